Background: an optimization exercise with open tools, aiming at small area, a short achievable clock period and few clock cycles per item. Do not read the settings as production practice. In this exercise RTL edits were held to simulation tests only and were not proved equivalent to the original. Order is by start time. A run may have started before the one above it ended, and the first run may already hold edits. Not every run is shown, and edits may drop behaviour that the tests do not exercise. No activity file was given, so power comes from the tool's default toggle rates.

## design/flow/constraint.sdc

```tcl
create_clock -name core_clock -period 15.0 [get_ports {clock}]
set_input_delay 3.0000 -clock core_clock [delete_from_list [all_inputs] [get_ports {clock}]]
set_output_delay 3.0000 -clock core_clock [all_outputs]
set_load 0.01 [all_outputs]
```

## design/flow/config.mk

```make
export PLATFORM = sky130hd
export DESIGN_NAME = stft_magnitude_spectrogram
export DESIGN_NICKNAME = stft_magnitude_spectrogram
export VERILOG_FILES = /design/flow/design.v
export SDC_FILE = /design/flow/constraint.sdc
export NUM_CORES = 4
export LEC_CHECK = 0
export CAP_MARGIN = 20
export CELL_PAD_IN_SITES_DETAIL_PLACEMENT = 1
export CORE_MARGIN = 2
export CORE_UTILIZATION = 20
export PLACE_DENSITY = 0.3
export SLEW_MARGIN = 20
```

## design/flow/design.v

```verilog
package stft_pkg;
   localparam int FRAME_DEFAULT = 64;
   localparam int SAMPLE_W      = 16;
   localparam int BIN_W         = 6;
   localparam int MAG_W         = 16;
   localparam int FIDX_W        = 16;
   localparam int HOP_W         = 7;
   localparam int CPX_W         = 24;
   localparam logic [HOP_W-1:0] HOP_RESET = 7'd16;
   typedef struct packed {
      logic signed [CPX_W-1:0] re;
      logic signed [CPX_W-1:0] im;
   } cplx_type;
   function automatic logic [16:0] win_val(input logic [5:0] i);
      case (i)
         6'd0: win_val = 17'd0;
         6'd1: win_val = 17'd81;
         6'd2: win_val = 17'd325;
         6'd3: win_val = 17'd728;
         6'd4: win_val = 17'd1287;
         6'd5: win_val = 17'd1995;
         6'd6: win_val = 17'd2847;
         6'd7: win_val = 17'd3833;
         6'd8: win_val = 17'd4944;
         6'd9: win_val = 17'd6169;
         6'd10: win_val = 17'd7495;
         6'd11: win_val = 17'd8909;
         6'd12: win_val = 17'd10398;
         6'd13: win_val = 17'd11947;
         6'd14: win_val = 17'd13539;
         6'd15: win_val = 17'd15160;
         6'd16: win_val = 17'd16792;
         6'd17: win_val = 17'd18421;
         6'd18: win_val = 17'd20030;
         6'd19: win_val = 17'd21602;
         6'd20: win_val = 17'd23123;
         6'd21: win_val = 17'd24576;
         6'd22: win_val = 17'd25948;
         6'd23: win_val = 17'd27225;
         6'd24: win_val = 17'd28394;
         6'd25: win_val = 17'd29444;
         6'd26: win_val = 17'd30364;
         6'd27: win_val = 17'd31145;
         6'd28: win_val = 17'd31780;
         6'd29: win_val = 17'd32261;
         6'd30: win_val = 17'd32585;
         6'd31: win_val = 17'd32748;
         6'd32: win_val = 17'd32748;
         6'd33: win_val = 17'd32585;
         6'd34: win_val = 17'd32261;
         6'd35: win_val = 17'd31780;
         6'd36: win_val = 17'd31145;
         6'd37: win_val = 17'd30364;
         6'd38: win_val = 17'd29444;
         6'd39: win_val = 17'd28394;
         6'd40: win_val = 17'd27225;
         6'd41: win_val = 17'd25948;
         6'd42: win_val = 17'd24576;
         6'd43: win_val = 17'd23123;
         6'd44: win_val = 17'd21602;
         6'd45: win_val = 17'd20030;
         6'd46: win_val = 17'd18421;
         6'd47: win_val = 17'd16792;
         6'd48: win_val = 17'd15160;
         6'd49: win_val = 17'd13539;
         6'd50: win_val = 17'd11947;
         6'd51: win_val = 17'd10398;
         6'd52: win_val = 17'd8909;
         6'd53: win_val = 17'd7495;
         6'd54: win_val = 17'd6169;
         6'd55: win_val = 17'd4944;
         6'd56: win_val = 17'd3833;
         6'd57: win_val = 17'd2847;
         6'd58: win_val = 17'd1995;
         6'd59: win_val = 17'd1287;
         6'd60: win_val = 17'd728;
         6'd61: win_val = 17'd325;
         6'd62: win_val = 17'd81;
         6'd63: win_val = 17'd0;
         default: win_val = 17'd0;
      endcase
   endfunction
   function automatic logic signed [15:0] cos_val(input logic [4:0] i);
      case (i)
         5'd0: cos_val = 16'd32767;
         5'd1: cos_val = 16'd32610;
         5'd2: cos_val = 16'd32138;
         5'd3: cos_val = 16'd31357;
         5'd4: cos_val = 16'd30274;
         5'd5: cos_val = 16'd28899;
         5'd6: cos_val = 16'd27246;
         5'd7: cos_val = 16'd25330;
         5'd8: cos_val = 16'd23170;
         5'd9: cos_val = 16'd20788;
         5'd10: cos_val = 16'd18205;
         5'd11: cos_val = 16'd15447;
         5'd12: cos_val = 16'd12540;
         5'd13: cos_val = 16'd9512;
         5'd14: cos_val = 16'd6393;
         5'd15: cos_val = 16'd3212;
         5'd16: cos_val = 16'd0;
         5'd17: cos_val = 16'd62324;
         5'd18: cos_val = 16'd59143;
         5'd19: cos_val = 16'd56024;
         5'd20: cos_val = 16'd52996;
         5'd21: cos_val = 16'd50089;
         5'd22: cos_val = 16'd47331;
         5'd23: cos_val = 16'd44748;
         5'd24: cos_val = 16'd42366;
         5'd25: cos_val = 16'd40206;
         5'd26: cos_val = 16'd38290;
         5'd27: cos_val = 16'd36637;
         5'd28: cos_val = 16'd35262;
         5'd29: cos_val = 16'd34179;
         5'd30: cos_val = 16'd33398;
         5'd31: cos_val = 16'd32926;
         default: cos_val = 16'd0;
      endcase
   endfunction
   function automatic logic signed [15:0] sin_val(input logic [4:0] i);
      case (i)
         5'd0: sin_val = 16'd0;
         5'd1: sin_val = 16'd3212;
         5'd2: sin_val = 16'd6393;
         5'd3: sin_val = 16'd9512;
         5'd4: sin_val = 16'd12540;
         5'd5: sin_val = 16'd15447;
         5'd6: sin_val = 16'd18205;
         5'd7: sin_val = 16'd20788;
         5'd8: sin_val = 16'd23170;
         5'd9: sin_val = 16'd25330;
         5'd10: sin_val = 16'd27246;
         5'd11: sin_val = 16'd28899;
         5'd12: sin_val = 16'd30274;
         5'd13: sin_val = 16'd31357;
         5'd14: sin_val = 16'd32138;
         5'd15: sin_val = 16'd32610;
         5'd16: sin_val = 16'd32767;
         5'd17: sin_val = 16'd32610;
         5'd18: sin_val = 16'd32138;
         5'd19: sin_val = 16'd31357;
         5'd20: sin_val = 16'd30274;
         5'd21: sin_val = 16'd28899;
         5'd22: sin_val = 16'd27246;
         5'd23: sin_val = 16'd25330;
         5'd24: sin_val = 16'd23170;
         5'd25: sin_val = 16'd20788;
         5'd26: sin_val = 16'd18205;
         5'd27: sin_val = 16'd15447;
         5'd28: sin_val = 16'd12540;
         5'd29: sin_val = 16'd9512;
         5'd30: sin_val = 16'd6393;
         5'd31: sin_val = 16'd3212;
         default: sin_val = 16'd0;
      endcase
   endfunction
endpackage
module stft_ram #(
   parameter int WIDTH = 16,
   parameter int DEPTH = 64
) (
   input  logic                     clock,
   input  logic                     wr_en,
   input  logic [$clog2(DEPTH)-1:0] wr_addr,
   input  logic [WIDTH-1:0]         wr_data,
   input  logic [$clog2(DEPTH)-1:0] rd_addr,
   output logic [WIDTH-1:0]         rd_data
);
   logic [WIDTH-1:0] mem_ff [DEPTH];
   logic [WIDTH-1:0] rd_data_ff;
   always_ff @(posedge clock) begin
      if (wr_en) mem_ff[wr_addr] <= wr_data;
      rd_data_ff <= mem_ff[rd_addr];
   end
   assign rd_data = rd_data_ff;
endmodule
module stft_magnitude_spectrogram (
   input  logic                              clock,
   input  logic                              reset,
   input  logic                              req_valid,
   output logic                              req_ready,
   input  logic signed [stft_pkg::SAMPLE_W-1:0] req_sample,
   input  logic                              req_clip_start,
   output logic                              rsp_valid,
   input  logic                              rsp_ready,
   output logic [stft_pkg::BIN_W-1:0]        rsp_bin_index,
   output logic [stft_pkg::MAG_W-1:0]        rsp_magnitude,
   output logic [stft_pkg::FIDX_W-1:0]       rsp_frame_index,
   output logic                              rsp_last_bin,
   input  logic                              csr_valid,
   output logic                              csr_ready,
   input  logic [stft_pkg::HOP_W-1:0]        csr_hop_size
);
   localparam int FRAME = stft_pkg::FRAME_DEFAULT;
   localparam int LOG   = $clog2(FRAME);
   localparam int IDX_W = LOG;
   localparam int BF_W  = LOG - 1;
   localparam int STG_W = $clog2(LOG);
   localparam int CNT_W = $clog2(FRAME + 1);
   localparam int K_W   = $clog2(FRAME / 2 + 1);
   localparam int HX_W  = (CNT_W > stft_pkg::HOP_W) ? CNT_W : stft_pkg::HOP_W;
   localparam int CW    = stft_pkg::CPX_W;
   localparam int PW    = 2 * CW;
   localparam int SQ_W  = PW + 1;
   localparam int IT_W  = 5;
   typedef enum logic [4:0] {
      ST_IDLE, ST_LOAD, ST_LDEND, ST_RA, ST_RB, ST_M0, ST_M1, ST_M2, ST_M3,
      ST_W0, ST_W1, ST_GRD, ST_GSQ0, ST_GSQ1, ST_ROOT, ST_OUT, ST_WAIT
   } state_type;
   state_type                   state_ff;
   logic [IDX_W-1:0]            wp_ff;
   logic [CNT_W-1:0]            fill_ff;
   logic [CNT_W-1:0]            hcnt_ff;
   logic [stft_pkg::FIDX_W-1:0] frame_ff;
   logic [stft_pkg::FIDX_W-1:0] fidx_ff;
   logic [stft_pkg::HOP_W-1:0]  hop_ff;
   logic [IDX_W-1:0]            ld_cnt_ff;
   logic                        ld_vld_ff;
   logic [IDX_W-1:0]            ld_idx_ff;
   logic [STG_W-1:0]            stg_ff;
   logic [BF_W-1:0]             bf_ff;
   stft_pkg::cplx_type          a_ff;
   stft_pkg::cplx_type          b_ff;
   logic signed [PW-1:0]        p_ff;
   logic signed [PW-1:0]        tr_ff;
   logic signed [PW-1:0]        ti_ff;
   logic [K_W-1:0]              k_ff;
   logic signed [CW-1:0]        im_ff;
   logic [PW-1:0]               sq_ff;
   logic [SQ_W-1:0]             rn_ff;
   logic [SQ_W-1:0]             res_ff;
   logic [SQ_W-1:0]             bit_ff;
   logic [IT_W-1:0]             it_ff;
   logic                        rsp_valid_ff;
   logic [stft_pkg::BIN_W-1:0]  rsp_bin_ff;
   logic [stft_pkg::MAG_W-1:0]  rsp_mag_ff;
   logic [stft_pkg::FIDX_W-1:0] rsp_fidx_ff;
   logic                        rsp_last_ff;
   logic [16:0]        win_rom [FRAME];
   logic signed [15:0] cos_rom [FRAME/2];
   logic signed [15:0] sin_rom [FRAME/2];
   for (genvar gi = 0; gi < FRAME; gi++) begin : g_win
      assign win_rom[gi] = stft_pkg::win_val(6'(gi));
   end
   for (genvar gt = 0; gt < FRAME / 2; gt++) begin : g_twd
      assign cos_rom[gt] = stft_pkg::cos_val(5'(gt));
      assign sin_rom[gt] = stft_pkg::sin_val(5'(gt));
   end
   logic req_beat;
   assign req_ready = (state_ff == ST_IDLE);
   assign req_beat       = req_valid && req_ready;
   assign csr_ready = 1'b1;
   assign rsp_valid       = rsp_valid_ff;
   assign rsp_bin_index   = rsp_bin_ff;
   assign rsp_magnitude   = rsp_mag_ff;
   assign rsp_frame_index = rsp_fidx_ff;
   assign rsp_last_bin    = rsp_last_ff;
   logic [CNT_W-1:0]            fill_base;
   logic [CNT_W-1:0]            hop_base;
   logic [stft_pkg::FIDX_W-1:0] frame_base;
   logic [CNT_W-1:0]            fill_inc;
   logic [CNT_W-1:0]            hc_inc;
   logic [HX_W-1:0]             hop_x;
   logic [HX_W-1:0]             hop_eff;
   logic [CNT_W-1:0]            fill_in;
   logic [CNT_W-1:0]            hcnt_in;
   logic                        fire;
   always_comb begin
      fill_base  = req_clip_start ? '0 : fill_ff;
      hop_base   = req_clip_start ? '0 : hcnt_ff;
      frame_base = req_clip_start ? '0 : frame_ff;
      fill_inc   = fill_base + CNT_W'(1);
      hc_inc     = hop_base + CNT_W'(1);
      hop_x      = HX_W'(hop_ff);
      if (hop_x == '0)                  hop_eff = HX_W'(1);
      else if (hop_x > HX_W'(FRAME))    hop_eff = HX_W'(FRAME);
      else                              hop_eff = hop_x;
      if (fill_base < CNT_W'(FRAME)) begin
         fill_in = fill_inc;
         fire    = (fill_inc == CNT_W'(FRAME));
         hcnt_in = fire ? '0 : hop_base;
      end else begin
         fill_in = fill_base;
         fire    = (HX_W'(hc_inc) >= hop_eff);
         hcnt_in = fire ? '0 : hc_inc;
      end
   end
   logic [15:0] ring_rd;
   stft_ram #(.WIDTH(stft_pkg::SAMPLE_W), .DEPTH(FRAME)) u_ring (
      .clock   (clock),
      .wr_en   (req_beat),
      .wr_addr (wp_ff),
      .wr_data (req_sample),
      .rd_addr (wp_ff + ld_cnt_ff),
      .rd_data (ring_rd)
   );
   logic signed [33:0]  win_prod;
   logic signed [33:0]  win_rnd;
   logic [IDX_W-1:0]    ld_rev;
   always_comb begin
      win_prod = $signed(ring_rd) * $signed({1'b0, win_rom[ld_idx_ff]});
      win_rnd  = (win_prod + 34'sd16384) >>> 15;
      for (int b = 0; b < IDX_W; b++) ld_rev[b] = ld_idx_ff[IDX_W-1-b];
   end
   logic [IDX_W-1:0] bf_x;
   logic [IDX_W-1:0] half;
   logic [IDX_W-1:0] jj;
   logic [IDX_W-1:0] grp;
   logic [IDX_W-1:0] addr_a;
   logic [IDX_W-1:0] addr_b;
   logic [IDX_W-1:0] wsh;
   logic [BF_W-1:0]  widx;
   always_comb begin
      bf_x   = IDX_W'(bf_ff);
      half   = IDX_W'(1) << stg_ff;
      jj     = bf_x & (half - IDX_W'(1));
      grp    = ((bf_x >> stg_ff) << 1) << stg_ff;
      addr_a = grp | jj;
      addr_b = addr_a | half;
      wsh    = jj << (STG_W'(LOG - 1) - stg_ff);
      widx   = wsh[BF_W-1:0];
   end
   stft_pkg::cplx_type   tb_rd;
   logic signed [CW-1:0] mul_a;
   logic signed [CW-1:0] mul_b;
   logic signed [PW-1:0] prod;
   always_comb begin
      mul_a = tb_rd.re;
      mul_b = CW'(cos_rom[widx]);
      case (state_ff)
         ST_M1:   begin mul_a = b_ff.im; mul_b = CW'(sin_rom[widx]); end
         ST_M2:   begin mul_a = b_ff.im; mul_b = CW'(cos_rom[widx]); end
         ST_M3:   begin mul_a = b_ff.re; mul_b = CW'(sin_rom[widx]); end
         ST_GSQ0: begin mul_a = tb_rd.re; mul_b = tb_rd.re; end
         ST_GSQ1: begin mul_a = im_ff; mul_b = im_ff; end
         default: begin mul_a = tb_rd.re; mul_b = CW'(cos_rom[widx]); end
      endcase
      prod = mul_a * mul_b;
   end
   logic signed [PW-1:0] ar;
   logic signed [PW-1:0] ai;
   logic signed [PW-1:0] sum_ar;
   logic signed [PW-1:0] sum_ai;
   logic signed [PW-1:0] dif_br;
   logic signed [PW-1:0] dif_bi;
   stft_pkg::cplx_type   new_a;
   stft_pkg::cplx_type   new_b;
   stft_pkg::cplx_type   ld_word;
   always_comb begin
      ar       = PW'(a_ff.re) <<< 15;
      ai       = PW'(a_ff.im) <<< 15;
      sum_ar   = (ar + tr_ff + PW'(32768)) >>> 16;
      sum_ai   = (ai + ti_ff + PW'(32768)) >>> 16;
      dif_br   = (ar - tr_ff + PW'(32768)) >>> 16;
      dif_bi   = (ai - ti_ff + PW'(32768)) >>> 16;
      new_a.re = sum_ar[CW-1:0];
      new_a.im = sum_ai[CW-1:0];
      new_b.re = dif_br[CW-1:0];
      new_b.im = dif_bi[CW-1:0];
      ld_word.re = win_rnd[CW-1:0];
      ld_word.im = '0;
   end
   logic                tb_we;
   logic [IDX_W-1:0]    tb_waddr;
   stft_pkg::cplx_type  tb_wdata;
   logic [IDX_W-1:0]    tb_raddr;
   always_comb begin
      tb_we    = ld_vld_ff || (state_ff == ST_W0) || (state_ff == ST_W1);
      tb_waddr = addr_b;
      tb_wdata = new_b;
      if (ld_vld_ff) begin
         tb_waddr = ld_rev;
         tb_wdata = ld_word;
      end else if (state_ff == ST_W0) begin
         tb_waddr = addr_a;
         tb_wdata = new_a;
      end
      case (state_ff)
         ST_RB:   tb_raddr = addr_b;
         ST_GRD:  tb_raddr = IDX_W'(k_ff);
         default: tb_raddr = addr_a;
      endcase
   end
   stft_ram #(.WIDTH(PW), .DEPTH(FRAME)) u_tbuf (
      .clock   (clock),
      .wr_en   (tb_we),
      .wr_addr (tb_waddr),
      .wr_data (tb_wdata),
      .rd_addr (tb_raddr),
      .rd_data (tb_rd)
   );
   logic [SQ_W-1:0]            trial;
   logic [SQ_W-1:0]            root_rnd;
   logic [stft_pkg::MAG_W-1:0] mag_sat;
   always_comb begin
      trial    = res_ff + bit_ff;
      root_rnd = (rn_ff > res_ff) ? res_ff + SQ_W'(1) : res_ff;
      mag_sat  = (root_rnd > SQ_W'(16'hFFFF)) ? 16'hFFFF : root_rnd[stft_pkg::MAG_W-1:0];
   end
   always_ff @(posedge clock) begin
      if (reset) begin
         state_ff     <= ST_IDLE;
         wp_ff        <= '0;
         fill_ff      <= '0;
         hcnt_ff      <= '0;
         frame_ff     <= '0;
         hop_ff       <= stft_pkg::HOP_RESET;
         ld_vld_ff    <= 1'b0;
         rsp_valid_ff <= 1'b0;
      end else begin
         ld_vld_ff <= 1'b0;
         if (csr_valid) hop_ff <= csr_hop_size;
         case (state_ff)
            ST_IDLE: begin
               if (req_beat) begin
                  wp_ff   <= wp_ff + IDX_W'(1);
                  fill_ff <= fill_in;
                  hcnt_ff <= hcnt_in;
                  if (fire) begin
                     fidx_ff   <= frame_base;
                     frame_ff  <= frame_base + 16'd1;
                     ld_cnt_ff <= '0;
                     stg_ff    <= '0;
                     bf_ff     <= '0;
                     state_ff  <= ST_LOAD;
                  end else begin
                     frame_ff  <= frame_base;
                  end
               end
            end
            ST_LOAD: begin
               ld_vld_ff <= 1'b1;
               ld_idx_ff <= ld_cnt_ff;
               ld_cnt_ff <= ld_cnt_ff + IDX_W'(1);
               if (ld_cnt_ff == IDX_W'(FRAME - 1)) state_ff <= ST_LDEND;
            end
            ST_LDEND: state_ff <= ST_RA;
            ST_RA:    state_ff <= ST_RB;
            ST_RB: begin
               a_ff     <= tb_rd;
               state_ff <= ST_M0;
            end
            ST_M0: begin
               b_ff     <= tb_rd;
               p_ff     <= prod;
               state_ff <= ST_M1;
            end
            ST_M1: begin
               tr_ff    <= p_ff + prod;
               state_ff <= ST_M2;
            end
            ST_M2: begin
               p_ff     <= prod;
               state_ff <= ST_M3;
            end
            ST_M3: begin
               ti_ff    <= p_ff - prod;
               state_ff <= ST_W0;
            end
            ST_W0: state_ff <= ST_W1;
            ST_W1: begin
               bf_ff <= bf_ff + BF_W'(1);
               if (bf_ff == BF_W'(FRAME / 2 - 1)) begin
                  if (stg_ff == STG_W'(LOG - 1)) begin
                     k_ff     <= '0;
                     state_ff <= ST_GRD;
                  end else begin
                     stg_ff   <= stg_ff + STG_W'(1);
                     state_ff <= ST_RA;
                  end
               end else begin
                  state_ff <= ST_RA;
               end
            end
            ST_GRD: state_ff <= ST_GSQ0;
            ST_GSQ0: begin
               im_ff    <= tb_rd.im;
               sq_ff    <= $unsigned(prod);
               state_ff <= ST_GSQ1;
            end
            ST_GSQ1: begin
               rn_ff    <= {1'b0, sq_ff} + {1'b0, $unsigned(prod)};
               res_ff   <= '0;
               bit_ff   <= SQ_W'(1) << (PW - 2);
               it_ff    <= '0;
               state_ff <= ST_ROOT;
            end
            ST_ROOT: begin
               if (rn_ff >= trial) begin
                  rn_ff  <= rn_ff - trial;
                  res_ff <= (res_ff >> 1) + bit_ff;
               end else begin
                  res_ff <= res_ff >> 1;
               end
               bit_ff <= bit_ff >> 2;
               it_ff  <= it_ff + IT_W'(1);
               if (it_ff == IT_W'(PW / 2 - 1)) state_ff <= ST_OUT;
            end
            ST_OUT: begin
               rsp_valid_ff <= 1'b1;
               rsp_bin_ff   <= stft_pkg::BIN_W'(k_ff);
               rsp_mag_ff   <= mag_sat;
               rsp_fidx_ff  <= fidx_ff;
               rsp_last_ff  <= (k_ff == K_W'(FRAME / 2));
               state_ff     <= ST_WAIT;
            end
            ST_WAIT: begin
               if (rsp_ready) begin
                  rsp_valid_ff <= 1'b0;
                  if (k_ff == K_W'(FRAME / 2)) begin
                     state_ff <= ST_IDLE;
                  end else begin
                     k_ff     <= k_ff + K_W'(1);
                     state_ff <= ST_GRD;
                  end
               end
            end
            default: state_ff <= ST_IDLE;
         endcase
      end
   end
endmodule
```

## design/flow/run.sh

```bash
#!/bin/bash
# synth_recipe.tcl (not shown) runs the flow's synth.tcl, then flattens the netlist and writes it again
# the make line also repeats each setting of config.mk as NAME=value (left out here)
make -C /OpenROAD-flow-scripts/flow DESIGN_CONFIG=/design/flow/config.mk WORK_HOME=/design/flow/orfs CLKGATE_MAP_FILE= SYNTH_SCRIPT=/design/flow/synth_recipe.tcl finish
```

==> results.json, run 1 <==
{
  "ys_top_cells_by_area": "edfxtp_1, fa_1, nand2_1",
  "yosysMostFrequentCell": "edfxtp_1",
  "dpl.cell_count": 34550,
  "cp_slowest_cell": "nor4bb_2",
  "yosys_register_bits": 4706,
  "design.die.area_mm2": 1.190,
  "drt-wirelength-per-cell_um": 26.49,
  "core-area_mm2": 1.179,
  "synth_edf_count": 4592,
  "final_nets": 21100,
  "synthFlopType": "edfxtp_1",
  "ys_warn_count": 6,
  "worstMarginPinSlew_ns": 1.412,
  "drc_errors": 0,
  "drtIter0Drc": 11230,
  "synth_cell_type_count": 117,
  "highest_layer": "met5",
  "die_h_um": 1091,
  "critPathArrivalTime_ns": 15.08,
  "wl_met3_um": 31850,
  "synth.avg_cell_area_um2": 12.21,
  "cp_max_fo": 22,
  "clock_skew_ns": 0.1126,
  "outcome": "timing/DRC/antenna clean",
  "grt_pass1_wl_um": 1332000,
  "drive_above_1_share_pct": 10.47,
  "wl_um": 945600,
  "ant_nets": 0,
  "synth-seq-area-share_pct": 59.34,
  "cp_common_cell": "fa_1",
  "clockBufferDepth": 5,
  "critPathKind": "flop to flop",
  "finalHoldViolCount": 0,
  "final_cells": 35700,
  "startpoint_type": "flop",
  "port_buffers": 69,
  "clk_pin_slew_ns": 0.07,
  "cts_buffers": 609,
  "cts_num_sinks": 4706,
  "synth_top_area_share_pct": 58.37,
  "hpwlAfterDp_um": 588000,
  "slowest_delay_ns": 0.65,
  "vias": 157700,
  "die_w_um": 1091,
  "cts_tree": "built",
  "clk_latency_ns": 1.17,
  "grt_antenna_before_repair": 106,
  "syn-cell-area_mm2": 0.2362,
  "root_buffer": "clkbuf_16",
  "critPathTopFamily": "adder cells",
  "maxSlewViolCount": 0,
  "synthTopCellsByCount": "edfxtp_1, nand2_1, nand3_1, inv_1, nor2_1",
  "viasPerCell": 4.419,
  "wl_met1_um": 452200,
  "regArea_mm2": 0.1402,
  "yosysTopAreaCell": "edfxtp_1",
  "finalCritPeriodShare_pct": 95.24,
  "ios": 71,
  "timing.hold.worst.class": "flop to flop",
  "grt_pass1_vias": 166900,
  "critPathRequiredTime_ns": 15.80,
  "start_util_pct": 20.03,
  "grt_max_degree": 115,
  "synth_cells": 19350,
  "row_count": 399,
  "final-setup-viol-count": 0,
  "synthArstFlopShare_pct": 0,
  "fin_setup_tns_ns": 0,
  "post-route-min-period_ns": 14.29,
  "drt-pass1-iter-count": 6,
  "overflow": 0,
  "route.met2.wl_um": 443200,
  "rsz0062_at_grt": "false",
  "syn_to_final_growth_pct": 17.46,
  "relSlewSlack_pct": 5.851,
  "whs_ns": 0.4190,
  "maxCapViolCount": 0,
  "max_freq_ghz": 0.07000,
  "fill_cells": 129900,
  "grt_use_total_pct": 15.45,
  "h-tree-depth": 6,
  "gp_congestion": 0.8014,
  "multi_input_area_mm2": 0.08874,
  "endpoint_kind": "flop",
  "path_buf_inv": 8
}
==> flip-flops by register name, indices dropped and copies added (netlist names), 16 cells and up <==
signal,flops
ti_ff,40
im_ff,24
u_ring.mem_ff,1024
u_tbuf.rd_data_ff,48
u_ring.rd_data_ff,16
rsp_fidx_ff,16
bit_ff,24
fidx_ff,16
a_ff,48
frame_ff,16
u_tbuf.mem_ff,3072
rsp_mag_ff,16
sq_ff,48
p_ff,40
rn_ff,49
b_ff,48
res_ff,49
tr_ff,40
==> path summary, 6_finish.rpt <==
path / slack, ns / endpoint / cells after the start / startpoint
worst min register to register: 0.42 / rsp_fidx_ff[2] / 0 / fidx_ff[2]
worst max-delay path: 0.71 / rn_ff[46] / 49 / stg_ff[0]
worst max register to register: 0.71 / rn_ff[46] / 49 / stg_ff[0]
worst min-delay path: 0.42 / rsp_fidx_ff[2] / 0 / fidx_ff[2]
==> placed cells by master (no fill, tap or decap), types with 493 or more instances in the layout <==
| cell | instances |
|---|---|
| nand3_1 | 1713 |
| nor2_1 | 724 |
| edfxtp_1 | 4592 |
| buf_4 | 553 |
| nand2_1 | 3924 |
| a21oi_1 | 574 |
| fa_1 | 793 |
| a311oi_1 | 493 |
| clkbuf_16 | 621 |
| ha_1 | 749 |
| inv_1 | 1224 |
==> metal layers <==
metal  vias up  GRT usage [%]
li1      70150              -
met1     84090          21.85
met2      2609          25.56
met3       900          1.701
met4         2          3.121
met5         -              0
==> metrics by stage <==
stage | instance area [um^2] | utilization, % | setup WS, ns
floorplan | 236200 | - | 2.850
global placement | 258500 | 21.92 | 0.2783
detailed placement | 258600 | 21.93 | 0.2613
CTS | 277300 | 23.52 | 0.1940
global route | 277400 | 23.53 | 0.07730
finish | 277500 | 23.53 | 0.7135
==> cells by family after synthesis <==
| logic type | synth area share (%) |
|---|---|
| and+or+nand+nor | 13.93 |
| DFF | 59.34 |
| AOI/OAI and AO/OA | 7.157 |
| buffers and inverters | 3.834 |
| adders and majority gates | 10.70 |
| xor gates and xnor gates | 1.597 |
| muxes | 3.448 |
| other | 0.001587 |
==> layout make-up <==
class,instances,area share (%)
diodes,57,0.05140
clock buffers,785,5.869
clock inverters,302,0.8797
inverters,1230,1.665
multi-input cells,12320,31.98
flip-flops and latches,4706,50.52
well taps,15640,7.052
repair buffers,660,1.988
==> worst register-to-register path, delay by kind of cell (launching register included) <==
family / cells / cell delay [ns]
adder cells (fa/ha/maj): 11 / 4.98
buffers and inverters: 8 / 0.94
AO/OA/AOI/OAI: 17 / 4.64
AND/OR/NAND/NOR: 12 / 2.80
flip-flops: 1 / 0.41
XOR/XNOR: 1 / 0.23
==> timing repair <==
| action | in CTS | in global routing |
|---|---|---|
| hold buffers | 0 | 0 |
| setup buffers | 0 | 0 |
| setup endpoints to repair | 0 | 14 |
| gates resized for setup | 0 | 9 |
Testbench counts, summed over its fixed seeds: cycles 185,616, frames 72.
Power of run 1 is left out: the tool's default activity adds up to more than one toggle a clock period on the data nets, which glitch-free logic cannot reach.
==> inputs of run 2 (changes only) <==
==> design/flow/design.v (replaced) <==
package stft_pkg;
   localparam int FRAME_DEFAULT = 64;
   localparam int SAMPLE_W      = 16;
   localparam int BIN_W         = 6;
   localparam int MAG_W         = 16;
   localparam int FIDX_W        = 16;
   localparam int HOP_W         = 7;
   localparam int CPX_W         = 24;
   localparam logic [HOP_W-1:0] HOP_RESET = 7'd16;
   typedef struct packed {
      logic signed [CPX_W-1:0] re;
      logic signed [CPX_W-1:0] im;
   } cplx_type;
   function automatic logic [16:0] win_val(input logic [5:0] i);
      case (i)
         6'd0: win_val = 17'd0;
         6'd1: win_val = 17'd81;
         6'd2: win_val = 17'd325;
         6'd3: win_val = 17'd728;
         6'd4: win_val = 17'd1287;
         6'd5: win_val = 17'd1995;
         6'd6: win_val = 17'd2847;
         6'd7: win_val = 17'd3833;
         6'd8: win_val = 17'd4944;
         6'd9: win_val = 17'd6169;
         6'd10: win_val = 17'd7495;
         6'd11: win_val = 17'd8909;
         6'd12: win_val = 17'd10398;
         6'd13: win_val = 17'd11947;
         6'd14: win_val = 17'd13539;
         6'd15: win_val = 17'd15160;
         6'd16: win_val = 17'd16792;
         6'd17: win_val = 17'd18421;
         6'd18: win_val = 17'd20030;
         6'd19: win_val = 17'd21602;
         6'd20: win_val = 17'd23123;
         6'd21: win_val = 17'd24576;
         6'd22: win_val = 17'd25948;
         6'd23: win_val = 17'd27225;
         6'd24: win_val = 17'd28394;
         6'd25: win_val = 17'd29444;
         6'd26: win_val = 17'd30364;
         6'd27: win_val = 17'd31145;
         6'd28: win_val = 17'd31780;
         6'd29: win_val = 17'd32261;
         6'd30: win_val = 17'd32585;
         6'd31: win_val = 17'd32748;
         6'd32: win_val = 17'd32748;
         6'd33: win_val = 17'd32585;
         6'd34: win_val = 17'd32261;
         6'd35: win_val = 17'd31780;
         6'd36: win_val = 17'd31145;
         6'd37: win_val = 17'd30364;
         6'd38: win_val = 17'd29444;
         6'd39: win_val = 17'd28394;
         6'd40: win_val = 17'd27225;
         6'd41: win_val = 17'd25948;
         6'd42: win_val = 17'd24576;
         6'd43: win_val = 17'd23123;
         6'd44: win_val = 17'd21602;
         6'd45: win_val = 17'd20030;
         6'd46: win_val = 17'd18421;
         6'd47: win_val = 17'd16792;
         6'd48: win_val = 17'd15160;
         6'd49: win_val = 17'd13539;
         6'd50: win_val = 17'd11947;
         6'd51: win_val = 17'd10398;
         6'd52: win_val = 17'd8909;
         6'd53: win_val = 17'd7495;
         6'd54: win_val = 17'd6169;
         6'd55: win_val = 17'd4944;
         6'd56: win_val = 17'd3833;
         6'd57: win_val = 17'd2847;
         6'd58: win_val = 17'd1995;
         6'd59: win_val = 17'd1287;
         6'd60: win_val = 17'd728;
         6'd61: win_val = 17'd325;
         6'd62: win_val = 17'd81;
         6'd63: win_val = 17'd0;
         default: win_val = 17'd0;
      endcase
   endfunction
   function automatic logic signed [15:0] cos_val(input logic [4:0] i);
      case (i)
         5'd0: cos_val = 16'd32767;
         5'd1: cos_val = 16'd32610;
         5'd2: cos_val = 16'd32138;
         5'd3: cos_val = 16'd31357;
         5'd4: cos_val = 16'd30274;
         5'd5: cos_val = 16'd28899;
         5'd6: cos_val = 16'd27246;
         5'd7: cos_val = 16'd25330;
         5'd8: cos_val = 16'd23170;
         5'd9: cos_val = 16'd20788;
         5'd10: cos_val = 16'd18205;
         5'd11: cos_val = 16'd15447;
         5'd12: cos_val = 16'd12540;
         5'd13: cos_val = 16'd9512;
         5'd14: cos_val = 16'd6393;
         5'd15: cos_val = 16'd3212;
         5'd16: cos_val = 16'd0;
         5'd17: cos_val = 16'd62324;
         5'd18: cos_val = 16'd59143;
         5'd19: cos_val = 16'd56024;
         5'd20: cos_val = 16'd52996;
         5'd21: cos_val = 16'd50089;
         5'd22: cos_val = 16'd47331;
         5'd23: cos_val = 16'd44748;
         5'd24: cos_val = 16'd42366;
         5'd25: cos_val = 16'd40206;
         5'd26: cos_val = 16'd38290;
         5'd27: cos_val = 16'd36637;
         5'd28: cos_val = 16'd35262;
         5'd29: cos_val = 16'd34179;
         5'd30: cos_val = 16'd33398;
         5'd31: cos_val = 16'd32926;
         default: cos_val = 16'd0;
      endcase
   endfunction
   function automatic logic signed [15:0] sin_val(input logic [4:0] i);
      case (i)
         5'd0: sin_val = 16'd0;
         5'd1: sin_val = 16'd3212;
         5'd2: sin_val = 16'd6393;
         5'd3: sin_val = 16'd9512;
         5'd4: sin_val = 16'd12540;
         5'd5: sin_val = 16'd15447;
         5'd6: sin_val = 16'd18205;
         5'd7: sin_val = 16'd20788;
         5'd8: sin_val = 16'd23170;
         5'd9: sin_val = 16'd25330;
         5'd10: sin_val = 16'd27246;
         5'd11: sin_val = 16'd28899;
         5'd12: sin_val = 16'd30274;
         5'd13: sin_val = 16'd31357;
         5'd14: sin_val = 16'd32138;
         5'd15: sin_val = 16'd32610;
         5'd16: sin_val = 16'd32767;
         5'd17: sin_val = 16'd32610;
         5'd18: sin_val = 16'd32138;
         5'd19: sin_val = 16'd31357;
         5'd20: sin_val = 16'd30274;
         5'd21: sin_val = 16'd28899;
         5'd22: sin_val = 16'd27246;
         5'd23: sin_val = 16'd25330;
         5'd24: sin_val = 16'd23170;
         5'd25: sin_val = 16'd20788;
         5'd26: sin_val = 16'd18205;
         5'd27: sin_val = 16'd15447;
         5'd28: sin_val = 16'd12540;
         5'd29: sin_val = 16'd9512;
         5'd30: sin_val = 16'd6393;
         5'd31: sin_val = 16'd3212;
         default: sin_val = 16'd0;
      endcase
   endfunction
endpackage
module stft_ram #(
   parameter int WIDTH = 16,
   parameter int DEPTH = 64
) (
   input  logic                     clock,
   input  logic                     wr_en,
   input  logic [$clog2(DEPTH)-1:0] wr_addr,
   input  logic [WIDTH-1:0]         wr_data,
   input  logic [$clog2(DEPTH)-1:0] rd_addr,
   output logic [WIDTH-1:0]         rd_data
);
   logic [WIDTH-1:0] mem_ff [DEPTH];
   logic [WIDTH-1:0] rd_data_ff;
   always_ff @(posedge clock) begin
      if (wr_en) mem_ff[wr_addr] <= wr_data;
      rd_data_ff <= mem_ff[rd_addr];
   end
   assign rd_data = rd_data_ff;
endmodule
module stft_sdf #(
   parameter int D     = 2,
   parameter bit AREAL = 1'b0
) (
   input  logic               clock,
   input  logic               reset,
   input  logic               en,
   input  logic               in_v,
   input  logic [4:0]         in_t,
   input  logic               ph_b,
   input  logic [31:0]        u,
   input  logic signed [16:0] tr,
   input  logic signed [16:0] ti,
   input  logic               zr,
   input  logic               zi,
   output logic [31:0]        o,
   output logic               o_v,
   output logic [4:0]         o_t
);
   logic [D*32-1:0] dl;
   logic [D-1:0]    dv;
   logic [D*5-1:0]  dt;
   logic signed [15:0] a_re;
   logic signed [15:0] a_im;
   logic signed [17:0] sa_re;
   logic signed [17:0] sa_im;
   logic signed [17:0] sb_re;
   logic signed [17:0] sb_im;
   logic [31:0]        dl_in;
   logic [31:0]        out;
   always_comb begin
      a_re  = dl[D*32-1 -: 16];
      a_im  = AREAL ? 16'sd0 : dl[D*32-17 -: 16];
      sa_re = 18'(a_re) + 18'(tr) + 18'sd1;
      sa_im = 18'(a_im) + 18'(ti) + 18'sd1;
      sb_re = 18'(a_re) - 18'(tr) + 18'({17'd0, zr});
      sb_im = 18'(a_im) - 18'(ti) + 18'({17'd0, zi});
      dl_in = ph_b ? {sb_re[16:1], sb_im[16:1]} : u;
      out   = ph_b ? {sa_re[16:1], sa_im[16:1]} : dl[D*32-1 -: 32];
   end
   if (D == 1) begin : g_d1
      always_ff @(posedge clock) begin
         if (en) begin
            dl <= dl_in;
            dt <= in_t;
         end
      end
      always_ff @(posedge clock) begin
         if (reset)   dv <= '0;
         else if (en) dv <= in_v;
      end
   end else begin : g_dn
      always_ff @(posedge clock) begin
         if (en) begin
            dl <= {dl[(D-1)*32-1:0], dl_in};
            dt <= {dt[(D-1)*5-1:0], in_t};
         end
      end
      always_ff @(posedge clock) begin
         if (reset)   dv <= '0;
         else if (en) dv <= {dv[D-2:0], in_v};
      end
   end
   always_ff @(posedge clock) begin
      if (en) begin
         o   <= out;
         o_t <= dt[D*5-1 -: 5];
      end
   end
   always_ff @(posedge clock) begin
      if (reset)   o_v <= 1'b0;
      else if (en) o_v <= dv[D-1];
   end
endmodule
module stft_rot #(
   parameter int S = 3
) (
   input  logic        clock,
   input  logic        reset,
   input  logic        en,
   input  logic        in_v,
   input  logic [4:0]  in_t,
   input  logic [31:0] in_d,
   output logic        m_v,
   output logic [4:0]  m_t,
   output logic        m_b,
   output logic [35:0] m_d
);
   logic [4:0]         widx;
   logic signed [15:0] c;
   logic signed [15:0] s;
   logic signed [15:0] re;
   logic signed [15:0] im;
   logic signed [32:0] t_r;
   logic signed [32:0] t_i;
   logic signed [32:0] p_rc, p_is, p_ic, p_rs;
   logic               ph;
   always_comb begin
      widx = 5'((in_t & 5'((1 << S) - 1)) << (5 - S));
      c    = stft_pkg::cos_val(widx);
      s    = stft_pkg::sin_val(widx);
      re   = in_d[31:16];
      im   = in_d[15:0];
      p_rc = re * c;
      p_is = im * s;
      p_ic = im * c;
      p_rs = re * s;
      t_r  = p_rc + p_is;
      t_i  = p_ic - p_rs;
      ph   = in_v && in_t[S];
   end
   always_ff @(posedge clock) begin
      if (en) begin
         m_t <= in_t;
         m_b <= ph;
         if (ph) m_d <= {t_r[31:15], (t_r[14:0] == 15'd0), t_i[31:15], (t_i[14:0] == 15'd0)};
         else    m_d <= {in_d, 4'd0};
      end
   end
   always_ff @(posedge clock) begin
      if (reset)   m_v <= 1'b0;
      else if (en) m_v <= in_v;
   end
endmodule
module stft_magnitude_spectrogram (
   input  logic                              clock,
   input  logic                              reset,
   input  logic                              req_valid,
   output logic                              req_ready,
   input  logic signed [stft_pkg::SAMPLE_W-1:0] req_sample,
   input  logic                              req_clip_start,
   output logic                              rsp_valid,
   input  logic                              rsp_ready,
   output logic [stft_pkg::BIN_W-1:0]        rsp_bin_index,
   output logic [stft_pkg::MAG_W-1:0]        rsp_magnitude,
   output logic [stft_pkg::FIDX_W-1:0]       rsp_frame_index,
   output logic                              rsp_last_bin,
   input  logic                              csr_valid,
   output logic                              csr_ready,
   input  logic [stft_pkg::HOP_W-1:0]        csr_hop_size
);
   localparam int FRAME = 64;
   function automatic logic [4:0] rev5(input logic [4:0] x);
      rev5 = {x[0], x[1], x[2], x[3], x[4]};
   endfunction
   function automatic logic signed [32:0] mul32767(input logic signed [16:0] v);
      mul32767 = (33'(v) <<< 15) - 33'(v);
   endfunction
   function automatic logic signed [32:0] mul23170(input logic signed [16:0] v);
      mul23170 = (33'(v) <<< 14) + (33'(v) <<< 13) - (33'(v) <<< 11)
               + (33'(v) <<< 9) + (33'(v) <<< 7) + (33'(v) <<< 1);
   endfunction
   logic        rdy_ff;
   logic        h_v, t_v;
   logic [15:0] h_s, t_s;
   logic        h_c, t_c;
   logic [6:0]  h_h, t_h;
   logic [6:0]  hop_ff;
   logic        push_in;
   logic        proc;
   assign req_ready = rdy_ff;
   assign csr_ready = 1'b1;
   assign push_in   = req_valid && rdy_ff;
   always_ff @(posedge clock) begin
      if (reset) begin
         hop_ff <= stft_pkg::HOP_RESET;
         rdy_ff <= 1'b1;
         h_v    <= 1'b0;
         t_v    <= 1'b0;
      end else begin
         if (csr_valid) hop_ff <= csr_hop_size;
         if (proc) begin
            if (t_v) begin
               h_s <= t_s; h_c <= t_c; h_h <= t_h;
               t_v <= push_in;
               if (push_in) begin
                  t_s <= req_sample; t_c <= req_clip_start; t_h <= hop_ff;
               end
            end else if (push_in) begin
               h_s <= req_sample; h_c <= req_clip_start; h_h <= hop_ff;
            end else begin
               h_v <= 1'b0;
            end
         end else if (push_in) begin
            if (!h_v) begin
               h_v <= 1'b1;
               h_s <= req_sample; h_c <= req_clip_start; h_h <= hop_ff;
            end else begin
               t_v <= 1'b1;
               t_s <= req_sample; t_c <= req_clip_start; t_h <= hop_ff;
            end
         end
         rdy_ff <= (2'(h_v) + 2'(t_v) + 2'(push_in) - 2'(proc)) < 2'd2;
      end
   end
   logic [5:0]  wp_ff;
   logic [6:0]  fill_ff;
   logic [6:0]  hcnt_ff;
   logic [15:0] frame_ff;
   logic [6:0]  fill_base, hop_base, fill_inc, hc_inc, hop_eff, fill_in, hcnt_in;
   logic [15:0] frame_base;
   logic        fire;
   always_comb begin
      fill_base  = h_c ? 7'd0 : fill_ff;
      hop_base   = h_c ? 7'd0 : hcnt_ff;
      frame_base = h_c ? 16'd0 : frame_ff;
      fill_inc   = fill_base + 7'd1;
      hc_inc     = hop_base + 7'd1;
      if (h_h == 7'd0)       hop_eff = 7'd1;
      else if (h_h > 7'd64)  hop_eff = 7'd64;
      else                   hop_eff = h_h;
      if (fill_base < 7'd64) begin
         fill_in = fill_inc;
         fire    = (fill_inc == 7'd64);
         hcnt_in = fire ? 7'd0 : hop_base;
      end else begin
         fill_in = fill_base;
         fire    = (hc_inc >= hop_eff);
         hcnt_in = fire ? 7'd0 : hc_inc;
      end
   end
   logic        adv;           
   logic        pend;          
   logic [5:0]  pend_base;
   logic [15:0] pend_fidx;
   logic        rd_act;
   logic [5:0]  tau;           
   logic [5:0]  rd_base;
   logic [2:0]  fq_wp, fq_rp;
   logic [15:0] fq [4];
   logic        issue;
   logic        start;
   logic [5:0]  jw;
   logic [4:0]  rj;
   logic        freed;
   logic        can_write;
   always_comb begin
      issue     = adv && rd_act && !tau[5];
      jw        = wp_ff - rd_base;
      rj        = rev5(jw[5:1]);
      freed     = !rd_act || tau[5] || (rj < tau[4:0]) || ((rj == tau[4:0]) && issue);
      can_write = !pend && freed;
      proc      = h_v && can_write;
      start     = pend && ((fq_wp - fq_rp) != 3'd4) && (!rd_act || (tau[5] && adv));
   end
   always_ff @(posedge clock) begin
      if (reset) begin
         wp_ff    <= '0;
         fill_ff  <= '0;
         hcnt_ff  <= '0;
         frame_ff <= '0;
         pend     <= 1'b0;
         rd_act   <= 1'b0;
         fq_wp    <= '0;
      end else begin
         if (proc) begin
            wp_ff   <= wp_ff + 6'd1;
            fill_ff <= fill_in;
            hcnt_ff <= hcnt_in;
            if (fire) begin
               pend      <= 1'b1;
               pend_base <= wp_ff + 6'd1;
               pend_fidx <= frame_base;
               frame_ff  <= frame_base + 16'd1;
            end else begin
               frame_ff  <= frame_base;
            end
         end
         if (adv && rd_act) begin
            tau <= tau + 6'd1;
            if (tau[5]) rd_act <= 1'b0;
         end
         if (start) begin
            pend         <= 1'b0;
            rd_act       <= 1'b1;
            tau          <= '0;
            rd_base      <= pend_base;
            fq[fq_wp[1:0]] <= pend_fidx;
            fq_wp        <= fq_wp + 3'd1;
         end
      end
   end
   logic [15:0] ring_e [32];
   logic [15:0] ring_o [32];
   logic [15:0] rd_e_q, rd_o_q;
   logic        rd_sw_q;
   logic        r_v;
   logic [4:0]  r_t;
   logic [4:0]  m_rd;
   logic [4:0]  ai_o, ai_e;
   always_comb begin
      m_rd = rev5(tau[4:0]);
      ai_o = rd_base[5:1] + m_rd;
      ai_e = rd_base[5:1] + m_rd + 5'(rd_base[0]);
   end
   always_ff @(posedge clock) begin
      if (proc) begin
         if (wp_ff[0]) ring_o[wp_ff[5:1]] <= h_s;
         else          ring_e[wp_ff[5:1]] <= h_s;
      end
   end
   always_ff @(posedge clock) begin
      if (adv) begin
         rd_e_q  <= ring_e[ai_e];
         rd_o_q  <= ring_o[ai_o];
         rd_sw_q <= rd_base[0];
         r_t     <= tau[4:0];
      end
   end
   always_ff @(posedge clock) begin
      if (reset)    r_v <= 1'b0;
      else if (adv) r_v <= issue;
   end
   logic signed [15:0] s_e, s_o;
   logic [5:0]         wi_e, wi_o;
   logic [14:0]        w_e, w_o;
   logic signed [31:0] p_e, p_o;
   logic signed [15:0] x_e, x_o;
   logic               w_v;
   logic [4:0]         w_t;
   always_comb begin
      s_e  = rd_sw_q ? rd_o_q : rd_e_q;
      s_o  = rd_sw_q ? rd_e_q : rd_o_q;
      wi_e = {rev5(r_t), 1'b0};
      wi_o = {rev5(r_t), 1'b1};
      w_e  = 15'(stft_pkg::win_val(wi_e));
      w_o  = 15'(stft_pkg::win_val(wi_o));
      p_e  = s_e * $signed({1'b0, w_e}) + 32'sd16384;
      p_o  = s_o * $signed({1'b0, w_o}) + 32'sd16384;
   end
   always_ff @(posedge clock) begin
      if (adv) begin
         x_e <= p_e[30:15];
         x_o <= p_o[30:15];
         w_t <= r_t;
      end
   end
   always_ff @(posedge clock) begin
      if (reset)    w_v <= 1'b0;
      else if (adv) w_v <= r_v;
   end
   logic [63:0] p4_d;
   logic        p4_v;
   logic [4:0]  p4_t;
   for (genvar gp = 0; gp < 2; gp++) begin : g_path
      logic signed [15:0] xb;
      logic signed [15:0] d0;
      logic signed [16:0] t0;
      logic               z0;
      logic signed [17:0] s0a, s0b;
      logic               ph0;
      logic signed [15:0] o0;
      logic               o0_v;
      logic [4:0]         o0_t;
      logic               d0v;
      logic [4:0]         d0t;
      assign xb = (gp == 0) ? x_e : x_o;
      always_comb begin
         ph0 = w_v && w_t[0];
         t0  = 17'(xb) - 17'({16'd0, (xb > 16'sd0)});
         z0  = (xb == 16'sd0);
         s0a = 18'(d0) + 18'(t0) + 18'sd1;
         s0b = 18'(d0) - 18'(t0) + 18'({17'd0, z0});
      end
      always_ff @(posedge clock) begin
         if (adv) begin
            d0   <= ph0 ? s0b[16:1] : xb;
            o0   <= ph0 ? s0a[16:1] : d0;
            d0t  <= w_t;
            o0_t <= d0t;
         end
      end
      always_ff @(posedge clock) begin
         if (reset) begin
            d0v  <= 1'b0;
            o0_v <= 1'b0;
         end else if (adv) begin
            d0v  <= w_v;
            o0_v <= d0v;
         end
      end
      logic               ph1;
      logic signed [16:0] t1r, t1i;
      logic               z1r, z1i;
      logic [31:0]        o1;
      logic               o1_v;
      logic [4:0]         o1_t;
      always_comb begin
         ph1 = o0_v && o0_t[1];
         if (!o0_t[0]) begin
            t1r = 17'(o0) - 17'({16'd0, (o0 > 16'sd0)});
            z1r = (o0 == 16'sd0);
            t1i = 17'sd0;
            z1i = 1'b1;
         end else begin
            t1r = 17'sd0;
            z1r = 1'b1;
            t1i = 17'sd0 - 17'(o0) - 17'({16'd0, (o0 < 16'sd0)});
            z1i = (o0 == 16'sd0);
         end
      end
      stft_sdf #(.D(2), .AREAL(1'b1)) u_s1 (
         .clock (clock), .reset (reset), .en (adv),
         .in_v  (o0_v), .in_t (o0_t), .ph_b (ph1),
         .u     ({o0, 16'd0}),
         .tr    (t1r), .ti (t1i), .zr (z1r), .zi (z1i),
         .o     (o1), .o_v (o1_v), .o_t (o1_t)
      );
      logic signed [15:0] r2, i2;
      logic signed [16:0] sum2, dif2, xs_r, xs_i, ys_r, ys_i;
      logic signed [32:0] k1_r, k1_i, k2_r, k2_i, t2r, t2i;
      logic               ph2;
      logic               m2_v, m2_b;
      logic [4:0]         m2_t;
      logic [35:0]        m2_d;
      always_comb begin
         r2   = o1[31:16];
         i2   = o1[15:0];
         sum2 = 17'(r2) + 17'(i2);
         dif2 = 17'(i2) - 17'(r2);
         xs_r = o1_t[1] ? 17'(i2) : 17'(r2);
         ys_r = o1_t[1] ? dif2 : sum2;
         xs_i = o1_t[1] ? 17'sd0 - 17'(r2) : 17'(i2);
         ys_i = o1_t[1] ? 17'sd0 - sum2 : dif2;
         k1_r = mul32767(xs_r);
         k1_i = mul32767(xs_i);
         k2_r = mul23170(ys_r);
         k2_i = mul23170(ys_i);
         t2r  = o1_t[0] ? k2_r : k1_r;
         t2i  = o1_t[0] ? k2_i : k1_i;
         ph2  = o1_v && o1_t[2];
      end
      always_ff @(posedge clock) begin
         if (adv) begin
            m2_t <= o1_t;
            m2_b <= ph2;
            if (ph2) m2_d <= {t2r[31:15], (t2r[14:0] == 15'd0), t2i[31:15], (t2i[14:0] == 15'd0)};
            else     m2_d <= {o1, 4'd0};
         end
      end
      always_ff @(posedge clock) begin
         if (reset)    m2_v <= 1'b0;
         else if (adv) m2_v <= o1_v;
      end
      logic [31:0] o2;
      logic        o2_v;
      logic [4:0]  o2_t;
      stft_sdf #(.D(4)) u_s2 (
         .clock (clock), .reset (reset), .en (adv),
         .in_v  (m2_v), .in_t (m2_t), .ph_b (m2_b),
         .u     (m2_d[35:4]),
         .tr    (m2_d[35:19]), .ti (m2_d[17:1]), .zr (m2_d[18]), .zi (m2_d[0]),
         .o     (o2), .o_v (o2_v), .o_t (o2_t)
      );
      logic        m3_v, m3_b;
      logic [4:0]  m3_t;
      logic [35:0] m3_d;
      logic [31:0] o3;
      logic        o3_v;
      logic [4:0]  o3_t;
      stft_rot #(.S(3)) u_r3 (
         .clock (clock), .reset (reset), .en (adv),
         .in_v  (o2_v), .in_t (o2_t), .in_d (o2),
         .m_v   (m3_v), .m_t (m3_t), .m_b (m3_b), .m_d (m3_d)
      );
      stft_sdf #(.D(8)) u_s3 (
         .clock (clock), .reset (reset), .en (adv),
         .in_v  (m3_v), .in_t (m3_t), .ph_b (m3_b),
         .u     (m3_d[35:4]),
         .tr    (m3_d[35:19]), .ti (m3_d[17:1]), .zr (m3_d[18]), .zi (m3_d[0]),
         .o     (o3), .o_v (o3_v), .o_t (o3_t)
      );
      logic        m4_v, m4_b;
      logic [4:0]  m4_t;
      logic [35:0] m4_d;
      logic        o4_v;
      logic [4:0]  o4_t;
      stft_rot #(.S(4)) u_r4 (
         .clock (clock), .reset (reset), .en (adv),
         .in_v  (o3_v), .in_t (o3_t), .in_d (o3),
         .m_v   (m4_v), .m_t (m4_t), .m_b (m4_b), .m_d (m4_d)
      );
      stft_sdf #(.D(16)) u_s4 (
         .clock (clock), .reset (reset), .en (adv),
         .in_v  (m4_v), .in_t (m4_t), .ph_b (m4_b),
         .u     (m4_d[35:4]),
         .tr    (m4_d[35:19]), .ti (m4_d[17:1]), .zr (m4_d[18]), .zi (m4_d[0]),
         .o     (p4_d[gp*32 +: 32]), .o_v (o4_v), .o_t (o4_t)
      );
      if (gp == 0) begin : g_tag
         assign p4_v = o4_v;
         assign p4_t = o4_t;
      end
   end
   logic signed [15:0] b5_re, b5_im, c5, s5;
   logic signed [32:0] t5r, t5i;
   logic signed [32:0] p5_rc, p5_is, p5_ic, p5_rs;
   logic               m5_v;
   logic [4:0]         m5_t;
   logic [31:0]        m5_a;
   logic signed [16:0] m5_tr, m5_ti;
   logic               m5_zr, m5_zi;
   always_comb begin
      b5_re = p4_d[63:48];
      b5_im = p4_d[47:32];
      c5    = stft_pkg::cos_val(p4_t);
      s5    = stft_pkg::sin_val(p4_t);
      p5_rc = b5_re * c5;
      p5_is = b5_im * s5;
      p5_ic = b5_im * c5;
      p5_rs = b5_re * s5;
      t5r   = p5_rc + p5_is;
      t5i   = p5_ic - p5_rs;
   end
   always_ff @(posedge clock) begin
      if (adv) begin
         m5_t  <= p4_t;
         m5_a  <= p4_d[31:0];
         m5_tr <= t5r[31:15];
         m5_ti <= t5i[31:15];
         m5_zr <= (t5r[14:0] == 15'd0);
         m5_zi <= (t5i[14:0] == 15'd0);
      end
   end
   always_ff @(posedge clock) begin
      if (reset)    m5_v <= 1'b0;
      else if (adv) m5_v <= p4_v;
   end
   logic signed [15:0] a5_re, a5_im;
   logic signed [17:0] s5a_re, s5a_im, s5b_re, s5b_im;
   logic [31:0]        x32;
   logic               x32_v;
   logic [31:0]        o5;
   logic               o5_v;
   logic [5:0]         o5_k;
   always_comb begin
      a5_re  = m5_a[31:16];
      a5_im  = m5_a[15:0];
      s5a_re = 18'(a5_re) + 18'(m5_tr) + 18'sd1;
      s5a_im = 18'(a5_im) + 18'(m5_ti) + 18'sd1;
      s5b_re = 18'(a5_re) - 18'(m5_tr) + 18'({17'd0, m5_zr});
      s5b_im = 18'(a5_im) - 18'(m5_ti) + 18'({17'd0, m5_zi});
   end
   always_ff @(posedge clock) begin
      if (adv) begin
         if (m5_v) begin
            o5   <= {s5a_re[16:1], s5a_im[16:1]};
            o5_k <= {1'b0, m5_t};
            if (m5_t == 5'd0) x32 <= {s5b_re[16:1], s5b_im[16:1]};
         end else begin
            o5   <= x32;
            o5_k <= 6'd32;
         end
      end
   end
   always_ff @(posedge clock) begin
      if (reset) begin
         o5_v  <= 1'b0;
         x32_v <= 1'b0;
      end else if (adv) begin
         if (m5_v) begin
            o5_v <= 1'b1;
            if (m5_t == 5'd0) x32_v <= 1'b1;
         end else begin
            o5_v  <= x32_v;
            x32_v <= 1'b0;
         end
      end
   end
   logic signed [15:0] q_re, q_im;
   logic [31:0]        sq_n;
   logic signed [31:0] sq_r, sq_i;
   logic               g_v;
   logic [5:0]         g_k;
   logic [31:0]        g_n;
   always_comb begin
      q_re = o5[31:16];
      q_im = o5[15:0];
      sq_r = q_re * q_re;
      sq_i = q_im * q_im;
      sq_n = sq_r + sq_i;
   end
   always_ff @(posedge clock) begin
      if (adv) begin
         g_n <= sq_n;
         g_k <= o5_k;
      end
   end
   always_ff @(posedge clock) begin
      if (reset)    g_v <= 1'b0;
      else if (adv) g_v <= o5_v;
   end
   logic [4:0][31:0] rt_n;
   logic [4:0][15:0] rt_q;
   logic [4:0][19:0] rt_r;
   logic [4:0][5:0]  rt_k;
   logic [4:0]       rt_v;
   assign rt_n[0] = g_n;
   assign rt_q[0] = '0;
   assign rt_r[0] = '0;
   assign rt_k[0] = g_k;
   assign rt_v[0] = g_v;
   for (genvar gs = 0; gs < 4; gs++) begin : g_root
      logic [15:0] q_c;
      logic [19:0] r_c;
      logic [19:0] trial;
      logic [15:0] q_f;
      logic [19:0] r_f;
      logic [5:0]  k_f;
      logic        v_f;
      logic [31:0] n_f;
      always_comb begin
         q_c = rt_q[gs];
         r_c = rt_r[gs];
         for (int it = 0; it < 4; it++) begin
            r_c   = {r_c[17:0], rt_n[gs][31 - 2 * (4 * gs + it) -: 2]};
            trial = {2'b00, q_c, 2'b01};
            if (r_c >= trial) begin
               r_c = r_c - trial;
               q_c = {q_c[14:0], 1'b1};
            end else begin
               q_c = {q_c[14:0], 1'b0};
            end
         end
      end
      always_ff @(posedge clock) begin
         if (adv) begin
            q_f <= q_c;
            r_f <= r_c;
            k_f <= rt_k[gs];
            n_f <= rt_n[gs];
         end
      end
      always_ff @(posedge clock) begin
         if (reset)    v_f <= 1'b0;
         else if (adv) v_f <= rt_v[gs];
      end
      assign rt_q[gs+1] = q_f;
      assign rt_r[gs+1] = r_f;
      assign rt_k[gs+1] = k_f;
      assign rt_v[gs+1] = v_f;
      assign rt_n[gs+1] = n_f;
   end
   logic        push_o, pop_o;
   logic [15:0] mag_o;
   logic        last_o;
   logic [15:0] fidx_o;
   logic        rsp_valid_ff;
   logic [5:0]  rsp_bin_ff;
   logic [15:0] rsp_mag_ff;
   logic [15:0] rsp_fidx_ff;
   logic        rsp_last_ff;
   logic        sk_v;
   logic [5:0]  sk_bin;
   logic [15:0] sk_mag;
   logic [15:0] sk_fidx;
   logic        sk_last;
   assign adv = !sk_v;
   always_comb begin
      push_o = adv && rt_v[4];
      pop_o  = rsp_valid_ff && rsp_ready;
      mag_o  = rt_q[4] + 16'((rt_r[4] > 20'(rt_q[4])) ? 1 : 0);
      last_o = rt_k[4][5];
      fidx_o = fq[fq_rp[1:0]];
   end
   assign rsp_valid       = rsp_valid_ff;
   assign rsp_bin_index   = rsp_bin_ff;
   assign rsp_magnitude   = rsp_mag_ff;
   assign rsp_frame_index = rsp_fidx_ff;
   assign rsp_last_bin    = rsp_last_ff;
   always_ff @(posedge clock) begin
      if (!rsp_valid_ff || pop_o) begin
         if (sk_v) begin
            rsp_bin_ff  <= sk_bin;
            rsp_mag_ff  <= sk_mag;
            rsp_fidx_ff <= sk_fidx;
            rsp_last_ff <= sk_last;
         end else begin
            rsp_bin_ff  <= rt_k[4];
            rsp_mag_ff  <= mag_o;
            rsp_fidx_ff <= fidx_o;
            rsp_last_ff <= last_o;
         end
      end
      if (push_o) begin
         sk_bin  <= rt_k[4];
         sk_mag  <= mag_o;
         sk_fidx <= fidx_o;
         sk_last <= last_o;
      end
   end
   always_ff @(posedge clock) begin
      if (reset) begin
         rsp_valid_ff <= 1'b0;
         sk_v         <= 1'b0;
         fq_rp        <= '0;
      end else begin
         if (!rsp_valid_ff || pop_o) begin
            rsp_valid_ff <= sk_v || push_o;
            sk_v         <= 1'b0;
         end else if (push_o) begin
            sk_v <= 1'b1;
         end
         if (push_o && last_o) fq_rp <= fq_rp + 3'd1;
      end
   end
endmodule
==> run 2 against run 1 <==
Highest routed layer is now met4; setup slack improved by 1.2 ns; global-route usage fell by 2.0 points; die area up 88%; critical path depth down 8; fmax is 8.9% higher; non-clock buffer count increased by 208; still clean on timing, DRC and antenna; utilization decreased by 0.82 points; synthesized cell count rose by 110%.
==> results.json, run 2 <==
{
  "outcome": "timing/DRC/antenna clean",
  "grt_max_degree": 173,
  "syn_to_final_growth_pct": 13.33,
  "ios": 71,
  "critPathRequiredTime_ns": 15.95,
  "drt-pass1-iter-count": 24,
  "top_register": "g_path.u_s4.dl",
  "grt_antenna_before_repair": 121,
  "grt_use_total_pct": 13.47,
  "cts_num_sinks": 4531,
  "yosys_register_bits": 4531,
  "ant_nets": 0,
  "route.met2.wl_um": 760300,
  "min_delay_path_depth": 0,
  "die_h_um": 1497,
  "root_buffer": "clkbuf_16",
  "post-route-min-period_ns": 13.11,
  "min_from": "g_path[1].u_s4.dl[379]",
  "drtIter0Drc": 13240,
  "final_nets": 50830,
  "r2r_cells": 41,
  "ys_warn_count": 7,
  "synthArstFlopShare_pct": 0,
  "clock_skew_ns": 0.1374,
  "viasPerCell": 3.962,
  "critPathKind": "flop to flop",
  "h-tree-depth": 6,
  "fill_cells": 250900,
  "highest_layer": "met4",
  "utilization_pct": 22.71,
  "finalCritPeriodShare_pct": 87.43,
  "wl_um": 1506000,
  "final_common_cell": "inv_1",
  "core-area_mm2": 2.225,
  "synth.avg_cell_area_um2": 11.00,
  "largest_reg_flops": 1024,
  "cp_common_cell": "a21oi_1",
  "overflow": 0,
  "port_buffers": 69,
  "worstMarginPinSlew_ns": 1.198,
  "cts_hold_buf": 0,
  "yosysTopAreaCell": "fa_1",
  "clockBufferDepth": 6,
  "grt_pass1_wl_um": 2247000,
  "cts_buffers": 620,
  "start_util_pct": 20.04,
  "vias": 281200,
  "drt-wirelength-per-cell_um": 21.22,
  "final_cell_mix": "inv_1, fa_1, edfxtp_1",
  "final-setup-viol-count": 0,
  "cp_slowest_cell": "o41ai_1",
  "hold_end": "g_path[1].u_s4.dl[411]",
  "relSlewSlack_pct": 19.74,
  "timing.rr.end": "g_root[2].r_f[6]",
  "synth_edf_count": 4342,
  "synth_top_area_share_pct": 30.73,
  "design.die.area_mm2": 2.241,
  "syn-cell-area_mm2": 0.4458,
  "clk_pin_slew_ns": 0.07,
  "endpoint_kind": "flop",
  "r2r_slack_ns": 1.89,
  "die_w_um": 1497,
  "cts_resized": 0,
  "synth_cell_type_count": 114,
  "synth_cells": 40520,
  "wl_met3_um": 31540,
  "drc_errors": 0,
  "row_count": 548,
  "synthTopCellsByCount": "inv_1, fa_1, edfxtp_1, nand2_1, ha_1",
  "maxCapViolCount": 0,
  "timing.rr.start": "g_root[1].q_f[5]",
  "maxSlewViolCount": 0,
  "synth-seq-area-share_pct": 30.09,
  "fin_setup_tns_ns": 0,
  "timing.hold.worst.class": "flop to flop",
  "gp_congestion": 0.7784,
  "ys_top_cells_by_area": "fa_1, edfxtp_1, ha_1",
  "postCtsSetupBuffers": 0,
  "slowest_delay_ns": 0.83,
  "cts_tree": "built",
  "wl_met1_um": 673700,
  "clk_latency_ns": 1.31,
  "startpoint_type": "flop",
  "finalHoldViolCount": 0,
  "synthFlopType": "edfxtp_1",
  "yosysMostFrequentCell": "inv_1",
  "drive_above_1_share_pct": 6.179,
  "critPathArrivalTime_ns": 14.06,
  "cp_max_fo": 22,
  "rsz0062_at_grt": "false",
  "hpwlAfterDp_um": 1178000,
  "grt_pass1_vias": 324600,
  "max_freq_ghz": 0.07625
}
run 2: cell families after synthesis:
logic type	synth area share [%]
other	0.001685
adders and majority gates	40.16
and+or+nand+nor	10.04
muxes	2.584
xor gates and xnor gates	3.080
AOI/OAI and AO/OA	5.375
DFF	30.09
buffers and inverters	8.660
run 2: cell type report:
| cell class | count | area (um^2) | area share (%) |
|---|---|---|---|
| multi-input cells | 25720 | 273600 | 54.15 |
| flip-flops and latches | 4531 | 134300 | 26.58 |
| well taps | 29700 | 37160 | 7.355 |
| inverters | 8862 | 33270 | 6.585 |
| clock buffers | 746 | 16360 | 3.239 |
| repair buffers | 868 | 6883 | 1.362 |
| clock inverters | 316 | 3097 | 0.6129 |
| diodes | 220 | 550.5 | 0.1090 |
run 2: per-stage QoR:
step                      hold WS [ns]  area, um^2  instances  worst slack, ns
after global routing            0.3341      505200      70920           0.8588
final                           0.3413      505300      70960            1.885
after CTS                       0.3314      504700      70740            1.886
after floorplan                 0.4003      445800      40520           0.9068
after detailed placement        0.4051      485200      69680            1.993
after global placement          0.4004      485100      69680            1.419
run 2: layer usage:
metal	global-route usage, %	vias to the layer above
met5	0	-
met4	3.148	0
met3	0.9927	1133
met2	24.12	2700
met1	17.62	149300
li1	-	128000
run 2: how the worst max path moves through the flow:
stage / end / from / cells after the start / slack, ns
after global placement: g_root[2].r_f[9] / g_root[1].q_f[5] / 42 / 1.42
final: g_root[2].r_f[6] / g_root[1].q_f[5] / 41 / 1.89
after detailed placement: g_root[2].r_f[6] / g_root[1].q_f[5] / 41 / 1.99
after floorplan: g_k[0] / sk_v / 4 / 0.91
after CTS: g_root[2].r_f[6] / g_root[1].q_f[5] / 41 / 1.89
after global routing: g_root[2].r_f[9] / g_root[1].q_f[0] / 41 / 0.86
run 2: critical path: cells and delay by family (launching register included):
kind / cells / cell delay [ns]
flops: 1 / 0.38
fa+ha+maj: 4 / 1.43
compound gates: 22 / 5.80
mux: 1 / 0.37
buf+inv: 6 / 2.21
simple gates: 8 / 2.60
Testbench counts for the RTL of run 2, summed over its fixed seeds: cycles 3,198, frames 72.
Power of run 2 is left out for the same reason.
==> inputs of run 3 (changes only) <==
--- a/design/flow/design.v
+++ b/design/flow/design.v
@@ -176,2 +176,115 @@
 endmodule
+module stft_booth #(
+   parameter int XW = 16,
+   parameter int YW = 16,
+   parameter int W  = XW + YW,
+   parameter int NR = YW / 2 + 1
+) (
+   input  logic [XW-1:0]   x,
+   input  logic [YW-1:0]   y,
+   output logic [NR*W-1:0] rows
+);
+   localparam int ND = YW / 2;
+   always_comb begin
+      logic [YW:0]   yy;
+      logic [2:0]    t;
+      logic          neg, one, two, pn;
+      logic [XW:0]   m, p;
+      logic [W-1:0]  r;
+      yy = {y, 1'b0};
+      t   = yy[2:0];
+      neg = t[2] & ~(t[1] & t[0]);
+      one = t[1] ^ t[0];
+      two = (t[2] & ~t[1] & ~t[0]) | (~t[2] & t[1] & t[0]);
+      m   = one ? {x[XW-1], x} : (two ? {x, 1'b0} : '0);
+      p   = m ^ {(XW + 1){neg}};
+      r   = '0;
+      r[XW+2:0] = {~p[XW], p[XW], p[XW], p[XW-1:0]};
+      rows[W-1:0] = r;
+      pn  = neg;
+      for (int k = 1; k < ND; k++) begin
+         t   = yy[2*k +: 3];
+         neg = t[2] & ~(t[1] & t[0]);
+         one = t[1] ^ t[0];
+         two = (t[2] & ~t[1] & ~t[0]) | (~t[2] & t[1] & t[0]);
+         m   = one ? {x[XW-1], x} : (two ? {x, 1'b0} : '0);
+         p   = m ^ {(XW + 1){neg}};
+         r   = '0;
+         r[XW+3:0] = {1'b1, ~p[XW], p[XW-1:0], 1'b0, pn};
+         rows[k*W +: W] = r << (2 * k - 2);
+         pn  = neg;
+      end
+      r = '0;
+      r[0] = pn;
+      rows[ND*W +: W] = r << (2 * ND - 2);
+   end
+endmodule
+module stft_csa #(
+   parameter int N = 18,
+   parameter int W = 32
+) (
+   input  logic [N*W-1:0] rows,
+   output logic [W-1:0]   s,
+   output logic [W-1:0]   c
+);
+   if (N == 1) begin : g_one
+      assign s = rows[W-1:0];
+      assign c = '0;
+   end else if (N == 2) begin : g_two
+      assign s = rows[W-1:0];
+      assign c = rows[2*W-1:W];
+   end else begin : g_lvl
+      localparam int T = N / 3;
+      localparam int R = N % 3;
+      localparam int M = 2 * T + R;
+      logic [M*W-1:0] nxt;
+      for (genvar i = 0; i < T; i++) begin : g_fa
+         logic [W-1:0] a, b, d, cy;
+         assign a  = rows[(3*i)*W +: W];
+         assign b  = rows[(3*i+1)*W +: W];
+         assign d  = rows[(3*i+2)*W +: W];
+         assign cy = (a & b) | (a & d) | (b & d);
+         assign nxt[(2*i)*W +: W]   = a ^ b ^ d;
+         assign nxt[(2*i+1)*W +: W] = {cy[W-2:0], 1'b0};
+      end
+      if (R > 0) begin : g_pass
+         assign nxt[(2*T)*W +: R*W] = rows[(3*T)*W +: R*W];
+      end
+      stft_csa #(.N(M), .W(W)) u_next (.rows(nxt), .s(s), .c(c));
+   end
+endmodule
+module stft_dot2 #(
+   parameter int XW = 16,
+   parameter int YW = 16,
+   parameter int W  = XW + YW
+) (
+   input  logic [XW-1:0] x1,
+   input  logic [YW-1:0] y1,
+   input  logic [XW-1:0] x2,
+   input  logic [YW-1:0] y2,
+   output logic [W-1:0]  qs,
+   output logic [W-1:0]  qc
+);
+   localparam int NR = YW / 2 + 1;
+   logic [NR*W-1:0] r1, r2;
+   stft_booth #(.XW(XW), .YW(YW), .W(W)) u_b1 (.x(x1), .y(y1), .rows(r1));
+   stft_booth #(.XW(XW), .YW(YW), .W(W)) u_b2 (.x(x2), .y(y2), .rows(r2));
+   stft_csa #(.N(2 * NR), .W(W)) u_csa (.rows({r2, r1}), .s(qs), .c(qc));
+endmodule
+module stft_mul1 #(
+   parameter int XW = 16,
+   parameter int YW = 16,
+   parameter int W  = XW + YW
+) (
+   input  logic [XW-1:0] x,
+   input  logic [YW-1:0] y,
+   input  logic [W-1:0]  k,
+   output logic [W-1:0]  qs,
+   output logic [W-1:0]  qc
+);
+   localparam int NR = YW / 2 + 1;
+   logic [NR*W-1:0] r1;
+   stft_booth #(.XW(XW), .YW(YW), .W(W)) u_b1 (.x(x), .y(y), .rows(r1));
+   stft_csa #(.N(NR + 1), .W(W)) u_csa (.rows({k, r1}), .s(qs), .c(qc));
+endmodule
 module stft_sdf #(
@@ -267,8 +380,11 @@
    logic signed [15:0] s;
+   logic signed [15:0] ns;
    logic signed [15:0] re;
    logic signed [15:0] im;
-   logic signed [32:0] t_r;
-   logic signed [32:0] t_i;
-   logic signed [32:0] p_rc, p_is, p_ic, p_rs;
+   logic [31:0]        rs_c, rc_c, is_c, ic_c;
    logic               ph;
+   logic               r_v, r_b;
+   logic [4:0]         r_t;
+   logic [31:0]        r_sr, r_cr, r_si, r_ci;
+   logic [31:0]        t_r, t_i;
    always_comb begin
@@ -277,23 +393,39 @@
       s    = stft_pkg::sin_val(widx);
+      ns   = 16'sd0 - stft_pkg::sin_val(widx);
       re   = in_d[31:16];
       im   = in_d[15:0];
-      p_rc = re * c;
-      p_is = im * s;
-      p_ic = im * c;
-      p_rs = re * s;
-      t_r  = p_rc + p_is;
-      t_i  = p_ic - p_rs;
       ph   = in_v && in_t[S];
    end
+   stft_dot2 u_dr (.x1(re), .y1(c), .x2(im), .y2(s), .qs(rs_c), .qc(rc_c));
+   stft_dot2 u_di (.x1(im), .y1(c), .x2(re), .y2(ns), .qs(is_c), .qc(ic_c));
    always_ff @(posedge clock) begin
       if (en) begin
-         m_t <= in_t;
-         m_b <= ph;
-         if (ph) m_d <= {t_r[31:15], (t_r[14:0] == 15'd0), t_i[31:15], (t_i[14:0] == 15'd0)};
-         else    m_d <= {in_d, 4'd0};
+         r_t  <= in_t;
+         r_b  <= ph;
+         r_sr <= ph ? rs_c : in_d;
+         r_cr <= rc_c;
+         r_si <= is_c;
+         r_ci <= ic_c;
       end
    end
+   always_comb begin
+      t_r = r_sr + r_cr;
+      t_i = r_si + r_ci;
+   end
    always_ff @(posedge clock) begin
-      if (reset)   m_v <= 1'b0;
-      else if (en) m_v <= in_v;
+      if (en) begin
+         m_t <= r_t;
+         m_b <= r_b;
+         if (r_b) m_d <= {t_r[31:15], (t_r[14:0] == 15'd0), t_i[31:15], (t_i[14:0] == 15'd0)};
+         else     m_d <= {r_sr, 4'd0};
+      end
+   end
+   always_ff @(posedge clock) begin
+      if (reset) begin
+         r_v <= 1'b0;
+         m_v <= 1'b0;
+      end else if (en) begin
+         r_v <= in_v;
+         m_v <= r_v;
+      end
    end
@@ -321,9 +453,2 @@
    endfunction
-   function automatic logic signed [32:0] mul32767(input logic signed [16:0] v);
-      mul32767 = (33'(v) <<< 15) - 33'(v);
-   endfunction
-   function automatic logic signed [32:0] mul23170(input logic signed [16:0] v);
-      mul23170 = (33'(v) <<< 14) + (33'(v) <<< 13) - (33'(v) <<< 11)
-               + (33'(v) <<< 9) + (33'(v) <<< 7) + (33'(v) <<< 1);
-   endfunction
    logic        rdy_ff;
@@ -492,4 +617,8 @@
    logic [14:0]        w_e, w_o;
-   logic signed [31:0] p_e, p_o;
+   logic [31:0]        ps_e, pc_e, ps_o, pc_o;
+   logic [31:0]        wq_se, wq_ce, wq_so, wq_co;
+   logic [31:0]        p_e, p_o;
    logic signed [15:0] x_e, x_o;
+   logic               wq_v;
+   logic [4:0]         wq_t;
    logic               w_v;
@@ -503,4 +632,17 @@
       w_o  = 15'(stft_pkg::win_val(wi_o));
-      p_e  = s_e * $signed({1'b0, w_e}) + 32'sd16384;
-      p_o  = s_o * $signed({1'b0, w_o}) + 32'sd16384;
+   end
+   stft_mul1 u_we (.x(s_e), .y({1'b0, w_e}), .k(32'd16384), .qs(ps_e), .qc(pc_e));
+   stft_mul1 u_wo (.x(s_o), .y({1'b0, w_o}), .k(32'd16384), .qs(ps_o), .qc(pc_o));
+   always_ff @(posedge clock) begin
+      if (adv) begin
+         wq_se <= ps_e;
+         wq_ce <= pc_e;
+         wq_so <= ps_o;
+         wq_co <= pc_o;
+         wq_t  <= r_t;
+      end
+   end
+   always_comb begin
+      p_e = wq_se + wq_ce;
+      p_o = wq_so + wq_co;
    end
@@ -510,3 +652,3 @@
          x_o <= p_o[30:15];
-         w_t <= r_t;
+         w_t <= wq_t;
       end
@@ -514,4 +656,9 @@
    always_ff @(posedge clock) begin
-      if (reset)    w_v <= 1'b0;
-      else if (adv) w_v <= r_v;
+      if (reset) begin
+         wq_v <= 1'b0;
+         w_v  <= 1'b0;
+      end else if (adv) begin
+         wq_v <= r_v;
+         w_v  <= wq_v;
+      end
    end
@@ -586,3 +733,9 @@
       logic signed [16:0] sum2, dif2, xs_r, xs_i, ys_r, ys_i;
-      logic signed [32:0] k1_r, k1_i, k2_r, k2_i, t2r, t2i;
+      logic signed [16:0] xm_r, xm_i;
+      logic signed [15:0] cm;
+      logic [32:0]        t2r, t2i;
+      logic [32:0]        q2sr, q2cr, q2si, q2ci;
+      logic               r2_v, r2_b;
+      logic [4:0]         r2_t;
+      logic [32:0]        r2_sr, r2_cr, r2_si, r2_ci;
       logic               ph2;
@@ -600,21 +753,39 @@
          ys_i = o1_t[1] ? 17'sd0 - sum2 : dif2;
-         k1_r = mul32767(xs_r);
-         k1_i = mul32767(xs_i);
-         k2_r = mul23170(ys_r);
-         k2_i = mul23170(ys_i);
-         t2r  = o1_t[0] ? k2_r : k1_r;
-         t2i  = o1_t[0] ? k2_i : k1_i;
+         xm_r = o1_t[0] ? ys_r : xs_r;
+         xm_i = o1_t[0] ? ys_i : xs_i;
+         cm   = o1_t[0] ? 16'sd23170 : 16'sd32767;
          ph2  = o1_v && o1_t[2];
       end
+      stft_mul1 #(.XW(17), .YW(16)) u_m2r (.x(xm_r), .y(cm), .k(33'd0), .qs(q2sr), .qc(q2cr));
+      stft_mul1 #(.XW(17), .YW(16)) u_m2i (.x(xm_i), .y(cm), .k(33'd0), .qs(q2si), .qc(q2ci));
       always_ff @(posedge clock) begin
          if (adv) begin
-            m2_t <= o1_t;
-            m2_b <= ph2;
-            if (ph2) m2_d <= {t2r[31:15], (t2r[14:0] == 15'd0), t2i[31:15], (t2i[14:0] == 15'd0)};
-            else     m2_d <= {o1, 4'd0};
+            r2_t  <= o1_t;
+            r2_b  <= ph2;
+            r2_sr <= ph2 ? q2sr : {1'b0, o1};
+            r2_cr <= q2cr;
+            r2_si <= q2si;
+            r2_ci <= q2ci;
          end
       end
+      always_comb begin
+         t2r = r2_sr + r2_cr;
+         t2i = r2_si + r2_ci;
+      end
       always_ff @(posedge clock) begin
-         if (reset)    m2_v <= 1'b0;
-         else if (adv) m2_v <= o1_v;
+         if (adv) begin
+            m2_t <= r2_t;
+            m2_b <= r2_b;
+            if (r2_b) m2_d <= {t2r[31:15], (t2r[14:0] == 15'd0), t2i[31:15], (t2i[14:0] == 15'd0)};
+            else      m2_d <= {r2_sr[31:0], 4'd0};
+         end
+      end
+      always_ff @(posedge clock) begin
+         if (reset) begin
+            r2_v <= 1'b0;
+            m2_v <= 1'b0;
+         end else if (adv) begin
+            r2_v <= o1_v;
+            m2_v <= r2_v;
+         end
       end
@@ -671,4 +842,28 @@
    logic signed [15:0] b5_re, b5_im, c5, s5;
-   logic signed [32:0] t5r, t5i;
-   logic signed [32:0] p5_rc, p5_is, p5_ic, p5_rs;
+   logic [31:0]        t5r, t5i;
+   logic signed [15:0] ns5;
+   logic [31:0]        q5sr, q5cr, q5si, q5ci;
+   logic               r5_v;
+   logic [4:0]         r5_t;
+   logic [31:0]        r5_a, r5_sr, r5_cr, r5_si, r5_ci;
+   stft_dot2 u_d5r (.x1(b5_re), .y1(c5), .x2(b5_im), .y2(s5), .qs(q5sr), .qc(q5cr));
+   stft_dot2 u_d5i (.x1(b5_im), .y1(c5), .x2(b5_re), .y2(ns5), .qs(q5si), .qc(q5ci));
+   always_ff @(posedge clock) begin
+      if (adv) begin
+         r5_t  <= p4_t;
+         r5_a  <= p4_d[31:0];
+         r5_sr <= q5sr;
+         r5_cr <= q5cr;
+         r5_si <= q5si;
+         r5_ci <= q5ci;
+      end
+   end
+   always_ff @(posedge clock) begin
+      if (reset)    r5_v <= 1'b0;
+      else if (adv) r5_v <= p4_v;
+   end
+   always_comb begin
+      t5r = r5_sr + r5_cr;
+      t5i = r5_si + r5_ci;
+   end
    logic               m5_v;
@@ -683,8 +878,3 @@
       s5    = stft_pkg::sin_val(p4_t);
-      p5_rc = b5_re * c5;
-      p5_is = b5_im * s5;
-      p5_ic = b5_im * c5;
-      p5_rs = b5_re * s5;
-      t5r   = p5_rc + p5_is;
-      t5i   = p5_ic - p5_rs;
+      ns5   = 16'sd0 - stft_pkg::sin_val(p4_t);
    end
@@ -692,4 +882,4 @@
       if (adv) begin
-         m5_t  <= p4_t;
-         m5_a  <= p4_d[31:0];
+         m5_t  <= r5_t;
+         m5_a  <= r5_a;
          m5_tr <= t5r[31:15];
@@ -702,3 +892,3 @@
       if (reset)    m5_v <= 1'b0;
-      else if (adv) m5_v <= p4_v;
+      else if (adv) m5_v <= r5_v;
    end
@@ -747,3 +937,18 @@
    logic [31:0]        sq_n;
-   logic signed [31:0] sq_r, sq_i;
+   logic [31:0]        sq_s, sq_c, gq_s, gq_c;
+   logic               gq_v;
+   logic [5:0]         gq_k;
+   stft_dot2 u_sq (.x1(q_re), .y1(q_re), .x2(q_im), .y2(q_im), .qs(sq_s), .qc(sq_c));
+   always_ff @(posedge clock) begin
+      if (adv) begin
+         gq_s <= sq_s;
+         gq_c <= sq_c;
+         gq_k <= o5_k;
+      end
+   end
+   always_ff @(posedge clock) begin
+      if (reset)    gq_v <= 1'b0;
+      else if (adv) gq_v <= o5_v;
+   end
+   assign sq_n = gq_s + gq_c;
    logic               g_v;
@@ -754,5 +959,2 @@
       q_im = o5[15:0];
-      sq_r = q_re * q_re;
-      sq_i = q_im * q_im;
-      sq_n = sq_r + sq_i;
    end
@@ -761,3 +963,3 @@
          g_n <= sq_n;
-         g_k <= o5_k;
+         g_k <= gq_k;
       end
@@ -766,9 +968,9 @@
       if (reset)    g_v <= 1'b0;
-      else if (adv) g_v <= o5_v;
+      else if (adv) g_v <= gq_v;
    end
-   logic [4:0][31:0] rt_n;
-   logic [4:0][15:0] rt_q;
-   logic [4:0][19:0] rt_r;
-   logic [4:0][5:0]  rt_k;
-   logic [4:0]       rt_v;
+   logic [8:0][31:0] rt_n;
+   logic [8:0][15:0] rt_q;
+   logic [8:0][19:0] rt_r;
+   logic [8:0][5:0]  rt_k;
+   logic [8:0]       rt_v;
    assign rt_n[0] = g_n;
@@ -778,3 +980,3 @@
    assign rt_v[0] = g_v;
-   for (genvar gs = 0; gs < 4; gs++) begin : g_root
+   for (genvar gs = 0; gs < 8; gs++) begin : g_root
       logic [15:0] q_c;
@@ -790,4 +992,4 @@
          r_c = rt_r[gs];
-         for (int it = 0; it < 4; it++) begin
-            r_c   = {r_c[17:0], rt_n[gs][31 - 2 * (4 * gs + it) -: 2]};
+         for (int it = 0; it < 2; it++) begin
+            r_c   = {r_c[17:0], rt_n[gs][31 - 2 * (2 * gs + it) -: 2]};
             trial = {2'b00, q_c, 2'b01};
@@ -835,6 +1037,6 @@
    always_comb begin
-      push_o = adv && rt_v[4];
+      push_o = adv && rt_v[8];
       pop_o  = rsp_valid_ff && rsp_ready;
-      mag_o  = rt_q[4] + 16'((rt_r[4] > 20'(rt_q[4])) ? 1 : 0);
-      last_o = rt_k[4][5];
+      mag_o  = rt_q[8] + 16'((rt_r[8] > 20'(rt_q[8])) ? 1 : 0);
+      last_o = rt_k[8][5];
       fidx_o = fq[fq_rp[1:0]];
@@ -854,3 +1056,3 @@
          end else begin
-            rsp_bin_ff  <= rt_k[4];
+            rsp_bin_ff  <= rt_k[8];
             rsp_mag_ff  <= mag_o;
@@ -861,3 +1063,3 @@
       if (push_o) begin
-         sk_bin  <= rt_k[4];
+         sk_bin  <= rt_k[8];
          sk_mag  <= mag_o;
--- a/design/flow/config.mk
+++ b/design/flow/config.mk
@@ -10,4 +10,4 @@
 export CORE_MARGIN = 2
-export CORE_UTILIZATION = 20
-export PLACE_DENSITY = 0.3
+export CORE_UTILIZATION = 45
+export PLACE_DENSITY = 0.55
 export SLEW_MARGIN = 20
==> run 3 against run 2 <==
Worst hold slack gained 0.012 ns; final area shrank 5.4%; flip-flop and latch count grew 1265; utilization grew 26 points; non-clock buffer count shrank 101; critical path type unchanged; largest cell class unchanged.
==> results.json, run 3 <==
{
  "outcome": "timing/DRC/antenna clean",
  "wl_um": 1342000,
  "clk_latency_ns": 1.11,
  "die_w_um": 991.7,
  "grt_max_degree": 197,
  "ant_nets": 0,
  "yosysTopAreaCell": "edfxtp_1",
  "final_cells": 52730,
  "syn-cell-area_mm2": 0.4390,
  "critPathArrivalTime_ns": 8.84,
  "timing.rr.end": "g_path[1].u_r4.r_si[13]",
  "critPathKind": "flop to flop",
  "yosys_register_bits": 5796,
  "viasPerCell": 5.614,
  "min_delay_path_depth": 0,
  "final-setup-viol-count": 0,
  "synth-seq-area-share_pct": 39.19,
  "grt_pass1_vias": 323500,
  "drt-wirelength-per-cell_um": 25.45,
  "post-route-min-period_ns": 8.077,
  "drt-pass1-iter-count": 6,
  "cts_hold_buf": 0,
  "ys_top_cells_by_area": "edfxtp_1, fa_1, ha_1",
  "maxCapViolCount": 0,
  "grt_antenna_before_repair": 77,
  "utilization_pct": 49.20,
  "min_from": "g_path[1].u_s3.dl[34]",
  "finalHoldViolCount": 0,
  "vias": 296000,
  "r2r_slack_ns": 6.92,
  "row_count": 362,
  "start_util_pct": 45.17,
  "worstPathCellList": "inv_1, buf_4, ha_2, and3_1, nand4_1, or3_1, xnor2_1, ha_2, buf_4, nor3_2, buf_4, nor2_1, xnor2_1, fa_1, fa_1, inv_1, fa_1, inv_1, fa_1, inv_1, fa_1, fa_1",
  "fin_setup_tns_ns": 0,
  "slowest_delay_ns": 0.94,
  "clk_pin_slew_ns": 0.07,
  "cts_num_sinks": 5796,
  "core-area_mm2": 0.9720,
  "synthTopCellsByCount": "edfxtp_1, inv_1, ha_1, nor2_1, fa_1",
  "finalCritPeriodShare_pct": 53.85,
  "clockBufferDepth": 5,
  "final_nets": 45610,
  "synth_top_area_share_pct": 38.28,
  "drtIter0Drc": 19460,
  "synth_edf_count": 5597,
  "gp_congestion": 0.9044,
  "relSlewSlack_pct": 17.82,
  "cp_common_cell": "fa_1",
  "fill_cells": 103100,
  "timing.rr.start": "g_path[0].u_r4.u_dr.u_b2.y[0]",
  "dpl.cell_count": 51340,
  "final_common_cell": "edfxtp_1",
  "yosysMostFrequentCell": "edfxtp_1",
  "synth_cell_type_count": 107,
  "timing.hold.worst.class": "flop to flop",
  "r2r_cells": 22,
  "syn_to_final_growth_pct": 8.918,
  "synthArstFlopShare_pct": 0,
  "cts_resized": 0,
  "synthFlopType": "edfxtp_1",
  "overflow": 0,
  "cp_slowest_cell": "nor3_2",
  "root_buffer": "clkbuf_16",
  "top_register": "g_path.u_s4.dl",
  "worstMarginPinSlew_ns": 1.198,
  "synth_cells": 39750,
  "grt_use_total_pct": 27.02,
  "critPathRequiredTime_ns": 15.76,
  "port_buffers": 69,
  "endpoint_kind": "flop",
  "ios": 71,
  "rsz0062_at_grt": "false",
  "drc_errors": 0,
  "synth.avg_cell_area_um2": 11.05,
  "final_cell_mix": "edfxtp_1, inv_1, ha_1",
  "max_freq_ghz": 0.1238,
  "hold_end": "g_path[1].u_s3.dl[66]",
  "fin_area_mm2": 0.4782,
  "place_area_mm2": 0.4551,
  "hpwlAfterDp_um": 963800,
  "clock_skew_ns": 0.1078,
  "drive_above_1_share_pct": 7.578,
  "design.die.area_mm2": 0.9836,
  "largest_reg_flops": 1024,
  "h-tree-depth": 6,
  "startpoint_type": "flop",
  "critPathLaunch": "g_path[0].u_r4.u_dr.u_b2.y[0]",
  "postCtsSetupBuffers": 0,
  "maxSlewViolCount": 0,
  "grt_pass1_wl_um": 2036000,
  "ys_warn_count": 9,
  "cts_tree": "built",
  "die_h_um": 991.7,
  "cp_max_fo": 55,
  "cts_buffers": 681
}
==> run 3: changes by cell type after synthesis, sizes merged, moves of 1179 or more <==
cell,previous run,this run
inv,8854,5059
nor2,1592,3361
mux2i,171,1846
nand2,3642,2277
and2,2198,177
edfxtp,4342,5597
fa,6843,2955
xor2,384,1563
xnor2,1183,2659
==> run 3: worst max-delay path by stage <==
| stage | endpoint |
|---|---|
| 2_1_floorplan | g_k[0] |
| 3_3_place_gp | g_path[1].u_r3.r_si[13] |
| 3_5_place_dp | g_path[0].u_r4.r_si[13] |
| 4_1_cts | g_path[1].u_r4.r_si[13] |
| 5_1_grt | g_path[0].u_r4.r_si[13] |
| 6_report | g_path[1].u_r4.r_si[13] |
==> run 3: logic make-up after synthesis <==
logic type	Yosys count	synth area share, %
XOR/XNOR	4222	8.422
adder cells (fa/ha/maj)	6476	23.51
AND/OR/NAND/NOR	8235	8.389
AO/OA/AOI/OAI	5188	7.204
other	1	0.0008541
multiplexers	2655	7.145
buffers and inverters	7172	6.143
flip-flops	5796	39.19
==> run 3: worst max-delay path: cells and delay by family (launching register included) <==
kind	cells	cell delay (ns)
buffers and inverters	7	1.33
DFF	1	0.53
and+or+nand+nor	5	1.78
xor gates and xnor gates	2	0.47
adders and majority gates	8	3.63
==> run 3: per-layer routing <==
| metal | GRT usage (%) | wire, um | share of wire, % |
|---|---|---|---|
| met5 | 0 | 126 | 0.0094 |
| met4 | 13.61 | 80230 | 6.0 |
| met3 | 3.269 | 63370 | 4.7 |
| met2 | 46.22 | 652200 | 49 |
| met1 | 33.87 | 546300 | 41 |
==> run 3: layout make-up <==
cell class	instances	area [um^2]	area share, %
repair buffers	767	6289	1.315
flip-flops and latches	5796	172100	35.99
diodes	169	422.9	0.08844
well taps	12920	16170	3.381
clock inverters	418	4767	0.9969
clock buffers	804	17820	3.727
multi-input cells	26780	241600	50.51
inverters	5079	19080	3.990
==> run 3: per-stage QoR <==
step	hold slack, ns	setup WS (ns)
final	0.3529	6.923
after CTS	0.3384	6.943
after global placement	0.4002	7.158
after floorplan	0.4003	1.340
after global routing	0.3393	6.500
after detailed placement	0.4051	6.965
Testbench counts for the RTL of run 3, summed over its fixed seeds: cycles 3,258, frames 72.
Power of run 3 is not shown: the default activity estimate is doubtful for this run.
==> inputs of run 4 (changes only) <==
--- a/design/flow/design.v
+++ b/design/flow/design.v
@@ -156,2 +156,110 @@
    endfunction
+   function automatic logic [71:0] tw_bc(input logic [4:0] i);
+      case (i)
+         5'd0: tw_bc = 72'h400005000000000000;
+         5'd1: tw_bc = 72'h40558e069c6814d548;
+         5'd2: tw_bc = 72'h42ac6e0b1031195015;
+         5'd3: tw_bc = 72'h42e429389370aadab0;
+         5'd4: tw_bc = 72'h55620e341028a45008;
+         5'd5: tw_bc = 72'h54118d228255a08b71;
+         5'd6: tw_bc = 72'h56e5462150a9a3118d;
+         5'd7: tw_bc = 72'h58d14e241348b45a68;
+         5'd8: tw_bc = 72'h2adc0e2adc0eb89406;
+         5'd9: tw_bc = 72'h24134858d14eca9046;
+         5'd10: tw_bc = 72'h2150a956e546c4ac4e;
+         5'd11: tw_bc = 72'h22825554118dc450a9;
+         5'd12: tw_bc = 72'h34102855620ec72a06;
+         5'd13: tw_bc = 72'h38937042e429c0ac0d;
+         5'd14: tw_bc = 72'h0b103142ac6ec0e556;
+         5'd15: tw_bc = 72'h069c6840558ec01c86;
+         5'd16: tw_bc = 72'h000000400005c00001;
+         5'd17: tw_bc = 72'h14d54840558ec01c86;
+         5'd18: tw_bc = 72'h19501542ac6ec0e556;
+         5'd19: tw_bc = 72'haadab042e429c0ac0d;
+         5'd20: tw_bc = 72'ha4500855620ec72a06;
+         5'd21: tw_bc = 72'ha08b7154118dc450a9;
+         5'd22: tw_bc = 72'ha3118d56e546c4ac4e;
+         5'd23: tw_bc = 72'hb45a6858d14eca9046;
+         5'd24: tw_bc = 72'hb894062adc0eb89406;
+         5'd25: tw_bc = 72'hca9046241348b45a68;
+         5'd26: tw_bc = 72'hc4ac4e2150a9a3118d;
+         5'd27: tw_bc = 72'hc450a9228255a08b71;
+         5'd28: tw_bc = 72'hc72a06341028a45008;
+         5'd29: tw_bc = 72'hc0ac0d389370aadab0;
+         5'd30: tw_bc = 72'hc0e5560b1031195015;
+         5'd31: tw_bc = 72'hc01c86069c6814d548;
+         default: tw_bc = 72'h0;
+      endcase
+   endfunction
+   function automatic logic [23:0] win_bc(input logic [5:0] i);
+      case (i)
+         6'd0: win_bc = 24'h000000;
+         6'd1: win_bc = 24'h000241;
+         6'd2: win_bc = 24'h001209;
+         6'd3: win_bc = 24'h00dab0;
+         6'd4: win_bc = 24'h009015;
+         6'd5: win_bc = 24'h010a6d;
+         6'd6: win_bc = 24'h06d085;
+         6'd7: win_bc = 24'h045031;
+         6'd8: win_bc = 24'h04d240;
+         6'd9: win_bc = 24'h0b00b1;
+         6'd10: win_bc = 24'h0a9215;
+         6'd11: win_bc = 24'h38da69;
+         6'd12: win_bc = 24'h371c86;
+         6'd13: win_bc = 24'h345b6d;
+         6'd14: win_bc = 24'h34918d;
+         6'd15: win_bc = 24'h22d230;
+         6'd16: win_bc = 24'h202cb0;
+         6'd17: win_bc = 24'h210149;
+         6'd18: win_bc = 24'h246206;
+         6'd19: win_bc = 24'h24858e;
+         6'd20: win_bc = 24'h2ae24d;
+         6'd21: win_bc = 24'h580000;
+         6'd22: win_bc = 24'h5892a8;
+         6'd23: win_bc = 24'h56e2b1;
+         6'd24: win_bc = 24'h54516e;
+         6'd25: win_bc = 24'h54d008;
+         6'd26: win_bc = 24'h555ca8;
+         6'd27: win_bc = 24'h432b71;
+         6'd28: win_bc = 24'h428388;
+         6'd29: win_bc = 24'h406009;
+         6'd30: win_bc = 24'h405271;
+         6'd31: win_bc = 24'h400168;
+         6'd32: win_bc = 24'h400168;
+         6'd33: win_bc = 24'h405271;
+         6'd34: win_bc = 24'h406009;
+         6'd35: win_bc = 24'h428388;
+         6'd36: win_bc = 24'h432b71;
+         6'd37: win_bc = 24'h555ca8;
+         6'd38: win_bc = 24'h54d008;
+         6'd39: win_bc = 24'h54516e;
+         6'd40: win_bc = 24'h56e2b1;
+         6'd41: win_bc = 24'h5892a8;
+         6'd42: win_bc = 24'h580000;
+         6'd43: win_bc = 24'h2ae24d;
+         6'd44: win_bc = 24'h24858e;
+         6'd45: win_bc = 24'h246206;
+         6'd46: win_bc = 24'h210149;
+         6'd47: win_bc = 24'h202cb0;
+         6'd48: win_bc = 24'h22d230;
+         6'd49: win_bc = 24'h34918d;
+         6'd50: win_bc = 24'h345b6d;
+         6'd51: win_bc = 24'h371c86;
+         6'd52: win_bc = 24'h38da69;
+         6'd53: win_bc = 24'h0a9215;
+         6'd54: win_bc = 24'h0b00b1;
+         6'd55: win_bc = 24'h04d240;
+         6'd56: win_bc = 24'h045031;
+         6'd57: win_bc = 24'h06d085;
+         6'd58: win_bc = 24'h010a6d;
+         6'd59: win_bc = 24'h009015;
+         6'd60: win_bc = 24'h00dab0;
+         6'd61: win_bc = 24'h001209;
+         6'd62: win_bc = 24'h000241;
+         6'd63: win_bc = 24'h000000;
+         default: win_bc = 24'h0;
+      endcase
+   endfunction
+   localparam logic [23:0] BC_32767 = 24'h400005;
+   localparam logic [23:0] BC_23170 = 24'h2adc0e;
 endpackage
@@ -221,2 +329,71 @@
 endmodule
+module stft_boothc #(
+   parameter int XW = 16,
+   parameter int ND = 8,
+   parameter int W  = XW + 2 * ND,
+   parameter int NR = ND + 1
+) (
+   input  logic [XW-1:0]   x,
+   input  logic [3*ND-1:0] bc,
+   output logic [NR*W-1:0] rows
+);
+   always_comb begin
+      logic          neg, one, two, pn;
+      logic [XW:0]   m, p;
+      logic [W-1:0]  r;
+      neg = bc[2];
+      two = bc[1];
+      one = bc[0];
+      m   = one ? {x[XW-1], x} : (two ? {x, 1'b0} : '0);
+      p   = m ^ {(XW + 1){neg}};
+      r   = '0;
+      r[XW+2:0] = {~p[XW], p[XW], p[XW], p[XW-1:0]};
+      rows[W-1:0] = r;
+      pn  = neg;
+      for (int k = 1; k < ND; k++) begin
+         neg = bc[3*k+2];
+         two = bc[3*k+1];
+         one = bc[3*k];
+         m   = one ? {x[XW-1], x} : (two ? {x, 1'b0} : '0);
+         p   = m ^ {(XW + 1){neg}};
+         r   = '0;
+         r[XW+3:0] = {1'b1, ~p[XW], p[XW-1:0], 1'b0, pn};
+         rows[k*W +: W] = r << (2 * k - 2);
+         pn  = neg;
+      end
+      r = '0;
+      r[0] = pn;
+      rows[ND*W +: W] = r << (2 * ND - 2);
+   end
+endmodule
+module stft_dot2c #(
+   parameter int XW = 16,
+   parameter int W  = XW + 16
+) (
+   input  logic [XW-1:0] x1,
+   input  logic [23:0]   c1,
+   input  logic [XW-1:0] x2,
+   input  logic [23:0]   c2,
+   output logic [W-1:0]  qs,
+   output logic [W-1:0]  qc
+);
+   logic [9*W-1:0] r1, r2;
+   stft_boothc #(.XW(XW), .W(W)) u_b1 (.x(x1), .bc(c1), .rows(r1));
+   stft_boothc #(.XW(XW), .W(W)) u_b2 (.x(x2), .bc(c2), .rows(r2));
+   stft_csa #(.N(18), .W(W)) u_csa (.rows({r2, r1}), .s(qs), .c(qc));
+endmodule
+module stft_mul1c #(
+   parameter int XW = 16,
+   parameter int W  = XW + 16
+) (
+   input  logic [XW-1:0] x,
+   input  logic [23:0]   c,
+   input  logic [W-1:0]  k,
+   output logic [W-1:0]  qs,
+   output logic [W-1:0]  qc
+);
+   logic [9*W-1:0] r1;
+   stft_boothc #(.XW(XW), .W(W)) u_b1 (.x(x), .bc(c), .rows(r1));
+   stft_csa #(.N(10), .W(W)) u_csa (.rows({k, r1}), .s(qs), .c(qc));
+endmodule
 module stft_csa #(
@@ -306,3 +483,5 @@
    output logic               o_v,
-   output logic [4:0]         o_t
+   output logic [4:0]         o_t,
+   output logic               n_v,
+   output logic [4:0]         n_t
 );
@@ -352,2 +531,4 @@
    end
+   assign n_t = dt[D*5-1 -: 5];
+   assign n_v = dv[D-1];
    always_ff @(posedge clock) begin
@@ -355,3 +536,3 @@
          o   <= out;
-         o_t <= dt[D*5-1 -: 5];
+         o_t <= n_t;
       end
@@ -371,2 +552,3 @@
    input  logic [4:0]  in_t,
+   input  logic [4:0]  in_nt,
    input  logic [31:0] in_d,
@@ -378,5 +560,3 @@
    logic [4:0]         widx;
-   logic signed [15:0] c;
-   logic signed [15:0] s;
-   logic signed [15:0] ns;
+   logic [71:0]        bcq;
    logic signed [15:0] re;
@@ -390,6 +570,3 @@
    always_comb begin
-      widx = 5'((in_t & 5'((1 << S) - 1)) << (5 - S));
-      c    = stft_pkg::cos_val(widx);
-      s    = stft_pkg::sin_val(widx);
-      ns   = 16'sd0 - stft_pkg::sin_val(widx);
+      widx = 5'((in_nt & 5'((1 << S) - 1)) << (5 - S));
       re   = in_d[31:16];
@@ -398,4 +575,7 @@
    end
-   stft_dot2 u_dr (.x1(re), .y1(c), .x2(im), .y2(s), .qs(rs_c), .qc(rc_c));
-   stft_dot2 u_di (.x1(im), .y1(c), .x2(re), .y2(ns), .qs(is_c), .qc(ic_c));
+   always_ff @(posedge clock) begin
+      if (en) bcq <= stft_pkg::tw_bc(widx);
+   end
+   stft_dot2c u_dr (.x1(re), .c1(bcq[71:48]), .x2(im), .c2(bcq[47:24]), .qs(rs_c), .qc(rc_c));
+   stft_dot2c u_di (.x1(im), .c1(bcq[71:48]), .x2(re), .c2(bcq[23:0]), .qs(is_c), .qc(ic_c));
    always_ff @(posedge clock) begin
@@ -432,2 +612,127 @@
 endmodule
+module stft_dly #(
+   parameter int D = 4,
+   parameter int W = 32
+) (
+   input  logic         clock,
+   input  logic         reset,
+   input  logic         en,
+   input  logic         in_v,
+   input  logic [4:0]   in_t,
+   input  logic [W-1:0] in_d,
+   output logic         o_v,
+   output logic [4:0]   o_t,
+   output logic [W-1:0] o_d,
+   output logic         n_v,
+   output logic [4:0]   n_t
+);
+   logic [D-1:0]   sv;
+   logic [D*5-1:0] st;
+   logic [D*W-1:0] sd;
+   always_ff @(posedge clock) begin
+      if (en) begin
+         sd <= {sd[(D-1)*W-1:0], in_d};
+         st <= {st[(D-1)*5-1:0], in_t};
+      end
+   end
+   always_ff @(posedge clock) begin
+      if (reset)   sv <= '0;
+      else if (en) sv <= {sv[D-2:0], in_v};
+   end
+   assign o_v = sv[D-1];
+   assign o_t = st[D*5-1 -: 5];
+   assign o_d = sd[D*W-1 -: W];
+   assign n_v = sv[D-2];
+   assign n_t = st[(D-1)*5-1 -: 5];
+endmodule
+module stft_rot2 #(
+   parameter int S = 3
+) (
+   input  logic        clock,
+   input  logic        reset,
+   input  logic        en,
+   input  logic        e_v,
+   input  logic [4:0]  e_t,
+   input  logic        e_nv,
+   input  logic [4:0]  e_nt,
+   input  logic [31:0] e_d,
+   input  logic        o_v,
+   input  logic [4:0]  o_t,
+   input  logic        o_nv,
+   input  logic [4:0]  o_nt,
+   input  logic [31:0] o_d,
+   output logic        me_v,
+   output logic [4:0]  me_t,
+   output logic        me_b,
+   output logic [35:0] me_d,
+   output logic        mo_v,
+   output logic [4:0]  mo_t,
+   output logic        mo_b,
+   output logic [35:0] mo_d
+);
+   logic [4:0]         ntw;
+   logic [4:0]         widx;
+   logic [71:0]        bcq;
+   logic               ph_e, ph_o;
+   logic [31:0]        xd;
+   logic signed [15:0] re;
+   logic signed [15:0] im;
+   logic [31:0]        rs_c, rc_c, is_c, ic_c;
+   logic               r_ve, r_vo, r_be, r_bo;
+   logic [4:0]         r_te, r_to;
+   logic [31:0]        r_ue, r_uo;
+   logic [31:0]        r_sr, r_cr, r_si, r_ci;
+   logic [31:0]        t_r, t_i;
+   logic [35:0]        tq;
+   always_comb begin
+      ntw  = (o_nv && o_nt[S]) ? o_nt : e_nt;
+      widx = 5'((ntw & 5'((1 << S) - 1)) << (5 - S));
+      ph_e = e_v && e_t[S];
+      ph_o = o_v && o_t[S];
+      xd   = ph_o ? o_d : e_d;
+      re   = xd[31:16];
+      im   = xd[15:0];
+   end
+   always_ff @(posedge clock) begin
+      if (en) bcq <= stft_pkg::tw_bc(widx);
+   end
+   stft_dot2c u_dr (.x1(re), .c1(bcq[71:48]), .x2(im), .c2(bcq[47:24]), .qs(rs_c), .qc(rc_c));
+   stft_dot2c u_di (.x1(im), .c1(bcq[71:48]), .x2(re), .c2(bcq[23:0]), .qs(is_c), .qc(ic_c));
+   always_ff @(posedge clock) begin
+      if (en) begin
+         r_te <= e_t;
+         r_to <= o_t;
+         r_be <= ph_e;
+         r_bo <= ph_o;
+         r_ue <= e_d;
+         r_uo <= o_d;
+         r_sr <= rs_c;
+         r_cr <= rc_c;
+         r_si <= is_c;
+         r_ci <= ic_c;
+      end
+   end
+   always_comb begin
+      t_r = r_sr + r_cr;
+      t_i = r_si + r_ci;
+      tq  = {t_r[31:15], (t_r[14:0] == 15'd0), t_i[31:15], (t_i[14:0] == 15'd0)};
+   end
+   assign me_v = r_ve;
+   assign me_t = r_te;
+   assign me_b = r_be;
+   assign me_d = r_be ? tq : {r_ue, 4'd0};
+   assign mo_v = r_vo;
+   assign mo_t = r_to;
+   assign mo_b = r_bo;
+   assign mo_d = r_bo ? tq : {r_uo, 4'd0};
+   always_ff @(posedge clock) begin
+      if (reset) begin
+         r_ve <= 1'b0;
+         r_vo <= 1'b0;
+      end else if (en) begin
+         r_ve <= e_v;
+         r_vo <= o_v;
+      end
+   end
+endmodule
 module stft_magnitude_spectrogram (
@@ -450,2 +755,13 @@
    localparam int FRAME = 64;
+   function automatic logic [23:0] benc(input logic [15:0] y);
+      logic [16:0] yy;
+      logic [2:0]  t;
+      yy = {y, 1'b0};
+      for (int k = 0; k < 8; k++) begin
+         t = yy[2*k +: 3];
+         benc[3*k+2] = t[2] & ~(t[1] & t[0]);
+         benc[3*k+1] = (t[2] & ~t[1] & ~t[0]) | (~t[2] & t[1] & t[0]);
+         benc[3*k]   = t[1] ^ t[0];
+      end
+   endfunction
    function automatic logic [4:0] rev5(input logic [4:0] x);
@@ -616,3 +932,3 @@
    logic [5:0]         wi_e, wi_o;
-   logic [14:0]        w_e, w_o;
+   logic [23:0]        bw_e, bw_o;
    logic [31:0]        ps_e, pc_e, ps_o, pc_o;
@@ -628,9 +944,13 @@
       s_o  = rd_sw_q ? rd_e_q : rd_o_q;
-      wi_e = {rev5(r_t), 1'b0};
-      wi_o = {rev5(r_t), 1'b1};
-      w_e  = 15'(stft_pkg::win_val(wi_e));
-      w_o  = 15'(stft_pkg::win_val(wi_o));
+      wi_e = {rev5(tau[4:0]), 1'b0};
+      wi_o = {rev5(tau[4:0]), 1'b1};
    end
-   stft_mul1 u_we (.x(s_e), .y({1'b0, w_e}), .k(32'd16384), .qs(ps_e), .qc(pc_e));
-   stft_mul1 u_wo (.x(s_o), .y({1'b0, w_o}), .k(32'd16384), .qs(ps_o), .qc(pc_o));
+   always_ff @(posedge clock) begin
+      if (adv) begin
+         bw_e <= stft_pkg::win_bc(wi_e);
+         bw_o <= stft_pkg::win_bc(wi_o);
+      end
+   end
+   stft_mul1c u_we (.x(s_e), .c(bw_e), .k(32'd16384), .qs(ps_e), .qc(pc_e));
+   stft_mul1c u_wo (.x(s_o), .c(bw_o), .k(32'd16384), .qs(ps_o), .qc(pc_o));
    always_ff @(posedge clock) begin
@@ -664,7 +984,17 @@
    end
-   logic [63:0] p4_d;
-   logic        p4_v;
-   logic [4:0]  p4_t;
+   logic signed [15:0] xo4;
+   logic               wv4;
+   logic [4:0]         wt4;
+   stft_dly #(.D(4), .W(16)) u_dx (
+      .clock (clock), .reset (reset), .en (adv),
+      .in_v  (w_v), .in_t (w_t), .in_d (x_o),
+      .o_v   (wv4), .o_t (wt4), .o_d (xo4), .n_v (), .n_t ()
+   );
+   logic [1:0]       p1_v, p1_nv;
+   logic [1:0][4:0]  p1_t, p1_nt;
+   logic [1:0][31:0] p1_d;
    for (genvar gp = 0; gp < 2; gp++) begin : g_path
       logic signed [15:0] xb;
+      logic               iv;
+      logic [4:0]         it;
       logic signed [15:0] d0;
@@ -679,5 +1009,7 @@
       logic [4:0]         d0t;
-      assign xb = (gp == 0) ? x_e : x_o;
+      assign xb = (gp == 0) ? x_e : xo4;
+      assign iv = (gp == 0) ? w_v : wv4;
+      assign it = (gp == 0) ? w_t : wt4;
       always_comb begin
-         ph0 = w_v && w_t[0];
+         ph0 = iv && it[0];
          t0  = 17'(xb) - 17'({16'd0, (xb > 16'sd0)});
@@ -691,3 +1023,3 @@
             o0   <= ph0 ? s0a[16:1] : d0;
-            d0t  <= w_t;
+            d0t  <= it;
             o0_t <= d0t;
@@ -700,3 +1032,3 @@
          end else if (adv) begin
-            d0v  <= w_v;
+            d0v  <= iv;
             o0_v <= d0v;
@@ -707,5 +1039,2 @@
       logic               z1r, z1i;
-      logic [31:0]        o1;
-      logic               o1_v;
-      logic [4:0]         o1_t;
       always_comb begin
@@ -729,117 +1058,111 @@
          .tr    (t1r), .ti (t1i), .zr (z1r), .zi (z1i),
-         .o     (o1), .o_v (o1_v), .o_t (o1_t)
+         .o     (p1_d[gp]), .o_v (p1_v[gp]), .o_t (p1_t[gp]), .n_v (p1_nv[gp]), .n_t (p1_nt[gp])
       );
-      logic signed [15:0] r2, i2;
-      logic signed [16:0] sum2, dif2, xs_r, xs_i, ys_r, ys_i;
-      logic signed [16:0] xm_r, xm_i;
-      logic signed [15:0] cm;
-      logic [32:0]        t2r, t2i;
-      logic [32:0]        q2sr, q2cr, q2si, q2ci;
-      logic               r2_v, r2_b;
-      logic [4:0]         r2_t;
-      logic [32:0]        r2_sr, r2_cr, r2_si, r2_ci;
-      logic               ph2;
-      logic               m2_v, m2_b;
-      logic [4:0]         m2_t;
-      logic [35:0]        m2_d;
-      always_comb begin
-         r2   = o1[31:16];
-         i2   = o1[15:0];
-         sum2 = 17'(r2) + 17'(i2);
-         dif2 = 17'(i2) - 17'(r2);
-         xs_r = o1_t[1] ? 17'(i2) : 17'(r2);
-         ys_r = o1_t[1] ? dif2 : sum2;
-         xs_i = o1_t[1] ? 17'sd0 - 17'(r2) : 17'(i2);
-         ys_i = o1_t[1] ? 17'sd0 - sum2 : dif2;
-         xm_r = o1_t[0] ? ys_r : xs_r;
-         xm_i = o1_t[0] ? ys_i : xs_i;
-         cm   = o1_t[0] ? 16'sd23170 : 16'sd32767;
-         ph2  = o1_v && o1_t[2];
-      end
-      stft_mul1 #(.XW(17), .YW(16)) u_m2r (.x(xm_r), .y(cm), .k(33'd0), .qs(q2sr), .qc(q2cr));
-      stft_mul1 #(.XW(17), .YW(16)) u_m2i (.x(xm_i), .y(cm), .k(33'd0), .qs(q2si), .qc(q2ci));
-      always_ff @(posedge clock) begin
-         if (adv) begin
-            r2_t  <= o1_t;
-            r2_b  <= ph2;
-            r2_sr <= ph2 ? q2sr : {1'b0, o1};
-            r2_cr <= q2cr;
-            r2_si <= q2si;
-            r2_ci <= q2ci;
-         end
-      end
-      always_comb begin
-         t2r = r2_sr + r2_cr;
-         t2i = r2_si + r2_ci;
-      end
-      always_ff @(posedge clock) begin
-         if (adv) begin
-            m2_t <= r2_t;
-            m2_b <= r2_b;
-            if (r2_b) m2_d <= {t2r[31:15], (t2r[14:0] == 15'd0), t2i[31:15], (t2i[14:0] == 15'd0)};
-            else      m2_d <= {r2_sr[31:0], 4'd0};
-         end
-      end
-      always_ff @(posedge clock) begin
-         if (reset) begin
-            r2_v <= 1'b0;
-            m2_v <= 1'b0;
-         end else if (adv) begin
-            r2_v <= o1_v;
-            m2_v <= r2_v;
-         end
-      end
-      logic [31:0] o2;
-      logic        o2_v;
-      logic [4:0]  o2_t;
-      stft_sdf #(.D(4)) u_s2 (
-         .clock (clock), .reset (reset), .en (adv),
-         .in_v  (m2_v), .in_t (m2_t), .ph_b (m2_b),
-         .u     (m2_d[35:4]),
-         .tr    (m2_d[35:19]), .ti (m2_d[17:1]), .zr (m2_d[18]), .zi (m2_d[0]),
-         .o     (o2), .o_v (o2_v), .o_t (o2_t)
-      );
-      logic        m3_v, m3_b;
-      logic [4:0]  m3_t;
-      logic [35:0] m3_d;
-      logic [31:0] o3;
-      logic        o3_v;
-      logic [4:0]  o3_t;
-      stft_rot #(.S(3)) u_r3 (
-         .clock (clock), .reset (reset), .en (adv),
-         .in_v  (o2_v), .in_t (o2_t), .in_d (o2),
-         .m_v   (m3_v), .m_t (m3_t), .m_b (m3_b), .m_d (m3_d)
-      );
-      stft_sdf #(.D(8)) u_s3 (
-         .clock (clock), .reset (reset), .en (adv),
-         .in_v  (m3_v), .in_t (m3_t), .ph_b (m3_b),
-         .u     (m3_d[35:4]),
-         .tr    (m3_d[35:19]), .ti (m3_d[17:1]), .zr (m3_d[18]), .zi (m3_d[0]),
-         .o     (o3), .o_v (o3_v), .o_t (o3_t)
-      );
-      logic        m4_v, m4_b;
-      logic [4:0]  m4_t;
-      logic [35:0] m4_d;
-      logic        o4_v;
-      logic [4:0]  o4_t;
-      stft_rot #(.S(4)) u_r4 (
-         .clock (clock), .reset (reset), .en (adv),
-         .in_v  (o3_v), .in_t (o3_t), .in_d (o3),
-         .m_v   (m4_v), .m_t (m4_t), .m_b (m4_b), .m_d (m4_d)
-      );
-      stft_sdf #(.D(16)) u_s4 (
-         .clock (clock), .reset (reset), .en (adv),
-         .in_v  (m4_v), .in_t (m4_t), .ph_b (m4_b),
-         .u     (m4_d[35:4]),
-         .tr    (m4_d[35:19]), .ti (m4_d[17:1]), .zr (m4_d[18]), .zi (m4_d[0]),
-         .o     (p4_d[gp*32 +: 32]), .o_v (o4_v), .o_t (o4_t)
-      );
-      if (gp == 0) begin : g_tag
-         assign p4_v = o4_v;
-         assign p4_t = o4_t;
-      end
    end
-   logic signed [15:0] b5_re, b5_im, c5, s5;
+   logic        m2e_v, m2e_b, m2o_v, m2o_b;
+   logic [4:0]  m2e_t, m2o_t;
+   logic [35:0] m2e_d, m2o_d;
+   stft_rot2 #(.S(2)) u_r2 (
+      .clock (clock), .reset (reset), .en (adv),
+      .e_v (p1_v[0]), .e_t (p1_t[0]), .e_nv (p1_nv[0]), .e_nt (p1_nt[0]), .e_d (p1_d[0]),
+      .o_v (p1_v[1]), .o_t (p1_t[1]), .o_nv (p1_nv[1]), .o_nt (p1_nt[1]), .o_d (p1_d[1]),
+      .me_v (m2e_v), .me_t (m2e_t), .me_b (m2e_b), .me_d (m2e_d),
+      .mo_v (m2o_v), .mo_t (m2o_t), .mo_b (m2o_b), .mo_d (m2o_d)
+   );
+   logic [31:0] o2e_d, o2o_d, o2d_d;
+   logic        o2e_v, o2e_nv, o2o_v, o2o_nv, o2d_v, o2d_nv;
+   logic [4:0]  o2e_t, o2e_nt, o2o_t, o2o_nt, o2d_t, o2d_nt;
+   stft_sdf #(.D(4)) u_s2e (
+      .clock (clock), .reset (reset), .en (adv),
+      .in_v  (m2e_v), .in_t (m2e_t), .ph_b (m2e_b),
+      .u     (m2e_d[35:4]),
+      .tr    (m2e_d[35:19]), .ti (m2e_d[17:1]), .zr (m2e_d[18]), .zi (m2e_d[0]),
+      .o     (o2e_d), .o_v (o2e_v), .o_t (o2e_t), .n_v (o2e_nv), .n_t (o2e_nt)
+   );
+   stft_sdf #(.D(4)) u_s2o (
+      .clock (clock), .reset (reset), .en (adv),
+      .in_v  (m2o_v), .in_t (m2o_t), .ph_b (m2o_b),
+      .u     (m2o_d[35:4]),
+      .tr    (m2o_d[35:19]), .ti (m2o_d[17:1]), .zr (m2o_d[18]), .zi (m2o_d[0]),
+      .o     (o2o_d), .o_v (o2o_v), .o_t (o2o_t), .n_v (o2o_nv), .n_t (o2o_nt)
+   );
+   stft_dly #(.D(4), .W(32)) u_d2 (
+      .clock (clock), .reset (reset), .en (adv),
+      .in_v  (o2o_v), .in_t (o2o_t), .in_d (o2o_d),
+      .o_v   (o2d_v), .o_t (o2d_t), .o_d (o2d_d), .n_v (o2d_nv), .n_t (o2d_nt)
+   );
+   logic        m3e_v, m3e_b, m3o_v, m3o_b;
+   logic [4:0]  m3e_t, m3o_t;
+   logic [35:0] m3e_d, m3o_d;
+   stft_rot2 #(.S(3)) u_r3 (
+      .clock (clock), .reset (reset), .en (adv),
+      .e_v (o2e_v), .e_t (o2e_t), .e_nv (o2e_nv), .e_nt (o2e_nt), .e_d (o2e_d),
+      .o_v (o2d_v), .o_t (o2d_t), .o_nv (o2d_nv), .o_nt (o2d_nt), .o_d (o2d_d),
+      .me_v (m3e_v), .me_t (m3e_t), .me_b (m3e_b), .me_d (m3e_d),
+      .mo_v (m3o_v), .mo_t (m3o_t), .mo_b (m3o_b), .mo_d (m3o_d)
+   );
+   logic [31:0] o3e_d, o3o_d, o3d_d;
+   logic        o3e_v, o3e_nv, o3o_v, o3o_nv, o3d_v, o3d_nv;
+   logic [4:0]  o3e_t, o3e_nt, o3o_t, o3o_nt, o3d_t, o3d_nt;
+   stft_sdf #(.D(8)) u_s3e (
+      .clock (clock), .reset (reset), .en (adv),
+      .in_v  (m3e_v), .in_t (m3e_t), .ph_b (m3e_b),
+      .u     (m3e_d[35:4]),
+      .tr    (m3e_d[35:19]), .ti (m3e_d[17:1]), .zr (m3e_d[18]), .zi (m3e_d[0]),
+      .o     (o3e_d), .o_v (o3e_v), .o_t (o3e_t), .n_v (o3e_nv), .n_t (o3e_nt)
+   );
+   stft_sdf #(.D(8)) u_s3o (
+      .clock (clock), .reset (reset), .en (adv),
+      .in_v  (m3o_v), .in_t (m3o_t), .ph_b (m3o_b),
+      .u     (m3o_d[35:4]),
+      .tr    (m3o_d[35:19]), .ti (m3o_d[17:1]), .zr (m3o_d[18]), .zi (m3o_d[0]),
+      .o     (o3o_d), .o_v (o3o_v), .o_t (o3o_t), .n_v (o3o_nv), .n_t (o3o_nt)
+   );
+   stft_dly #(.D(8), .W(32)) u_d3 (
+      .clock (clock), .reset (reset), .en (adv),
+      .in_v  (o3o_v), .in_t (o3o_t), .in_d (o3o_d),
+      .o_v   (o3d_v), .o_t (o3d_t), .o_d (o3d_d), .n_v (o3d_nv), .n_t (o3d_nt)
+   );
+   logic        m4e_v, m4e_b, m4o_v, m4o_b;
+   logic [4:0]  m4e_t, m4o_t;
+   logic [35:0] m4e_d, m4o_d;
+   stft_rot2 #(.S(4)) u_r4 (
+      .clock (clock), .reset (reset), .en (adv),
+      .e_v (o3e_v), .e_t (o3e_t), .e_nv (o3e_nv), .e_nt (o3e_nt), .e_d (o3e_d),
+      .o_v (o3d_v), .o_t (o3d_t), .o_nv (o3d_nv), .o_nt (o3d_nt), .o_d (o3d_d),
+      .me_v (m4e_v), .me_t (m4e_t), .me_b (m4e_b), .me_d (m4e_d),
+      .mo_v (m4o_v), .mo_t (m4o_t), .mo_b (m4o_b), .mo_d (m4o_d)
+   );
+   logic [31:0] o4e_d, o4o_d, e4d_d;
+   logic        o4o_v;
+   logic [4:0]  o4o_t, o4o_nt;
+   stft_sdf #(.D(16)) u_s4e (
+      .clock (clock), .reset (reset), .en (adv),
+      .in_v  (m4e_v), .in_t (m4e_t), .ph_b (m4e_b),
+      .u     (m4e_d[35:4]),
+      .tr    (m4e_d[35:19]), .ti (m4e_d[17:1]), .zr (m4e_d[18]), .zi (m4e_d[0]),
+      .o     (o4e_d), .o_v (), .o_t (), .n_v (), .n_t ()
+   );
+   stft_sdf #(.D(16)) u_s4o (
+      .clock (clock), .reset (reset), .en (adv),
+      .in_v  (m4o_v), .in_t (m4o_t), .ph_b (m4o_b),
+      .u     (m4o_d[35:4]),
+      .tr    (m4o_d[35:19]), .ti (m4o_d[17:1]), .zr (m4o_d[18]), .zi (m4o_d[0]),
+      .o     (o4o_d), .o_v (o4o_v), .o_t (o4o_t), .n_v (), .n_t (o4o_nt)
+   );
+   logic [16*32-1:0] e4_sh;
+   always_ff @(posedge clock) begin
+      if (adv) e4_sh <= {e4_sh[15*32-1:0], o4e_d};
+   end
+   assign e4d_d = e4_sh[16*32-1 -: 32];
+   logic [63:0] p4_d;
+   logic        p4_v;
+   logic [4:0]  p4_t, p4_nt;
+   assign p4_d  = {o4o_d, e4d_d};
+   assign p4_v  = o4o_v;
+   assign p4_t  = o4o_t;
+   assign p4_nt = o4o_nt;
+   logic signed [15:0] b5_re, b5_im;
+   logic [71:0]        bc5;
    logic [31:0]        t5r, t5i;
-   logic signed [15:0] ns5;
    logic [31:0]        q5sr, q5cr, q5si, q5ci;
@@ -848,4 +1171,7 @@
    logic [31:0]        r5_a, r5_sr, r5_cr, r5_si, r5_ci;
-   stft_dot2 u_d5r (.x1(b5_re), .y1(c5), .x2(b5_im), .y2(s5), .qs(q5sr), .qc(q5cr));
-   stft_dot2 u_d5i (.x1(b5_im), .y1(c5), .x2(b5_re), .y2(ns5), .qs(q5si), .qc(q5ci));
+   always_ff @(posedge clock) begin
+      if (adv) bc5 <= stft_pkg::tw_bc(p4_nt);
+   end
+   stft_dot2c u_d5r (.x1(b5_re), .c1(bc5[71:48]), .x2(b5_im), .c2(bc5[47:24]), .qs(q5sr), .qc(q5cr));
+   stft_dot2c u_d5i (.x1(b5_im), .c1(bc5[71:48]), .x2(b5_re), .c2(bc5[23:0]), .qs(q5si), .qc(q5ci));
    always_ff @(posedge clock) begin
@@ -873,2 +1199,9 @@
    logic               m5_zr, m5_zi;
+   assign m5_v  = r5_v;
+   assign m5_t  = r5_t;
+   assign m5_a  = r5_a;
+   assign m5_tr = t5r[31:15];
+   assign m5_ti = t5i[31:15];
+   assign m5_zr = (t5r[14:0] == 15'd0);
+   assign m5_zi = (t5i[14:0] == 15'd0);
    always_comb begin
@@ -876,19 +1209,2 @@
       b5_im = p4_d[47:32];
-      c5    = stft_pkg::cos_val(p4_t);
-      s5    = stft_pkg::sin_val(p4_t);
-      ns5   = 16'sd0 - stft_pkg::sin_val(p4_t);
-   end
-   always_ff @(posedge clock) begin
-      if (adv) begin
-         m5_t  <= r5_t;
-         m5_a  <= r5_a;
-         m5_tr <= t5r[31:15];
-         m5_ti <= t5i[31:15];
-         m5_zr <= (t5r[14:0] == 15'd0);
-         m5_zi <= (t5i[14:0] == 15'd0);
-      end
-   end
-   always_ff @(posedge clock) begin
-      if (reset)    m5_v <= 1'b0;
-      else if (adv) m5_v <= r5_v;
    end
@@ -901,2 +1217,5 @@
    logic [5:0]         o5_k;
+   logic [31:0]        o5_n;
+   logic [47:0]        o5_bc;
+   assign o5_n = m5_v ? {s5a_re[16:1], s5a_im[16:1]} : x32;
    always_comb begin
@@ -911,4 +1230,5 @@
       if (adv) begin
+         o5    <= o5_n;
+         o5_bc <= {benc(o5_n[31:16]), benc(o5_n[15:0])};
          if (m5_v) begin
-            o5   <= {s5a_re[16:1], s5a_im[16:1]};
             o5_k <= {1'b0, m5_t};
@@ -916,3 +1236,2 @@
          end else begin
-            o5   <= x32;
             o5_k <= 6'd32;
@@ -940,3 +1259,3 @@
    logic [5:0]         gq_k;
-   stft_dot2 u_sq (.x1(q_re), .y1(q_re), .x2(q_im), .y2(q_im), .qs(sq_s), .qc(sq_c));
+   stft_dot2c u_sq (.x1(q_re), .c1(o5_bc[47:24]), .x2(q_im), .c2(o5_bc[23:0]), .qs(sq_s), .qc(sq_c));
    always_ff @(posedge clock) begin
@@ -953,5 +1272,2 @@
    assign sq_n = gq_s + gq_c;
-   logic               g_v;
-   logic [5:0]         g_k;
-   logic [31:0]        g_n;
    always_comb begin
@@ -960,23 +1276,15 @@
    end
-   always_ff @(posedge clock) begin
-      if (adv) begin
-         g_n <= sq_n;
-         g_k <= gq_k;
-      end
-   end
-   always_ff @(posedge clock) begin
-      if (reset)    g_v <= 1'b0;
-      else if (adv) g_v <= gq_v;
-   end
-   logic [8:0][31:0] rt_n;
-   logic [8:0][15:0] rt_q;
-   logic [8:0][19:0] rt_r;
-   logic [8:0][5:0]  rt_k;
-   logic [8:0]       rt_v;
-   assign rt_n[0] = g_n;
+   logic [7:0][31:0] rt_n;
+   logic [7:0][15:0] rt_q;
+   logic [7:0][19:0] rt_r;
+   logic [7:0][5:0]  rt_k;
+   logic [7:0]       rt_v;
+   assign rt_n[0] = sq_n;
    assign rt_q[0] = '0;
    assign rt_r[0] = '0;
-   assign rt_k[0] = g_k;
-   assign rt_v[0] = g_v;
-   for (genvar gs = 0; gs < 8; gs++) begin : g_root
+   assign rt_k[0] = gq_k;
+   assign rt_v[0] = gq_v;
+   for (genvar gs = 0; gs < 7; gs++) begin : g_root
+      localparam int NIT = (gs < 2) ? 3 : 2;
+      localparam int IT0 = (gs < 2) ? 3 * gs : (6 + 2 * (gs - 2));
       logic [15:0] q_c;
@@ -984,2 +1292,3 @@
       logic [19:0] trial;
+      logic [20:0] dif;
       logic [15:0] q_f;
@@ -992,7 +1301,8 @@
          r_c = rt_r[gs];
-         for (int it = 0; it < 2; it++) begin
-            r_c   = {r_c[17:0], rt_n[gs][31 - 2 * (2 * gs + it) -: 2]};
+         for (int it = 0; it < NIT; it++) begin
+            r_c   = {r_c[17:0], rt_n[gs][31 - 2 * (IT0 + it) -: 2]} & ((20'd1 << (IT0 + it + 3)) - 20'd1);
             trial = {2'b00, q_c, 2'b01};
-            if (r_c >= trial) begin
-               r_c = r_c - trial;
+            dif   = {1'b0, r_c} - {1'b0, trial};
+            if (!dif[20]) begin
+               r_c = dif[19:0];
                q_c = {q_c[14:0], 1'b1};
@@ -1001,2 +1311,4 @@
             end
+            r_c = r_c & ((20'd1 << (IT0 + it + 2)) - 20'd1);
+            q_c = q_c & ((16'd1 << (IT0 + it + 1)) - 16'd1);
          end
@@ -1037,6 +1349,6 @@
    always_comb begin
-      push_o = adv && rt_v[8];
+      push_o = adv && rt_v[7];
       pop_o  = rsp_valid_ff && rsp_ready;
-      mag_o  = rt_q[8] + 16'((rt_r[8] > 20'(rt_q[8])) ? 1 : 0);
-      last_o = rt_k[8][5];
+      mag_o  = rt_q[7] + 16'((rt_r[7] > 20'(rt_q[7])) ? 1 : 0);
+      last_o = rt_k[7][5];
       fidx_o = fq[fq_rp[1:0]];
@@ -1056,3 +1368,3 @@
          end else begin
-            rsp_bin_ff  <= rt_k[8];
+            rsp_bin_ff  <= rt_k[7];
             rsp_mag_ff  <= mag_o;
@@ -1063,3 +1375,3 @@
       if (push_o) begin
-         sk_bin  <= rt_k[8];
+         sk_bin  <= rt_k[7];
          sk_mag  <= mag_o;
==> design/flow/flow/run.sh (new file) <==
#!/bin/bash
set -uo pipefail
bash standard.sh SETUP_SLACK_MARGIN=10 finish > flow.log 2>&1
rc=$?
tail -40 flow.log
exit $rc
==> design/flow/standard.sh (new file) <==
#!/bin/bash
# synth_recipe.tcl (not shown) runs the flow's synth.tcl, then flattens the netlist and writes it again
# the make line also repeats each setting of config.mk as NAME=value (left out here)
make -C /OpenROAD-flow-scripts/flow DESIGN_CONFIG=/design/flow/config.mk WORK_HOME=/design/flow/orfs CLKGATE_MAP_FILE= SYNTH_SCRIPT=/design/flow/synth_recipe.tcl "${@:-finish}"
removed: design/flow/run.sh
==> run 4 against run 3 <==
Utilization rose by 4.9 points; register-to-register slack improved by 1.9 ns; still clean; final area fell by 4.1%; wire length fell by 11%; setup slack improved by 1.9 ns; die area fell by 13%; worst hold slack improved by 0.0036 ns; synthesized cell count fell by 23%; critical path depth fell by 6; count of clock-buffer cells in the layout rose by 41; clock skew rose by 0.020 ns; largest cell class unchanged; flip-flop and latch count rose by 591; highest routed layer unchanged.
==> results.json, run 4 <==
{
  "critPathArrivalTime_ns": 7.00,
  "grt_use_total_pct": 26.31,
  "utilization_pct": 54.11,
  "clockBufferDepth": 4,
  "ios": 71,
  "h-tree-depth": 6,
  "whs_ns": 0.3566,
  "powerDensity_mw_per_mm2": 209.5,
  "core-area_mm2": 0.8475,
  "die_h_um": 926.4,
  "gp_congestion": 0.9394,
  "clock_skew_ns": 0.1280,
  "final_common_cell": "edfxtp_1",
  "yosysMostFrequentCell": "edfxtp_1",
  "synth_top_area_share_pct": 49.10,
  "endpoint_kind": "flop",
  "cts_tree": "built",
  "cts_hold_buf": 0,
  "ys_warn_count": 12,
  "yosysTopAreaCell": "edfxtp_1",
  "drc_errors": 0,
  "drt-pass1-iter-count": 14,
  "worstMarginPinSlew_ns": 1.254,
  "drive_above_1_share_pct": 23.09,
  "finalCritPeriodShare_pct": 41.17,
  "maxCapViolCount": 0,
  "fill_cells": 83840,
  "syn_to_final_growth_pct": 19.77,
  "vias": 252600,
  "grt_pass1_wl_um": 1717000,
  "leakage_nw": 190.3,
  "fin_setup_tns_ns": 0,
  "outcome": "timing/DRC/antenna clean",
  "final-setup-viol-count": 0,
  "maxSlewViolCount": 0,
  "ys_top_cells_by_area": "edfxtp_1, fa_1, ha_1",
  "root_buffer": "clkbuf_16",
  "grt_antenna_before_repair": 87,
  "port_buffers": 69,
  "hpwlAfterDp_um": 774500,
  "dpl.cell_count": 41090,
  "ant_nets": 0,
  "synth_cells": 30720,
  "grt_pass1_vias": 265300,
  "final_cells": 44330,
  "die_w_um": 926.4,
  "row_count": 338,
  "wl_um": 1190000,
  "final_cell_mix": "edfxtp_1, inv_1, ha_1",
  "design.die.area_mm2": 0.8582,
  "synthTopCellsByCount": "edfxtp_1, inv_1, ha_1, nand2_1, fa_1",
  "synth-seq-area-share_pct": 49.76,
  "finalHoldViolCount": 0,
  "synthFlopType": "edfxtp_1",
  "viasPerCell": 5.698,
  "overflow": 0,
  "fin_area_mm2": 0.4585,
  "synth_cell_type_count": 103,
  "clk_latency_ns": 1.19,
  "clk_pin_slew_ns": 0.06,
  "grt_max_degree": 226,
  "place_area_mm2": 0.3966,
  "final_nets": 37320,
  "cts_num_sinks": 6387,
  "post-route-min-period_ns": 6.175,
  "setup_ws_ns": 8.825,
  "synth.avg_cell_area_um2": 12.46,
  "yosys_register_bits": 6387,
  "drtIter0Drc": 21470,
  "synth_edf_count": 6260,
  "max_freq_ghz": 0.1619,
  "relSlewSlack_pct": 16.00,
  "critPathRequiredTime_ns": 15.83,
  "critPathKind": "flop to flop",
  "syn-cell-area_mm2": 0.3829,
  "start_util_pct": 45.17,
  "synthArstFlopShare_pct": 0,
  "place_ws_ns": 7.668,
  "rsz0062_at_grt": "true",
  "timing.hold.worst.class": "flop to flop",
  "startpoint_type": "flop",
  "ir_worst_vdd_mv": 0.3645,
  "cts_buffers": 691,
  "drt-wirelength-per-cell_um": 26.83,
  "cp_max_fo": 5,
  "finalPower_mw": 96.08
}
-- run 4: changes by cell type after synthesis, moves of 394 or more --
cell,previous run,this run
mux2i_1,1846,297
ha_1,3517,2673
edfxtp_1,5597,6260
nor2_1,3361,980
xor2_1,1563,1121
a22oi_1,281,717
clkbuf_1,1666,1180
fa_1,2955,2131
o21ai_0,1522,1916
inv_1,5046,3750
xnor2_1,2659,1854
a21oi_1,1654,872
-- run 4: path summary, 6_finish.rpt --
path	to	start	cells after the start	slack, ns
setup / recovery	u_r4.r_sr[15]	u_d3.st[39]	16	8.82
hold / removal	u_r2.r_to[4]	u_s2e.dt[14]	0	0.36
setup reg to reg	u_r4.r_sr[15]	u_d3.st[39]	16	8.82
hold reg to reg	u_r2.r_to[4]	u_s2e.dt[14]	0	0.36
-- run 4: routing by layer --
| layer | global-route usage [%] | wire [um] | vias to the layer above |
|---|---|---|---|
| li1 | - | - | 110300 |
| met1 | 34.61 | 484000 | 130400 |
| met2 | 43.14 | 560200 | 8681 |
| met3 | 4.333 | 78180 | 3143 |
| met4 | 11.72 | 66680 | 55 |
| met5 | 0 | 505 | - |
-- run 4: worst max-delay path, cell delays in order (launching register included) --
cell and delay, ns:
edfxtp_1 0.43, buf_12 0.16, nand2_8 0.13, buf_16 0.16, buf_16 0.16, mux2i_2 0.59
o21ai_0 0.25, xnor2_1 0.59, fa_1 0.62, fa_1 0.55, inv_2 0.05, fa_1 0.55
inv_2 0.06, fa_1 0.52, fa_1 0.42, inv_1 0.08, fa_2 0.49
-- run 4: repair_timing --
action / 4_1_cts / 5_1_grt
gates resized for setup: 3543 / 2052
pin swaps: 1443 / 1401
setup endpoints to repair: 2106 / 1997
cloned: 51 / 10
setup buffers: 1180 / 674
-- run 4: cells by family after synthesis --
| logic type | share of synthesized area, % |
|---|---|
| simple gates | 6.153 |
| xor+xnor | 6.806 |
| flops | 49.76 |
| fa+ha+maj | 19.89 |
| mux | 3.949 |
| buf+inv | 5.070 |
| other cells | 0.0009795 |
| compound gates | 8.369 |
-- run 4: area by class of cell --
type	instances	area (um^2)	share of cell area (%)
multi-input combinational	19210	193300	42.15
sequential	6387	190500	41.55
timing repair buffer	2435	23200	5.060
clock buffer	845	18220	3.974
inverter	3767	14330	3.124
tap	11220	14040	3.062
clock inverter	429	4818	1.051
antenna	42	105.1	0.02292
timing repair inverter	1	5.005	0.001091
-- run 4: report_power, final --
group          internal, mW  switching, mW  leakage (nW)
Combinational          22.4           29.2           110
Sequential             25.3           1.89          69.1
Clock                  9.74           7.49          11.1
Total                  57.5           38.6           190
Testbench counts for the RTL of run 4, summed over its fixed seeds: cycles 3,318, frames 72.
==> inputs of run 5 (changes only) <==
--- a/design/flow/config.mk
+++ b/design/flow/config.mk
@@ -7,2 +7,3 @@
 export LEC_CHECK = 0
+export ABC_AREA = 1
 export CAP_MARGIN = 20
==> run 5 against run 4 <==
Fmax is 12% higher; setup slack better by 0.64 ns; first-iteration DRC count is 8.7% higher; flip-flop and latch count stayed put; register-to-register slack better by 0.64 ns; die area is 1.8% higher; final area is 1.0% higher; critical endpoint is now u_r4.r_si[10]; largest power group unchanged.
==> results.json, run 5 <==
{
  "whs_ns": 0.3160,
  "viasPerCell": 5.557,
  "maxSlewViolCount": 0,
  "port_buffers": 69,
  "start_util_pct": 45.18,
  "cp_slowest_cell": "fa_1",
  "drive_above_1_share_pct": 17.82,
  "synthFlopType": "edfxtp_1",
  "post-route-min-period_ns": 5.536,
  "ios": 71,
  "clockBufferDepth": 4,
  "cts_num_sinks": 6387,
  "row_count": 341,
  "synth_cell_type_count": 83,
  "fin_setup_tns_ns": 0,
  "critPathTopFamily": "adder cells",
  "drtIter0Drc": 23340,
  "drt-pass1-iter-count": 7,
  "drc_errors": 0,
  "final-setup-viol-count": 0,
  "outcome": "timing/DRC/antenna clean",
  "ys_top_cells_by_area": "edfxtp_1, fa_1, ha_1",
  "cts_tree": "built",
  "h-tree-depth": 6,
  "yosys_register_bits": 6387,
  "syn-cell-area_mm2": 0.3898,
  "yosysTopAreaCell": "edfxtp_1",
  "overflow": 0,
  "slowest_delay_ns": 0.58,
  "synthArstFlopShare_pct": 0,
  "design.die.area_mm2": 0.8737,
  "rsz0062_at_grt": "true",
  "cts_buffers": 697,
  "synth-seq-area-share_pct": 48.88,
  "gp_congestion": 0.9677,
  "grt_use_total_pct": 27.61,
  "path_buf_inv": 7,
  "ant_nets": 0,
  "die_w_um": 934.7,
  "grt_pass1_vias": 290700,
  "utilization_pct": 53.70,
  "max_freq_ghz": 0.1806,
  "timing.hold.worst.class": "flop to flop",
  "leakage_nw": 202.7,
  "critPathArrivalTime_ns": 6.43,
  "drt-wirelength-per-cell_um": 25.36,
  "synth.avg_cell_area_um2": 10.78,
  "root_buffer": "clkbuf_16",
  "ir_worst_vdd_mv": 0.1687,
  "finalHoldViolCount": 0,
  "critPathKind": "flop to flop",
  "hpwlAfterDp_um": 871900,
  "die_h_um": 934.7,
  "grt_max_degree": 198,
  "worstPathCellList": "inv_1, buf_12, nand2_4, buf_4, o22ai_2, xor2_1, fa_1, inv_2, fa_1, fa_1, fa_1, inv_2, fa_1, inv_1, fa_2, inv_1",
  "clk_latency_ns": 1.20,
  "final_cell_mix": "edfxtp_1, inv_1, nand2_1",
  "final_common_cell": "edfxtp_1",
  "clock_skew_ns": 0.1296,
  "final_cells": 49810,
  "r2r_slack_ns": 9.46,
  "worstMarginPinSlew_ns": 1.190,
  "relSlewSlack_pct": 20.67,
  "vias": 276800,
  "synth_cells": 36150,
  "finalCritPeriodShare_pct": 36.90,
  "cts_hold_buf": 0,
  "cp_common_cell": "fa_1",
  "clk_pin_slew_ns": 0.06,
  "critPathRequiredTime_ns": 15.89,
  "powerDensity_mw_per_mm2": 176.6,
  "startpoint_type": "flop",
  "core-area_mm2": 0.8627,
  "fill_cells": 90070,
  "yosysMostFrequentCell": "edfxtp_1",
  "wl_um": 1263000,
  "synth_top_area_share_pct": 48.22,
  "grt_antenna_before_repair": 51,
  "ys_warn_count": 12,
  "synthTopCellsByCount": "edfxtp_1, inv_1, nand2_1, o21ai_0, ha_1",
  "synth_edf_count": 6260,
  "maxCapViolCount": 0,
  "final_nets": 42550,
  "dpl.cell_count": 46830,
  "syn_to_final_growth_pct": 18.85,
  "cp_max_fo": 33,
  "grt_pass1_wl_um": 1845000,
  "endpoint_kind": "flop"
}
==> run 5: through the flow <==
step                      worst slack [ns]  area (um^2)  total power [mW]
final                                9.464       463300             81.80
after global routing                 9.413       463200             87.45
after CTS                            9.539       447500             78.49
after detailed placement             7.519       403700             56.38
after global placement               7.658       403700             55.23
after floorplan                      1.895       389900             45.36
==> run 5: worst paths after layout <==
path               startpoint                to  cells after the start
max reg2reg      u_r4.bcq[54]     u_r4.r_si[10]                     16
max              u_r4.bcq[54]     u_r4.r_si[10]                     16
min          g_root[4].k_f[4]  g_root[5].k_f[4]                      0
min reg2reg  g_root[4].k_f[4]  g_root[5].k_f[4]                      0
==> run 5: worst register-to-register path, delay by kind of cell (launching register included) <==
family	cells	cell delay, ns
adder cells (fa/ha/maj)	6	3.09
buffers and inverters	7	0.96
flip-flops	1	0.56
AND/OR/NAND/NOR	1	0.35
XOR/XNOR	1	0.18
AO/OA/AOI/OAI	1	0.15
==> run 5: final cells by class <==
| cell class | count | area (um^2) | share of cell area [%] |
|---|---|---|---|
| clock buffers | 826 | 18060 | 3.898 |
| clock inverters | 451 | 5376 | 1.161 |
| well taps | 11490 | 14380 | 3.103 |
| inverters | 5744 | 22670 | 4.893 |
| diodes | 22 | 55.05 | 0.01188 |
| repair inverters | 38 | 314.1 | 0.06779 |
| flip-flops and latches | 6387 | 190500 | 41.13 |
| multi-input cells | 22670 | 190500 | 41.11 |
| repair buffers | 2182 | 21430 | 4.627 |
==> run 5: report_power, final <==
group	leakage (nW)	total, mW	switching (mW)	internal [mW]
Clock	11.3	17.6	7.56	10.0
Combinational	122	38.0	22.3	15.7
Sequential	69.8	26.2	1.74	24.4
==> run 5: repair_timing <==
item	4_1_cts	5_1_grt
resized for setup	3113	2532
gates cloned	59	27
setup buffers	947	644
pin swaps	616	960
setup endpoints to repair	2068	1493
==> run 5: cell families (layout without fill, tap and decap cells) <==
logic type | count (synthesis) | after routing | share of synthesized area (%)
XOR/XNOR | 2756 | 2756 | 6.202
AO/OA/AOI/OAI | 6824 | 6825 | 9.643
other | 1 | 23 | 0.0009620
adder cells (fa/ha/maj) | 4804 | 4804 | 19.52
AND/OR/NAND/NOR | 8124 | 8126 | 8.473
buffers and inverters | 7096 | 9241 | 6.872
flip-flops | 6387 | 6387 | 48.88
multiplexers | 156 | 156 | 0.4083
==> run 5: routing by layer <==
metal  vias to the layer above  routed length, um  share of wire (%)  global-route usage (%)
li1                     124300                  -                  -                       -
met1                    140700             521600                 41                   36.48
met2                      8848             591400                 47                   45.21
met3                      2927              74940                5.9                   3.729
met4                        20              74980                5.9                   13.22
met5                         -                125             0.0099                       0

re-timing with driven ports:
The flow's constraints put no driver on any port. The routed layouts listed below were extracted and timed again, unchanged, in two steps. Step 1 (the two cells are an assumption about what drives the block):
set clk [get_ports {clock}]
set_driving_cell -lib_cell sky130_fd_sc_hd__clkbuf_16 $clk
set_driving_cell -lib_cell sky130_fd_sc_hd__buf_2 [delete_from_list [all_inputs] $clk]
Step 2 also shifts input and output timing later by t, the mid clock arrival at the registers, as if the neighbouring blocks saw the same clock. Slacks: ideal ports / drivers / drivers and shift; pairs: ideal ports / drivers.
| run | shift t [ns] | slack for setup (ns) | worst setup path after step 2 | clock arrival spread, ns | worst slew at a driven data input, ns |
|---|---|---|---|---|---|
| run 1 | 1.256 | 0.714 / 0.714 / 0.714 | register to register | 0.133 / 0.133 | 0.36 |
| run 2 | 1.437 | 1.885 / 1.885 / 1.885 | register to register | 0.144 / 0.144 | 0.11 |
| run 3 | 1.224 | 6.923 / 6.923 / 6.923 | register to register | 0.137 / 0.137 | 0.10 |
| run 4 | 1.283 | 8.825 / 8.825 / 8.825 | register to register | 0.139 / 0.139 | 0.05 |
| run 5 | 1.311 | 9.464 / 9.464 / 9.464 | register to register | 0.157 / 0.156 | 0.05 |
After both steps every run listed still meets setup and hold.
